From an optimization exercise on the open Yosys and OpenROAD flow, aimed at small area and a short achievable clock period; shortcuts taken in it are not production practice. RTL that was checked went through simulation tests only; none was proved equivalent to the original. The runs stand in the order in which they began. Some may have run side by side, so a run need not build on the results above it, and the first need not be the original design. The series may have gaps, and a smaller design here may also do less where the tests do not look. Function not checked in runs 3, 4, 6, 7 and 13: the RTL went through the layout flow alone.

## flow/design.v

```verilog
module fpio_sync_fifo #(
  parameter int FIFO_BITS  = 8,
  parameter int DATA_WIDTH = 8
) (
  input  logic                  clk,
  input  logic                  rstn,
  input  logic                  push,
  input  logic                  pop,
  input  logic                  flush,
  input  logic [DATA_WIDTH-1:0] wdata,
  output logic [DATA_WIDTH-1:0] rdata,
  output logic [FIFO_BITS:0]    count,
  output logic                  full,
  output logic                  empty
);
  localparam int DEPTH = 1 << FIFO_BITS;
  localparam logic [FIFO_BITS:0] FULL_CNT = (FIFO_BITS+1)'(DEPTH);
  localparam logic [FIFO_BITS:0] ONE      = (FIFO_BITS+1)'(1);
  logic [DATA_WIDTH-1:0] mem [DEPTH];
  logic [FIFO_BITS:0]    wr_ptr;
  logic [FIFO_BITS:0]    rd_ptr;
  logic                  do_push;
  logic                  do_pop;
  assign count   = wr_ptr - rd_ptr;
  assign full    = (count == FULL_CNT);
  assign empty   = (count == '0);
  assign do_push = push && !full;
  assign do_pop  = pop && !empty;
  assign rdata   = mem[rd_ptr[FIFO_BITS-1:0]];
  always_ff @(posedge clk or negedge rstn) begin
    if (!rstn) begin
      wr_ptr <= '0;
      rd_ptr <= '0;
    end else if (flush) begin
      wr_ptr <= '0;
      rd_ptr <= '0;
    end else begin
      if (do_push) wr_ptr <= wr_ptr + ONE;
      if (do_pop)  rd_ptr <= rd_ptr + ONE;
    end
  end
  always_ff @(posedge clk) begin
    if (do_push && !flush) mem[wr_ptr[FIFO_BITS-1:0]] <= wdata;
  end
endmodule
module fpio_stream_ctrl #(
  parameter int FIFO_BITS  = 8,
  parameter int DATA_WIDTH = 8,
  parameter int ADDR_BITS  = 4
) (
  input  logic                  clk,
  input  logic                  rstn,
  output logic                  irq,
  input  logic [ADDR_BITS-1:0]  host_addr,
  input  logic                  host_write_en,
  input  logic [31:0]           host_write_data,
  input  logic                  host_read_en,
  output logic [31:0]           host_read_data,
  output logic [DATA_WIDTH-1:0] dat_o_data,
  output logic                  dat_o_valid,
  input  logic                  dat_o_ready,
  input  logic [DATA_WIDTH-1:0] dat_i_data,
  input  logic                  dat_i_valid,
  output logic                  dat_i_ready
);
  localparam int A_TXDATA  = 0;
  localparam int A_TXFREE  = 1;
  localparam int A_RXDATA  = 2;
  localparam int A_RXCOUNT = 3;
  localparam int A_CTRL    = 4;
  localparam int A_DIVISOR = 5;
  localparam int A_STATUS  = 6;
  localparam int A_IRQEN   = 7;
  localparam int A_TXTHR   = 8;
  localparam int A_RXTHR   = 9;
  localparam int CTRL_TX_EN    = 0;
  localparam int CTRL_RX_EN    = 1;
  localparam int CTRL_TX_FLUSH = 2;
  localparam int CTRL_RX_FLUSH = 3;
  localparam int ST_TX_OVF = 0;
  localparam int ST_RX_UNF = 1;
  typedef struct packed {
    logic rx_high;
    logic tx_low;
    logic rx_unf;
    logic tx_ovf;
  } status_t;
  localparam int DEPTH = 1 << FIFO_BITS;
  typedef logic [FIFO_BITS:0]   cnt_t;
  typedef logic [ADDR_BITS-1:0] addr_t;
  logic        tx_en;
  logic        rx_en;
  logic [15:0] divisor;
  logic [15:0] pace_cnt;
  logic        tx_ovf;
  logic        rx_unf;
  logic [3:0]  irq_en;
  cnt_t        tx_thr;
  cnt_t        rx_thr;
  cnt_t                  tx_count;
  cnt_t                  rx_count;
  logic                  tx_full, tx_empty, rx_full, rx_empty;
  logic [DATA_WIDTH-1:0] rx_head;
  status_t               status;
  logic wr_txdata, wr_ctrl, wr_div, wr_status, wr_irqen, wr_txthr, wr_rxthr;
  logic rd_rxdata;
  logic tx_pop, tx_flush, rx_push, rx_pop, rx_flush;
  logic tx_ovf_set, rx_unf_set, tx_ovf_clr, rx_unf_clr;
  logic unused_wdata;
  assign wr_txdata = host_write_en && (host_addr == addr_t'(A_TXDATA));
  assign wr_ctrl   = host_write_en && (host_addr == addr_t'(A_CTRL));
  assign wr_div    = host_write_en && (host_addr == addr_t'(A_DIVISOR));
  assign wr_status = host_write_en && (host_addr == addr_t'(A_STATUS));
  assign wr_irqen  = host_write_en && (host_addr == addr_t'(A_IRQEN));
  assign wr_txthr  = host_write_en && (host_addr == addr_t'(A_TXTHR));
  assign wr_rxthr  = host_write_en && (host_addr == addr_t'(A_RXTHR));
  assign rd_rxdata = host_read_en  && (host_addr == addr_t'(A_RXDATA));
  assign tx_flush    = wr_ctrl && host_write_data[CTRL_TX_FLUSH];
  assign rx_flush    = wr_ctrl && host_write_data[CTRL_RX_FLUSH];
  assign dat_o_valid = tx_en && !tx_empty && (pace_cnt == 16'd0);
  assign tx_pop      = dat_o_valid && dat_o_ready;
  assign dat_i_ready = rx_en && !rx_full;
  assign rx_push     = dat_i_valid && dat_i_ready;
  assign rx_pop      = rd_rxdata && !rx_empty;
  assign tx_ovf_set = wr_txdata && tx_full;
  assign rx_unf_set = rd_rxdata && rx_empty;
  assign tx_ovf_clr = wr_status && host_write_data[ST_TX_OVF];
  assign rx_unf_clr = wr_status && host_write_data[ST_RX_UNF];
  assign status.tx_ovf  = tx_ovf;
  assign status.rx_unf  = rx_unf;
  assign status.tx_low  = (tx_count <= tx_thr);
  assign status.rx_high = (rx_count >= rx_thr);
  assign unused_wdata = ^host_write_data;
  fpio_sync_fifo #(.FIFO_BITS(FIFO_BITS), .DATA_WIDTH(DATA_WIDTH)) u_tx_fifo (
    .clk   (clk),
    .rstn  (rstn),
    .push  (wr_txdata),
    .pop   (tx_pop),
    .flush (tx_flush),
    .wdata (host_write_data[DATA_WIDTH-1:0]),
    .rdata (dat_o_data),
    .count (tx_count),
    .full  (tx_full),
    .empty (tx_empty)
  );
  fpio_sync_fifo #(.FIFO_BITS(FIFO_BITS), .DATA_WIDTH(DATA_WIDTH)) u_rx_fifo (
    .clk   (clk),
    .rstn  (rstn),
    .push  (rx_push),
    .pop   (rx_pop),
    .flush (rx_flush),
    .wdata (dat_i_data),
    .rdata (rx_head),
    .count (rx_count),
    .full  (rx_full),
    .empty (rx_empty)
  );
  always_ff @(posedge clk or negedge rstn) begin
    if (!rstn) begin
      tx_en    <= 1'b0;
      rx_en    <= 1'b0;
      divisor  <= '0;
      pace_cnt <= '0;
      tx_ovf   <= 1'b0;
      rx_unf   <= 1'b0;
      irq_en   <= '0;
      tx_thr   <= '0;
      rx_thr   <= '0;
      irq      <= 1'b0;
    end else begin
      if (wr_ctrl) begin
        tx_en <= host_write_data[CTRL_TX_EN];
        rx_en <= host_write_data[CTRL_RX_EN];
      end
      if (wr_div)   divisor <= host_write_data[15:0];
      if (wr_irqen) irq_en  <= host_write_data[3:0];
      if (wr_txthr) tx_thr  <= host_write_data[FIFO_BITS:0];
      if (wr_rxthr) rx_thr  <= host_write_data[FIFO_BITS:0];
      tx_ovf <= tx_ovf_set || (tx_ovf && !tx_ovf_clr);
      rx_unf <= rx_unf_set || (rx_unf && !rx_unf_clr);
      irq    <= |(status & irq_en);
      if (tx_flush)              pace_cnt <= '0;
      else if (tx_pop)           pace_cnt <= divisor;
      else if (pace_cnt != '0)   pace_cnt <= pace_cnt - 16'd1;
    end
  end
  cnt_t        tx_free;
  logic [31:0] tx_free_w, rx_head_w, rx_count_w, tx_thr_w, rx_thr_w;
  assign tx_free    = cnt_t'(DEPTH) - tx_count;
  assign tx_free_w  = tx_free;
  assign rx_head_w  = rx_head;
  assign rx_count_w = rx_count;
  assign tx_thr_w   = tx_thr;
  assign rx_thr_w   = rx_thr;
  always_comb begin
    host_read_data = '0;
    case (host_addr)
      A_TXFREE:  host_read_data = tx_free_w;
      A_RXDATA:  host_read_data = rx_empty ? 32'd0 : rx_head_w;
      A_RXCOUNT: host_read_data = rx_count_w;
      A_CTRL:    host_read_data = {30'd0, rx_en, tx_en};
      A_DIVISOR: host_read_data = {16'd0, divisor};
      A_STATUS:  host_read_data = {28'd0, status};
      A_IRQEN:   host_read_data = {28'd0, irq_en};
      A_TXTHR:   host_read_data = tx_thr_w;
      A_RXTHR:   host_read_data = rx_thr_w;
      default:            host_read_data = '0;
    endcase
  end
endmodule
```

## flow/run.sh

```bash
#!/bin/bash
# synth_recipe.tcl (not shown) runs the flow's synth.tcl, then flattens the netlist and writes it again
# the make line also repeats each setting of config.mk as NAME=value (left out here)
make -C /OpenROAD-flow-scripts/flow DESIGN_CONFIG=/design/flow/config.mk WORK_HOME=/design/flow/orfs CLKGATE_MAP_FILE= SYNTH_SCRIPT=/design/flow/synth_recipe.tcl finish
```

## flow/config.mk

```make
export PLATFORM = sky130hd
export DESIGN_NAME = fpio_stream_ctrl
export DESIGN_NICKNAME = fpio_stream_ctrl
export VERILOG_FILES = /design/flow/design.v
export SDC_FILE = /design/flow/constraint.sdc
export NUM_CORES = 4
export LEC_CHECK = 0
export CAP_MARGIN = 20
export CORE_MARGIN = 2
export CORE_UTILIZATION = 40
export SLEW_MARGIN = 20
```

## flow/constraint.sdc

```tcl
create_clock -name core_clock -period 7.5 [get_ports {clk}]
set_input_delay 1.5000 -clock core_clock [delete_from_list [all_inputs] [get_ports {clk}]]
set_output_delay 1.5000 -clock core_clock [all_outputs]
set_load 0.01 [all_outputs]
```

==> out/metrics.yaml, run 1 <==
grt:
  grt_pass1_vias: 78600
  grt_pass1_wl_um: 576000
  grt_max_degree: 162
  antenna_found_initial: 13
  grt_use_total_pct: 19.0
  overflow: 0
logic_synthesis:
  synth_mux_area_share_pct: 17.9
  yosys_warnings: 2
  yosys-top-cells-area: "edfxtp_1 (75%), mux4_2 (17%), nor2_1 (1.4%)"
  yosysMostFrequentCell: "edfxtp_1"
  synth_fa_ha_area_share_pct: 0.389
  syn_area_per_cell_um2: 21.9
  synth_compound_area_share_pct: 1.06
  async_flop_share_pct: 2.27
  synth_simple_gate_area_share_pct: 2.84
  synth.distinct_cells: 77
  synth_top_cell_area_share_pct: 74.7
  synth_comb_area_leader: "multiplexers"
  synth_common_cells: "edfxtp_1 (4096), mux4_2 (1269), nor2_1 (634), nand2_1 (258), clkbuf_1 (203)"
  synth_edf_count: 4096
  synthXorXnorAreaFrac_pct: 0.287
  ys_ff_latch: 4191
  syn_inst: 7503
  syn-cell-area_um2: 165000
  netlist.top_cell.by_area: "edfxtp_1"
  synth_ff_type: "edfxtp_1"
  synth_seq_area_share_pct: 76.1
die:
  initial_core_util_pct: 40.2
  die_h_um: 646
  fp.dieArea_um2: 417000
  core.rowCount: 235
  ios: 93
  die_width_um: 646
  core_um2: 410000
route:
  vias_per_cell: 5.72
  vias: 77200
  wl_per_cell_um: 29.8
  antenna_left: 0
  drt_first_pass_iters: 6
  drc: 0
  drtIter0Drc: 8435
  routed_wl_um: 402000
timing:
  relSlewSlack_pct: 22.6
  maxSlewViolCount: 0
  clock_skew_ns: 0.0627
  rsz0062_at_grt: "no"
  fin_crit_ns: 7.32
  setup_tns_ns: 0
  worst_slew_pin_slew_ns: 1.16
  finalWorstSetupSlack_ns: 0.177
  setup_viol_count_final: 0
  timing.fmax_mhz: 137
  hold_violations: 0
  finalCritPeriodShare_pct: 97.6
critical_path:
  required_ns: 6.00
  cp.buffers_inverters: 3
  rrSetupSlack_ns: 1.31
  critPathArrivalTime_ns: 5.82
  cp-end-kind: "output port"
  crit_family: "compound AO/OA/AOI/OAI gates"
  start_kind: "register"
  cp_max_fo: 20
  path_class: "reg -> out"
  crit_slowest_cell: "clkdlybuf4s50_1"
  cpPeakStageDelay_ns: 0.77
  crit_chain: "inv_2 > fa_1 > a211oi_1 > o21bai_1 > o41ai_1 > xnor2_1 > inv_1 > nor4_4 > nand2b_2 > nor2b_1 > a21oi_1 > clkdlybuf4s50_1"
finish:
  multi_input_area_um2: 37200
  fin_nets: 7799
  num-fill-cells: 34000
  regArea_um2: 125000
  area_growth_pct: 12.3
  drive_above_1_share_pct: 26.2
place:
  dp_hpwl_um: 236000
  io_buffer_count: 60
  dpl_worst_slack_ns: 0.796
  gp_congestion: 0.821
clock_tree:
  htreeDepth: 5
  clockBufferDepth: 4
  clk-insertion-delay-late_ns: 0.98
  clk_pin_slew_ns: 0.06
  cts_buffers: 409
  cts_sinks: 4191
  cts_tree: "built"
  cts_root_buffer: "clkbuf_16"
worst_hold_path:
  hold_class: "in -> async"
job:
  max-cap-violations: 0
run_status:
  status: "no timing/DRC/antenna violations"
## placed cells by master (no fill, tap or decap), types with 12 or more instances in the layout
cell type and count:
dfrtp_1 85, a21oi_1 50, nand4_1 14, clkinv_1 102, nand3_1 54, clkbuf_1 76
nand2_1 248, xor2_1 16, mux2_2 44, inv_1 44, nand2b_1 15, buf_12 29
clkbuf_16 416, and2_1 17, nor2b_1 12, xnor2_1 38, a31oi_1 13, nor4_1 13
buf_4 116, o21ai_0 41, conb_1 16, mux2i_1 39, a22oi_1 20, a211oi_1 16
nor3_1 39, bufinv_16 36, clkbuf_8 20, ha_1 48, clkdlybuf4s50_1 42, nor2_1 634
edfxtp_1 4096, o22ai_1 12, clkinv_2 84, mux4_2 1269
## per-stage QoR
step | hold slack, ns | instances | util (%) | area [um2]
after global placement | 0.518 | 12700 | 41.9 | 172000
after detailed placement | 0.526 | 12700 | 41.9 | 172000
after CTS | 0.367 | 13500 | 45.1 | 185000
after global routing | 0.413 | 13500 | 45.1 | 185000
final | 0.436 | 13500 | 45.1 | 185000
after floorplan | 0.488 | 7518 | - | 165000
## path summary, 6_finish.rpt
| check | startpoint | to | cells after the start |
|---|---|---|---|
| min in group core_clock | divisor[14] | divisor[14] | 1 |
| hold / removal | rstn | divisor[14] | 1 |
| hold reg to reg | divisor[14] | divisor[14] | 1 |
| max in group asynchronous | rstn | u_rx_fifo.rd_ptr[1] | 2 |
| setup / recovery | u_rx_fifo.rd_ptr[1] | host_read_data[4] | 12 |
| setup reg to reg | u_tx_fifo.rd_ptr[1] | u_tx_fifo.mem[107][3] | 13 |
## sequential cells by signal, summed over array words and instances, names as in the netlist, 4 cells and up
| register | count |
|---|---|
| u_rx_fifo.mem | 2048 |
| tx_thr | 9 |
| pace_cnt | 16 |
| u_tx_fifo.mem | 2048 |
| u_tx_fifo.rd_ptr | 9 |
| u_rx_fifo.rd_ptr | 9 |
| u_rx_fifo.wr_ptr | 9 |
| u_tx_fifo.wr_ptr | 9 |
| divisor | 16 |
| rx_thr | 9 |
| irq_en | 4 |
## layout make-up
cell class                 count  area share [%]
clock buffer                 496            5.81
timing repair buffer         209            1.19
tap                         5451            3.69
inverter                      52           0.115
clock inverter               253            1.28
sequential                  4191            67.8
antenna                        5         0.00677
multi-input combinational   2836            20.1
## logic make-up (layout without fill, tap and decap cells)
family / count (synthesis) / after routing
AO/OA/AOI/OAI: 254 / 254
XOR/XNOR: 54 / 54
other: 1 / 21
AND/OR/NAND/NOR: 1110 / 1110
buffers and inverters: 491 / 1010
multiplexers: 1352 / 1352
flip-flops: 4191 / 4191
adder cells (fa/ha/maj): 50 / 50
## per-layer routing
metal,GRT usage [%],part of all wire [%]
met1,26.2,41
met3,2.48,6.2
met2,31.5,50
met5,0,0.0087
met4,5.93,3.2
## timing repair
| action | 4_1_cts | 5_1_grt |
|---|---|---|
| cloned | 0 | 0 |
| endpoints found under the setup margin | 7 | 7 |
| hold buffers | 0 | 0 |
| pin swaps | 1 | 1 |
| hold endpoints to repair | 0 | 0 |
| resized for setup | 2 | 2 |
| setup buffers | 0 | 1 |
## worst reg2reg max path: cells and delay by family (launching register included)
kind                     cells  cell delay [ns]
buffers and inverters        1             0.14
adder cells (fa/ha/maj)      2             0.58
AND/OR/NAND/NOR              6             3.45
AO/OA/AOI/OAI                4             1.03
flip-flops                   1             0.60
Power of run 1 is not shown: the default activity estimate is doubtful for this run.
==> run 2, diff against run 1 <==
==> flow/design.v (replaced) <==
module fpio_sync_fifo #(
  parameter int FIFO_BITS  = 8,
  parameter int DATA_WIDTH = 8,
  parameter bit FREE       = 1'b0    
) (
  input  logic                  clk,
  input  logic                  rstn,
  input  logic                  push,
  input  logic                  pop,
  input  logic                  flush,
  input  logic [DATA_WIDTH-1:0] wdata,
  output logic [DATA_WIDTH-1:0] rdata,
  output logic [FIFO_BITS:0]    lvl,
  output logic [FIFO_BITS:0]    lvl_next,
  output logic                  full,
  output logic                  empty,
  output logic                  empty_next,
  output logic                  full_next,
  output logic                  do_pop
);
  localparam int DEPTH = 1 << FIFO_BITS;
  localparam logic [FIFO_BITS:0] FULL_CNT = (FIFO_BITS+1)'(DEPTH);
  localparam logic [FIFO_BITS:0] LVL_RST  = FREE ? FULL_CNT : '0;
  logic [DATA_WIDTH-1:0] mem [DEPTH];
  logic [FIFO_BITS-1:0]  wr_ptr;
  logic [FIFO_BITS-1:0]  rd_nxt;      
  logic                  one;         
  logic                  do_push;
  logic [DATA_WIDTH-1:0] head;
  assign do_push = push && !full;
  assign do_pop  = pop && !empty;
  assign rdata   = head;
  always_comb begin
    lvl_next = lvl;
    if (flush)                  lvl_next = LVL_RST;
    else if (do_push && !do_pop) lvl_next = FREE ? lvl - 1'b1 : lvl + 1'b1;
    else if (do_pop && !do_push) lvl_next = FREE ? lvl + 1'b1 : lvl - 1'b1;
  end
  logic one_next;
  always_comb begin
    if (FREE) begin
      empty_next = (lvl_next == FULL_CNT);
      full_next  = (lvl_next == '0);
      one_next   = (lvl_next == FULL_CNT - 1'b1);
    end else begin
      empty_next = (lvl_next == '0);
      full_next  = (lvl_next == FULL_CNT);
      one_next   = (lvl_next == (FIFO_BITS+1)'(1));
    end
  end
  always_ff @(posedge clk or negedge rstn) begin
    if (!rstn) begin
      wr_ptr <= '0;
      rd_nxt <= (FIFO_BITS)'(1);
      lvl    <= LVL_RST;
      empty  <= 1'b1;
      full   <= 1'b0;
      one    <= 1'b0;
    end else begin
      lvl   <= lvl_next;
      empty <= empty_next;
      full  <= full_next;
      one   <= one_next;
      if (flush) begin
        wr_ptr <= '0;
        rd_nxt <= (FIFO_BITS)'(1);
      end else begin
        if (do_push) wr_ptr <= wr_ptr + 1'b1;
        if (do_pop)  rd_nxt <= rd_nxt + 1'b1;
      end
    end
  end
  always_ff @(posedge clk) begin
    if (do_push && !flush) mem[wr_ptr] <= wdata;
  end
  always_ff @(posedge clk) begin
    if (do_pop) head <= one ? wdata : mem[rd_nxt];
    else if (empty) head <= wdata;
  end
endmodule
module fpio_stream_ctrl #(
  parameter int FIFO_BITS  = 8,
  parameter int DATA_WIDTH = 8,
  parameter int ADDR_BITS  = 4
) (
  input  logic                  clk,
  input  logic                  rstn,
  output logic                  irq,
  input  logic [ADDR_BITS-1:0]  host_addr,
  input  logic                  host_write_en,
  input  logic [31:0]           host_write_data,
  input  logic                  host_read_en,
  output logic [31:0]           host_read_data,
  output logic [DATA_WIDTH-1:0] dat_o_data,
  output logic                  dat_o_valid,
  input  logic                  dat_o_ready,
  input  logic [DATA_WIDTH-1:0] dat_i_data,
  input  logic                  dat_i_valid,
  output logic                  dat_i_ready
);
  localparam int A_TXDATA  = 0;
  localparam int A_TXFREE  = 1;
  localparam int A_RXDATA  = 2;
  localparam int A_RXCOUNT = 3;
  localparam int A_CTRL    = 4;
  localparam int A_DIVISOR = 5;
  localparam int A_STATUS  = 6;
  localparam int A_IRQEN   = 7;
  localparam int A_TXTHR   = 8;
  localparam int A_RXTHR   = 9;
  typedef logic [FIFO_BITS:0]   cnt_t;
  typedef logic [ADDR_BITS-1:0] addr_t;
  logic        tx_en;
  logic        rx_en;
  logic [15:0] divisor;
  logic [15:0] pace_cnt;
  logic        tx_ovf;
  logic        rx_unf;
  logic [3:0]  irq_en;
  cnt_t        tx_thr;
  cnt_t        rx_thr;
  logic        tx_low;
  logic        rx_high;
  logic        o_valid;
  logic        i_ready;
  cnt_t                  tx_free, tx_free_next, rx_count, rx_count_next;
  logic                  tx_full, tx_empty, rx_full, rx_empty;
  logic                  tx_empty_next, tx_full_next, rx_empty_next, rx_full_next;
  logic                  tx_do_pop, rx_do_pop;
  logic [DATA_WIDTH-1:0] rx_head;
  logic wr_txdata, wr_ctrl, wr_div, wr_status, wr_irqen, wr_txthr, wr_rxthr;
  logic rd_rxdata;
  logic tx_pop, tx_flush, rx_push, rx_flush;
  logic tx_ovf_set, rx_unf_set, tx_ovf_clr, rx_unf_clr;
  assign wr_txdata = host_write_en && (host_addr == addr_t'(A_TXDATA));
  assign wr_ctrl   = host_write_en && (host_addr == addr_t'(A_CTRL));
  assign wr_div    = host_write_en && (host_addr == addr_t'(A_DIVISOR));
  assign wr_status = host_write_en && (host_addr == addr_t'(A_STATUS));
  assign wr_irqen  = host_write_en && (host_addr == addr_t'(A_IRQEN));
  assign wr_txthr  = host_write_en && (host_addr == addr_t'(A_TXTHR));
  assign wr_rxthr  = host_write_en && (host_addr == addr_t'(A_RXTHR));
  assign rd_rxdata = host_read_en  && (host_addr == addr_t'(A_RXDATA));
  assign tx_flush    = wr_ctrl && host_write_data[2];
  assign rx_flush    = wr_ctrl && host_write_data[3];
  assign dat_o_valid = o_valid;
  assign tx_pop      = o_valid && dat_o_ready;
  assign dat_i_ready = i_ready;
  assign rx_push     = dat_i_valid && i_ready;
  assign tx_ovf_set = wr_txdata && tx_full;
  assign rx_unf_set = rd_rxdata && rx_empty;
  assign tx_ovf_clr = wr_status && host_write_data[0];
  assign rx_unf_clr = wr_status && host_write_data[1];
  fpio_sync_fifo #(.FIFO_BITS(FIFO_BITS), .DATA_WIDTH(DATA_WIDTH), .FREE(1'b1)) u_tx_fifo (
    .clk        (clk),
    .rstn       (rstn),
    .push       (wr_txdata),
    .pop        (tx_pop),
    .flush      (tx_flush),
    .wdata      (host_write_data[DATA_WIDTH-1:0]),
    .rdata      (dat_o_data),
    .lvl        (tx_free),
    .lvl_next   (tx_free_next),
    .full       (tx_full),
    .empty      (tx_empty),
    .empty_next (tx_empty_next),
    .full_next  (tx_full_next),
    .do_pop     (tx_do_pop)
  );
  fpio_sync_fifo #(.FIFO_BITS(FIFO_BITS), .DATA_WIDTH(DATA_WIDTH), .FREE(1'b0)) u_rx_fifo (
    .clk        (clk),
    .rstn       (rstn),
    .push       (rx_push),
    .pop        (rd_rxdata),
    .flush      (rx_flush),
    .wdata      (dat_i_data),
    .rdata      (rx_head),
    .lvl        (rx_count),
    .lvl_next   (rx_count_next),
    .full       (rx_full),
    .empty      (rx_empty),
    .empty_next (rx_empty_next),
    .full_next  (rx_full_next),
    .do_pop     (rx_do_pop)
  );
  logic        tx_en_n, rx_en_n;
  logic [15:0] pace_n;
  cnt_t        tx_thr_n, rx_thr_n;
  logic        tx_ovf_n, rx_unf_n;
  always_comb begin
    tx_en_n  = wr_ctrl  ? host_write_data[0] : tx_en;
    rx_en_n  = wr_ctrl  ? host_write_data[1] : rx_en;
    tx_thr_n = wr_txthr ? host_write_data[FIFO_BITS:0] : tx_thr;
    rx_thr_n = wr_rxthr ? host_write_data[FIFO_BITS:0] : rx_thr;
    tx_ovf_n = tx_ovf_set || (tx_ovf && !tx_ovf_clr);
    rx_unf_n = rx_unf_set || (rx_unf && !rx_unf_clr);
    if (tx_flush)            pace_n = '0;
    else if (tx_pop)         pace_n = divisor;
    else if (pace_cnt != '0) pace_n = pace_cnt - 16'd1;
    else                     pace_n = pace_cnt;
  end
  always_ff @(posedge clk or negedge rstn) begin
    if (!rstn) begin
      tx_en    <= 1'b0;
      rx_en    <= 1'b0;
      divisor  <= '0;
      pace_cnt <= '0;
      tx_ovf   <= 1'b0;
      rx_unf   <= 1'b0;
      irq_en   <= '0;
      tx_thr   <= '0;
      rx_thr   <= '0;
      irq      <= 1'b0;
      tx_low   <= 1'b1;
      rx_high  <= 1'b1;
      o_valid  <= 1'b0;
      i_ready  <= 1'b0;
    end else begin
      tx_en    <= tx_en_n;
      rx_en    <= rx_en_n;
      if (wr_div)   divisor <= host_write_data[15:0];
      if (wr_irqen) irq_en  <= host_write_data[3:0];
      tx_thr   <= tx_thr_n;
      rx_thr   <= rx_thr_n;
      tx_ovf   <= tx_ovf_n;
      rx_unf   <= rx_unf_n;
      pace_cnt <= pace_n;
      irq      <= |({rx_high, tx_low, rx_unf, tx_ovf} & irq_en);
      tx_low   <= ({1'b0, tx_free_next} + {1'b0, tx_thr_n}) >= 10'd256;
      rx_high  <= (rx_count_next >= rx_thr_n);
      o_valid  <= tx_en_n && !tx_empty_next && (pace_n == '0);
      i_ready  <= rx_en_n && !rx_full_next;
    end
  end
  always_comb begin
    host_read_data = '0;
    case (host_addr)
      A_TXFREE:  host_read_data[FIFO_BITS:0]  = tx_free;
      A_RXDATA:  host_read_data[DATA_WIDTH-1:0] = rx_empty ? '0 : rx_head;
      A_RXCOUNT: host_read_data[FIFO_BITS:0]  = rx_count;
      A_CTRL:    host_read_data[1:0]  = {rx_en, tx_en};
      A_DIVISOR: host_read_data[15:0] = divisor;
      A_STATUS:  host_read_data[3:0]  = {rx_high, tx_low, rx_unf, tx_ovf};
      A_IRQEN:   host_read_data[3:0]  = irq_en;
      A_TXTHR:   host_read_data[FIFO_BITS:0] = tx_thr;
      A_RXTHR:   host_read_data[FIFO_BITS:0] = rx_thr;
      default:   host_read_data = '0;
    endcase
  end
endmodule
==> run 2 against run 1 <==
  * Synthesized area grew 0.91%
  * Largest cell class unchanged
  * Count of clock-buffer cells in the layout increased by 23
  * Via count is 8.8% higher
  * Highest routed layer unchanged
  * Routed wire length rose by 12%
  * Cell count rose by 5.6%
  * Critical endpoint is now host_read_data[7]
==> out/metrics.yaml, run 2 <==
clock_tree:
  cts_sinks: 4231  # +0.95%
  postCtsSetupRepairBufs: 0  # unchanged
  cts_buffers: 411  # +0.49%
  clk-insertion-delay-late_ns: 1.01  # +0.03 ns
  cts_tree: "built"
  clockBufferDepth: 4  # unchanged
  clk_pin_slew_ns: 0.06  # about the same
  htreeDepth: 5  # unchanged
  cts_resized: 0  # -2
  cts_root_buffer: "clkbuf_16"
  ctsHoldBuffers: 0  # unchanged
die:
  die_h_um: 648  # +0.45%
  initial_core_util_pct: 40.2  # about the same
  core_um2: 413000  # +0.86%
  core.rowCount: 236  # +0.43%
  ios: 93  # unchanged
  fp.dieArea_um2: 421000  # +0.91%
  die_width_um: 648  # +0.45%
route:
  drt_first_pass_iters: 8  # +2
  antenna_left: 0  # unchanged
  drc: 0  # unchanged
  drtIter0Drc: 10500  # +25%
  vias_per_cell: 5.89  # +3.0%
  wl_per_cell_um: 31.7  # +6.3%
  vias: 84000  # +8.8%
  routed_wl_um: 451000  # +12%
logic_synthesis:
  synth.distinct_cells: 85  # +10%
  syn-cell-area_um2: 166000  # +0.91%
  synth_top_cell_area_share_pct: 74.3  # -0.39 points
  synth_seq_area_share_pct: 76.1  # about the same
  synth_edf_count: 4112  # +0.39%
  yosysMostFrequentCell: "edfxtp_1"
  async_flop_share_pct: 2.81  # +0.55 points
  synth_common_cells: "edfxtp_1 (4112), mux4_2 (950), nor2_1 (646), mux2i_1 (354), nand2_1 (267)"
  netlist.top_cell.by_area: "edfxtp_1"
  yosys_warnings: 3  # +1
  yosys-top-cells-area: "edfxtp_1 (74%), mux4_2 (13%), mux2i_1 (2.1%)"
  ys_ff_latch: 4231  # +0.95%
  syn_area_per_cell_um2: 20.2  # -8.0%
  syn_inst: 8229  # +9.7%
  synth_ff_type: "edfxtp_1"
timing:
  hold_violations: 0  # unchanged
  setup_tns_ns: 0  # unchanged
  fin_crit_ns: 5.68  # -1.64 ns
  timing.fmax_mhz: 176  # +29%
  clock_skew_ns: 0.0668  # +0.00409 ns
  worst_slew_pin_slew_ns: 1.24  # +0.0830 ns
  rsz0062_at_grt: "no"
  relSlewSlack_pct: 17.0  # -5.6 points
  finalCritPeriodShare_pct: 75.8  # -22 points
  setup_viol_count_final: 0  # unchanged
  maxSlewViolCount: 0  # unchanged
finish:
  fin_nets: 8504  # +9.0%
  final_common_cell: "edfxtp_1"
  mostFrequentLayoutCells: "edfxtp_1 (4112), mux4_2 (950), nor2_1 (641)"
  area_growth_pct: 12.3  # about the same
  finalCoreUtilization_pct: 45.1  # about the same
  num-fill-cells: 34700  # +1.9%
  drive_above_1_share_pct: 21.1  # -5.0 points
critical_path:
  path_common_cell: "clkdlybuf4s50_1"
  crit_family: "buffers and inverters"
  start_kind: "input pin"
  crit_slowest_cell: "clkdlybuf4s50_1"
  timing.rr.start: "u_tx_fifo.rd_nxt[0]"
  rrSetupSlack_ns: 2.41  # +1.10 ns
  cp_max_fo: 23  # +15%
  path_class: "in -> out"
  cp-end-kind: "output port"
  timing.rr.end: "u_tx_fifo.head[5]"
  r2r_cells: 8  # -5
  required_ns: 6.00  # about the same
  cp.buffers_inverters: 3  # unchanged
  crit_chain: "clkdlybuf4s50_1 > buf_4 > or4b_4 > nor2_1 > a22oi_1 > o21ai_0 > clkdlybuf4s50_1"
  cpPeakStageDelay_ns: 0.62  # -0.15 ns
  critPathArrivalTime_ns: 4.18  # -1.64 ns
grt:
  grt_pass1_vias: 84800  # +7.8%
  grt_use_total_pct: 21.1  # +2.2 points
  grt_max_degree: 159  # -1.9%
  overflow: 0  # unchanged
  antenna_found_initial: 11  # -2
  grt_pass1_wl_um: 637000  # +11%
place:
  io_buffer_count: 60  # unchanged
  gp_congestion: 0.872  # +6.2%
  dp_hpwl_um: 273000  # +16%
job:
  max-cap-violations: 0  # unchanged
run_status:
  status: "no timing/DRC/antenna violations"
worst_hold_path:
  hold_class: "in -> async"
[run 2: area by class of cell]
class / instances / area [um2] / share of cell area [%]
antenna: 12 / 30.0 / 0.0161
tap: 5474 / 6850 / 3.67
sequential: 4231 / 127000 / 67.8
multi-input combinational: 3467 / 37200 / 20.0
clock inverter: 241 / 2320 / 1.24
clock buffer: 519 / 10800 / 5.77
inverter: 40 / 159 / 0.0852
timing repair buffer: 271 / 2700 / 1.45
[run 2: cells by family after synthesis]
| kind of cell | synth area share [%] |
|---|---|
| flip-flops | 76.1 |
| AND/OR/NAND/NOR | 3.25 |
| multiplexers | 15.3 |
| AO/OA/AOI/OAI | 3.28 |
| other | 0.00226 |
| buffers and inverters | 1.58 |
| XOR/XNOR | 0.221 |
| adder cells (fa/ha/maj) | 0.247 |
[run 2: worst max-delay path by stage]
stage / start / to / slack (ns) / cells after the start
floorplan: host_addr[0] / host_read_data[7] / 3.22 / 5
global placement: host_addr[3] / u_tx_fifo.mem[0][0] / 1.60 / 7
detailed placement: host_addr[3] / u_tx_fifo.mem[3][0] / 1.51 / 7
CTS: host_addr[1] / host_read_data[7] / 1.84 / 7
global route: host_addr[1] / host_read_data[7] / 1.73 / 7
finish: host_addr[1] / host_read_data[7] / 1.82 / 7
[run 2: worst reg2reg max path, stage by stage (launching register included)]
cell	delay, ns
dfstp_4	1.04
buf_12	0.60
buf_4	0.65
mux4_2	0.34
mux2i_1	0.16
o21ai_0	0.81
nand3_1	0.27
o21a_1	0.23
o32ai_1	0.65
[run 2: layer usage]
| layer | track usage [%] | vias to the layer above | wire [um] |
|---|---|---|---|
| li1 | - | 34400 | - |
| met1 | 28.4 | 44700 | 177000 |
| met2 | 34.6 | 3970 | 218000 |
| met3 | 3.72 | 888 | 36400 |
| met4 | 7.95 | 4 | 19000 |
| met5 | 0 | - | 28 |
[run 2: through the flow]
stage | instances | hold slack (ns) | cell area (um2) | worst slack (ns)
floorplan | 8244 | 0.465 | 166000 | 3.22
global placement | 13500 | 0.505 | 173000 | 1.60
detailed placement | 13500 | 0.513 | 173000 | 1.51
CTS | 14200 | 0.482 | 187000 | 1.84
global route | 14200 | 0.545 | 187000 | 1.73
finish | 14300 | 0.507 | 187000 | 1.82
Power of run 2 is not shown: the default activity estimate is doubtful for this run.
==> run 3, diff against run 2 <==
--- a/flow/design.v
+++ b/flow/design.v
@@ -70,11 +70,35 @@
       end
     end
   end
+  logic [DEPTH-1:0] we;
+  always_comb begin
+    for (int i = 0; i < DEPTH; i++)
+      we[i] = do_push && !flush && (wr_ptr == (FIFO_BITS)'(i));
+  end
   always_ff @(posedge clk) begin
-    if (do_push && !flush) mem[wr_ptr] <= wdata;
+    for (int i = 0; i < DEPTH; i++)
+      mem[i] <= (mem[i] & ~{DATA_WIDTH{we[i]}}) | (wdata & {DATA_WIDTH{we[i]}});
+  end
+  localparam int LO = FIFO_BITS / 2;
+  localparam int HI = FIFO_BITS - LO;
+  logic [(1<<LO)-1:0] sel_lo;
+  logic [(1<<HI)-1:0] sel_hi;
+  logic [DATA_WIDTH-1:0] grp [1<<HI];
+  logic [DATA_WIDTH-1:0] nxt_data;
+  always_comb begin
+    for (int i = 0; i < (1<<LO); i++) sel_lo[i] = (rd_nxt[LO-1:0] == (LO)'(i));
+    for (int i = 0; i < (1<<HI); i++) sel_hi[i] = (rd_nxt[FIFO_BITS-1:LO] == (HI)'(i));
+    for (int g = 0; g < (1<<HI); g++) begin
+      grp[g] = '0;
+      for (int i = 0; i < (1<<LO); i++)
+        grp[g] = grp[g] | (mem[g*(1<<LO)+i] & {DATA_WIDTH{sel_lo[i]}});
+    end
+    nxt_data = '0;
+    for (int g = 0; g < (1<<HI); g++)
+      nxt_data = nxt_data | (grp[g] & {DATA_WIDTH{sel_hi[g]}});
   end
   always_ff @(posedge clk) begin
-    if (do_pop) head <= one ? wdata : mem[rd_nxt];
+    if (do_pop) head <= one ? wdata : nxt_data;
     else if (empty) head <= wdata;
   end
 endmodule
--- a/flow/config.mk
+++ b/flow/config.mk
@@ -8,4 +8,5 @@
 export CAP_MARGIN = 20
 export CORE_MARGIN = 2
 export CORE_UTILIZATION = 40
+export SETUP_SLACK_MARGIN = 3.0
 export SLEW_MARGIN = 20
==> run 3 against run 2 <==
  * Non-clock buffer count grew 192
  * Setup slack better by 0.96 ns
  * Sequential share of layout area grew 0.68 points
  * Hold slack better by 0.020 ns
  * Critical path depth rose by 3
  * Critical endpoint is now u_rx_fifo.head[5]
  * Routed wire length increased by 34%
==> out/metrics.yaml, run 3 <==
finish:
  mostFrequentLayoutCells: "edfxtp_1 (4112), nor2_1 (619), a22oi_1 (584)"
  num-fill-cells: 34500  # -0.59%
  final_common_cell: "edfxtp_1"
  area_growth_pct: 14.1
  fin_nets: 10100  # +19%
  drive_above_1_share_pct: 14.1  # -7.0 points
timing:
  maxSlewViolCount: 0  # unchanged
  fin_crit_ns: 4.72  # -0.959 ns
  rsz0062_at_grt: "yes"
  hold_violations: 0  # unchanged
  clock_skew_ns: 0.0406  # -0.0262 ns
  finalCritPeriodShare_pct: 63.0  # -13 points
  setup_tns_ns: 0  # unchanged
  timing.fmax_mhz: 212  # +20%
  relSlewSlack_pct: 10.7  # -6.4 points
  worst_slew_pin_slew_ns: 1.34  # +0.0963 ns
  setup_viol_count_final: 0  # unchanged
die:
  core.rowCount: 233  # -1.3%
  ios: 93  # unchanged
  die_width_um: 640  # -1.3%
  fp.dieArea_um2: 410000  # -2.6%
  die_h_um: 640  # -1.3%
  core_um2: 403000  # -2.5%
  initial_core_util_pct: 40.2  # about the same
job:
  max-cap-violations: 0  # unchanged
critical_path:
  timing.rr.end: "u_rx_fifo.head[5]"
  path_common_cell: "a21oi_1"
  critPathArrivalTime_ns: 5.53  # +1.35 ns
  cpPeakStageDelay_ns: 1.02  # +0.40 ns
  crit_chain: "ha_4 > and3_4 > buf_4 > a22o_1 > a221oi_1 > and3_1 > a21oi_1 > or4_1 > nor4_1 > a21oi_1"
  timing.rr.start: "u_rx_fifo.rd_nxt[0]"
  cp-end-kind: "register"
  start_kind: "register"
  cp_max_fo: 39  # +70%
  r2r_cells: 10  # +2
  required_ns: 8.31  # +2.31 ns
  rrSetupSlack_ns: 2.78  # +0.37 ns
  path_class: "reg -> reg"
  crit_slowest_cell: "and3_4"
worst_hold_path:
  hold_class: "reg -> reg"
  hold-path-endpoint: "irq_en[2]"
  hp-start: "irq_en[2]"
  whs_path_depth: 2
route:
  vias_per_cell: 6.58  # +12%
  routed_wl_um: 603000  # +34%
  wl_per_cell_um: 38.3  # +21%
  drc: 0  # unchanged
  antenna_left: 0  # unchanged
  vias: 104000  # +23%
  drtIter0Drc: 19400  # +84%
  drt_first_pass_iters: 13  # +5
clock_tree:
  cts_sinks: 4231  # unchanged
  cts_root_buffer: "clkbuf_16"
  htreeDepth: 5  # unchanged
  cts_buffers: 402  # -2.2%
  cts_tree: "built"
  clk_pin_slew_ns: 0.06  # about the same
  clk-insertion-delay-late_ns: 0.98  # -0.03 ns
  clockBufferDepth: 4  # unchanged
logic_synthesis:
  syn_area_per_cell_um2: 16.5  # -18%
  yosysMostFrequentCell: "edfxtp_1"
  syn-cell-area_um2: 162000  # -2.6%
  synth_ff_type: "edfxtp_1"
  yosys-top-cells-area: "edfxtp_1 (76%), a22oi_1 (2.7%), mux2i_1 (1.9%)"
  yosys_warnings: 7  # +4
  synth.distinct_cells: 87  # +2.4%
  synth_edf_count: 4112  # unchanged
  synth_seq_area_share_pct: 78.2  # +2.0 points
  syn_inst: 9790  # +19%
  netlist.top_cell.by_area: "edfxtp_1"
  async_flop_share_pct: 2.81  # unchanged
  synth_common_cells: "edfxtp_1 (4112), nor2_1 (742), a22oi_1 (592), nand2_1 (552), clkbuf_1 (492)"
  synth_top_cell_area_share_pct: 76.3  # +2.0 points
  ys_ff_latch: 4231  # unchanged
place:
  io_buffer_count: 60  # unchanged
  dp_hpwl_um: 358000  # +31%
  gp_congestion: 0.960  # +10%
grt:
  grt_busiest_layer: "met2"
  grt_max_degree: 191  # +20%
  overflow: 0  # unchanged
  met3_usage_pct: 7.39  # +3.7 points
  grt_pass1_vias: 97900  # +15%
  grt_pass1_wl_um: 814000  # +28%
  grt_use_total_pct: 28.5  # +7.3 points
  antenna_found_initial: 26  # +15
  grt_use_met1_pct: 36.6  # +8.3 points
  grt_util_met2_pct: 43.0  # +8.4 points
run_status:
  status: "no timing/DRC/antenna violations"
-- run 3: cell families (layout without fill, tap and decap cells) --
group | count (synthesis) | in the layout | synth area share (%)
DFF | 4231 | 4231 | 78.2
AOI/OAI and AO/OA | 2448 | 2448 | 11.4
and+or+nand+nor | 1854 | 1858 | 5.13
buffers and inverters | 716 | 1236 | 1.76
muxes | 451 | 451 | 2.97
xor gates and xnor gates | 50 | 50 | 0.271
adders and majority gates | 39 | 39 | 0.302
other | 1 | 27 | 0.00232
-- run 3: area by class of cell --
type	count	area, um2	share of cell area, %
clock inverters	222	2200	1.19
repair buffers	463	4350	2.35
clock buffers	510	10800	5.83
multi-input cells	4862	33900	18.4
inverters	41	161	0.0874
well taps	5405	6760	3.66
flip-flops and latches	4231	126000	68.5
diodes	11	27.5	0.0149
-- run 3: how the worst max path moves through the flow --
| stage | start | end | slack (ns) | cells past startpoint |
|---|---|---|---|---|
| after floorplan | host_addr[0] | host_read_data[1] | 3.05 | 7 |
| after global placement | host_addr[3] | register | 1.38 | 7 |
| after detailed placement | host_addr[3] | register | 1.39 | 7 |
| after CTS | host_addr[1] | host_read_data[6] | 2.82 | 8 |
| after global routing | host_addr[2] | host_read_data[3] | 2.84 | 10 |
| final | u_rx_fifo.rd_nxt[0] | u_rx_fifo.head[5] | 2.78 | 10 |
-- run 3: worst max-delay path, delay by kind of cell (launching register included) --
kind / cells / cell delay, ns
flops: 1 / 0.63
compound gates: 4 / 1.29
simple gates: 4 / 1.59
buf+inv: 1 / 0.46
fa+ha+maj: 1 / 0.54
-- run 3: timing repair --
item | CTS | global route
endpoints found under the setup margin | 1262 | 568
resized for setup | 200 | 117
hold buffers | 0 | 0
gates cloned | 3 | 3
pin swaps | 22 | 22
hold endpoints to repair | 0 | 0
setup buffers | 44 | 9
-- run 3: routing by layer --
metal	routed length [um]	vias up
li1	-	40200
met1	210000	52700
met2	267000	8837
met3	80400	1857
met4	46000	20
met5	144	-
-- run 3: stage by stage --
step / hold slack, ns / cell area [um2] / util (%) / setup slack, ns / cells
floorplan: 0.466 / 162000 / - / 3.05 / 9805
global placement: 0.494 / 170000 / 42.2 / 1.38 / 14900
detailed placement: 0.510 / 170000 / 42.2 / 1.39 / 14900
CTS: 0.523 / 184000 / 45.7 / 2.82 / 15700
global route: 0.569 / 185000 / 45.8 / 2.84 / 15700
finish: 0.527 / 185000 / 45.8 / 2.78 / 15700
Power of run 3 is not shown: the default activity estimate is doubtful for this run.
==> run 4, diff against run 3 <==
--- a/flow/config.mk
+++ b/flow/config.mk
@@ -8,5 +8,7 @@
 export CAP_MARGIN = 20
 export CORE_MARGIN = 2
 export CORE_UTILIZATION = 40
+export CTS_BUF_LIST = sky130_fd_sc_hd__clkbuf_8
+export CTS_CLUSTER_SIZE = 30
 export SETUP_SLACK_MARGIN = 3.0
 export SLEW_MARGIN = 20
==> run 4 against run 3 <==
  * Flip-flop and latch count did not move
  * Cell count rose by 2.7%
  * Setup slack improved by 0.0051 ns
  * Global-route usage rose by 0.15 points
  * Critical path depth did not move
  * Still clean on timing, DRC and antenna
  * Maximum frequency rose by 0.11%
==> out/metrics.yaml, run 4 <==
timing:
  setup_viol_count_final: 0  # unchanged
  clock_skew_ns: 0.0604  # +0.0198 ns
  fin_crit_ns: 4.72  # -0.00506 ns
  relSlewSlack_pct: 16.8  # +6.2 points
  hold_violations: 0  # unchanged
  rsz0062_at_grt: "yes"
  maxSlewViolCount: 0  # unchanged
  timing.hold.ws_ns: 0.423  # -0.104 ns
  finalCritPeriodShare_pct: 62.9  # -0.067 points
  timing.fmax_mhz: 212  # +0.11%
  worst_slew_pin_slew_ns: 1.24  # -0.0926 ns
  finalWorstSetupSlack_ns: 2.78  # +0.00506 ns
  setup_tns_ns: 0  # unchanged
critical_path:
  crit_chain: "ha_4 > and3_4 > buf_4 > a22o_1 > a221oi_1 > and3_1 > a21oi_1 > or4_1 > nor4_1 > a21oi_1"
  start_kind: "register"
  path_common_cell: "a21oi_1"
  cpPeakStageDelay_ns: 1.05  # +0.03 ns
  path_class: "reg -> reg"
  crit_slowest_cell: "and3_4"
  crit_family: "simple AND/OR/NAND/NOR gates"
  critPathArrivalTime_ns: 5.71  # +0.18 ns
  cp_max_fo: 39  # unchanged
  required_ns: 8.49  # +0.18 ns
  cp.buffers_inverters: 1  # unchanged
  cp-end-kind: "register"
logic_synthesis:
  yosys_warnings: 7  # unchanged
  synth_common_cells: "edfxtp_1 (4112), nor2_1 (742), a22oi_1 (592), nand2_1 (552), clkbuf_1 (492)"
  async_flop_share_pct: 2.81  # unchanged
  syn_inst: 9790  # unchanged
  syn_area_per_cell_um2: 16.5  # unchanged
  yosys-top-cells-area: "edfxtp_1 (76%), a22oi_1 (2.7%), mux2i_1 (1.9%)"
  synth_top_cell_area_share_pct: 76.3  # unchanged
  synth.distinct_cells: 87  # unchanged
  ys_ff_latch: 4231  # unchanged
  synth_ff_type: "edfxtp_1"
  yosysMostFrequentCell: "edfxtp_1"
  netlist.top_cell.by_area: "edfxtp_1"
  synth_edf_count: 4112  # unchanged
  syn-cell-area_um2: 162000  # unchanged
  synth_seq_area_share_pct: 78.2  # unchanged
clock_tree:
  clk-insertion-delay-late_ns: 1.14  # +0.16 ns
  cts_root_buffer: "clkbuf_8"
  clk_pin_slew_ns: 0.07  # about the same
  clockBufferDepth: 4  # unchanged
  ctsHoldBuffers: 0  # unchanged
  htreeDepth: 6  # +1
  cts_tree: "built"
  cts_buffers: 646  # +61%
  cts_sinks: 4231  # unchanged
finish:
  area_growth_pct: 13.1
  fin_nets: 10300  # +2.5%
  final_common_cell: "edfxtp_1"
  drive_above_1_share_pct: 14.8  # +0.72 points
  regArea_um2: 126000  # unchanged
  mostFrequentLayoutCells: "edfxtp_1 (4112), nor2_1 (688), clkbuf_8 (678)"
  num-fill-cells: 34900  # +1.3%
  instances_no_fill: 16200  # +2.7%
  multi_input_area_um2: 33600  # -0.78%
grt:
  grt_pass1_wl_um: 820000  # +0.66%
  antenna_found_initial: 38  # +46%
  grt_use_total_pct: 28.6  # +0.15 points
  grt_pass1_vias: 100000  # +2.5%
  overflow: 0  # unchanged
  grt_max_degree: 191  # unchanged
route:
  antenna_left: 0  # unchanged
  vias_per_cell: 6.53  # -0.81%
  wl_met3_um: 81800  # +1.8%
  routed_wl_um: 607000  # +0.66%
  vias: 105000  # +1.8%
  wl_met2_um: 268000  # +0.35%
  drc: 0  # unchanged
  drtIter0Drc: 19200  # -0.99%
  drt_first_pass_iters: 12  # -1
  wl_met1_um: 212000  # +1.2%
  wl_per_cell_um: 37.6  # -2.0%
  top_layer: "met5"
die:
  die_width_um: 640  # unchanged
  core.rowCount: 233  # unchanged
  initial_core_util_pct: 40.2  # unchanged
  core_um2: 403000  # unchanged
  ios: 93  # unchanged
  die_h_um: 640  # unchanged
  fp.dieArea_um2: 410000  # unchanged
place:
  gp_congestion: 0.960  # unchanged
  dp_hpwl_um: 358000  # unchanged
  place_inst: 14900  # unchanged
  io_buffer_count: 60  # unchanged
  dpl_worst_slack_ns: 1.39  # unchanged
run_status:
  status: "no timing/DRC/antenna violations"
worst_hold_path:
  hold_class: "in -> async"
job:
  max-cap-violations: 0  # unchanged
run 4: cell counts after synthesis:
No cell type changed its count.
run 4: cells by family after synthesis:
group,count (synthesis),share of synthesized area (%)
DFF,4231,78.2
AOI/OAI and AO/OA,2448,11.4
and+or+nand+nor,1854,5.13
buffers and inverters,716,1.76
muxes,451,2.97
xor gates and xnor gates,50,0.271
adders and majority gates,39,0.302
other,1,0.00232
run 4: final cells by class:
type / instances / area share, %
multi-input cells: 4862 / 18.4
inverters: 41 / 0.0882
clock buffers: 663 / 4.99
diodes: 34 / 0.0465
repair buffers: 469 / 2.40
flip-flops and latches: 4231 / 69.1
well taps: 5405 / 3.70
clock inverters: 460 / 1.26
run 4: timing repair:
item,4_1_cts,5_1_grt
setup buffers,43,14
resized for setup,161,68
gates cloned,3,3
pin swaps,17,21
setup endpoints to repair,678,576
run 4: final timing paths:
path                                       endpoint  slack, ns                 from  depth (start not counted)
worst max-delay path              u_rx_fifo.head[5]       2.78  u_rx_fifo.rd_nxt[0]                         10
worst min-delay path            u_tx_fifo.rd_nxt[7]       0.42                 rstn                          1
worst max register to register    u_rx_fifo.head[5]       2.78  u_rx_fifo.rd_nxt[0]                         10
worst min register to register            irq_en[2]       0.52            irq_en[2]                          2
max in group asynchronous       u_rx_fifo.rd_nxt[3]       5.73                 rstn                          2
min in group core_clock                   irq_en[2]       0.52            irq_en[2]                          2
run 4: metrics by stage:
stage / instance area [um2] / util [%]
after CTS: 182000 / 45.2
final: 183000 / 45.4
after global placement: 170000 / 42.2
after floorplan: 162000 / -
after detailed placement: 170000 / 42.2
after global routing: 183000 / 45.4
run 4: routing by layer:
metal  vias to the layer above  global-route usage, %
met3                      1929                   7.81
met2                      9320                   43.2
met5                         -                      0
li1                      40800                      -
met1                     53400                   36.7
met4                        26                   18.1
Power of run 4 is not shown: the default activity estimate is doubtful for this run.
==> run 5, diff against run 4 <==
--- a/flow/design.v
+++ b/flow/design.v
@@ -1,6 +1,7 @@
 module fpio_sync_fifo #(
   parameter int FIFO_BITS  = 8,
   parameter int DATA_WIDTH = 8,
+  parameter int LO_BITS    = 4,
   parameter bit FREE       = 1'b0    
 ) (
   input  logic                  clk,
@@ -15,24 +16,29 @@
   output logic                  full,
   output logic                  empty,
   output logic                  empty_next,
-  output logic                  full_next,
-  output logic                  do_pop
+  output logic                  full_next
 );
   localparam int DEPTH = 1 << FIFO_BITS;
+  localparam int LO = LO_BITS;
+  localparam int HI = FIFO_BITS - LO_BITS;
+  localparam int NLO = 1 << LO;
+  localparam int NHI = 1 << HI;
   localparam logic [FIFO_BITS:0] FULL_CNT = (FIFO_BITS+1)'(DEPTH);
   localparam logic [FIFO_BITS:0] LVL_RST  = FREE ? FULL_CNT : '0;
   logic [DATA_WIDTH-1:0] mem [DEPTH];
   logic [FIFO_BITS-1:0]  wr_ptr;
-  logic [FIFO_BITS-1:0]  rd_nxt;      
+  logic [NLO-1:0]        rsel_lo;     
+  logic [NHI-1:0]        rsel_hi;     
   logic                  one;         
   logic                  do_push;
+  logic                  do_pop;
   logic [DATA_WIDTH-1:0] head;
   assign do_push = push && !full;
   assign do_pop  = pop && !empty;
   assign rdata   = head;
   always_comb begin
     lvl_next = lvl;
-    if (flush)                  lvl_next = LVL_RST;
+    if (flush)                   lvl_next = LVL_RST;
     else if (do_push && !do_pop) lvl_next = FREE ? lvl - 1'b1 : lvl + 1'b1;
     else if (do_pop && !do_push) lvl_next = FREE ? lvl + 1'b1 : lvl - 1'b1;
   end
@@ -50,52 +56,51 @@
   end
   always_ff @(posedge clk or negedge rstn) begin
     if (!rstn) begin
-      wr_ptr <= '0;
-      rd_nxt <= (FIFO_BITS)'(1);
-      lvl    <= LVL_RST;
-      empty  <= 1'b1;
-      full   <= 1'b0;
-      one    <= 1'b0;
+      wr_ptr  <= '0;
+      rsel_lo <= (NLO)'(2);
+      rsel_hi <= (NHI)'(1);
+      lvl     <= LVL_RST;
+      empty   <= 1'b1;
+      full    <= 1'b0;
+      one     <= 1'b0;
     end else begin
       lvl   <= lvl_next;
       empty <= empty_next;
       full  <= full_next;
       one   <= one_next;
       if (flush) begin
-        wr_ptr <= '0;
-        rd_nxt <= (FIFO_BITS)'(1);
+        wr_ptr  <= '0;
+        rsel_lo <= (NLO)'(2);
+        rsel_hi <= (NHI)'(1);
       end else begin
         if (do_push) wr_ptr <= wr_ptr + 1'b1;
-        if (do_pop)  rd_nxt <= rd_nxt + 1'b1;
+        if (do_pop) begin
+          rsel_lo <= {rsel_lo[NLO-2:0], rsel_lo[NLO-1]};
+          if (rsel_lo[NLO-1]) rsel_hi <= {rsel_hi[NHI-2:0], rsel_hi[NHI-1]};
+        end
       end
     end
   end
   logic [DEPTH-1:0] we;
   always_comb begin
     for (int i = 0; i < DEPTH; i++)
-      we[i] = do_push && !flush && (wr_ptr == (FIFO_BITS)'(i));
+      we[i] = do_push && (wr_ptr == (FIFO_BITS)'(i));
   end
   always_ff @(posedge clk) begin
     for (int i = 0; i < DEPTH; i++)
-      mem[i] <= (mem[i] & ~{DATA_WIDTH{we[i]}}) | (wdata & {DATA_WIDTH{we[i]}});
-  end
-  localparam int LO = FIFO_BITS / 2;
-  localparam int HI = FIFO_BITS - LO;
-  logic [(1<<LO)-1:0] sel_lo;
-  logic [(1<<HI)-1:0] sel_hi;
-  logic [DATA_WIDTH-1:0] grp [1<<HI];
+      if (we[i]) mem[i] <= wdata;
+  end
+  logic [DATA_WIDTH-1:0] grp [NHI];
   logic [DATA_WIDTH-1:0] nxt_data;
   always_comb begin
-    for (int i = 0; i < (1<<LO); i++) sel_lo[i] = (rd_nxt[LO-1:0] == (LO)'(i));
-    for (int i = 0; i < (1<<HI); i++) sel_hi[i] = (rd_nxt[FIFO_BITS-1:LO] == (HI)'(i));
-    for (int g = 0; g < (1<<HI); g++) begin
+    for (int g = 0; g < NHI; g++) begin
       grp[g] = '0;
-      for (int i = 0; i < (1<<LO); i++)
-        grp[g] = grp[g] | (mem[g*(1<<LO)+i] & {DATA_WIDTH{sel_lo[i]}});
+      for (int i = 0; i < NLO; i++)
+        grp[g] = grp[g] | (mem[g*NLO+i] & {DATA_WIDTH{rsel_lo[i]}});
     end
     nxt_data = '0;
-    for (int g = 0; g < (1<<HI); g++)
-      nxt_data = nxt_data | (grp[g] & {DATA_WIDTH{sel_hi[g]}});
+    for (int g = 0; g < NHI; g++)
+      nxt_data = nxt_data | (grp[g] & {DATA_WIDTH{rsel_hi[g]}});
   end
   always_ff @(posedge clk) begin
     if (do_pop) head <= one ? wdata : nxt_data;
@@ -150,7 +155,6 @@
   cnt_t                  tx_free, tx_free_next, rx_count, rx_count_next;
   logic                  tx_full, tx_empty, rx_full, rx_empty;
   logic                  tx_empty_next, tx_full_next, rx_empty_next, rx_full_next;
-  logic                  tx_do_pop, rx_do_pop;
   logic [DATA_WIDTH-1:0] rx_head;
   logic wr_txdata, wr_ctrl, wr_div, wr_status, wr_irqen, wr_txthr, wr_rxthr;
   logic rd_rxdata;
@@ -187,8 +191,7 @@
     .full       (tx_full),
     .empty      (tx_empty),
     .empty_next (tx_empty_next),
-    .full_next  (tx_full_next),
-    .do_pop     (tx_do_pop)
+    .full_next  (tx_full_next)
   );
   fpio_sync_fifo #(.FIFO_BITS(FIFO_BITS), .DATA_WIDTH(DATA_WIDTH), .FREE(1'b0)) u_rx_fifo (
     .clk        (clk),
@@ -203,8 +206,7 @@
     .full       (rx_full),
     .empty      (rx_empty),
     .empty_next (rx_empty_next),
-    .full_next  (rx_full_next),
-    .do_pop     (rx_do_pop)
+    .full_next  (rx_full_next)
   );
   logic        tx_en_n, rx_en_n;
   logic [15:0] pace_n;
--- a/flow/config.mk
+++ b/flow/config.mk
@@ -10,5 +10,5 @@
 export CORE_UTILIZATION = 40
 export CTS_BUF_LIST = sky130_fd_sc_hd__clkbuf_8
 export CTS_CLUSTER_SIZE = 30
-export SETUP_SLACK_MARGIN = 3.0
+export SETUP_SLACK_MARGIN = 3.5
 export SLEW_MARGIN = 20
==> run 5 against run 4 <==
  * Setup slack improved by 0.25 ns
  * Hold slack improved by 0.058 ns
  * Sequential share of layout area up 2.8 points
  * Critical path depth shrank 1
  * Via count fell by 11%
  * Highest routed layer unchanged
  * Global-route usage shrank 4.9 points
  * Routed wire length decreased by 20%
  * Non-clock buffer count shrank 188
  * Cell count shrank 7.0%
  * Maximum frequency up 5.7%
  * Core utilization fell by 0.14 points
==> out/metrics.yaml, run 5 <==
finish:
  mostFrequentLayoutCells: "edfxtp_1 (4112), a22oi_1 (1102), clkbuf_8 (700)"
  area_growth_pct: 12.7
  drive_above_1_share_pct: 14.8  # about the same
  num-fill-cells: 33300  # -4.5%
  fin_nets: 9421  # -8.9%
  final_common_cell: "edfxtp_1"
clock_tree:
  cts_tree: "built"
  htreeDepth: 6  # unchanged
  cts_root_buffer: "clkbuf_8"
  cts_buffers: 651  # +0.77%
  clk-insertion-delay-late_ns: 1.09  # -0.05 ns
  clockBufferDepth: 4  # unchanged
  cts_sinks: 4279  # +1.1%
  ctsHoldBuffers: 0  # unchanged
  clk_pin_slew_ns: 0.06  # about the same
grt:
  grt_pass1_wl_um: 685000  # -16%
  grt_use_total_pct: 23.7  # -4.9 points
  overflow: 0  # unchanged
  grt_max_degree: 172  # -9.9%
  grt_pass1_vias: 91600  # -8.8%
  antenna_found_initial: 15  # -61%
timing:
  setup_tns_ns: 0  # unchanged
  fin_crit_ns: 4.47  # -0.253 ns
  finalCritPeriodShare_pct: 59.5  # -3.4 points
  relSlewSlack_pct: 9.02  # -7.8 points
  timing.fmax_mhz: 224  # +5.7%
  setup_viol_count_final: 0  # unchanged
  rsz0062_at_grt: "yes"
  clock_skew_ns: 0.0570  # -0.00346 ns
  worst_slew_pin_slew_ns: 1.36  # +0.115 ns
  hold_violations: 0  # unchanged
  maxSlewViolCount: 0  # unchanged
logic_synthesis:
  yosys-top-cells-area: "edfxtp_1 (78%), a22oi_1 (5.3%), a22o_1 (2.8%)"
  synth_compound_area_share_pct: 12.1  # +0.67 points
  syn-cell-area_um2: 158000  # -2.6%
  synth_comb_area_leader: "compound AO/OA/AOI/OAI gates"
  synth_edf_count: 4112  # unchanged
  ys_ff_latch: 4279  # +1.1%
  synth_common_cells: "edfxtp_1 (4112), a22oi_1 (1107), nor2_1 (588), a22o_1 (504), a221oi_1 (496)"
  async_flop_share_pct: 3.90  # +1.1 points
  synth_fa_ha_area_share_pct: 0.246  # -0.055 points
  syn_area_per_cell_um2: 17.5  # +5.9%
  synth_mux_area_share_pct: 0.362  # -2.6 points
  synth.distinct_cells: 76  # -13%
  syn_inst: 9006  # -8.0%
  yosys_warnings: 7  # unchanged
  synth_top_cell_area_share_pct: 78.4  # +2.0 points
  netlist.top_cell.by_area: "edfxtp_1"
  synthXorXnorAreaFrac_pct: 0.189  # -0.082 points
  yosysMostFrequentCell: "edfxtp_1"
  synth_simple_gate_area_share_pct: 4.49  # -0.64 points
  synth_ff_type: "edfxtp_1"
  synth_seq_area_share_pct: 81.0  # +2.9 points
route:
  antenna_left: 0  # unchanged
  vias: 93600  # -11%
  routed_wl_um: 488000  # -20%
  drtIter0Drc: 13700  # -29%
  vias_per_cell: 6.23  # -4.6%
  drc: 0  # unchanged
  wl_per_cell_um: 32.4  # -14%
  drt_first_pass_iters: 8  # -4
die:
  fp.dieArea_um2: 399000  # -2.6%
  die_width_um: 632  # -1.3%
  core.rowCount: 230  # -1.3%
  ios: 93  # unchanged
  core_um2: 392000  # -2.6%
  die_h_um: 632  # -1.3%
  initial_core_util_pct: 40.2  # about the same
job:
  max-cap-violations: 0  # unchanged
critical_path:
  start_kind: "input pin"
  required_ns: 6.00  # -2.49 ns
  cp_max_fo: 4  # -90%
  cp-end-kind: "output port"
  critPathArrivalTime_ns: 2.97  # -2.74 ns
  path_class: "in -> out"
run_status:
  status: "no timing/DRC/antenna violations"
place:
  dp_hpwl_um: 279000  # -22%
  io_buffer_count: 60  # unchanged
  gp_congestion: 0.890  # -7.2%
worst_hold_path:
  hold_class: "in -> async"
[run 5: changes by cell type after synthesis, moves of 170 or more]
cell	previous run	this run
a22oi_1	592	1107
nand2_1	552	201
mux2i_1	305	21
a222oi_1	216	1
a221oi_1	313	496
nand4_1	74	248
a22o_1	334	504
[run 5: path summary, 6_finish.rpt]
path,startpoint,to,slack [ns],cells past startpoint
worst max-delay path,host_addr[0],host_read_data[6],3.03,9
worst min-delay path,rstn,u_tx_fifo.rsel_hi[2],0.48,1
worst max register to register,u_rx_fifo.rsel_lo[0],u_rx_fifo.head[1],3.46,8
worst min register to register,rx_thr[4],rx_thr[4],0.54,2
max in group asynchronous,rstn,tx_ovf,5.65,2
min in group core_clock,rx_thr[4],rx_thr[4],0.54,2
[run 5: final cells by class]
| cell class | instances | area (um2) | share of cell area [%] |
|---|---|---|---|
| multi-input combinational | 4103 | 28700 | 16.2 |
| tap | 5220 | 6530 | 3.68 |
| timing repair buffer | 281 | 2870 | 1.62 |
| inverter | 24 | 90.1 | 0.0507 |
| sequential | 4279 | 128000 | 72.0 |
| antenna | 4 | 10.0 | 0.00564 |
| clock inverter | 443 | 2160 | 1.22 |
| clock buffer | 683 | 9400 | 5.29 |
[run 5: critical path: stages]
cell      delay, ns
buf_8          0.10
buf_12         0.11
or4b_4         0.53
nor2_4         0.15
buf_6          0.12
buf_6          0.11
a221oi_4       0.06
o21ai_1        0.12
buf_2          0.16
[run 5: cells by family after synthesis]
kind of cell | after synthesis
simple gates | 1496
buf+inv | 640
flops | 4279
other cells | 1
mux | 53
compound gates | 2472
xor+xnor | 34
fa+ha+maj | 31
[run 5: stage by stage]
| stage | hold WS (ns) | setup slack, ns | instances | area [um2] | util, % |
|---|---|---|---|---|---|
| 3_3_place_gp | 0.524 | 1.10 | 13900 | 164000 | 41.9 |
| 3_5_place_dp | 0.527 | 1.05 | 13900 | 164000 | 41.9 |
| 4_1_cts | 0.471 | 2.98 | 15000 | 177000 | 45.1 |
| 5_1_grt | 0.509 | 3.01 | 15000 | 178000 | 45.3 |
| 6_report | 0.482 | 3.03 | 15000 | 178000 | 45.3 |
| 2_1_floorplan | 0.475 | 3.37 | 9021 | 158000 | - |
[run 5: timing repair]
item | CTS | global route
resized for setup | 304 | 156
gates cloned | 3 | 0
pin swaps | 14 | 13
setup buffers | 22 | 17
setup endpoints to repair | 2164 | 687
[run 5: per-layer routing]
metal | wire (um) | track usage [%] | up-vias | share of wire (%)
met5 | 71 | 0 | - | 0.015
met4 | 22100 | 10.0 | 12 | 4.5
met3 | 52300 | 4.91 | 1060 | 11
met2 | 227000 | 37.4 | 6300 | 47
met1 | 186000 | 32.0 | 48200 | 38
li1 | - | - | 38000 | -
Power of run 5 is not shown: the default activity estimate is doubtful for this run.
==> run 6, diff against run 5 <==
--- a/flow/design.v
+++ b/flow/design.v
@@ -257,19 +257,42 @@
       i_ready  <= rx_en_n && !rx_full_next;
     end
   end
-  always_comb begin
+  logic [15:0] rb_txfree, rb_rxdata, rd_rxcount, rd_ctrl, rd_div, rd_status;
+  logic [15:0] rd_irqen, rd_txthr, rd_rxthr;
+  logic [15:0] rd_g0, rd_g1, rd_g2;
+  always_comb begin
+    rb_txfree  = 16'(tx_free);
+    rb_rxdata  = rx_empty ? 16'd0 : 16'(rx_head);
+    rd_rxcount = 16'(rx_count);
+    rd_ctrl    = {14'd0, rx_en, tx_en};
+    rd_div     = divisor;
+    rd_status  = {12'd0, rx_high, tx_low, rx_unf, tx_ovf};
+    rd_irqen   = {12'd0, irq_en};
+    rd_txthr   = 16'(tx_thr);
+    rd_rxthr   = 16'(rx_thr);
+    case (host_addr[1:0])
+      2'd0:    rd_g0 = 16'd0;
+      2'd1:    rd_g0 = rb_txfree;
+      2'd2:    rd_g0 = rb_rxdata;
+      default: rd_g0 = rd_rxcount;
+    endcase
+    case (host_addr[1:0])
+      2'd0:    rd_g1 = rd_ctrl;
+      2'd1:    rd_g1 = rd_div;
+      2'd2:    rd_g1 = rd_status;
+      default: rd_g1 = rd_irqen;
+    endcase
+    case (host_addr[1:0])
+      2'd0:    rd_g2 = rd_txthr;
+      2'd1:    rd_g2 = rd_rxthr;
+      default: rd_g2 = 16'd0;
+    endcase
     host_read_data = '0;
-    case (host_addr)
-      A_TXFREE:  host_read_data[FIFO_BITS:0]  = tx_free;
-      A_RXDATA:  host_read_data[DATA_WIDTH-1:0] = rx_empty ? '0 : rx_head;
-      A_RXCOUNT: host_read_data[FIFO_BITS:0]  = rx_count;
-      A_CTRL:    host_read_data[1:0]  = {rx_en, tx_en};
-      A_DIVISOR: host_read_data[15:0] = divisor;
-      A_STATUS:  host_read_data[3:0]  = {rx_high, tx_low, rx_unf, tx_ovf};
-      A_IRQEN:   host_read_data[3:0]  = irq_en;
-      A_TXTHR:   host_read_data[FIFO_BITS:0] = tx_thr;
-      A_RXTHR:   host_read_data[FIFO_BITS:0] = rx_thr;
-      default:   host_read_data = '0;
+    case (host_addr[3:2])
+      2'd0:    host_read_data[15:0] = rd_g0;
+      2'd1:    host_read_data[15:0] = rd_g1;
+      2'd2:    host_read_data[15:0] = rd_g2;
+      default: host_read_data[15:0] = 16'd0;
     endcase
   end
 endmodule
==> run 6 against run 5 <==
  * Critical path depth shrank 4
  * Cell count hardly changed
  * Hold slack lost 0.096 ns
  * Still clean
  * First-iteration DRC count increased by 3.4%
  * Flip-flop and latch count did not move
  * Maximum frequency is 4.8% higher
==> out/metrics.yaml, run 6 <==
run_status:
  status: "no timing/DRC/antenna violations"
logic_synthesis:
  syn-cell-area_um2: 158000  # about the same
  syn_inst: 8943  # -0.70%
  synth_edf_count: 4112  # unchanged
  netlist.top_cell.by_area: "edfxtp_1"
  async_flop_share_pct: 3.90  # unchanged
  yosys_warnings: 7  # unchanged
  synth_ff_type: "edfxtp_1"
  synth_top_cell_area_share_pct: 78.3  # about the same
  synth.distinct_cells: 75  # -1.3%
  syn_area_per_cell_um2: 17.6  # +0.77%
  synth_seq_area_share_pct: 81.0  # about the same
  synth_common_cells: "edfxtp_1 (4112), a22oi_1 (916), a22o_1 (612), a221oi_1 (596), nor2_1 (578)"
  ys_ff_latch: 4279  # unchanged
  yosys-top-cells-area: "edfxtp_1 (78%), a22oi_1 (4.4%), a22o_1 (3.4%)"
  yosysMostFrequentCell: "edfxtp_1"
route:
  drtIter0Drc: 14200  # +3.4%
  vias_per_cell: 6.26  # +0.60%
  drc: 0  # unchanged
  vias: 94100  # +0.54%
  routed_wl_um: 492000  # +0.98%
  antenna_left: 0  # unchanged
  drt_first_pass_iters: 6  # -2
  wl_per_cell_um: 32.8  # +1.0%
finish:
  multi_input_area_um2: 28800  # +0.45%
  fin_nets: 9387  # -0.36%
  regArea_um2: 128000  # unchanged
  num-fill-cells: 33500  # +0.59%
  drive_above_1_share_pct: 15.0  # +0.16 points
  final_common_cell: "edfxtp_1"
  mostFrequentLayoutCells: "edfxtp_1 (4112), a22oi_1 (904), clkbuf_8 (682)"
  area_growth_pct: 12.8  # about the same
timing:
  relSlewSlack_pct: 10.7  # +1.7 points
  timing.fmax_mhz: 235  # +4.8%
  clock_skew_ns: 0.0593  # +0.00233 ns
  worst_slew_pin_slew_ns: 1.33  # -0.0250 ns
  rsz0062_at_grt: "yes"
  finalCritPeriodShare_pct: 56.8  # -2.7 points
  maxSlewViolCount: 0  # unchanged
  fin_crit_ns: 4.26  # -0.205 ns
  setup_viol_count_final: 0  # unchanged
  setup_tns_ns: 0  # unchanged
  hold_violations: 0  # unchanged
grt:
  antenna_found_initial: 16  # +1
  grt_max_degree: 208  # +21%
  overflow: 0  # unchanged
  grt_pass1_vias: 91000  # -0.63%
  grt_use_total_pct: 23.8  # +0.094 points
  grt_pass1_wl_um: 686000  # +0.13%
die:
  die_width_um: 632  # about the same
  core_um2: 393000  # about the same
  die_h_um: 632  # about the same
  core.rowCount: 230  # unchanged
  ios: 93  # unchanged
  initial_core_util_pct: 40.2  # about the same
  fp.dieArea_um2: 399000  # about the same
clock_tree:
  cts_buffers: 646  # -0.77%
  cts_sinks: 4279  # unchanged
  cts_root_buffer: "clkbuf_8"
  clk-insertion-delay-late_ns: 1.10  # about the same
  clockBufferDepth: 4  # unchanged
  htreeDepth: 6  # unchanged
  clk_pin_slew_ns: 0.06  # about the same
  ctsHoldBuffers: 0  # unchanged
  cts_tree: "built"
critical_path:
  critPathArrivalTime_ns: 2.76  # -0.21 ns
  start_kind: "input pin"
  cpPeakStageDelay_ns: 0.49  # -0.04 ns
  crit_family: "multiplexers"
  cp-end-kind: "output port"
  crit_chain: "buf_16 > buf_12 > mux4_2 > a221o_1 > buf_2"
  path_class: "in -> out"
  cp.buffers_inverters: 3  # -2
  cp_max_fo: 7  # +3
  crit_slowest_cell: "mux4_2"
  required_ns: 6.00  # about the same
job:
  max-cap-violations: 0  # unchanged
place:
  dp_hpwl_um: 285000  # +2.4%
  io_buffer_count: 60  # unchanged
  gp_congestion: 0.894  # +0.37%
worst_hold_path:
  hold_class: "in -> async"
[run 6: cell types whose count changed after synthesis, moves of 7 or more]
| cell | before | now |
|---|---|---|
| nand3_1 | 318 | 246 |
| nand2_1 | 201 | 186 |
| nand4_1 | 248 | 261 |
| o21ai_0 | 246 | 203 |
| mux2_2 | 32 | 40 |
| buf_1 | 136 | 159 |
| and3_1 | 8 | 19 |
| inv_1 | 24 | 31 |
| a221oi_1 | 496 | 596 |
| nor2_1 | 588 | 578 |
| a22oi_1 | 1107 | 916 |
| a22o_1 | 504 | 612 |
[run 6: routing by layer]
metal	vias to the layer above	GRT usage, %	part of all wire (%)
met4	12	9.92	4.3
met5	-	0	0.016
met1	48800	32.0	38
li1	38000	-	-
met3	965	4.56	10
met2	6304	38.1	47
[run 6: cells by family (layout without fill, tap and decap cells)]
| family | after synthesis | in the layout | synth area share, % |
|---|---|---|---|
| AOI/OAI and AO/OA | 2458 | 2458 | 12.2 |
| buffers and inverters | 654 | 1496 | 1.62 |
| xor gates and xnor gates | 32 | 32 | 0.178 |
| other | 1 | 24 | 0.00238 |
| DFF | 4279 | 4279 | 81.0 |
| adders and majority gates | 31 | 31 | 0.246 |
| muxes | 60 | 60 | 0.428 |
| and+or+nand+nor | 1428 | 1428 | 4.32 |
[run 6: repair_timing]
item / 4_1_cts / 5_1_grt
resized for setup: 293 / 194
cloned: 2 / 0
setup buffers: 22 / 3
pin swaps: 23 / 13
endpoints found under the setup margin: 1845 / 1449
[run 6: area by class of cell]
type | instances | share of cell area (%)
sequential | 4279 | 71.9
multi-input combinational | 4025 | 16.2
clock buffer | 665 | 5.15
tap | 5220 | 3.67
timing repair buffer | 323 | 1.74
clock inverter | 477 | 1.29
inverter | 31 | 0.0654
antenna | 8 | 0.0113
[run 6: worst paths after layout]
check / from / end / slack (ns) / depth (start not counted)
worst max-delay path: host_addr[0] / host_read_data[0] / 3.24 / 5
min in group core_clock: irq_en[3] / irq_en[3] / 0.54 / 1
max in group asynchronous: rstn / u_tx_fifo.rsel_lo[8] / 5.78 / 2
worst max register to register: u_rx_fifo.rsel_lo[3] / u_rx_fifo.head[6] / 3.41 / 8
worst min register to register: irq_en[3] / irq_en[3] / 0.54 / 1
worst min-delay path: rstn / u_rx_fifo.rsel_hi[11] / 0.39 / 1
[run 6: worst reg2reg max path: cells and delay by family (launching register included)]
| kind | cells | cell delay [ns] |
|---|---|---|
| AND/OR/NAND/NOR | 3 | 1.34 |
| AO/OA/AOI/OAI | 3 | 0.95 |
| flip-flops | 1 | 0.74 |
| buffers and inverters | 2 | 0.75 |
[run 6: per-stage QoR]
step / instance area (um2) / instances / util [%] / hold slack (ns) / setup WS, ns
after floorplan: 158000 / 8958 / - / 0.470 / 3.40
after global placement: 165000 / 13800 / 42.0 / 0.515 / 1.56
after detailed placement: 165000 / 13800 / 42.0 / 0.521 / 1.43
after CTS: 177000 / 15000 / 45.1 / 0.434 / 3.22
after global routing: 178000 / 15000 / 45.3 / 0.460 / 3.23
final: 178000 / 15000 / 45.3 / 0.386 / 3.24
Power of run 6 is not shown: the default activity estimate is doubtful for this run.
==> run 7, diff against run 6 <==
--- a/flow/config.mk
+++ b/flow/config.mk
@@ -7,8 +7,9 @@
 export LEC_CHECK = 0
 export CAP_MARGIN = 20
 export CORE_MARGIN = 2
-export CORE_UTILIZATION = 40
+export CORE_UTILIZATION = 55
 export CTS_BUF_LIST = sky130_fd_sc_hd__clkbuf_8
-export CTS_CLUSTER_SIZE = 30
+export CTS_CLUSTER_DIAMETER = 80
+export CTS_CLUSTER_SIZE = 14
 export SETUP_SLACK_MARGIN = 3.5
 export SLEW_MARGIN = 20
==> run 7 against run 6 <==
  * Cell count decreased by 14%
  * Global-route usage increased by 8.8 points
  * Flip-flop and latch count unchanged
  * First-iteration DRC count decreased by 6.6%
  * Synthesized cell count unchanged
  * Core utilization increased by 14 points
  * Die area decreased by 27%
  * Maximum frequency decreased by 0.85%
==> out/metrics.yaml, run 7 <==
finish:
  fin_nets: 9058  # -3.5%
  num-fill-cells: 21200  # -37%
  finalCoreUtilization_pct: 59.4  # +14 points
  final_common_cell: "edfxtp_1"
  multi_input_area_um2: 28500  # -1.2%
  regArea_um2: 128000  # about the same
  area_growth_pct: 7.38
  mostFrequentLayoutCells: "edfxtp_1 (4112), a22oi_1 (910), a22o_1 (612)"
  drive_above_1_share_pct: 10.8  # -4.2 points
job:
  max-cap-violations: 0  # unchanged
grt:
  grt_use_total_pct: 32.6  # +8.8 points
  overflow: 0  # unchanged
  grt_pass1_vias: 87600  # -3.7%
  grt_max_degree: 178  # -14%
  grt_pass1_wl_um: 676000  # -1.4%
  antenna_found_initial: 14  # -2
logic_synthesis:
  async_flop_share_pct: 3.90  # unchanged
  synth_edf_count: 4112  # unchanged
  yosysMostFrequentCell: "edfxtp_1"
  syn-cell-area_um2: 158000  # unchanged
  synth_top_cell_area_share_pct: 78.3  # unchanged
  synth_seq_area_share_pct: 81.0  # unchanged
  syn_inst: 8943  # unchanged
  synth_ff_type: "edfxtp_1"
  synth_common_cells: "edfxtp_1 (4112), a22oi_1 (916), a22o_1 (612), a221oi_1 (596), nor2_1 (578)"
  ys_ff_latch: 4279  # unchanged
  yosys-top-cells-area: "edfxtp_1 (78%), a22oi_1 (4.4%), a22o_1 (3.4%)"
  syn_area_per_cell_um2: 17.6  # unchanged
  yosys_warnings: 7  # unchanged
  synth.distinct_cells: 75  # unchanged
  netlist.top_cell.by_area: "edfxtp_1"
route:
  wl_per_cell_um: 37.5  # +14%
  vias: 91100  # -3.2%
  drt_first_pass_iters: 8  # +2
  top_layer: "met5"
  wl_met2_um: 230000  # -1.2%
  routed_wl_um: 482000  # -2.1%
  wl_met1_um: 182000  # -3.6%
  antenna_left: 0  # unchanged
  drtIter0Drc: 13300  # -6.6%
  wl_met3_um: 44200  # -12%
  drc: 0  # unchanged
  vias_per_cell: 7.09  # +13%
clock_tree:
  cts_root_buffer: "clkbuf_8"
  cts_buffers: 344  # -47%
  cts_sinks: 4279  # unchanged
  htreeDepth: 5  # -1
  clockBufferDepth: 4  # unchanged
  clk_pin_slew_ns: 0.10  # +0.04 ns
  ctsHoldBuffers: 0  # unchanged
  cts_tree: "built"
  clk-insertion-delay-late_ns: 1.15  # +0.05 ns
critical_path:
  cpPeakStageDelay_ns: 1.01  # +0.52 ns
  rrSetupSlack_ns: 3.40  # about the same
  r2r_cells: 6  # -2
  crit_chain: "clkdlybuf4s50_1 > nand3b_1 > nor3b_1 > nand2_2 > nor2_1"
  timing.rr.start: "u_rx_fifo.rsel_lo[13]"
  crit_family: "simple AND/OR/NAND/NOR gates"
  timing.rr.end: "u_rx_fifo.head[2]"
  critPathArrivalTime_ns: 5.04  # +2.28 ns
  cp_max_fo: 16  # +9
  path_class: "in -> reg"
  start_kind: "input pin"
  cp-end-kind: "register"
  required_ns: 8.24  # +2.24 ns
  cp.buffers_inverters: 1  # -2
  crit_slowest_cell: "nor2_1"
timing:
  timing.fmax_mhz: 233  # -0.85%
  rsz0062_at_grt: "yes"
  clock_skew_ns: 0.0720  # +0.0127 ns
  timing.hold.ws_ns: 0.441  # +0.0546 ns
  setup_tns_ns: 0  # unchanged
  maxSlewViolCount: 0  # unchanged
  finalWorstSetupSlack_ns: 3.20  # -0.0366 ns
  hold_violations: 0  # unchanged
  setup_viol_count_final: 0  # unchanged
  worst_slew_pin_slew_ns: 1.33  # -0.000242 ns
  finalCritPeriodShare_pct: 57.3  # +0.49 points
  fin_crit_ns: 4.30  # +0.0366 ns
  relSlewSlack_pct: 10.1  # -0.61 points
worst_hold_path:
  hold_class: "in -> async"
die:
  die_width_um: 539  # -15%
  die_h_um: 539  # -15%
  ios: 93  # unchanged
  core_um2: 285000  # -27%
  fp.dieArea_um2: 291000  # -27%
  initial_core_util_pct: 55.3  # +15 points
  core.rowCount: 196  # -15%
run_status:
  status: "no timing/DRC/antenna violations"
place:
  gp_congestion: 0.908  # +1.6%
  io_buffer_count: 60  # unchanged
  dp_hpwl_um: 283000  # -0.80%
  dpl_worst_slack_ns: 1.27  # -0.159 ns
## run 7: changes by cell type in the layout (fill, tap and decap cells not counted), moves of 17 or more
cell and delta:
inv_1 -151, clkbuf_8 -317, buf_4 -17, nor2_2 -27, nor2_1 +57, clkinv_1 -153
nor2_4 -30, clkinv_2 -50
## run 7: worst max path at each step
stage                    startpoint                   end  cells after the start
floorplan              host_addr[0]               rx_high                     13
global placement       host_addr[1]  u_tx_fifo.mem[24][4]                      9
detailed placement     host_addr[1]  u_tx_fifo.mem[66][5]                      8
CTS                   host_write_en  u_tx_fifo.mem[74][0]                      8
global route        u_rx_fifo.empty     host_read_data[7]                      6
finish                  dat_i_valid  u_rx_fifo.mem[89][4]                      5
## run 7: layout make-up
class	count	share of cell area (%)
sequential	4279	75.5
multi-input combinational	4025	16.8
clock buffer	349	2.84
tap	3762	2.78
timing repair buffer	296	1.70
clock inverter	101	0.307
inverter	31	0.0687
antenna	11	0.0163
## run 7: routing by layer
| metal | global-route usage [%] | vias to the layer above |
|---|---|---|
| met1 | 44.5 | 47700 |
| met2 | 52.1 | 5476 |
| met3 | 5.08 | 964 |
| li1 | - | 36900 |
| met5 | 0 | - |
| met4 | 15.0 | 14 |
## run 7: what timing repair did
action / in CTS / in global routing
setup buffers: 8 / 5
resized for setup: 230 / 128
cloned: 1 / 1
pin swaps: 11 / 14
setup endpoints to repair: 1663 / 1363
## run 7: cells by family after synthesis
family                     Yosys count  share of synthesized area, %
xor gates and xnor gates            32                         0.178
muxes                               60                         0.428
adders and majority gates           31                         0.246
AOI/OAI and AO/OA                 2458                          12.2
and+or+nand+nor                   1428                          4.32
buffers and inverters              654                          1.62
other                                1                       0.00238
DFF                               4279                          81.0
## run 7: metrics by stage
| stage | instances | cell area (um2) |
|---|---|---|
| 5_1_grt | 12800 | 169000 |
| 4_1_cts | 12800 | 169000 |
| 6_report | 12900 | 169000 |
| 2_1_floorplan | 8958 | 158000 |
| 3_5_place_dp | 12400 | 163000 |
| 3_3_place_gp | 12400 | 163000 |
Power of run 7 is not shown: the default activity estimate is doubtful for this run.
==> run 8, diff against run 7 <==
--- a/flow/design.v
+++ b/flow/design.v
@@ -84,7 +84,7 @@
   logic [DEPTH-1:0] we;
   always_comb begin
     for (int i = 0; i < DEPTH; i++)
-      we[i] = do_push && (wr_ptr == (FIFO_BITS)'(i));
+      we[i] = (wr_ptr == (FIFO_BITS)'(i));
   end
   always_ff @(posedge clk) begin
     for (int i = 0; i < DEPTH; i++)
==> run 8 against run 7 <==
  * Hold slack improved by 0.0096 ns
  * Synthesized cell count fell by 0.26%
  * Routed wire length rose by 0.42%
  * Cell count fell by 0.48%
  * Final area fell by 0.51%
  * Sequential share of layout area rose by 0.39 points
  * Via count fell by 0.46%
  * Critical path depth did not move
  * Critical endpoint is now host_read_data[4]
  * Highest routed layer unchanged
==> out/metrics.yaml, run 8 <==
run_status:
  status: "no timing/DRC/antenna violations"
grt:
  overflow: 0  # unchanged
  antenna_found_initial: 13  # -1
  grt_use_total_pct: 32.7  # +0.11 points
  grt_pass1_wl_um: 673000  # -0.42%
  grt_pass1_vias: 86600  # -1.2%
  grt_max_degree: 209  # +17%
clock_tree:
  clk_pin_slew_ns: 0.09  # about the same
  htreeDepth: 5  # unchanged
  ctsHoldBuffers: 0  # unchanged
  cts_sinks: 4279  # unchanged
  cts_buffers: 343  # -0.29%
  clockBufferDepth: 4  # unchanged
  clk-insertion-delay-late_ns: 1.11  # -0.04 ns
  cts_tree: "built"
  cts_root_buffer: "clkbuf_8"
timing:
  setup_viol_count_final: 0  # unchanged
  maxSlewViolCount: 0  # unchanged
  finalCritPeriodShare_pct: 54.9  # -2.4 points
  worst_slew_pin_slew_ns: 1.31  # -0.0221 ns
  hold_violations: 0  # unchanged
  timing.hold.ws_ns: 0.450  # +0.00956 ns
  clock_skew_ns: 0.0692  # -0.00279 ns
  timing.fmax_mhz: 243  # +4.3%
  relSlewSlack_pct: 12.2  # +2.1 points
  setup_tns_ns: 0  # unchanged
  finalWorstSetupSlack_ns: 3.38  # +0.178 ns
  fin_crit_ns: 4.12  # -0.178 ns
  rsz0062_at_grt: "yes"
route:
  vias_per_cell: 7.09  # about the same
  drtIter0Drc: 13800  # +3.6%
  wl_met1_um: 183000  # +0.46%
  routed_wl_um: 484000  # +0.42%
  antenna_left: 0  # unchanged
  top_layer: "met5"
  drc: 0  # unchanged
  vias: 90700  # -0.46%
  wl_met2_um: 231000  # +0.46%
  drt_first_pass_iters: 6  # -2
  wl_met3_um: 45500  # +3.0%
  wl_per_cell_um: 37.8  # +0.90%
finish:
  drive_above_1_share_pct: 8.78  # -2.0 points
  mostFrequentLayoutCells: "edfxtp_1 (4112), a22oi_1 (969), a22o_1 (596)"
  fin_nets: 9000  # -0.64%
  final_common_cell: "edfxtp_1"
  num-fill-cells: 21200  # +0.35%
  area_growth_pct: 6.95
  multi_input_area_um2: 27800  # -2.2%
  regArea_um2: 128000  # about the same
  finalCoreUtilization_pct: 59.1  # -0.25 points
critical_path:
  cpPeakStageDelay_ns: 0.48  # -0.53 ns
  start_kind: "input pin"
  required_ns: 6.00  # -2.24 ns
  path_class: "in -> out"
  cp_max_fo: 7  # -9
  crit_slowest_cell: "or3_4"
  critPathArrivalTime_ns: 2.62  # -2.42 ns
  cp-end-kind: "output port"
  crit_chain: "buf_12 > inv_6 > or3_4 > o221ai_4 > clkdlybuf4s15_2"
logic_synthesis:
  syn_area_per_cell_um2: 17.7  # +0.14%
  syn_inst: 8920  # -0.26%
  yosys-top-cells-area: "edfxtp_1 (78%), a22oi_1 (4.7%), a22o_1 (3.3%)"
  synth_top_cell_area_share_pct: 78.4  # +0.093 points
  netlist.top_cell.by_area: "edfxtp_1"
  async_flop_share_pct: 3.90  # unchanged
  yosys_warnings: 7  # unchanged
  syn-cell-area_um2: 157000  # -0.12%
  synth_ff_type: "edfxtp_1"
  ys_ff_latch: 4279  # unchanged
  yosysMostFrequentCell: "edfxtp_1"
  synth_seq_area_share_pct: 81.1  # +0.096 points
  synth_edf_count: 4112  # unchanged
  synth_common_cells: "edfxtp_1 (4112), a22oi_1 (980), a22o_1 (596), nor2_1 (594), a221oi_1 (563)"
  synth.distinct_cells: 76  # +1.3%
die:
  core.rowCount: 196  # unchanged
  fp.dieArea_um2: 291000  # -0.12%
  die_h_um: 539  # about the same
  initial_core_util_pct: 55.3  # about the same
  ios: 93  # unchanged
  core_um2: 285000  # about the same
  die_width_um: 539  # about the same
place:
  gp_congestion: 0.875  # -3.7%
  dp_hpwl_um: 272000  # -4.1%
  io_buffer_count: 60  # unchanged
  dpl_worst_slack_ns: 1.68  # +0.406 ns
worst_hold_path:
  hold_class: "in -> async"
job:
  max-cap-violations: 0  # unchanged
[run 8: cell types whose count changed after synthesis, moves of 6 or more]
cell      delta
a22oi_1     +64
a221oi_1    -33
nand2_1     -27
clkbuf_1    -25
buf_1       +17
a22o_1      -16
nor2_1      +16
nor3_1      -15
nand3_1     +12
buf_2        +9
mux2_2       -7
nor4_1       +7
o21ai_0      -6
o221ai_1     +6
[run 8: critical path, delay by kind of cell]
kind | cells | cell delay, ns
simple gates | 1 | 0.48
buf+inv | 3 | 0.39
compound gates | 1 | 0.24
[run 8: layer usage]
| metal | GRT usage, % | vias up |
|---|---|---|
| met4 | 14.9 | 4 |
| met3 | 5.22 | 1000 |
| li1 | - | 36700 |
| met2 | 52.2 | 5527 |
| met5 | 0 | - |
| met1 | 44.7 | 47400 |
[run 8: per-stage QoR]
stage | instance area, um2 | cells
after floorplan | 158000 | 8935
after global placement | 162000 | 12300
after detailed placement | 163000 | 12300
after CTS | 168000 | 12800
after global routing | 168000 | 12800
final | 168000 | 12800
[run 8: kinds of logic after synthesis]
group / count (synthesis) / synth area share (%)
muxes: 59 / 0.420
DFF: 4279 / 81.1
other: 1 / 0.00238
buffers and inverters: 649 / 1.61
xor gates and xnor gates: 32 / 0.178
adders and majority gates: 31 / 0.246
AOI/OAI and AO/OA: 2466 / 12.3
and+or+nand+nor: 1403 / 4.23
[run 8: cell type report]
class	count	area share (%)
Sequential cell	4279	75.9
Multi-Input combinational cell	4007	16.5
Clock buffer	346	2.83
Tap cell	3762	2.79
Timing Repair Buffer	261	1.63
Clock inverter	96	0.278
Inverter	27	0.0631
Antenna cell	14	0.0208
[run 8: what timing repair did]
| action | 4_1_cts | 5_1_grt |
|---|---|---|
| gates resized for setup | 139 | 28 |
| gates cloned | 3 | 0 |
| setup buffers | 18 | 2 |
| pin swaps | 17 | 13 |
| endpoints found under the setup margin | 27 | 21 |
[run 8: path summary, 6_finish.rpt]
check | endpoint | cells after the start | slack, ns | from
hold / removal | pace_cnt[14] | 1 | 0.45 | rstn
min in group core_clock | rx_thr[3] | 2 | 0.53 | rx_thr[3]
hold reg to reg | rx_thr[3] | 2 | 0.53 | rx_thr[3]
setup / recovery | host_read_data[4] | 5 | 3.38 | host_addr[3]
setup reg to reg | u_rx_fifo.head[4] | 9 | 3.42 | u_rx_fifo.rsel_lo[0]
max in group asynchronous | u_tx_fifo.rsel_lo[3] | 2 | 5.77 | rstn
Power of run 8 is not shown: the default activity estimate is doubtful for this run.
==> run 9, diff against run 8 <==
--- a/flow/design.v
+++ b/flow/design.v
@@ -1,8 +1,9 @@
 module fpio_sync_fifo #(
   parameter int FIFO_BITS  = 8,
   parameter int DATA_WIDTH = 8,
-  parameter int LO_BITS    = 4,
-  parameter bit FREE       = 1'b0    
+  parameter int LO_BITS    = 5,
+  parameter bit FREE       = 1'b0,   
+  parameter bit ZERO_EMPTY = 1'b0    
 ) (
   input  logic                  clk,
   input  logic                  rstn,
@@ -27,8 +28,10 @@
   localparam logic [FIFO_BITS:0] LVL_RST  = FREE ? FULL_CNT : '0;
   logic [DATA_WIDTH-1:0] mem [DEPTH];
   logic [FIFO_BITS-1:0]  wr_ptr;
-  logic [NLO-1:0]        rsel_lo;     
-  logic [NHI-1:0]        rsel_hi;     
+  logic [NLO-1:0]        rsel_lo_n;
+  logic [NHI-1:0]        rsel_hi_n;
+  localparam logic [NLO-1:0] RLO_INIT = {{(NLO-2){1'b1}}, 2'b01};
+  localparam logic [NHI-1:0] RHI_INIT = {{(NHI-1){1'b1}}, 1'b0};
   logic                  one;         
   logic                  do_push;
   logic                  do_pop;
@@ -57,8 +60,8 @@
   always_ff @(posedge clk or negedge rstn) begin
     if (!rstn) begin
       wr_ptr  <= '0;
-      rsel_lo <= (NLO)'(2);
-      rsel_hi <= (NHI)'(1);
+      rsel_lo_n <= RLO_INIT;
+      rsel_hi_n <= RHI_INIT;
       lvl     <= LVL_RST;
       empty   <= 1'b1;
       full    <= 1'b0;
@@ -69,14 +72,14 @@
       full  <= full_next;
       one   <= one_next;
       if (flush) begin
-        wr_ptr  <= '0;
-        rsel_lo <= (NLO)'(2);
-        rsel_hi <= (NHI)'(1);
+        wr_ptr    <= '0;
+        rsel_lo_n <= RLO_INIT;
+        rsel_hi_n <= RHI_INIT;
       end else begin
         if (do_push) wr_ptr <= wr_ptr + 1'b1;
         if (do_pop) begin
-          rsel_lo <= {rsel_lo[NLO-2:0], rsel_lo[NLO-1]};
-          if (rsel_lo[NLO-1]) rsel_hi <= {rsel_hi[NHI-2:0], rsel_hi[NHI-1]};
+          rsel_lo_n <= {rsel_lo_n[NLO-2:0], rsel_lo_n[NLO-1]};
+          if (!rsel_lo_n[NLO-1]) rsel_hi_n <= {rsel_hi_n[NHI-2:0], rsel_hi_n[NHI-1]};
         end
       end
     end
@@ -94,17 +97,26 @@
   logic [DATA_WIDTH-1:0] nxt_data;
   always_comb begin
     for (int g = 0; g < NHI; g++) begin
-      grp[g] = '0;
+      grp[g] = {DATA_WIDTH{1'b1}};
       for (int i = 0; i < NLO; i++)
-        grp[g] = grp[g] | (mem[g*NLO+i] & {DATA_WIDTH{rsel_lo[i]}});
+        grp[g] = grp[g] & (mem[g*NLO+i] | {DATA_WIDTH{rsel_lo_n[i]}});
     end
-    nxt_data = '0;
+    nxt_data = {DATA_WIDTH{1'b1}};
     for (int g = 0; g < NHI; g++)
-      nxt_data = nxt_data | (grp[g] & {DATA_WIDTH{rsel_hi[g]}});
+      nxt_data = nxt_data & (grp[g] | {DATA_WIDTH{rsel_hi_n[g]}});
   end
-  always_ff @(posedge clk) begin
-    if (do_pop) head <= one ? wdata : nxt_data;
-    else if (empty) head <= wdata;
+  logic empty_after;    
+  assign empty_after = flush || (!do_push && (empty || (one && do_pop)));
+  always_ff @(posedge clk or negedge rstn) begin
+    if (!rstn) begin
+      head <= '0;
+    end else if (ZERO_EMPTY && empty_after) begin
+      head <= '0;
+    end else if (do_pop) begin
+      head <= one ? wdata : nxt_data;
+    end else if (empty) begin
+      head <= wdata;
+    end
   end
 endmodule
 module fpio_stream_ctrl #(
@@ -193,7 +205,8 @@
     .empty_next (tx_empty_next),
     .full_next  (tx_full_next)
   );
-  fpio_sync_fifo #(.FIFO_BITS(FIFO_BITS), .DATA_WIDTH(DATA_WIDTH), .FREE(1'b0)) u_rx_fifo (
+  fpio_sync_fifo #(.FIFO_BITS(FIFO_BITS), .DATA_WIDTH(DATA_WIDTH), .FREE(1'b0),
+                   .ZERO_EMPTY(1'b1)) u_rx_fifo (
     .clk        (clk),
     .rstn       (rstn),
     .push       (rx_push),
@@ -262,7 +275,7 @@
   logic [15:0] rd_g0, rd_g1, rd_g2;
   always_comb begin
     rb_txfree  = 16'(tx_free);
-    rb_rxdata  = rx_empty ? 16'd0 : 16'(rx_head);
+    rb_rxdata  = 16'(rx_head);    
     rd_rxcount = 16'(rx_count);
     rd_ctrl    = {14'd0, rx_en, tx_en};
     rd_div     = divisor;
==> run 9 against run 8 <==
  * Critical path depth rose by 2
  * Count of clock-buffer cells in the layout rose by 9
  * Non-clock buffer count rose by 128
  * Die area fell by 0.93%
  * Still clean
==> out/metrics.yaml, run 9 <==
place:
  dpl_worst_slack_ns: 1.60  # -0.0831 ns
  dp_hpwl_um: 310000  # +14%
  place_inst: 12600  # +2.0%
  io_buffer_count: 60  # unchanged
  gp_congestion: 0.905  # +3.4%
grt:
  grt_use_total_pct: 36.3  # +3.6 points
  antenna_found_initial: 10  # -3
  overflow: 0  # unchanged
  grt_max_degree: 202  # -3.3%
  grt_pass1_vias: 89100  # +2.9%
  grt_pass1_wl_um: 722000  # +7.2%
clock_tree:
  clockBufferDepth: 4  # unchanged
  cts_buffers: 346  # +0.87%
  clk_pin_slew_ns: 0.10  # about the same
  cts_tree: "built"
  htreeDepth: 5  # unchanged
  ctsHoldBuffers: 0  # unchanged
  cts_sinks: 4295  # +0.37%
  cts_root_buffer: "clkbuf_8"
  clk-insertion-delay-late_ns: 1.16  # +0.05 ns
critical_path:
  required_ns: 6.00  # about the same
  start_kind: "input pin"
  r2r_cells: 7  # -2
  critPathArrivalTime_ns: 2.68  # +0.06 ns
  cp_max_fo: 7  # unchanged
  crit_slowest_cell: "mux2_4"
  cp-end-kind: "output port"
  cp.buffers_inverters: 3  # unchanged
  path_common_cell: "buf_12"
  cpPeakStageDelay_ns: 0.31  # -0.17 ns
  timing.rr.end: "u_rx_fifo.head[7]"
  rrSetupSlack_ns: 3.41  # about the same
  path_class: "in -> out"
  timing.rr.start: "u_rx_fifo.rsel_lo_n[25]"
  crit_chain: "buf_12 > buf_12 > mux2_4 > a22oi_2 > o22ai_2 > a22o_1 > buf_2"
  crit_family: "compound AO/OA/AOI/OAI gates"
logic_synthesis:
  yosys-top-cells-area: "edfxtp_1 (79%), o22ai_1 (6.4%), dfrtp_1 (1.9%)"
  synth_compound_area_share_pct: 10.3  # -2.0 points
  synth_comb_area_leader: "compound AO/OA/AOI/OAI gates"
  synth_edf_count: 4096  # -0.39%
  synth_fa_ha_area_share_pct: 0.249  # +0.0023 points
  synth_ff_type: "edfxtp_1"
  syn_area_per_cell_um2: 17.2  # -2.4%
  yosys_warnings: 7  # unchanged
  synthXorXnorAreaFrac_pct: 0.155  # -0.023 points
  synth_mux_area_share_pct: 0.512  # +0.092 points
  netlist.top_cell.by_area: "edfxtp_1"
  ys_ff_latch: 4295  # +0.37%
  synth.distinct_cells: 79  # +3.9%
  synth_common_cells: "edfxtp_1 (4096), o22ai_1 (1593), nor2_1 (584), clkbuf_1 (496), nor4_1 (316)"
  syn_inst: 9057  # +1.5%
  synth_top_cell_area_share_pct: 78.8  # +0.43 points
  yosysMostFrequentCell: "edfxtp_1"
  synth_simple_gate_area_share_pct: 5.10  # +0.87 points
  async_flop_share_pct: 4.63  # +0.73 points
  synth_seq_area_share_pct: 82.1  # +1.0 points
  syn-cell-area_um2: 156000  # -0.93%
finish:
  regArea_um2: 128000  # +0.41%
  area_growth_pct: 7.99
  fin_nets: 9277  # +3.1%
  drive_above_1_share_pct: 11.4  # +2.7 points
  multi_input_area_um2: 26200  # -5.8%
  instances_no_fill: 13100  # +2.1%
  final_common_cell: "edfxtp_1"
  num-fill-cells: 20800  # -2.3%
  mostFrequentLayoutCells: "edfxtp_1 (4096), o22ai_1 (1589), nor2_1 (471)"
route:
  routed_wl_um: 532000  # +9.9%
  vias_per_cell: 7.28  # +2.7%
  wl_per_cell_um: 40.7  # +7.6%
  drtIter0Drc: 15600  # +13%
  drc: 0  # unchanged
  antenna_left: 0  # unchanged
  drt_first_pass_iters: 6  # unchanged
  vias: 95100  # +4.9%
job:
  max-cap-violations: 0  # unchanged
timing:
  timing.hold.ws_ns: 0.436  # -0.0144 ns
  clock_skew_ns: 0.0751  # +0.00583 ns
  finalWorstSetupSlack_ns: 3.32  # -0.0640 ns
  maxSlewViolCount: 0  # unchanged
  fin_crit_ns: 4.18  # +0.0640 ns
  worst_slew_pin_slew_ns: 1.29  # -0.0186 ns
  hold_violations: 0  # unchanged
  setup_viol_count_final: 0  # unchanged
  relSlewSlack_pct: 13.6  # +1.4 points
  rsz0062_at_grt: "yes"
  setup_tns_ns: 0  # unchanged
  finalCritPeriodShare_pct: 55.8  # +0.85 points
  timing.fmax_mhz: 239  # -1.5%
die:
  core.rowCount: 195  # -0.51%
  initial_core_util_pct: 55.3  # about the same
  die_width_um: 537  # -0.46%
  fp.dieArea_um2: 288000  # -0.93%
  die_h_um: 537  # -0.46%
  core_um2: 282000  # -0.94%
  ios: 93  # unchanged
run_status:
  status: "no timing/DRC/antenna violations"
worst_hold_path:
  hold_class: "in -> async"
## run 9: cell count changes after synthesis, moves of 229 or more
cell / change
nor4_1: +288
o221ai_1: +229
a22oi_1: -960
a22o_1: -593
o22a_1: +234
a221oi_1: -563
o22ai_1: +1587
nand4_1: -236
nor3_1: +236
## run 9: repair_timing
| action | CTS | global route |
|---|---|---|
| pin swaps | 17 | 8 |
| cloned | 4 | 0 |
| setup buffers | 18 | 2 |
| setup endpoints to repair | 33 | 28 |
| resized for setup | 142 | 30 |
## run 9: per-stage QoR
stage / cell area (um2) / utilization (%)
2_1_floorplan: 156000 / -
3_3_place_gp: 162000 / 57.3
3_5_place_dp: 162000 / 57.4
4_1_cts: 168000 / 59.6
5_1_grt: 168000 / 59.7
6_report: 168000 / 59.7
## run 9: cell type report
| type | instances | share of cell area [%] |
|---|---|---|
| sequential | 4295 | 76.2 |
| multi-input combinational | 4126 | 15.6 |
| clock buffer | 355 | 2.90 |
| inverter | 38 | 0.0847 |
| antenna | 8 | 0.0119 |
| clock inverter | 110 | 0.350 |
| timing repair buffer | 389 | 2.16 |
| tap | 3743 | 2.78 |
## run 9: worst max path at each step
stage | startpoint | endpoint | slack [ns] | cells past startpoint
floorplan | host_addr[0] | host_read_data[0] | 3.51 | 6
global placement | host_addr[3] | rx_high | 1.61 | 12
detailed placement | host_addr[3] | rx_high | 1.60 | 12
CTS | host_addr[0] | host_read_data[1] | 3.32 | 7
global route | host_addr[0] | host_read_data[0] | 3.30 | 7
finish | host_addr[0] | host_read_data[0] | 3.32 | 7
## run 9: logic make-up after synthesis
family | Yosys count
AOI/OAI and AO/OA | 2330
DFF | 4295
muxes | 72
buffers and inverters | 651
xor gates and xnor gates | 26
other | 1
adders and majority gates | 31
and+or+nand+nor | 1651
## run 9: routing by layer
layer  global-route usage (%)  vias up  routed length (um)
met5                        0        -                  62
li1                         -    37400                   -
met4                     18.4       10               32000
met3                     6.68     1415               61600
met1                     49.8    48900              193000
met2                     56.4     7357              245000
Power of run 9 is not shown: the default activity estimate is doubtful for this run.
==> run 10, diff against run 9 <==
--- a/flow/config.mk
+++ b/flow/config.mk
@@ -7,9 +7,9 @@
 export LEC_CHECK = 0
 export CAP_MARGIN = 20
 export CORE_MARGIN = 2
-export CORE_UTILIZATION = 55
+export CORE_UTILIZATION = 62
 export CTS_BUF_LIST = sky130_fd_sc_hd__clkbuf_8
 export CTS_CLUSTER_DIAMETER = 80
 export CTS_CLUSTER_SIZE = 14
-export SETUP_SLACK_MARGIN = 3.5
+export SETUP_SLACK_MARGIN = 4.0
 export SLEW_MARGIN = 20
==> run 10 against run 9 <==
  * Setup slack improved by 0.13 ns
  * Register-to-register slack improved by 0.37 ns
  * Synthesized area unchanged
  * Sequential share of layout area shrank 0.58 points
  * Final area increased by 0.78%
  * Die area decreased by 11%
  * Core utilization up 8.0 points
  * Global-route usage grew 5.3 points
  * Largest cell class unchanged
  * Synthesized cell count did not move
  * Cell count fell by 2.3%
  * Flip-flop and latch count is the same
==> out/metrics.yaml, run 10 <==
run_status:
  status: "no timing/DRC/antenna violations"
logic_synthesis:
  synth_common_cells: "edfxtp_1 (4096), o22ai_1 (1593), nor2_1 (584), clkbuf_1 (496), nor4_1 (316)"
  syn_inst: 9057  # unchanged
  synth_ff_type: "edfxtp_1"
  yosys-top-cells-area: "edfxtp_1 (79%), o22ai_1 (6.4%), dfrtp_1 (1.9%)"
  synth.distinct_cells: 79  # unchanged
  yosys_warnings: 7  # unchanged
  synth_top_cell_area_share_pct: 78.8  # unchanged
  netlist.top_cell.by_area: "edfxtp_1"
  synth_seq_area_share_pct: 82.1  # unchanged
  syn-cell-area_um2: 156000  # unchanged
  synth_edf_count: 4096  # unchanged
  async_flop_share_pct: 4.63  # unchanged
  syn_area_per_cell_um2: 17.2  # unchanged
  yosysMostFrequentCell: "edfxtp_1"
  ys_ff_latch: 4295  # unchanged
clock_tree:
  htreeDepth: 5  # unchanged
  cts_buffers: 357  # +3.2%
  cts_sinks: 4295  # unchanged
  clk_pin_slew_ns: 0.09  # about the same
  cts_tree: "built"
  clockBufferDepth: 4  # unchanged
  ctsHoldBuffers: 0  # unchanged
  clk-insertion-delay-late_ns: 1.17  # about the same
  cts_root_buffer: "clkbuf_8"
die:
  core_um2: 251000  # -11%
  fp.dieArea_um2: 256000  # -11%
  core.rowCount: 184  # -5.6%
  die_h_um: 506  # -5.8%
  ios: 93  # unchanged
  die_width_um: 506  # -5.8%
  initial_core_util_pct: 62.2  # +7.0 points
finish:
  mostFrequentLayoutCells: "edfxtp_1 (4096), o22ai_1 (1589), nor2_1 (482)"
  regArea_um2: 128000  # about the same
  instances_no_fill: 12800  # -2.3%
  final_common_cell: "edfxtp_1"
  multi_input_area_um2: 26800  # +2.3%
  num-fill-cells: 16700  # -20%
  drive_above_1_share_pct: 13.1  # +1.7 points
  fin_nets: 9374  # +1.0%
  area_growth_pct: 8.83
  final_cell_area_um2: 170000  # +0.78%
timing:
  finalCritPeriodShare_pct: 54.0  # -1.8 points
  maxSlewViolCount: 0  # unchanged
  relSlewSlack_pct: 17.7  # +4.1 points
  rsz0062_at_grt: "yes"
  worst_slew_pin_slew_ns: 1.23  # -0.0641 ns
  timing.fmax_mhz: 247  # +3.3%
  setup_viol_count_final: 0  # unchanged
  setup_tns_ns: 0  # unchanged
  timing.hold.ws_ns: 0.295  # -0.141 ns
  fin_crit_ns: 4.05  # -0.134 ns
  clock_skew_ns: 0.0917  # +0.0166 ns
  hold_violations: 0  # unchanged
place:
  io_buffer_count: 60  # unchanged
  gp_congestion: 0.924  # +2.1%
  placed_cell_area_um2: 162000  # -0.17%
  dp_hpwl_um: 310000  # +0.26%
  place_inst: 12200  # -2.9%
job:
  max-cap-violations: 0  # unchanged
grt:
  grt_pass1_vias: 90000  # +0.99%
  grt_use_total_pct: 41.6  # +5.3 points
  antenna_found_initial: 22  # +12
  grt_max_degree: 194  # -4.0%
  overflow: 0  # unchanged
  grt_pass1_wl_um: 730000  # +1.2%
route:
  drc: 0  # unchanged
  drtIter0Drc: 17300  # +11%
  routed_wl_um: 544000  # +2.3%
  wl_per_cell_um: 42.6  # +4.6%
  vias_per_cell: 7.57  # +3.9%
  drt_first_pass_iters: 8  # +2
  antenna_left: 0  # unchanged
  vias: 96600  # +1.6%
critical_path:
  path_class: "in -> out"
  start_kind: "input pin"
  cp_max_fo: 8  # +1
  critPathArrivalTime_ns: 2.55  # -0.13 ns
  required_ns: 6.00  # about the same
  cp-end-kind: "output port"
worst_hold_path:
  hold_class: "in -> async"
==> run 10: cell counts after synthesis <==
Identical to the previous run, type by type.
==> run 10: worst max-delay path: stages <==
cell	delay (ns)
buf_16	0.12
nor2b_4	0.13
buf_12	0.14
a22oi_2	0.20
o22ai_2	0.11
a22o_1	0.20
buf_2	0.14
==> run 10: logic make-up after synthesis <==
family / count (synthesis) / share of synthesized area [%]
AOI/OAI and AO/OA: 2330 / 10.3
adders and majority gates: 31 / 0.249
muxes: 72 / 0.512
DFF: 4295 / 82.1
xor gates and xnor gates: 26 / 0.155
buffers and inverters: 651 / 1.61
and+or+nand+nor: 1651 / 5.10
other: 1 / 0.00240
==> run 10: worst paths after layout <==
check / slack, ns / start / cells past startpoint / endpoint
min in group core_clock: 0.54 / rx_unf / 1 / rx_unf
min reg2reg: 0.54 / rx_unf / 1 / rx_unf
max in group asynchronous: 5.64 / rstn / 2 / u_tx_fifo.rsel_lo_n[1]
max: 3.45 / host_addr[0] / 7 / host_read_data[1]
min: 0.29 / rstn / 1 / irq_en[0]
max reg2reg: 3.78 / u_tx_fifo.wr_ptr[4] / 3 / u_tx_fifo.mem[231][3]
==> run 10: area by class of cell <==
| cell class | instances | area share, % |
|---|---|---|
| sequential | 4295 | 75.6 |
| timing repair buffer | 475 | 2.86 |
| tap | 3348 | 2.47 |
| inverter | 38 | 0.0840 |
| antenna | 18 | 0.0265 |
| multi-input combinational | 4126 | 15.8 |
| clock buffer | 359 | 2.91 |
| clock inverter | 107 | 0.278 |
==> run 10: stage by stage <==
step,worst slack (ns),utilization (%)
finish,3.45,67.7
global route,3.39,67.7
CTS,3.38,67.3
detailed placement,1.76,64.6
global placement,1.68,64.5
floorplan,3.62,-
==> run 10: repair_timing <==
action,4_1_cts,5_1_grt
setup buffers,43,33
gates cloned,4,1
resized for setup,251,85
setup endpoints to repair,65,86
pin swaps,19,13
==> run 10: metal layers <==
| layer | track usage [%] | vias up | routed length (um) |
|---|---|---|---|
| li1 | - | 37500 | - |
| met1 | 56.6 | 48800 | 184000 |
| met2 | 63.2 | 8501 | 246000 |
| met3 | 9.04 | 1706 | 74000 |
| met4 | 23.5 | 14 | 39700 |
| met5 | 0 | - | 103 |
Power of run 10 is not shown: the default activity estimate is doubtful for this run.
==> run 11, diff against run 10 <==
--- a/flow/config.mk
+++ b/flow/config.mk
@@ -8,8 +8,8 @@
 export CAP_MARGIN = 20
 export CORE_MARGIN = 2
 export CORE_UTILIZATION = 62
-export CTS_BUF_LIST = sky130_fd_sc_hd__clkbuf_8
-export CTS_CLUSTER_DIAMETER = 80
-export CTS_CLUSTER_SIZE = 14
+export CTS_BUF_LIST = sky130_fd_sc_hd__clkbuf_16
+export CTS_CLUSTER_DIAMETER = 90
+export CTS_CLUSTER_SIZE = 28
 export SETUP_SLACK_MARGIN = 4.0
 export SLEW_MARGIN = 20
==> run 11 against run 10 <==
  * Still clean on timing, DRC and antenna
  * Synthesized cell count did not move
  * Non-clock buffer count grew 5
  * Core utilization shrank 0.19 points
  * Count of clock-buffer cells in the layout is 184 lower
  * First-iteration DRC count is 0.47% higher
  * Sequential share of layout area increased by 0.21 points
  * Via count decreased by 0.84%
  * Critical endpoint unchanged
  * Highest routed layer unchanged
==> out/metrics.yaml, run 11 <==
run_status:
  status: "no timing/DRC/antenna violations"
logic_synthesis:
  syn_area_per_cell_um2: 17.2  # unchanged
  ys_ff_latch: 4295  # unchanged
  async_flop_share_pct: 4.63  # unchanged
  synth_seq_area_share_pct: 82.1  # unchanged
  syn-cell-area_um2: 156000  # unchanged
  synth.distinct_cells: 79  # unchanged
  yosys-top-cells-area: "edfxtp_1 (79%), o22ai_1 (6.4%), dfrtp_1 (1.9%)"
  synth_top_cell_area_share_pct: 78.8  # unchanged
  synth_ff_type: "edfxtp_1"
  synth_common_cells: "edfxtp_1 (4096), o22ai_1 (1593), nor2_1 (584), clkbuf_1 (496), nor4_1 (316)"
  yosysMostFrequentCell: "edfxtp_1"
  netlist.top_cell.by_area: "edfxtp_1"
  synth_edf_count: 4096  # unchanged
  yosys_warnings: 7  # unchanged
  syn_inst: 9057  # unchanged
grt:
  grt_pass1_vias: 88500  # -1.6%
  grt_pass1_wl_um: 725000  # -0.71%
  antenna_found_initial: 11  # -50%
  grt_max_degree: 194  # unchanged
  grt_use_total_pct: 41.3  # -0.28 points
  overflow: 0  # unchanged
place:
  dp_hpwl_um: 310000  # unchanged
  io_buffer_count: 60  # unchanged
  place_inst: 12200  # unchanged
  dpl_worst_slack_ns: 1.76  # unchanged
  gp_congestion: 0.924  # unchanged
route:
  wl_per_cell_um: 43.0  # +0.91%
  drc: 0  # unchanged
  routed_wl_um: 540000  # -0.65%
  drt_first_pass_iters: 8  # unchanged
  antenna_left: 0  # unchanged
  vias: 95800  # -0.84%
  vias_per_cell: 7.62  # +0.72%
  drtIter0Drc: 17400  # +0.47%
finish:
  area_growth_pct: 8.52
  num-fill-cells: 16700  # +0.17%
  instances_no_fill: 12600  # -1.5%
  multi_input_area_um2: 26800  # about the same
  drive_above_1_share_pct: 11.5  # -1.7 points
  final_common_cell: "edfxtp_1"
  regArea_um2: 128000  # about the same
  mostFrequentLayoutCells: "edfxtp_1 (4096), o22ai_1 (1589), nor2_1 (480)"
  fin_nets: 9195  # -1.9%
critical_path:
  required_ns: 6.00  # about the same
  start_kind: "input pin"
  cp-end-kind: "output port"
  critPathArrivalTime_ns: 2.55  # about the same
  path_class: "in -> out"
  cp_max_fo: 7  # -1
clock_tree:
  clk_pin_slew_ns: 0.10  # about the same
  clockBufferDepth: 3  # -1
  cts_root_buffer: "clkbuf_16"
  cts_sinks: 4295  # unchanged
  htreeDepth: 4  # -1
  ctsHoldBuffers: 0  # unchanged
  clk-insertion-delay-late_ns: 0.91  # -0.26 ns
  cts_tree: "built"
  cts_buffers: 173  # -52%
timing:
  finalCritPeriodShare_pct: 53.9  # -0.058 points
  fin_crit_ns: 4.05  # -0.00433 ns
  relSlewSlack_pct: 16.3  # -1.4 points
  setup_viol_count_final: 0  # unchanged
  timing.hold.ws_ns: 0.543  # +0.248 ns
  timing.fmax_mhz: 247  # +0.11%
  setup_tns_ns: 0  # unchanged
  hold_violations: 0  # unchanged
  finalWorstSetupSlack_ns: 3.45  # +0.00433 ns
  clock_skew_ns: 0.0443  # -0.0473 ns
  rsz0062_at_grt: "yes"
  maxSlewViolCount: 0  # unchanged
  worst_slew_pin_slew_ns: 1.25  # +0.0212 ns
job:
  max-cap-violations: 0  # unchanged
die:
  core.rowCount: 184  # unchanged
  initial_core_util_pct: 62.2  # unchanged
  ios: 93  # unchanged
  fp.dieArea_um2: 256000  # unchanged
  core_um2: 251000  # unchanged
  die_width_um: 506  # unchanged
  die_h_um: 506  # unchanged
worst_hold_path:
  hold_class: "reg -> reg"
[run 11: final timing paths]
kind	cells after the start	from	slack [ns]	endpoint
min in group asynchronous	1	rstn	0.55	irq_en[0]
worst max register to register	4	u_tx_fifo.wr_ptr[4]	3.78	u_tx_fifo.mem[233][0]
max in group asynchronous	2	rstn	5.47	u_tx_fifo.rsel_lo_n[1]
worst max-delay path	7	host_addr[0]	3.45	host_read_data[1]
worst min-delay path	2	rx_thr[8]	0.54	rx_thr[8]
worst min register to register	2	rx_thr[8]	0.54	rx_thr[8]
[run 11: what timing repair did]
item | CTS | global route
setup buffers | 54 | 28
pin swaps | 21 | 10
endpoints found under the setup margin | 131 | 89
gates cloned | 2 | 1
gates resized for setup | 222 | 69
[run 11: kinds of logic after synthesis]
family | count (synthesis) | synth area share [%]
DFF | 4295 | 82.1
muxes | 72 | 0.512
other | 1 | 0.00240
and+or+nand+nor | 1651 | 5.10
adders and majority gates | 31 | 0.249
xor gates and xnor gates | 26 | 0.155
AOI/OAI and AO/OA | 2330 | 10.3
buffers and inverters | 651 | 1.61
[run 11: worst max-delay path, cell delays in order]
cell and delay [ns]:
buf_16 0.12, nor2b_4 0.12, buf_6 0.14, a22oi_2 0.20
o22ai_2 0.11, a22o_1 0.22, buf_2 0.14
[run 11: final cells by class]
class / instances / share of cell area [%]
Timing Repair Buffer: 480 / 2.87
Inverter: 38 / 0.0842
Tap cell: 3348 / 2.47
Sequential cell: 4295 / 75.8
Clock inverter: 92 / 0.340
Antenna cell: 15 / 0.0222
Clock buffer: 175 / 2.59
Multi-Input combinational cell: 4126 / 15.8
[run 11: routing by layer]
layer	GRT usage (%)	wire (um)	vias to the layer above
met5	0	67	-
met4	22.6	36800	8
met3	8.10	71300	1495
met2	63.6	248000	8290
met1	56.5	184000	48700
li1	-	-	37300
[run 11: metrics by stage]
step                utilization, %  area (um2)
global route                  67.5      169000
global placement              64.5      162000
detailed placement            64.6      162000
floorplan                        -      156000
CTS                           67.2      168000
finish                        67.5      169000
Power of run 11 is not shown: the default activity estimate is doubtful for this run.
==> run 12, diff against run 11 <==
--- a/flow/config.mk
+++ b/flow/config.mk
@@ -11,5 +11,5 @@
 export CTS_BUF_LIST = sky130_fd_sc_hd__clkbuf_16
 export CTS_CLUSTER_DIAMETER = 90
 export CTS_CLUSTER_SIZE = 28
-export SETUP_SLACK_MARGIN = 4.0
+export SETUP_SLACK_MARGIN = 3.75
 export SLEW_MARGIN = 20
==> run 12 against run 11 <==
  * Largest cell class unchanged
  * Via count fell by 0.56%
  * Core utilization fell by 0.38 points
  * Setup slack improved by 0.023 ns
  * Maximum frequency rose by 0.57%
  * Critical path type unchanged
==> out/metrics.yaml, run 12 <==
critical_path:
  path_class: "in -> out"
  required_ns: 6.00  # about the same
  timing.rr.end: "u_rx_fifo.head[4]"
  critPathArrivalTime_ns: 2.52  # -0.03 ns
  rrSetupSlack_ns: 3.58  # -0.20 ns
  cp_max_fo: 7  # unchanged
  timing.rr.start: "u_rx_fifo.rsel_lo_n[11]"
  start_kind: "input pin"
  critPathCapture: "host_read_data[1]"
  startpoint: "host_addr[0]"
  cp-end-kind: "output port"
  r2r_cells: 7  # +3
grt:
  grt_use_met1_pct: 55.7  # -0.75 points
  grt_busiest_layer: "met2"
  grt_util_met2_pct: 62.7  # -0.90 points
  grt_use_total_pct: 40.5  # -0.83 points
  grt_pass1_vias: 87800  # -0.78%
  met3_usage_pct: 7.77  # -0.32 points
  overflow: 0  # unchanged
  grt_max_degree: 206  # +6.2%
  grt_pass1_wl_um: 712000  # -1.7%
  antenna_found_initial: 18  # +7
clock_tree:
  htreeDepth: 4  # unchanged
  clk-insertion-delay-late_ns: 0.89  # -0.02 ns
  cts_tree: "built"
  cts_root_buffer: "clkbuf_16"
  clockBufferDepth: 3  # unchanged
  ctsHoldBuffers: 0  # unchanged
  cts_buffers: 174  # +0.58%
  clk_pin_slew_ns: 0.09  # about the same
  cts_sinks: 4295  # unchanged
route:
  antenna_left: 0  # unchanged
  vias: 95200  # -0.56%
  drt_first_pass_iters: 9  # +1
  vias_per_cell: 7.60  # -0.29%
  wl_per_cell_um: 42.3  # -1.7%
  drtIter0Drc: 16900  # -2.4%
  routed_wl_um: 530000  # -2.0%
  drc: 0  # unchanged
logic_synthesis:
  yosys_warnings: 7  # unchanged
  syn_area_per_cell_um2: 17.2  # unchanged
  netlist.top_cell.by_area: "edfxtp_1"
  syn-cell-area_um2: 156000  # unchanged
  async_flop_share_pct: 4.63  # unchanged
  yosys-top-cells-area: "edfxtp_1 (79%), o22ai_1 (6.4%), dfrtp_1 (1.9%)"
  ys_ff_latch: 4295  # unchanged
  synth_edf_count: 4096  # unchanged
  synth_ff_type: "edfxtp_1"
  yosysMostFrequentCell: "edfxtp_1"
  syn_inst: 9057  # unchanged
  synth_common_cells: "edfxtp_1 (4096), o22ai_1 (1593), nor2_1 (584), clkbuf_1 (496), nor4_1 (316)"
  synth_mux_area_share_pct: 0.512  # unchanged
  synth.distinct_cells: 79  # unchanged
  synth_top_cell_area_share_pct: 78.8  # unchanged
  synth_seq_area_share_pct: 82.1  # unchanged
  synth_simple_gate_area_share_pct: 5.10  # unchanged
  synthXorXnorAreaFrac_pct: 0.155  # unchanged
  synth_compound_area_share_pct: 10.3  # unchanged
  synth_comb_area_leader: "compound AO/OA/AOI/OAI gates"
  synth_fa_ha_area_share_pct: 0.249  # unchanged
run_status:
  status: "no timing/DRC/antenna violations"
place:
  dp_hpwl_um: 314000  # +1.1%
  io_buffer_count: 60  # unchanged
  gp_congestion: 0.925  # +0.13%
  placed_cell_area_um2: 162000  # about the same
finish:
  final_cell_area_um2: 168000  # -0.56%
  num-fill-cells: 16900  # +0.71%
  regArea_um2: 128000  # unchanged
  area_growth_pct: 7.91
  multi_input_area_um2: 26400  # -1.4%
  fin_nets: 9177  # -0.20%
  mostFrequentLayoutCells: "edfxtp_1 (4096), o22ai_1 (1589), nor2_1 (482)"
  final_common_cell: "edfxtp_1"
  drive_above_1_share_pct: 10.7  # -0.72 points
die:
  initial_core_util_pct: 62.2  # unchanged
  core_um2: 251000  # unchanged
  die_width_um: 506  # unchanged
  die_h_um: 506  # unchanged
  fp.dieArea_um2: 256000  # unchanged
  core.rowCount: 184  # unchanged
  ios: 93  # unchanged
timing:
  hold_violations: 0  # unchanged
  fin_crit_ns: 4.02  # -0.0228 ns
  worst_slew_pin_slew_ns: 1.27  # +0.0181 ns
  rsz0062_at_grt: "yes"
  setup_viol_count_final: 0  # unchanged
  setup_tns_ns: 0  # unchanged
  finalCritPeriodShare_pct: 53.6  # -0.30 points
  relSlewSlack_pct: 14.3  # -2.0 points
  clock_skew_ns: 0.0451  # +0.000785 ns
  maxSlewViolCount: 0  # unchanged
  timing.fmax_mhz: 249  # +0.57%
job:
  max-cap-violations: 0  # unchanged
worst_hold_path:
  hold_class: "reg -> reg"
## run 12: area by class of cell
class | count | area share, %
clock buffers | 175 | 2.60
repair buffers | 461 | 2.57
inverters | 38 | 0.0847
multi-input cells | 4126 | 15.7
clock inverters | 82 | 0.319
flip-flops and latches | 4295 | 76.2
well taps | 3348 | 2.49
diodes | 10 | 0.0149
## run 12: cells by family after synthesis
logic type,Yosys count
flops,4295
compound gates,2330
simple gates,1651
buf+inv,651
mux,72
fa+ha+maj,31
xor+xnor,26
other cells,1
## run 12: worst min path at each step
stage / from / endpoint / slack, ns / cells past startpoint
6_report: rx_thr[6] / rx_thr[6] / 0.53 / 2
2_1_floorplan: u_rx_fifo.head[2] / u_rx_fifo.head[2] / 0.46 / 2
3_5_place_dp: rx_en / rx_en / 0.51 / 1
4_1_cts: rx_thr[6] / rx_thr[6] / 0.53 / 2
5_1_grt: irq_en[1] / irq_en[1] / 0.57 / 1
3_3_place_gp: rx_thr[0] / rx_thr[0] / 0.51 / 1
## run 12: routing by layer
| metal | routed length, um | vias to the layer above | part of all wire (%) |
|---|---|---|---|
| li1 | - | 37200 | - |
| met5 | 72 | - | 0.014 |
| met2 | 244000 | 7838 | 46 |
| met1 | 184000 | 48700 | 35 |
| met3 | 67300 | 1502 | 13 |
| met4 | 34500 | 10 | 6.5 |
## run 12: through the flow
stage / setup WS [ns] / hold WS, ns / std cells / util [%]
3_3_place_gp: 1.78 / 0.511 / 12200 / 64.4
2_1_floorplan: 3.62 / 0.458 / 9072 / -
6_report: 3.48 / 0.535 / 12500 / 67.2
4_1_cts: 3.46 / 0.532 / 12500 / 66.8
3_5_place_dp: 1.77 / 0.513 / 12200 / 64.5
5_1_grt: 3.45 / 0.573 / 12500 / 67.1
## run 12: critical path, cell delays in order
cell and delay (ns):
buf_16 0.12, mux2_4 0.30, a22oi_2 0.14, o22ai_2 0.11
a22o_1 0.21, buf_2 0.14
## run 12: timing repair
action / in CTS / in global routing
pin swaps: 21 / 9
gates cloned: 2 / 3
endpoints found under the setup margin: 60 / 33
gates resized for setup: 174 / 59
setup buffers: 25 / 24
Power of run 12 is not shown: the default activity estimate is doubtful for this run.
==> run 13, diff against run 12 <==
--- a/flow/design.v
+++ b/flow/design.v
@@ -1,7 +1,7 @@
 module fpio_sync_fifo #(
   parameter int FIFO_BITS  = 8,
   parameter int DATA_WIDTH = 8,
-  parameter int LO_BITS    = 5,
+  parameter int LO_BITS    = 4,
   parameter bit FREE       = 1'b0,   
   parameter bit ZERO_EMPTY = 1'b0    
 ) (
==> run 13 against run 12 <==
  * Setup slack lost 0.11 ns
  * Die area is essentially flat
  * Flip-flop and latch count shrank 16
  * Core utilization shrank 0.48 points
  * Sequential share of layout area grew 0.22 points
  * Final area shrank 0.71%
  * Synthesized area is essentially flat
  * Via count shrank 2.7%
  * Routed wire length shrank 8.3%
  * Non-clock buffer count shrank 133
  * Critical endpoint is now host_read_data[3]
==> out/metrics.yaml, run 13 <==
place:
  dp_hpwl_um: 273000  # -13%
  gp_congestion: 0.888  # -4.0%
  io_buffer_count: 60  # unchanged
logic_synthesis:
  syn_area_per_cell_um2: 16.5  # -4.0%
  netlist.top_cell.by_area: "edfxtp_1"
  synth_edf_count: 4096  # unchanged
  synth.distinct_cells: 82  # +3.8%
  synth_seq_area_share_pct: 81.8  # -0.25 points
  synth_common_cells: "edfxtp_1 (4096), o22ai_1 (1901), nor2_1 (1173), clkbuf_1 (432), nand2_1 (207)"
  synth_top_cell_area_share_pct: 78.8  # about the same
  async_flop_share_pct: 4.28  # -0.36 points
  synth_ff_type: "edfxtp_1"
  yosys-top-cells-area: "edfxtp_1 (79%), o22ai_1 (7.6%), nor2_1 (2.8%)"
  ys_ff_latch: 4279  # -0.37%
  syn_inst: 9437  # +4.2%
  syn-cell-area_um2: 156000  # about the same
  yosys_warnings: 7  # unchanged
  yosysMostFrequentCell: "edfxtp_1"
worst_hold_path:
  hp-start: "irq_en[2]"
  hold_class: "reg -> reg"
  whs_path_depth: 2  # unchanged
  hold-path-endpoint: "irq"
route:
  antenna_left: 0  # unchanged
  wl_per_cell_um: 37.9  # -10%
  drc: 0  # unchanged
  routed_wl_um: 486000  # -8.3%
  vias: 92600  # -2.7%
  vias_per_cell: 7.23  # -4.9%
  drtIter0Drc: 15200  # -10%
  drt_first_pass_iters: 7  # -2
timing:
  clock_skew_ns: 0.0408  # -0.00433 ns
  finalCritPeriodShare_pct: 55.1  # +1.5 points
  rsz0062_at_grt: "yes"
  fin_crit_ns: 4.13  # +0.110 ns
  setup_viol_count_final: 0  # unchanged
  setup_tns_ns: 0  # unchanged
  hold_violations: 0  # unchanged
  timing.fmax_mhz: 242  # -2.7%
  maxSlewViolCount: 0  # unchanged
  timing.hold.ws_ns: 0.539  # +0.00414 ns
  relSlewSlack_pct: 10.5  # -3.8 points
  worst_slew_pin_slew_ns: 1.34  # +0.0672 ns
die:
  initial_core_util_pct: 62.2  # about the same
  ios: 93  # unchanged
  die_width_um: 506  # about the same
  core.rowCount: 184  # unchanged
  fp.dieArea_um2: 256000  # about the same
  core_um2: 251000  # unchanged
  die_h_um: 506  # about the same
critical_path:
  crit_slowest_cell: "o22a_1"
  critPathArrivalTime_ns: 2.63  # +0.11 ns
  cp-end-kind: "output port"
  timing.rr.end: "u_tx_fifo.head[3]"
  crit_chain: "buf_8 > buf_12 > nor2b_4 > buf_6 > buf_4 > a22oi_2 > o22a_1 > o22ai_2 > buf_2"
  cp.buffers_inverters: 5  # +3
  cpPeakStageDelay_ns: 0.23  # -0.07 ns
  required_ns: 6.00  # about the same
  r2r_cells: 8  # +1
  rrSetupSlack_ns: 3.66  # +0.08 ns
  path_class: "in -> out"
  timing.rr.start: "u_tx_fifo.rsel_lo_n[8]"
  crit_family: "buffers and inverters"
  cp_max_fo: 8  # +1
  start_kind: "input pin"
finish:
  fin_nets: 9427  # +2.7%
  area_growth_pct: 7.16
  mostFrequentLayoutCells: "edfxtp_1 (4096), o22ai_1 (1899), nor2_1 (1147)"
  drive_above_1_share_pct: 7.84  # -2.9 points
  final_common_cell: "edfxtp_1"
grt:
  grt_pass1_wl_um: 665000  # -6.6%
  grt_use_total_pct: 37.0  # -3.5 points
  overflow: 0  # unchanged
  grt_max_degree: 214  # +3.9%
  grt_pass1_vias: 86200  # -1.9%
  antenna_found_initial: 21  # +3
clock_tree:
  cts_root_buffer: "clkbuf_16"
  cts_tree: "built"
  clk-insertion-delay-late_ns: 0.90  # about the same
  clockBufferDepth: 3  # unchanged
  cts_buffers: 171  # -1.7%
  cts_sinks: 4279  # -0.37%
  htreeDepth: 4  # unchanged
  clk_pin_slew_ns: 0.11  # +0.02 ns
run_status:
  status: "no timing/DRC/antenna violations"
job:
  max-cap-violations: 0  # unchanged
## run 13: metal layers
| metal | share of wire, % | up-vias | GRT usage (%) | wire (um) |
|---|---|---|---|---|
| met5 | 0.036 | - | 0 | 175 |
| met4 | 6.1 | 18 | 19.0 | 29700 |
| met3 | 11 | 1112 | 6.12 | 53200 |
| met2 | 47 | 6491 | 58.1 | 229000 |
| met1 | 36 | 47300 | 50.9 | 174000 |
| li1 | - | 37800 | - | - |
## run 13: how the worst max path moves through the flow
| stage | endpoint | slack [ns] | start | depth (start not counted) |
|---|---|---|---|---|
| after floorplan | host_read_data[8] | 3.52 | host_addr[0] | 7 |
| after global placement | rx_high | 1.79 | host_addr[3] | 13 |
| after detailed placement | rx_high | 1.88 | host_addr[3] | 13 |
| after CTS | host_read_data[11] | 3.39 | host_addr[1] | 9 |
| after global routing | host_read_data[14] | 3.31 | host_addr[1] | 9 |
| final | host_read_data[3] | 3.37 | host_addr[1] | 9 |
## run 13: tightest hold or removal path: stages (launching register included)
cell and delay (ns):
dfrtp_1 0.38, a22oi_1 0.07, nand2_1 0.06
## run 13: final cells by class
cell class                      count  area, um2
Clock inverter                     91        417
Multi-Input combinational cell   4521      26400
Fill cell                       17000      83500
Tap cell                         3348       4190
Timing Repair Buffer              328       3670
Inverter                           45        169
Sequential cell                  4279     128000
Antenna cell                       27       67.6
Clock buffer                      177       4430
## run 13: kinds of logic (layout without fill, tap and decap cells)
kind of cell	count (synthesis)	in the layout	share of synthesized area, %
buffers and inverters	655	641	1.63
multiplexers	73	73	0.518
AO/OA/AOI/OAI	2469	2469	10.2
XOR/XNOR	26	26	0.146
AND/OR/NAND/NOR	1901	1904	5.38
other	1	43	0.00240
flip-flops	4279	4279	81.8
adder cells (fa/ha/maj)	33	33	0.261
## run 13: timing repair
action                     in CTS  in global routing
hold buffers                    0                  0
resized for setup             143                 26
cloned                          3                  5
pin swaps                      14                  9
setup buffers                  38                 28
setup endpoints to repair      40                 34
## run 13: through the flow
stage / instances / utilization (%) / cell area [um2] / setup slack (ns)
4_1_cts: 12700 / 66.4 / 166000 / 3.39
2_1_floorplan: 9452 / - / 156000 / 3.52
3_5_place_dp: 12400 / 64.1 / 161000 / 1.88
6_report: 12800 / 66.7 / 167000 / 3.37
3_3_place_gp: 12400 / 64.1 / 161000 / 1.79
5_1_grt: 12800 / 66.7 / 167000 / 3.31
Power of run 13 is not shown: the default activity estimate is doubtful for this run.
==> run 14, diff against run 13 <==
--- a/flow/design.v
+++ b/flow/design.v
@@ -1,7 +1,7 @@
 module fpio_sync_fifo #(
   parameter int FIFO_BITS  = 8,
   parameter int DATA_WIDTH = 8,
-  parameter int LO_BITS    = 4,
+  parameter int LO_BITS    = 5,
   parameter bit FREE       = 1'b0,   
   parameter bit ZERO_EMPTY = 1'b0    
 ) (
@@ -272,7 +272,7 @@
   end
   logic [15:0] rb_txfree, rb_rxdata, rd_rxcount, rd_ctrl, rd_div, rd_status;
   logic [15:0] rd_irqen, rd_txthr, rd_rxthr;
-  logic [15:0] rd_g0, rd_g1, rd_g2;
+  logic [3:0]  adec_lo, adec_hi;
   always_comb begin
     rb_txfree  = 16'(tx_free);
     rb_rxdata  = 16'(rx_head);    
@@ -283,29 +283,20 @@
     rd_irqen   = {12'd0, irq_en};
     rd_txthr   = 16'(tx_thr);
     rd_rxthr   = 16'(rx_thr);
-    case (host_addr[1:0])
-      2'd0:    rd_g0 = 16'd0;
-      2'd1:    rd_g0 = rb_txfree;
-      2'd2:    rd_g0 = rb_rxdata;
-      default: rd_g0 = rd_rxcount;
-    endcase
-    case (host_addr[1:0])
-      2'd0:    rd_g1 = rd_ctrl;
-      2'd1:    rd_g1 = rd_div;
-      2'd2:    rd_g1 = rd_status;
-      default: rd_g1 = rd_irqen;
-    endcase
-    case (host_addr[1:0])
-      2'd0:    rd_g2 = rd_txthr;
-      2'd1:    rd_g2 = rd_rxthr;
-      default: rd_g2 = 16'd0;
-    endcase
+    for (int k = 0; k < 4; k++) begin
+      adec_lo[k] = (host_addr[1:0] == 2'(k));
+      adec_hi[k] = (host_addr[3:2] == 2'(k));
+    end
     host_read_data = '0;
-    case (host_addr[3:2])
-      2'd0:    host_read_data[15:0] = rd_g0;
-      2'd1:    host_read_data[15:0] = rd_g1;
-      2'd2:    host_read_data[15:0] = rd_g2;
-      default: host_read_data[15:0] = 16'd0;
-    endcase
+    host_read_data[15:0] =
+        ({16{adec_hi[0] & adec_lo[1]}} & rb_txfree)  |
+        ({16{adec_hi[0] & adec_lo[2]}} & rb_rxdata)  |
+        ({16{adec_hi[0] & adec_lo[3]}} & rd_rxcount) |
+        ({16{adec_hi[1] & adec_lo[0]}} & rd_ctrl)    |
+        ({16{adec_hi[1] & adec_lo[1]}} & rd_div)     |
+        ({16{adec_hi[1] & adec_lo[2]}} & rd_status)  |
+        ({16{adec_hi[1] & adec_lo[3]}} & rd_irqen)   |
+        ({16{adec_hi[2] & adec_lo[0]}} & rd_txthr)   |
+        ({16{adec_hi[2] & adec_lo[1]}} & rd_rxthr);
   end
 endmodule
==> run 14 against run 13 <==
  * Still clean
  * Synthesized area hardly changed
  * Flip-flop and latch count is 16 higher
  * Sequential share of layout area is 0.39 points lower
==> out/metrics.yaml, run 14 <==
critical_path:
  cp.buffers_inverters: 4  # -1
  cpPeakStageDelay_ns: 0.41  # +0.18 ns
  critPathArrivalTime_ns: 2.77  # +0.14 ns
  cp-end-kind: "output port"
  start_kind: "input pin"
  startpoint: "host_addr[1]"
  crit_family: "compound AO/OA/AOI/OAI gates"
  crit_chain: "buf_8 > buf_12 > nand2b_4 > nor2_4 > buf_6 > a222oi_1 > o21ai_1 > buf_2"
  path_class: "in -> out"
  timing.rr.start: "u_tx_fifo.rsel_lo_n[24]"
  crit_slowest_cell: "a222oi_1"
  required_ns: 6.00  # about the same
  cp_max_fo: 6  # -2
finish:
  multi_input_area_um2: 26600  # +0.44%
  final_common_cell: "edfxtp_1"
  fin_nets: 9185  # -2.6%
  num-fill-cells: 16700  # -2.2%
  mostFrequentLayoutCells: "edfxtp_1 (4096), o22ai_1 (1581), nor2_1 (481)"
  regArea_um2: 128000  # +0.42%
  drive_above_1_share_pct: 11.0  # +3.2 points
  finalCoreUtilization_pct: 67.3  # +0.62 points
  area_growth_pct: 8.21
route:
  drc: 0  # unchanged
  wl_per_cell_um: 42.8  # +13%
  vias_per_cell: 7.63  # +5.6%
  vias: 95600  # +3.2%
  drtIter0Drc: 17400  # +15%
  antenna_left: 0  # unchanged
  drt_first_pass_iters: 14  # +7
  routed_wl_um: 536000  # +10%
place:
  dp_hpwl_um: 306000  # +12%
  gp_congestion: 0.925  # +4.2%
  io_buffer_count: 60  # unchanged
grt:
  grt_max_degree: 202  # -5.6%
  overflow: 0  # unchanged
  grt_util_met2_pct: 64.0  # +5.9 points
  grt_pass1_vias: 88300  # +2.5%
  grt_use_total_pct: 41.3  # +4.2 points
  antenna_found_initial: 12  # -43%
  grt_pass1_wl_um: 723000  # +8.7%
  grt_busiest_layer: "met2"
  grt_use_met1_pct: 56.6  # +5.7 points
  met3_usage_pct: 7.67  # +1.6 points
die:
  die_width_um: 506  # about the same
  core.rowCount: 184  # unchanged
  initial_core_util_pct: 62.2  # about the same
  fp.dieArea_um2: 256000  # about the same
  core_um2: 251000  # unchanged
  die_h_um: 506  # about the same
  ios: 93  # unchanged
logic_synthesis:
  yosys_warnings: 7  # unchanged
  yosys-top-cells-area: "edfxtp_1 (79%), o22ai_1 (6.3%), dfrtp_1 (1.9%)"
  synth_top_cell_area_share_pct: 78.9  # about the same
  synth.distinct_cells: 76  # -7.3%
  async_flop_share_pct: 4.63  # +0.36 points
  synth_ff_type: "edfxtp_1"
  syn_area_per_cell_um2: 17.2  # +4.2%
  synthXorXnorAreaFrac_pct: 0.152  # +0.0057 points
  synth_mux_area_share_pct: 0.363  # -0.16 points
  syn_inst: 9057  # -4.0%
  yosysMostFrequentCell: "edfxtp_1"
  netlist.top_cell.by_area: "edfxtp_1"
  synth_comb_area_leader: "compound AO/OA/AOI/OAI gates"
  synth_edf_count: 4096  # unchanged
  synth_fa_ha_area_share_pct: 0.255  # -0.0063 points
  synth_simple_gate_area_share_pct: 5.16  # -0.23 points
  synth_seq_area_share_pct: 82.1  # +0.30 points
  synth_common_cells: "edfxtp_1 (4096), o22ai_1 (1581), nor2_1 (593), clkbuf_1 (437), nor4_1 (305)"
  ys_ff_latch: 4295  # +0.37%
  syn-cell-area_um2: 156000  # about the same
  synth_compound_area_share_pct: 10.3  # +0.12 points
clock_tree:
  clk_pin_slew_ns: 0.10  # about the same
  clockBufferDepth: 3  # unchanged
  htreeDepth: 4  # unchanged
  cts_tree: "built"
  clk-insertion-delay-late_ns: 0.93  # +0.03 ns
  cts_root_buffer: "clkbuf_16"
  cts_buffers: 173  # +1.2%
  cts_sinks: 4295  # +0.37%
timing:
  finalCritPeriodShare_pct: 56.9  # +1.8 points
  maxSlewViolCount: 0  # unchanged
  fin_crit_ns: 4.27  # +0.134 ns
  setup_tns_ns: 0  # unchanged
  relSlewSlack_pct: 15.5  # +5.0 points
  rsz0062_at_grt: "yes"
  setup_viol_count_final: 0  # unchanged
  clock_skew_ns: 0.0447  # +0.00395 ns
  worst_slew_pin_slew_ns: 1.26  # -0.0741 ns
  timing.fmax_mhz: 234  # -3.1%
  hold_violations: 0  # unchanged
run_status:
  status: "no timing/DRC/antenna violations"
job:
  max-cap-violations: 0  # unchanged
worst_hold_path:
  hold_class: "in -> async"
run 14: path summary, 6_finish.rpt:
| kind | end | slack (ns) | depth (start not counted) |
|---|---|---|---|
| worst max-delay path | host_read_data[5] | 3.23 | 8 |
| worst min-delay path | irq_en[1] | 0.50 | 1 |
| worst max register to register | u_tx_fifo.head[2] | 3.58 | 7 |
| worst min register to register | rx_thr[7] | 0.55 | 2 |
| max in group asynchronous | u_tx_fifo.rsel_lo_n[1] | 5.71 | 2 |
| min in group core_clock | rx_thr[7] | 0.55 | 2 |
run 14: worst reg2reg max path, delay by kind of cell (launching register included):
| family | cells | cell delay (ns) |
|---|---|---|
| buffers and inverters | 1 | 0.46 |
| AOI/OAI and AO/OA | 4 | 1.17 |
| DFF | 1 | 1.01 |
| and+or+nand+nor | 2 | 1.19 |
run 14: what timing repair did:
action / CTS / global route
resized for setup: 217 / 57
pin swaps: 34 / 24
endpoints found under the setup margin: 56 / 32
hold buffers: 0 / 0
setup buffers: 56 / 17
gates cloned: 5 / 0
run 14: cell type report:
cell class	instances	area share (%)
clock buffer	180	2.67
sequential	4295	76.1
antenna	7	0.0104
clock inverter	66	0.214
tap	3348	2.48
inverter	31	0.0690
multi-input combinational	4134	15.7
timing repair buffer	469	2.76
run 14: layer usage:
metal | vias to the layer above | wire length [um]
met5 | - | 39
met3 | 1552 | 70800
li1 | 37200 | -
met4 | 6 | 35700
met2 | 8249 | 247000
met1 | 48600 | 183000
run 14: kinds of logic (layout without fill, tap and decap cells):
logic type	after synthesis	in the layout
AOI/OAI and AO/OA	2326	2326
xor gates and xnor gates	27	27
adders and majority gates	32	32
buffers and inverters	643	746
DFF	4295	4295
muxes	51	51
other	1	23
and+or+nand+nor	1682	1682
run 14: through the flow:
| step | setup slack [ns] | cells | area [um2] | hold slack [ns] |
|---|---|---|---|---|
| 6_report | 3.23 | 12500 | 169000 | 0.500 |
| 3_3_place_gp | 1.54 | 12200 | 161000 | 0.512 |
| 2_1_floorplan | 3.40 | 9072 | 156000 | 0.457 |
| 5_1_grt | 3.21 | 12500 | 169000 | 0.541 |
| 4_1_cts | 3.27 | 12500 | 168000 | 0.507 |
| 3_5_place_dp | 1.54 | 12200 | 162000 | 0.526 |
Power of run 14 is not shown: the default activity estimate is doubtful for this run.

[what the ideal ports hide]
The results above use ideal ports. As a check the final layouts listed here were re-extracted and re-timed, cells and wires unchanged. Step 1 assumes that a clkbuf_16 drives the clock port and a buf_2 every other input. Step 2 also shifts input and output timing later by t, the mid clock arrival at the registers, as if the neighbouring blocks saw the same clock. Three values: no drivers, after step 1, after step 2; two values: the first two.
run	t (ns)	setup slack, ns	worst register clock-pin slew, ns
run 1	1.067	0.177 / 0.066 / 0.778	0.07 / 0.07
run 2	1.075	1.817 / 1.778 / 1.454	0.07 / 0.07
run 3	1.060	2.776 / 2.776 / 1.916	0.07 / 0.07
run 4	1.232	2.781 / 2.781 / 1.719	0.07 / 0.07
run 5	1.169	3.034 / 2.988 / 2.233	0.07 / 0.07
run 6	1.181	3.239 / 3.140 / 2.244	0.07 / 0.07
run 7	1.209	3.203 / 3.209 / 2.066	0.11 / 0.11
run 8	1.183	3.380 / 3.319 / 2.566	0.11 / 0.11
run 9	1.208	3.316 / 3.256 / 2.509	0.11 / 0.11
run 10	1.234	3.450 / 3.270 / 2.887	0.10 / 0.10
run 11	0.980	3.454 / 3.274 / 3.096	0.12 / 0.12
run 12	0.968	3.477 / 3.283 / 2.886	0.11 / 0.11
run 13	0.982	3.367 / 3.225 / 2.959	0.11 / 0.11
run 14	1.004	3.233 / 3.115 / 2.793	0.12 / 0.12
After both steps setup and hold are still met in every run listed. The setup slack of run 7, which loses most, moves by +0.006 ns with the drivers and by -1.137 ns with both steps.
